Source: an optimization exercise on an open RTL-to-GDS flow (aim: small area). Production flows keep margins and buffers that such runs may drop. RTL that was checked went through simulation tests only; none was proved equivalent to the original. Order is by start time. A run may have started before the one above it ended, and the first run may already hold edits. Not every run is shown, and edits may drop behaviour that the tests do not exercise. Only the layout flow was run in runs 6, 7, 12, 13, 18 and 19; the RTL was not checked for function there.

[flow/config.mk]
export PLATFORM = sky130hd
export DESIGN_NAME = tetris_core
export DESIGN_NICKNAME = tetris_core
export VERILOG_FILES = /design/flow/design.v
export SDC_FILE = /design/flow/constraint.sdc
export NUM_CORES = 4
export LEC_CHECK = 0
export CAP_MARGIN = 20
export CORE_MARGIN = 2
export CORE_UTILIZATION = 30
export PLACE_DENSITY = 0.4
export SLEW_MARGIN = 20
[flow/constraint.sdc]
create_clock -name core_clock -period 10.0 [get_ports {clk}]
set_input_delay 2.0000 -clock core_clock [delete_from_list [all_inputs] [get_ports {clk}]]
set_output_delay 2.0000 -clock core_clock [all_outputs]
set_load 0.01 [all_outputs]
[flow/design.v]
`timescale 1ns/1ps
module piece_unit (
	input  logic                 clk,
	input  logic                 reset,
	input  logic [2:0]           cmd,      
	input  logic [2:0]           kind,     
	input  logic                 commit,   
	output logic [(4 * (5 + 4))-1:0]  cand,
	output logic [(4 * (5 + 4))-1:0]  cells     
);
	localparam logic [(5 + 4)-1:0] PIVOT_I = {5'd0, 4'd5};
	localparam logic [(5 + 4)-1:0] PIVOT_STD = {5'd1, 4'd4};
	logic [(4 * (5 + 4))-1:0] cells_q;
	logic [(5 + 4)-1:0] pivot_q;
	logic [(5 + 4)-1:0] cand_pivot;
	assign cells = cells_q;
	function automatic logic [(4 * (5 + 4))-1:0] spawn_cells(input logic [2:0] k);
		case (k)
			3'd1: spawn_cells = {5'd1, 4'd5, 5'd1, 4'd4, 5'd1, 4'd3, 5'd0, 4'd4};
			3'd2: spawn_cells = {5'd1, 4'd5, 5'd1, 4'd4, 5'd0, 4'd5, 5'd0, 4'd4};
			3'd3: spawn_cells = {5'd1, 4'd5, 5'd1, 4'd4, 5'd1, 4'd3, 5'd0, 4'd5};
			3'd4: spawn_cells = {5'd1, 4'd5, 5'd1, 4'd4, 5'd1, 4'd3, 5'd0, 4'd3};
			3'd5: spawn_cells = {5'd1, 4'd4, 5'd1, 4'd3, 5'd0, 4'd5, 5'd0, 4'd4};
			3'd6: spawn_cells = {5'd1, 4'd5, 5'd1, 4'd4, 5'd0, 4'd4, 5'd0, 4'd3};
			3'd7: spawn_cells = {5'd0, 4'd6, 5'd0, 4'd5, 5'd0, 4'd4, 5'd0, 4'd3};
			default:  spawn_cells = '0;  
		endcase
	endfunction
	always_comb begin : cand_calc
		logic [5-1:0] r;
		logic [4-1:0] c;
		logic [5-1:0] pr;
		logic [4-1:0] pc;
		r = '0;
		c = '0;
		cand = cells_q;
		cand_pivot = pivot_q;
		pr = pivot_q[(5 + 4)-1:4];
		pc = pivot_q[4-1:0];
		case (cmd)
			3'd1: begin
				cand = spawn_cells(kind);
				cand_pivot = (kind == 3'd7) ? PIVOT_I : PIVOT_STD;
			end
			3'd2: begin
				for (int i = 0; i < 4; i++) begin
					cand[i*(5 + 4) +: 4] = cells_q[i*(5 + 4) +: 4] - 1'b1;  
				end
				cand_pivot[4-1:0] = pc - 1'b1;
			end
			3'd3: begin
				for (int i = 0; i < 4; i++) begin
					cand[i*(5 + 4) +: 4] = cells_q[i*(5 + 4) +: 4] + 1'b1;
				end
				cand_pivot[4-1:0] = pc + 1'b1;
			end
			3'd4: begin
				for (int i = 0; i < 4; i++) begin
					cand[i*(5 + 4) + 4 +: 5] = cells_q[i*(5 + 4) + 4 +: 5] + 1'b1;
				end
				cand_pivot[(5 + 4)-1:4] = pr + 1'b1;
			end
			3'd5: begin
				for (int i = 0; i < 4; i++) begin
					r = cells_q[i*(5 + 4) + 4 +: 5];
					c = cells_q[i*(5 + 4) +: 4];
					cand[i*(5 + 4) + 4 +: 5] = pr + 5'(c) - 5'(pc);
					cand[i*(5 + 4) +: 4] = pc - 4'(r) + 4'(pr);
				end
			end
			default: begin
				cand = cells_q;
			end
		endcase
	end
	always_ff @(posedge clk) begin
		if (reset) begin
			cells_q <= '0;
			pivot_q <= '0;
		end else if (commit) begin
			cells_q <= cand;
			pivot_q <= cand_pivot;
		end
	end
endmodule
`timescale 1ns/1ps
module board_store (
	input  logic                    clk,
	input  logic                    reset,
	input  logic [(4 * (5 + 4))-1:0]     cand,      
	input  logic [(4 * (5 + 4))-1:0]     cells,     
	input  logic                    op,
	input  logic                    req,
	output logic                    ack,
	output logic                    hit,       
	output logic [2:0]              cleared,   
	input  logic [5-1:0]       row_sel,
	output logic [10-1:0]  row_bits
);
	localparam logic [2:0] B_IDLE  = 3'd0;
	localparam logic [2:0] B_FIND  = 3'd1;
	localparam logic [2:0] B_SHIFT = 3'd2;
	localparam logic [2:0] B_WIPE  = 3'd3;
	localparam logic [2:0] B_DONE  = 3'd4;
	logic [10-1:0] grid [20];  
	logic [2:0] state;
	logic [5-1:0] row_q;
	logic [2:0] cleared_q;
	logic ack_q;
	logic full_any;
	logic [5-1:0] full_row;
	assign ack = ack_q;
	assign cleared = cleared_q;
	assign row_bits = (row_sel < 20) ? grid[row_sel] : '0;
	always_comb begin
		logic [5-1:0] r;
		logic [4-1:0] c;
		hit = 1'b0;
		for (int i = 0; i < 4; i++) begin
			r = cand[i*(5 + 4) + 4 +: 5];
			c = cand[i*(5 + 4) +: 4];
			if (r >= 20 || c >= 10) begin
				hit = 1'b1;
			end else if (grid[r][c]) begin
				hit = 1'b1;
			end
		end
	end
	always_comb begin
		full_any = 1'b0;
		full_row = '0;
		for (int r = 0; r < 20; r++) begin
			if (&grid[r]) begin
				full_any = 1'b1;
				full_row = 5'(r);
			end
		end
	end
	always_ff @(posedge clk) begin
		if (reset) begin
			for (int r = 0; r < 20; r++) begin
				grid[r] <= '0;
			end
			state <= B_IDLE;
			row_q <= '0;
			cleared_q <= '0;
			ack_q <= 1'b0;
		end else begin
			case (state)
				B_IDLE: begin
					if (req) begin
						cleared_q <= '0;
						if (op == 1'b1) begin
							row_q <= '0;
							state <= B_WIPE;
						end else begin
							for (int i = 0; i < 4; i++) begin
								grid[cells[i*(5 + 4) + 4 +: 5]][cells[i*(5 + 4) +: 4]] <= 1'b1;
							end
							state <= B_FIND;
						end
					end
				end
				B_FIND: begin
					if (!full_any) begin
						ack_q <= 1'b1;
						state <= B_DONE;
					end else if (full_row == '0) begin
						grid[0] <= '0;  
						cleared_q <= cleared_q + 1'b1;
					end else begin
						row_q <= full_row;
						state <= B_SHIFT;
					end
				end
				B_SHIFT: begin
					grid[row_q] <= grid[row_q - 1'b1];
					if (row_q == 5'(1)) begin
						grid[0] <= '0;
						cleared_q <= cleared_q + 1'b1;
						state <= B_FIND;
					end else begin
						row_q <= row_q - 1'b1;
					end
				end
				B_WIPE: begin
					grid[row_q] <= '0;
					if (row_q == 5'(20 - 1)) begin
						ack_q <= 1'b1;
						state <= B_DONE;
					end else begin
						row_q <= row_q + 1'b1;
					end
				end
				B_DONE: begin
					if (!req) begin
						ack_q <= 1'b0;
						state <= B_IDLE;
					end
				end
				default: state <= B_IDLE;
			endcase
		end
	end
endmodule
`timescale 1ns/1ps
module game_control (
	input  logic                 clk,
	input  logic                 reset,
	input  logic                 tick,
	input  logic                 start,
	input  logic                 left,
	input  logic                 right,
	input  logic                 rotate,
	input  logic                 down,
	input  logic [2:0]           next_kind,
	output logic [2:0]           piece_cmd,
	output logic [2:0]           piece_kind,
	output logic                 piece_commit,
	output logic                 bus_op,
	output logic                 bus_req,
	input  logic                 bus_ack,
	input  logic                 bus_hit,
	input  logic [2:0]           bus_cleared,
	output logic                 playing,
	output logic                 game_over,
	output logic [10-1:0]  lines,
	output logic [6-1:0]  level
);
	localparam int LEVEL_MAX = (1 << 6) - 1;
	localparam logic [2:0] ST_IDLE  = 3'd0;
	localparam logic [2:0] ST_SPAWN = 3'd1;
	localparam logic [2:0] ST_READY = 3'd2;
	localparam logic [2:0] ST_STEP  = 3'd3;
	localparam logic [2:0] ST_LOCK  = 3'd4;
	localparam logic [2:0] ST_OVER  = 3'd5;
	localparam logic [2:0] ST_CLEAR = 3'd6;
	logic [2:0] state;
	logic [2:0] cmd_q;
	logic [2:0] side_q;     
	logic [2:0] kind_q;     
	logic op_q;
	logic sample_q;         
	logic req_q;
	logic rotate_d;
	logic rot_edge;
	logic rot_latch;
	logic rot_go;
	logic down_go;
	logic [6-1:0] grav_cnt;
	logic [6-1:0] grav_period;
	logic grav_due;
	logic [10-1:0] lines_sum;
	logic [10-1:0] level_steps;
	logic [10:0] level_sum;
	assign piece_cmd = cmd_q;
	assign piece_kind = kind_q;
	assign piece_commit = sample_q && !bus_hit;
	assign bus_op = op_q;
	assign bus_req = req_q;
	assign rot_edge = rotate && !rotate_d;
	assign grav_period = (level >= 6'(10 - 1)) ?
		6'(1) : 6'(10) - level;
	assign grav_due = (grav_cnt + 1'b1) >= grav_period;
	assign lines_sum = lines + 10'(bus_cleared);
	assign level_steps = lines_sum / 4 - lines / 4;
	assign level_sum = level_steps + level;
	always_ff @(posedge clk) begin
		if (reset) begin
			state <= ST_IDLE;
			cmd_q <= 3'd0;
			side_q <= 3'd0;
			kind_q <= 3'd7;
			op_q <= 1'b0;
			sample_q <= 1'b0;
			req_q <= 1'b0;
			rotate_d <= 1'b0;
			rot_latch <= 1'b0;
			rot_go <= 1'b0;
			down_go <= 1'b0;
			grav_cnt <= '0;
			playing <= 1'b0;
			game_over <= 1'b0;
			lines <= '0;
			level <= '0;
		end else begin
			rotate_d <= rotate;
			if (rot_edge) rot_latch <= 1'b1;
			case (state)
				ST_IDLE, ST_OVER: begin
					if (start) begin
						rot_latch <= 1'b0;
						op_q <= 1'b1;
						req_q <= 1'b1;
						state <= ST_CLEAR;
					end
				end
				ST_CLEAR, ST_LOCK: begin
					if (req_q && bus_ack) begin
						req_q <= 1'b0;
						if (op_q == 1'b0) begin
							lines <= lines_sum;
							level <= (level_sum > LEVEL_MAX) ? 6'(LEVEL_MAX) :
								level_sum[6-1:0];
						end else begin
							lines <= '0;
							level <= '0;
						end
					end else if (!req_q && !bus_ack) begin
						state <= ST_SPAWN;
					end
				end
				ST_SPAWN: begin
					if (!sample_q) begin
						cmd_q <= 3'd1;
						kind_q <= next_kind;
						sample_q <= 1'b1;
					end else begin
						sample_q <= 1'b0;
						cmd_q <= 3'd0;
						if (bus_hit) begin
							playing <= 1'b0;
							game_over <= 1'b1;
							state <= ST_OVER;
						end else begin
							playing <= 1'b1;
							game_over <= 1'b0;
							grav_cnt <= '0;
							state <= ST_READY;
						end
					end
				end
				ST_READY: begin
					if (tick) begin
						rot_go <= (rot_latch || rot_edge) && (kind_q != 3'd2);
						rot_latch <= 1'b0;
						side_q <= (left && !right) ? 3'd2 :
							(right && !left) ? 3'd3 : 3'd0;
						down_go <= down || grav_due;
						grav_cnt <= (down || grav_due) ? '0 : grav_cnt + 1'b1;
						state <= ST_STEP;
					end
				end
				ST_STEP: begin
					if (!sample_q) begin
						sample_q <= 1'b1;
						if (rot_go) begin
							cmd_q <= 3'd5;
							rot_go <= 1'b0;
						end else if (side_q != 3'd0) begin
							cmd_q <= side_q;
							side_q <= 3'd0;
						end else if (down_go) begin
							cmd_q <= 3'd4;
							down_go <= 1'b0;
						end else begin
							sample_q <= 1'b0;
							state <= ST_READY;
						end
					end else begin
						sample_q <= 1'b0;
						cmd_q <= 3'd0;
						if (cmd_q == 3'd4 && bus_hit) begin  
							op_q <= 1'b0;
							req_q <= 1'b1;
							state <= ST_LOCK;
						end
					end
				end
				default: state <= ST_IDLE;
			endcase
		end
	end
endmodule
`timescale 1ns/1ps
module tetris_core (
	input  logic                    clk,
	input  logic                    reset,
	input  logic                    tick,
	input  logic                    start,
	input  logic                    left,
	input  logic                    right,
	input  logic                    rotate,
	input  logic                    down,
	input  logic [2:0]              next_kind,
	input  logic [5-1:0]       row_sel,
	output logic [10-1:0]  row_bits,
	output logic                    playing,
	output logic                    game_over,
	output logic [10-1:0]     lines,
	output logic [6-1:0]     level
);
	logic [2:0] piece_cmd;
	logic [2:0] piece_kind;
	logic piece_commit;
	logic [(4 * (5 + 4))-1:0] piece_cand;
	logic [(4 * (5 + 4))-1:0] piece_cells;
	logic bus_op;
	logic bus_req;
	logic bus_ack;
	logic bus_hit;
	logic [2:0] bus_cleared;
	piece_unit u_piece (
		.clk    (clk),
		.reset  (reset),
		.cmd    (piece_cmd),
		.kind   (piece_kind),
		.commit (piece_commit),
		.cand   (piece_cand),
		.cells  (piece_cells)
	);
	board_store u_board (
		.clk      (clk),
		.reset    (reset),
		.cand     (piece_cand),
		.cells    (piece_cells),
		.op       (bus_op),
		.req      (bus_req),
		.ack      (bus_ack),
		.hit      (bus_hit),
		.cleared  (bus_cleared),
		.row_sel  (row_sel),
		.row_bits (row_bits)
	);
	game_control u_ctrl (
		.clk          (clk),
		.reset        (reset),
		.tick         (tick),
		.start        (start),
		.left         (left),
		.right        (right),
		.rotate       (rotate),
		.down         (down),
		.next_kind    (next_kind),
		.piece_cmd    (piece_cmd),
		.piece_kind   (piece_kind),
		.piece_commit (piece_commit),
		.bus_op       (bus_op),
		.bus_req      (bus_req),
		.bus_ack      (bus_ack),
		.bus_hit      (bus_hit),
		.bus_cleared  (bus_cleared),
		.playing      (playing),
		.game_over    (game_over),
		.lines        (lines),
		.level        (level)
	);
endmodule
[flow/run.sh]
#!/bin/bash
# synth_recipe.tcl (not shown) runs the flow's synth.tcl, then flattens the netlist and writes it again
# the make line also repeats each setting of config.mk as NAME=value (left out here)
make -C /OpenROAD-flow-scripts/flow DESIGN_CONFIG=/design/flow/config.mk WORK_HOME=/design/flow/orfs CLKGATE_MAP_FILE= SYNTH_SCRIPT=/design/flow/synth_recipe.tcl finish
==> summary.txt, run 1 <==
Run status
  • Status: no timing/DRC/antenna violations

Floorplanning
  • Initial core utilization: 0.301
  • DIE WIDTH: ~410 um
  • Die height: 413 um
  • Core area: 167,000 um^2
  • Die Area: ~170,000 um^2
  • Std cell rows: 150
  • I/O pin cnt: 44

CTS
  • Bufs on Longest Clock Path: 3
  • Post-CTS Resized: 0
  • Setup Buffers After CTS: 0
  • CTS HTree Levels: 2
  • CTS tree: done
  • Cts hold-fix bufs: 0
  • Clock Latency Late Sink: between 700 and 800 ps
  • Clock Tree Root: clkbuf_16
  • CTS clk-pin slew, worst paths: ~60 ps
  • # clock sinks: approximately 420
  • TritonCTS Buffers: 61

Critical path
  • Crit Reg-Reg Startpoint: u_piece.cells_q[0]
  • Crit. End Element: flop
  • Crit start category: flop
  • Crit path kind: reg2reg
  • Worst setup path start: u_piece.cells_q[0]
  • Crit-path max FO: 26
  • Worst endpoint data arrival time: roughly 8200 ps
  • Req. time, crit path: approximately 11,000 ps

STA
  • RSZ-0062 raised after global routing: false
  • Fmax: 131 MHz
  • Final min period: ~7700 ps
  • Total Neg Setup Slack: 0 ps
  • Period utilization: 0.766
  • Hold Vio Cnt, Final: 0
  • Max_slew headroom: 0.176
  • Fin. max-slew vios: 0
  • Fin Clk Skew: between 60 and 70 ps
  • Tightest Pin Transition: roughly 1200 ps
  • Final setup violation count: 0

Detailed routing
  • Via-per-instance ratio: ~7.4
  • Routed wire per std cell: roughly 46 um
  • DRC violations left: 0
  • Vias: about 64,000
  • Initial DRC count: about 12,000
  • Routed Antenna Nets: 0
  • Total Routed Length: 393 mm
  • Drt pass-1 iters: 7

Finish
  • Register area: 11,600 um^2
  • Final nets: 6,497
  • Share of cells above drive strength 1: 0.116
  • Commonest cells after routing, fill and taps aside: nand2_1, nand3_1, nor2_1, a21oi_1, o21ai_0
  • Syn-to-layout area delta: 10.1%
  • Most common library cell in the layout ignoring fill and taps: nand2_1
  • Multi-input gate area: 35,900 um^2
  • Layout fillers: roughly 18,000

Yosys
  • Netlist cell types: 109
  • FF+latch count, synth: 419
  • Cell Area, Synth: ~50,000 um^2
  • Post-synth EDFFs: between 300 and 400
  • Register area share after synthesis: 0.231
  • Post-synth ARST share: 0
  • Gate Count Post-Synth: 6,637
  • Syn_area_per_cell: between 7 and 8 um^2
  • Ys flop type: edfxtp_1
  • Syn. warnings: 3

Global route
  • First-pass GRT wire length: 518 mm
  • Largest net degree at the start of global routing: roughly 130
  • Initial antenna violation count: between 50 and 60
  • Gr usage total: 0.444
  • Vias in the first global route: approximately 56,000
  • Remaining Overflow, GRT: 0

Min path
  • HP Start: u_ctrl.rot_go
  • Min-delay worst type: reg2reg

Flow run
  • Max Cap Violations: 0

Placed design
  • HPWL Detailed: ~280 mm
  • Final GP Congestion: approximately 1.1
  • Port buffer count: 43
state kept, by name, indices dropped and copies added, names as in the netlist:
signal             count
u_ctrl.grav_cnt        6
u_ctrl.cmd_q           3
u_ctrl.playing         1
u_ctrl.req_q           1
u_board.ack_q          1
u_ctrl.sample_q        1
u_ctrl.down_go         1
u_ctrl.level           6
u_ctrl.rotate_d        1
u_board.state          3
u_piece.cells_q       36
u_ctrl.rot_latch       1
u_board.cleared_q      3
u_ctrl.op_q            1
u_board.grid         320
u_board.row_q          5
u_ctrl.rot_go          1
u_ctrl.side_q          2
u_ctrl.kind_q          3
u_piece.pivot_q        9
u_ctrl.game_over       1
u_ctrl.lines          10
u_ctrl.state           3
per-layer routing:
metal / up-vias / GRT usage / part of all wire
met5: - / 0.00537 / 0.00087
met1: 31700 / 0.556 / 0.37
li1: 24800 / - / -
met2: 5840 / 0.599 / 0.39
met4: 32 / 0.305 / 0.084
met3: 1406 / 0.201 / 0.15
cells in the mapped netlist, types with 25 or more instances:
master	n	area share
buf_2	89	0.0089
nand2_1	1131	0.085
a21o_1	32	0.0048
o31ai_1	198	0.030
dfxtp_1	99	0.039
o21ai_0	368	0.037
nand4_1	113	0.014
fa_1	35	0.014
a221oi_1	37	0.0065
edfxtp_1	320	0.19
a311oi_1	36	0.0063
buf_1	65	0.0049
clkbuf_1	439	0.033
o22ai_1	219	0.027
nand2b_1	27	0.0034
o211ai_1	38	0.0057
and3_1	48	0.0060
nor2b_1	42	0.0052
a21oi_1	382	0.038
nor2_1	519	0.039
nor3_1	272	0.027
mux4_2	196	0.088
o221ai_1	127	0.022
xnor2_1	36	0.0063
a32oi_1	29	0.0051
a31oi_1	37	0.0046
nor3b_1	25	0.0037
mux2i_1	217	0.043
inv_1	117	0.0087
a211oi_1	38	0.0057
and2_1	33	0.0041
nand3_1	601	0.060
ha_1	88	0.022
a22oi_1	139	0.021
cell type report:
type / instances / share of cell area
Antenna cell: 27 / 0.00122
Clock buffer: 80 / 0.0289
Clock inverter: 31 / 0.00398
Inverter: 120 / 0.00815
Multi-Input combinational cell: 5449 / 0.650
Sequential cell: 419 / 0.210
Tap cell: 2204 / 0.0499
Timing Repair Buffer: 307 / 0.0475
worst max-delay path, cell delays in order, from the launching register on:
cell and delay, ps:
dfxtp_1 750, inv_1 240, ha_1 340, inv_1 40
ha_1 210, fa_1 460, xnor2_1 250, o22a_1 320
nand2_2 690, buf_4 510, nor2_1 700, a32o_1 270
or3_1 120, a211oi_1 70, or4_1 440, o211ai_1 300
nand4b_1 760, nor2_1 690, o311a_1 240, a211oi_2 70
cells by family (layout without fill, tap and decap cells):
group | count (synthesis) | after routing | share of synthesized area
compound gates | 1907 | 1907 | 0.255
simple gates | 2932 | 2932 | 0.266
xor+xnor | 56 | 56 | 0.00977
other cells | 0 | 27 | 0
flops | 419 | 419 | 0.231
fa+ha+maj | 123 | 123 | 0.0359
mux | 431 | 431 | 0.135
buf+inv | 769 | 538 | 0.0668
worst paths after layout:
| check | slack, ps | cells after the start | to |
|---|---|---|---|
| worst max-delay path | 2340 | 19 | u_ctrl.state[0] |
| worst max register to register | 2340 | 19 | u_ctrl.state[0] |
| worst min register to register | 490 | 2 | u_ctrl.rot_go |
| worst min-delay path | 490 | 2 | u_ctrl.rot_go |
through the flow:
stage,cells,cell area (um^2),hold WS (ps),utilization,setup WS (ps)
after floorplan,6637,50200,458,-,4330
after global placement,8488,53100,476,0.319,2470
after detailed placement,8493,53200,481,0.319,2300
after CTS,8604,55100,492,0.330,2270
after global routing,8614,55200,505,0.331,2340
final,8637,55300,489,0.332,2340
Power of run 1 is not shown: the default activity estimate is doubtful for this run.
==> run 2: changes to the inputs <==
==> flow/design.v (replaced) <==
`timescale 1ns/1ps
module piece_unit (
	input  logic [2:0]  kind,
	input  logic [1:0]  rot,
	input  logic [4:0]  pr,       
	input  logic [3:0]  pcx,      
	input  logic [4:0]  s,        
	output logic [13:0] mask,
	output logic        off_rows  
);
	function automatic logic [4:0] shape_row(input logic [2:0] k, input logic [1:0] r, input logic [4:0] d);
		case ({k, r, d})
			{3'd1, 2'd0, 5'd31}: shape_row = 5'b00100;
			{3'd1, 2'd0, 5'd0}: shape_row = 5'b01110;
			{3'd1, 2'd1, 5'd31}: shape_row = 5'b00100;
			{3'd1, 2'd1, 5'd0}: shape_row = 5'b01100;
			{3'd1, 2'd1, 5'd1}: shape_row = 5'b00100;
			{3'd1, 2'd2, 5'd0}: shape_row = 5'b01110;
			{3'd1, 2'd2, 5'd1}: shape_row = 5'b00100;
			{3'd1, 2'd3, 5'd31}: shape_row = 5'b00100;
			{3'd1, 2'd3, 5'd0}: shape_row = 5'b00110;
			{3'd1, 2'd3, 5'd1}: shape_row = 5'b00100;
			{3'd2, 2'd0, 5'd31}: shape_row = 5'b01100;
			{3'd2, 2'd0, 5'd0}: shape_row = 5'b01100;
			{3'd2, 2'd1, 5'd31}: shape_row = 5'b01100;
			{3'd2, 2'd1, 5'd0}: shape_row = 5'b01100;
			{3'd2, 2'd2, 5'd31}: shape_row = 5'b01100;
			{3'd2, 2'd2, 5'd0}: shape_row = 5'b01100;
			{3'd2, 2'd3, 5'd31}: shape_row = 5'b01100;
			{3'd2, 2'd3, 5'd0}: shape_row = 5'b01100;
			{3'd3, 2'd0, 5'd31}: shape_row = 5'b01000;
			{3'd3, 2'd0, 5'd0}: shape_row = 5'b01110;
			{3'd3, 2'd1, 5'd31}: shape_row = 5'b00100;
			{3'd3, 2'd1, 5'd0}: shape_row = 5'b00100;
			{3'd3, 2'd1, 5'd1}: shape_row = 5'b01100;
			{3'd3, 2'd2, 5'd0}: shape_row = 5'b01110;
			{3'd3, 2'd2, 5'd1}: shape_row = 5'b00010;
			{3'd3, 2'd3, 5'd31}: shape_row = 5'b00110;
			{3'd3, 2'd3, 5'd0}: shape_row = 5'b00100;
			{3'd3, 2'd3, 5'd1}: shape_row = 5'b00100;
			{3'd4, 2'd0, 5'd31}: shape_row = 5'b00010;
			{3'd4, 2'd0, 5'd0}: shape_row = 5'b01110;
			{3'd4, 2'd1, 5'd31}: shape_row = 5'b01100;
			{3'd4, 2'd1, 5'd0}: shape_row = 5'b00100;
			{3'd4, 2'd1, 5'd1}: shape_row = 5'b00100;
			{3'd4, 2'd2, 5'd0}: shape_row = 5'b01110;
			{3'd4, 2'd2, 5'd1}: shape_row = 5'b01000;
			{3'd4, 2'd3, 5'd31}: shape_row = 5'b00100;
			{3'd4, 2'd3, 5'd0}: shape_row = 5'b00100;
			{3'd4, 2'd3, 5'd1}: shape_row = 5'b00110;
			{3'd5, 2'd0, 5'd31}: shape_row = 5'b01100;
			{3'd5, 2'd0, 5'd0}: shape_row = 5'b00110;
			{3'd5, 2'd1, 5'd31}: shape_row = 5'b00100;
			{3'd5, 2'd1, 5'd0}: shape_row = 5'b01100;
			{3'd5, 2'd1, 5'd1}: shape_row = 5'b01000;
			{3'd5, 2'd2, 5'd0}: shape_row = 5'b01100;
			{3'd5, 2'd2, 5'd1}: shape_row = 5'b00110;
			{3'd5, 2'd3, 5'd31}: shape_row = 5'b00010;
			{3'd5, 2'd3, 5'd0}: shape_row = 5'b00110;
			{3'd5, 2'd3, 5'd1}: shape_row = 5'b00100;
			{3'd6, 2'd0, 5'd31}: shape_row = 5'b00110;
			{3'd6, 2'd0, 5'd0}: shape_row = 5'b01100;
			{3'd6, 2'd1, 5'd31}: shape_row = 5'b01000;
			{3'd6, 2'd1, 5'd0}: shape_row = 5'b01100;
			{3'd6, 2'd1, 5'd1}: shape_row = 5'b00100;
			{3'd6, 2'd2, 5'd0}: shape_row = 5'b00110;
			{3'd6, 2'd2, 5'd1}: shape_row = 5'b01100;
			{3'd6, 2'd3, 5'd31}: shape_row = 5'b00100;
			{3'd6, 2'd3, 5'd0}: shape_row = 5'b00110;
			{3'd6, 2'd3, 5'd1}: shape_row = 5'b00010;
			{3'd7, 2'd0, 5'd0}: shape_row = 5'b01111;
			{3'd7, 2'd1, 5'd30}: shape_row = 5'b00100;
			{3'd7, 2'd1, 5'd31}: shape_row = 5'b00100;
			{3'd7, 2'd1, 5'd0}: shape_row = 5'b00100;
			{3'd7, 2'd1, 5'd1}: shape_row = 5'b00100;
			{3'd7, 2'd2, 5'd0}: shape_row = 5'b11110;
			{3'd7, 2'd3, 5'd31}: shape_row = 5'b00100;
			{3'd7, 2'd3, 5'd0}: shape_row = 5'b00100;
			{3'd7, 2'd3, 5'd1}: shape_row = 5'b00100;
			{3'd7, 2'd3, 5'd2}: shape_row = 5'b00100;
			default: shape_row = 5'b00000;
		endcase
	endfunction
	function automatic logic [3:0] shape_reach(input logic [2:0] k, input logic [1:0] r);
		case ({k, r})
			{3'd1, 2'd0}: shape_reach = 4'b0100;
			{3'd1, 2'd1}: shape_reach = 4'b0110;
			{3'd1, 2'd2}: shape_reach = 4'b0010;
			{3'd1, 2'd3}: shape_reach = 4'b0110;
			{3'd2, 2'd0}: shape_reach = 4'b0100;
			{3'd2, 2'd1}: shape_reach = 4'b0010;
			{3'd2, 2'd2}: shape_reach = 4'b0010;
			{3'd2, 2'd3}: shape_reach = 4'b0100;
			{3'd3, 2'd0}: shape_reach = 4'b0100;
			{3'd3, 2'd1}: shape_reach = 4'b0110;
			{3'd3, 2'd2}: shape_reach = 4'b0010;
			{3'd3, 2'd3}: shape_reach = 4'b0110;
			{3'd4, 2'd0}: shape_reach = 4'b0100;
			{3'd4, 2'd1}: shape_reach = 4'b0110;
			{3'd4, 2'd2}: shape_reach = 4'b0010;
			{3'd4, 2'd3}: shape_reach = 4'b0110;
			{3'd5, 2'd0}: shape_reach = 4'b0100;
			{3'd5, 2'd1}: shape_reach = 4'b0110;
			{3'd5, 2'd2}: shape_reach = 4'b0010;
			{3'd5, 2'd3}: shape_reach = 4'b0110;
			{3'd6, 2'd0}: shape_reach = 4'b0100;
			{3'd6, 2'd1}: shape_reach = 4'b0110;
			{3'd6, 2'd2}: shape_reach = 4'b0010;
			{3'd6, 2'd3}: shape_reach = 4'b0110;
			{3'd7, 2'd0}: shape_reach = 4'b0000;
			{3'd7, 2'd1}: shape_reach = 4'b1110;
			{3'd7, 2'd2}: shape_reach = 4'b0000;
			{3'd7, 2'd3}: shape_reach = 4'b0111;
			default: shape_reach = 4'b0000;
		endcase
	endfunction
	logic [4:0] prow;
	logic [17:0] wide;
	logic [3:0] reach;
	assign prow = shape_row(kind, rot, s - pr);
	assign wide = {13'd0, prow} << pcx;
	assign mask = wide[15:2];
	assign reach = shape_reach(kind, rot);
	assign off_rows = (reach[3] && pr < 5'd2) || (reach[2] && pr == 5'd0) ||
		(reach[1] && pr == 5'd19) || (reach[0] && pr >= 5'd18);
endmodule
`timescale 1ns/1ps
module board_store (
	input  logic                    clk,
	input  logic                    reset,
	input  logic [10-1:0]  wr_row,
	output logic [4:0]              ph,
	output logic [10-1:0]  cur_row,    
	output logic [10-1:0]  next_row,   
	input  logic [5-1:0]       row_sel,
	output logic [10-1:0]  row_bits
);
	logic [10-1:0] ring [20];
	logic [5:0] diff;
	logic [4:0] idx;
	assign cur_row = ring[0];
	assign next_row = ring[1];
	always_ff @(posedge clk) begin
		for (int q = 0; q < 20 - 1; q++) begin
			ring[q] <= ring[q + 1];
		end
		ring[20 - 1] <= wr_row;
	end
	always_ff @(posedge clk) begin
		if (reset || ph == 5'd19) ph <= '0;
		else ph <= ph + 1'b1;
	end
	assign diff = {1'b0, row_sel} - {1'b0, ph};
	assign idx = diff[5] ? diff[4:0] + 5'd20 : diff[4:0];
	assign row_bits = (row_sel < 20) ? ring[idx] : '0;
endmodule
`timescale 1ns/1ps
module game_control (
	input  logic                    clk,
	input  logic                    reset,
	input  logic                    tick,
	input  logic                    start,
	input  logic                    left,
	input  logic                    right,
	input  logic                    rotate,
	input  logic                    down,
	input  logic [2:0]              next_kind,
	input  logic [4:0]              ph,
	input  logic [10-1:0]  cur_row,
	input  logic [10-1:0]  next_row,
	output logic [10-1:0]  wr_row,
	output logic [2:0]              shp_kind,
	output logic [1:0]              shp_rot,
	output logic [4:0]              shp_pr,
	output logic [3:0]              shp_pcx,
	input  logic [13:0]             shp_mask,
	input  logic                    shp_off_rows,
	output logic                    playing,
	output logic                    game_over,
	output logic [10-1:0]     lines,
	output logic [6-1:0]     level
);
	localparam logic [2:0] ST_IDLE  = 3'd0;
	localparam logic [2:0] ST_WIPE  = 3'd1;
	localparam logic [2:0] ST_READY = 3'd2;
	localparam logic [2:0] ST_TEST  = 3'd3;
	localparam logic [2:0] ST_LOCK  = 3'd4;
	logic [2:0] state;
	logic act;             
	logic run;             
	logic last;            
	logic [2:0] kind_q;
	logic [1:0] rot_q;
	logic [4:0] pr_q;
	logic [3:0] pcx_q;
	logic rot_go;
	logic sh_go;
	logic sh_left;
	logic dn_go;
	logic hit_acc;
	logic [2:0] cnt;       
	logic first;           
	logic dly;             
	logic [10-1:0] hold;
	logic sp_hit;
	logic rotate_d;
	logic rot_latch;
	logic rot_edge;
	logic [3:0] grav_cnt;
	logic grav_due;
	logic [10-1:0] pmask;
	logic [10-1:0] v;
	logic v_full;
	logic entry;
	logic hit_side;
	logic hit_down;
	logic hit_now;
	logic hit_all;
	logic [10-1:0] sp0;
	logic [10-1:0] sp1;
	logic sp_now;
	assign rot_edge = rotate && !rotate_d;
	assign grav_due = (level >= 6'(9)) || ({1'b0, grav_cnt} + {1'b0, level[3:0]} >= 5'd9);
	assign shp_kind = kind_q;
	assign shp_rot = rot_q + {1'b0, rot_go};
	assign shp_pr = pr_q;
	assign shp_pcx = (rot_go || !sh_go) ? pcx_q : sh_left ? pcx_q - 1'b1 : pcx_q + 1'b1;
	assign pmask = shp_mask[11:2];
	assign run = (state == ST_WIPE || state == ST_TEST || state == ST_LOCK) && (act || ph == 5'd0);
	assign last = run && ph == 5'd19;
	assign v = cur_row | ((state == ST_LOCK && first) ? pmask : '0);
	assign v_full = &v;
	assign entry = run && state == ST_LOCK && cnt != 3'd0 && ph == 5'd0;
	always_comb begin
		if ((run && state == ST_WIPE) || entry) wr_row = '0;
		else if (dly) wr_row = hold;
		else wr_row = v;
	end
	assign hit_side = |(pmask & cur_row) || shp_mask[0] || shp_mask[1] || shp_mask[12] || shp_mask[13];
	assign hit_down = |(pmask & ((ph == 5'd19) ? {10{1'b1}} : next_row));
	assign hit_now = (rot_go || sh_go) ? hit_side : hit_down;
	assign hit_all = hit_acc || hit_now || (rot_go && shp_off_rows);
	always_comb begin
		sp0 = '0;
		sp1 = '0;
		case (next_kind)
			3'd1: begin sp0[4] = 1'b1; sp1[5:3] = 3'b111; end
			3'd2: begin sp0[5:4] = 2'b11; sp1[5:4] = 2'b11; end
			3'd3: begin sp0[5] = 1'b1; sp1[5:3] = 3'b111; end
			3'd4: begin sp0[3] = 1'b1; sp1[5:3] = 3'b111; end
			3'd5: begin sp0[5:4] = 2'b11; sp1[4:3] = 2'b11; end
			3'd6: begin sp0[4:3] = 2'b11; sp1[5:4] = 2'b11; end
			3'd7: begin sp0[6:3] = 4'b1111; end
			default: ;
		endcase
	end
	assign sp_now = (ph == 5'd0 && |(wr_row & sp0)) || (ph == 5'd1 && |(wr_row & sp1));
	always_ff @(posedge clk) begin
		hold <= v;
	end
	always_ff @(posedge clk) begin
		if (reset) begin
			state <= ST_WIPE;
			act <= 1'b0;
			rot_go <= 1'b0;
			sh_go <= 1'b0;
			dn_go <= 1'b0;
			dly <= 1'b0;
			first <= 1'b0;
			rotate_d <= 1'b0;
			rot_latch <= 1'b0;
			playing <= 1'b0;
			game_over <= 1'b0;
			lines <= '0;
			level <= '0;
		end else begin
			rotate_d <= rotate;
			if (rot_edge) rot_latch <= 1'b1;
			act <= run && !last;
			if (run) begin
				hit_acc <= (ph != 5'd0 && hit_acc) || hit_now;
				sp_hit <= (ph != 5'd0 && sp_hit) || sp_now;
			end
			case (state)
				ST_IDLE: begin
					if (start) begin
						rot_latch <= 1'b0;
						playing <= 1'b1;
						game_over <= 1'b0;
						lines <= '0;
						level <= '0;
						kind_q <= next_kind;
						rot_q <= '0;
						pr_q <= (next_kind == 3'd7) ? 5'd0 : 5'd1;
						pcx_q <= (next_kind == 3'd7) ? 4'd7 : 4'd6;
						grav_cnt <= '0;
						state <= ST_WIPE;
					end
				end
				ST_WIPE: begin
					if (last) state <= playing ? ST_READY : ST_IDLE;
				end
				ST_READY: begin
					if (tick) begin
						rot_go <= (rot_latch || rot_edge) && (kind_q != 3'd2);
						rot_latch <= 1'b0;
						sh_go <= left ^ right;
						sh_left <= left;
						dn_go <= down || grav_due;
						grav_cnt <= (down || grav_due) ? '0 : grav_cnt + 1'b1;
						state <= ST_TEST;
					end
				end
				ST_TEST: begin
					if (!rot_go && !sh_go && !dn_go) begin
						state <= ST_READY;
					end else if (run) begin
						if (!rot_go && !sh_go) begin
							cnt <= ((ph == 5'd0) ? 3'd0 : cnt) + {2'b0, &(cur_row | pmask)};
						end
						if (last) begin
							if (rot_go) begin
								rot_go <= 1'b0;
								if (!hit_all) rot_q <= shp_rot;
							end else if (sh_go) begin
								sh_go <= 1'b0;
								if (!hit_all) pcx_q <= shp_pcx;
							end else begin
								dn_go <= 1'b0;
								if (!hit_all) begin
									pr_q <= pr_q + 1'b1;
								end else begin
									first <= 1'b1;
									state <= ST_LOCK;
								end
							end
						end
					end
				end
				ST_LOCK: begin
					if (run) begin
						dly <= (entry || dly) && !v_full;
					end
					if (last) begin
						first <= 1'b0;
						if (cnt != 3'd0) begin
							lines <= lines + 1'b1;
							if (lines[1:0] == 2'b11 && level != '1) level <= level + 1'b1;
						end
						if (cnt > 3'd1) begin
							cnt <= cnt - 1'b1;
						end else begin
							playing <= !(sp_hit || sp_now);
							game_over <= sp_hit || sp_now;
							kind_q <= next_kind;
							rot_q <= '0;
							pr_q <= (next_kind == 3'd7) ? 5'd0 : 5'd1;
							pcx_q <= (next_kind == 3'd7) ? 4'd7 : 4'd6;
							grav_cnt <= '0;
							state <= (sp_hit || sp_now) ? ST_IDLE : ST_READY;
						end
					end
				end
				default: state <= ST_IDLE;
			endcase
		end
	end
endmodule
`timescale 1ns/1ps
module tetris_core (
	input  logic                    clk,
	input  logic                    reset,
	input  logic                    tick,
	input  logic                    start,
	input  logic                    left,
	input  logic                    right,
	input  logic                    rotate,
	input  logic                    down,
	input  logic [2:0]              next_kind,
	input  logic [5-1:0]       row_sel,
	output logic [10-1:0]  row_bits,
	output logic                    playing,
	output logic                    game_over,
	output logic [10-1:0]     lines,
	output logic [6-1:0]     level
);
	logic [4:0] ph;
	logic [10-1:0] cur_row;
	logic [10-1:0] next_row;
	logic [10-1:0] wr_row;
	logic [2:0] shp_kind;
	logic [1:0] shp_rot;
	logic [4:0] shp_pr;
	logic [3:0] shp_pcx;
	logic [13:0] shp_mask;
	logic shp_off_rows;
	board_store u_board (
		.clk      (clk),
		.reset    (reset),
		.wr_row   (wr_row),
		.ph       (ph),
		.cur_row  (cur_row),
		.next_row (next_row),
		.row_sel  (row_sel),
		.row_bits (row_bits)
	);
	piece_unit u_piece (
		.kind     (shp_kind),
		.rot      (shp_rot),
		.pr       (shp_pr),
		.pcx      (shp_pcx),
		.s        (ph),
		.mask     (shp_mask),
		.off_rows (shp_off_rows)
	);
	game_control u_ctrl (
		.clk          (clk),
		.reset        (reset),
		.tick         (tick),
		.start        (start),
		.left         (left),
		.right        (right),
		.rotate       (rotate),
		.down         (down),
		.next_kind    (next_kind),
		.ph           (ph),
		.cur_row      (cur_row),
		.next_row     (next_row),
		.wr_row       (wr_row),
		.shp_kind     (shp_kind),
		.shp_rot      (shp_rot),
		.shp_pr       (shp_pr),
		.shp_pcx      (shp_pcx),
		.shp_mask     (shp_mask),
		.shp_off_rows (shp_off_rows),
		.playing      (playing),
		.game_over    (game_over),
		.lines        (lines),
		.level        (level)
	);
endmodule
==> summary.txt, run 2 <==
Detailed routing
  • Total Routed Length: 35.5 mm (was 393 mm)
  • Via-per-instance ratio: 5.24 (was 7.38)
  • Routed Antenna Nets: 0 (unchanged)
  • Routed wire per std cell: 20.2 um (was 45.5 um)
  • DRC violations left: 0 (unchanged)
  • Drt pass-1 iters: 5 (was 7)
  • Vias: 9,210 (was 63,700)
  • Initial DRC count: 579 (was 12,300)

Global route
  • Initial antenna violation count: 0 (was 54)
  • Vias in the first global route: 9,096 (was 56,200)
  • Largest net degree at the start of global routing: 38 (was 134)
  • First-pass GRT wire length: 55.0 mm (was 518 mm)
  • Remaining Overflow, GRT: 0 (unchanged)
  • Gr usage total: 0.181 (was 0.444)

Finish
  • Most common library cell in the layout ignoring fill and taps: dfxtp_1 (was nand2_1)
  • Inserted Diodes: 0 (was 27)
  • Syn-to-layout area delta: 17.6% (was 10.1%)
  • Final nets: 1,287 (was 6,497)
  • Commonest cells after routing, fill and taps aside: dfxtp_1, nor2_1, nand2_1, a22oi_1, a21oi_1 (was nand2_1, nand3_1, nor2_1, a21oi_1, o21ai_0)
  • Largest register FFs: 200 (was 320)
  • Largest Register: u_board.ring (was u_board.grid)
  • Share of cells above drive strength 1: 0.0730 (was 0.116)
  • Biggest regs: u_board.ring x200, u_ctrl.hold x10, u_ctrl.lines x10 (was u_board.grid x320, u_piece.cells_q x36, u_ctrl.lines x10)

Yosys
  • Yosys top cell area share: 0.429 (was 0.191)
  • Syn. warnings: 4 (was 3)
  • Netlist cell types: 86 (was 109)
  • Gate Count Post-Synth: 1,179 (was 6,637)
  • Cell Area, Synth: 11,400 um^2 (was 50,200 um^2)
  • Post-synth EDFFs: 24 (was 320)
  • Synth cell count leaders: dfxtp_1, nor2_1, nand2_1 (was nand2_1, nand3_1, nor2_1)
  • Library cell with the largest summed area after synthesis: dfxtp_1 (was edfxtp_1)
  • Ys flop type: dfxtp_1 (was edfxtp_1)
  • Top cells by area, synth: dfxtp_1, edfxtp_1, ha_1, a22oi_1, nor2_1 (was edfxtp_1, mux4_2, nand2_1, nand3_1, mux2i_1)
  • FF+latch count, synth: 268 (was 419)
  • Register area share after synthesis: 0.493 (was 0.231)
  • Top-count cell post-synth: dfxtp_1 (was nand2_1)
  • Post-synth ARST share: 0 (unchanged)
  • Syn_area_per_cell: 9.65 um^2 (was 7.56 um^2)

Floorplanning
  • Initial core utilization: 0.304 (was 0.301)
  • Core area: 37,500 um^2 (was 167,000 um^2)
  • DIE WIDTH: 199 um (was 413 um)
  • Std cell rows: 71 (was 150)
  • Die height: 199 um (was 413 um)
  • Die Area: 39,500 um^2 (was 171,000 um^2)
  • I/O pin cnt: 44 (unchanged)

CTS
  • Clock Tree Root: clkbuf_16 (unchanged)
  • Clock Latency Late Sink: 550 ps (was 770 ps)
  • CTS clk-pin slew, worst paths: 60 ps (about the same)
  • Setup Buffers After CTS: 0 (unchanged)
  • CTS tree: done (unchanged)
  • # clock sinks: 268 (was 419)
  • TritonCTS Buffers: 27 (was 61)
  • Bufs on Longest Clock Path: 3 (unchanged)
  • Post-CTS Resized: 0 (unchanged)
  • Cts hold-fix bufs: 0 (unchanged)
  • CTS HTree Levels: 1 (was 2)

STA
  • Final min period: 8350 ps (was 7660 ps)
  • RSZ-0062 raised after global routing: false (unchanged)
  • Total Neg Setup Slack: 0 ps (unchanged)
  • Max_slew headroom: 0.225 (was 0.176)
  • Hold Vio Cnt, Final: 0 (unchanged)
  • Final setup violation count: 0 (unchanged)
  • Fin. max-slew vios: 0 (unchanged)
  • Fin Clk Skew: 10.6 ps (was 64.9 ps)
  • Fmax: 120 MHz (was 131 MHz)
  • Tightest Pin Transition: 1130 ps (was 1240 ps)
  • Period utilization: 0.835 (was 0.766)

Placed design
  • Final GP Congestion: 0.862 (was 1.14)
  • HPWL Detailed: 24.9 mm (was 276 mm)
  • Port buffer count: 43 (unchanged)

Critical path
  • Req. time, crit path: 8000 ps (was 10,580 ps)
  • Crit path kind: in2out (was reg2reg)
  • Crit-path max FO: 7 (was 26)
  • CP cell instances: clkdlybuf4s50_1, ha_1, nor2b_1, o21ai_0, nand2_1, xnor2_1, inv_1, ha_1, nor3_1, nor3b_1, a21oi_1, o32ai_1, or2_2, nor2_1, buf_4, a221oi_1, nand3_1, nor2_1, a21oi_1, clkdlybuf4s50_1 (was inv_1, ha_1, inv_1, ha_1, fa_1, xnor2_1, o22a_1, nand2_2, buf_4, nor2_1, a32o_1, or3_1, a211oi_1, or4_1, o211ai_1, nand4b_1, nor2_1, o311a_1, a211oi_2)
  • CP max stage delay: 580 ps (was 760 ps)
  • Crit start category: primary input (was flop)
  • Slowest CP cell: clkdlybuf4s50_1 (was nand4b_1)
  • Worst endpoint data arrival time: 6350 ps (was 8240 ps)
  • Crit. End Element: output pin (was flop)

Flow run
  • Max Cap Violations: 0 (unchanged)

Min path
  • Min-delay worst type: reg2reg (unchanged)

Run status
  • Status: no timing/DRC/antenna violations (unchanged)
[run 2: cell types whose count changed in the layout (fill, tap and decap cells not counted), sizes merged, moves of 205 or more]
cell    previous run  this run
nor2             523       115
nor3             277        33
a21oi            385        50
edfxtp           320        24
nand2           1131        79
mux2i            217        12
buf              267        26
o21ai            379        46
o22ai            219         5
nand3            602        43
[run 2: final cells by class]
type,count,area (um^2)
flip-flops and latches,268,5610
fillers,3858,24100
inverters,43,161
repair buffers,69,626
multi-input cells,817,5390
well taps,511,639
clock inverters,11,133
clock buffers,39,823
[run 2: final timing paths]
kind,startpoint,to,slack (ps),cells after the start
min,u_board.ring[17][5],u_board.ring[16][5],340,0
max reg2reg,u_ctrl.rot_go,u_ctrl.cnt[2],3520,18
max,row_sel[1],row_bits[0],1650,20
min reg2reg,u_board.ring[17][5],u_board.ring[16][5],340,0
[run 2: routing by layer]
layer	vias to the layer above	GRT usage	routed length (um)
li1	4467	-	-
met1	4419	0.262	17200
met2	274	0.282	15700
met3	50	0.0241	1980
met4	0	0.0462	694
met5	-	0	0
[run 2: cells by family (layout without fill, tap and decap cells)]
family | Yosys count | count (layout) | synth area share
buf+inv | 94 | 162 | 0.0340
mux | 15 | 15 | 0.0145
flops | 268 | 268 | 0.493
xor+xnor | 37 | 37 | 0.0298
compound gates | 314 | 314 | 0.198
fa+ha+maj | 45 | 45 | 0.0521
simple gates | 406 | 406 | 0.179
[run 2: critical path, delay by kind of cell]
kind            cells  cell delay, ps
buf+inv             4            1390
xor+xnor            1             210
simple gates        8            1460
compound gates      5             790
fa+ha+maj           2             490
[run 2: per-stage QoR]
stage / setup WS, ps / hold slack [ps] / cells / area (um^2) / utilization
6_report: 1650 / 345 / 1758 / 13400 / 0.357
5_1_grt: 1260 / 354 / 1758 / 13400 / 0.357
4_1_cts: 1680 / 348 / 1758 / 13400 / 0.357
3_5_place_dp: 1710 / 336 / 1708 / 12400 / 0.331
3_3_place_gp: 1720 / 333 / 1708 / 12400 / 0.331
2_1_floorplan: 2700 / 326 / 1179 / 11400 / -
Power of run 2 is not shown: the default activity estimate is doubtful for this run.
==> run 3: changes to the inputs <==
--- a/flow/config.mk
+++ b/flow/config.mk
@@ -10,2 +10,3 @@
 export CORE_UTILIZATION = 30
+export CTS_BUF_LIST = sky130_fd_sc_hd__clkbuf_4
 export PLACE_DENSITY = 0.4
==> summary.txt, run 3 <==
Yosys
  • Gate Count Post-Synth: 1,179 (unchanged)
  • Syn_area_per_cell: 9.65 um^2 (unchanged)
  • Top-count cell post-synth: dfxtp_1 (unchanged)
  • FF+latch count, synth: 268 (unchanged)
  • Register area share after synthesis: 0.493 (unchanged)
  • Ys flop type: dfxtp_1 (unchanged)
  • Netlist cell types: 86 (unchanged)
  • Top cells by area, synth: dfxtp_1, edfxtp_1, ha_1, a22oi_1, nor2_1 (unchanged)
  • Yosys top cell area share: 0.429 (unchanged)
  • Library cell with the largest summed area after synthesis: dfxtp_1 (unchanged)
  • Post-synth EDFFs: 24 (unchanged)
  • Syn. warnings: 4 (unchanged)
  • Synth cell count leaders: dfxtp_1, nor2_1, nand2_1 (unchanged)
  • Post-synth ARST share: 0 (unchanged)
  • Cell Area, Synth: 11,400 um^2 (unchanged)

Critical path
  • CP most frequent cell: a211oi_1
  • Req. time, crit path: 8000 ps (about the same)
  • Crit. End Element: output pin (unchanged)
  • CP cell instances: clkdlybuf4s50_1, ha_1, nor2b_1, o21ai_0, nand2_1, xnor2_1, inv_1, ha_1, a211oi_1, a211oi_1, nand2b_1, nand2b_1, nor3b_1, buf_4, a22oi_1, nand4_1, a211oi_1, a31oi_1, clkdlybuf4s50_1 (was clkdlybuf4s50_1, ha_1, nor2b_1, o21ai_0, nand2_1, xnor2_1, inv_1, ha_1, nor3_1, nor3b_1, a21oi_1, o32ai_1, or2_2, nor2_1, buf_4, a221oi_1, nand3_1, nor2_1, a21oi_1, clkdlybuf4s50_1)
  • Worst endpoint data arrival time: 6380 ps (was 6350 ps)
  • CP max stage delay: 530 ps (was 580 ps)
  • Crit start category: primary input (unchanged)
  • Slowest CP cell: a211oi_1 (was clkdlybuf4s50_1)
  • Crit path kind: in2out (unchanged)
  • Crit-path max FO: 10 (was 7)
  • R2R Setup Slk: 3560 ps (was 3520 ps)

Detailed routing
  • Total Routed Length: 36.0 mm (was 35.5 mm)
  • Drt pass-1 iters: 5 (unchanged)
  • Routed Antenna Nets: 0 (unchanged)
  • Initial DRC count: 572 (was 579)
  • Via-per-instance ratio: 5.19 (was 5.24)
  • DRC violations left: 0 (unchanged)
  • Routed wire per std cell: 19.7 um (was 20.2 um)
  • Vias: 9,481 (was 9,210)

STA
  • Final min period: 8380 ps (was 8350 ps)
  • Hold Vio Cnt, Final: 0 (unchanged)
  • Fin Clk Skew: 37.5 ps (was 10.6 ps)
  • Fin. max-slew vios: 0 (unchanged)
  • Tightest Pin Transition: 1120 ps (was 1130 ps)
  • Total Neg Setup Slack: 0 ps (unchanged)
  • Fmax: 119 MHz (was 120 MHz)
  • Period utilization: 0.838 (was 0.835)
  • Final setup violation count: 0 (unchanged)
  • RSZ-0062 raised after global routing: false (unchanged)
  • Max_slew headroom: 0.235 (was 0.225)

Finish
  • Most common library cell in the layout ignoring fill and taps: dfxtp_1 (unchanged)
  • Final nets: 1,332 (was 1,287)
  • Share of cells above drive strength 1: 0.120 (was 0.0730)
  • Largest register FFs: 200 (unchanged)
  • Largest Register: u_board.ring (unchanged)
  • Syn-to-layout area delta: 17.0% (was 17.6%)
  • Biggest regs: u_board.ring x200, u_ctrl.hold x10, u_ctrl.lines x10 (unchanged)
  • Commonest cells after routing, fill and taps aside: dfxtp_1, nor2_1, clkbuf_4, nand2_1, a22oi_1 (was dfxtp_1, nor2_1, nand2_1, a22oi_1, a21oi_1)

CTS
  • TritonCTS Buffers: 72 (was 27)
  • Cts hold-fix bufs: 0 (unchanged)
  • CTS HTree Levels: 3 (was 1)
  • # clock sinks: 268 (unchanged)
  • Clock Latency Late Sink: 680 ps (was 550 ps)
  • CTS clk-pin slew, worst paths: 70 ps (was 60 ps)
  • Clock Tree Root: clkbuf_4 (was clkbuf_16)
  • Setup Buffers After CTS: 0 (unchanged)
  • Bufs on Longest Clock Path: 3 (unchanged)
  • CTS tree: done (unchanged)
  • Post-CTS Resized: 0 (unchanged)

Floorplanning
  • Die Area: 39,500 um^2 (unchanged)
  • I/O pin cnt: 44 (unchanged)
  • Core area: 37,500 um^2 (unchanged)
  • Std cell rows: 71 (unchanged)
  • Die height: 199 um (unchanged)
  • DIE WIDTH: 199 um (unchanged)
  • Initial core utilization: 0.304 (unchanged)

Min path
  • Min-delay worst type: reg2reg (unchanged)

Global route
  • First-pass GRT wire length: 55.8 mm (was 55.0 mm)
  • Vias in the first global route: 9,532 (was 9,096)
  • Initial antenna violation count: 2 (was 0)
  • Gr usage total: 0.185 (was 0.181)
  • Remaining Overflow, GRT: 0 (unchanged)
  • Largest net degree at the start of global routing: 38 (unchanged)

Flow run
  • Max Cap Violations: 0 (unchanged)

Placed design
  • HPWL Detailed: 24.9 mm (unchanged)
  • Port buffer count: 43 (unchanged)
  • Final GP Congestion: 0.862 (unchanged)

Run status
  • Status: no timing/DRC/antenna violations (unchanged)
run 3: metal layers:
metal | vias to the layer above | global-route usage | part of all wire
met1 | 4522 | 0.259 | 0.48
met5 | - | 0 | 0.00036
met3 | 51 | 0.0409 | 0.056
met4 | 2 | 0.0633 | 0.018
met2 | 300 | 0.281 | 0.44
li1 | 4606 | - | -
run 3: kinds of logic after synthesis:
kind of cell               count (synthesis)  synth area share
and+or+nand+nor                          406             0.179
DFF                                      268             0.493
buffers and inverters                     94            0.0340
adders and majority gates                 45            0.0521
xor gates and xnor gates                  37            0.0298
AOI/OAI and AO/OA                        314             0.198
muxes                                     15            0.0145
run 3: per-stage QoR:
stage | cells | area [um^2] | setup WS (ps) | hold WS (ps) | utilization
6_report | 1828 | 13300 | 1620 | 339 | 0.355
3_5_place_dp | 1708 | 12400 | 1710 | 336 | 0.331
5_1_grt | 1828 | 13300 | 1260 | 341 | 0.355
2_1_floorplan | 1179 | 11400 | 2700 | 326 | -
3_3_place_gp | 1708 | 12400 | 1720 | 333 | 0.331
4_1_cts | 1827 | 13300 | 1680 | 341 | 0.355
run 3: final cells by class:
| class | instances | area, um^2 |
|---|---|---|
| Antenna cell | 1 | 2.50 |
| Tap cell | 511 | 639 |
| Fill cell | 3930 | 24200 |
| Inverter | 43 | 161 |
| Clock buffer | 108 | 811 |
| Multi-Input combinational cell | 817 | 5390 |
| Timing Repair Buffer | 69 | 626 |
| Clock inverter | 11 | 77.6 |
| Sequential cell | 268 | 5610 |
run 3: final timing paths:
check,from,cells after the start,endpoint
worst max register to register,u_ctrl.rot_go,15,u_ctrl.pr_q[2]
worst min register to register,u_board.ring[17][4],0,u_board.ring[16][4]
worst min-delay path,u_board.ring[17][4],0,u_board.ring[16][4]
worst max-delay path,row_sel[1],19,row_bits[6]
run 3: worst max-delay path: cells and delay by family:
family,cells,cell delay (ps)
AOI/OAI and AO/OA,6,1410
buffers and inverters,4,1260
and+or+nand+nor,6,930
adders and majority gates,2,580
xor gates and xnor gates,1,210
Power of run 3 is not shown: the default activity estimate is doubtful for this run.
==> run 4: changes to the inputs <==
--- a/flow/config.mk
+++ b/flow/config.mk
@@ -9,5 +9,5 @@
 export CORE_MARGIN = 2
-export CORE_UTILIZATION = 30
+export CORE_UTILIZATION = 60
 export CTS_BUF_LIST = sky130_fd_sc_hd__clkbuf_4
-export PLACE_DENSITY = 0.4
+export PLACE_DENSITY = 0.7
 export SLEW_MARGIN = 20
==> summary.txt, run 4 <==
Yosys
  • Yosys top cell area share: 0.429 (unchanged)
  • Cell Area, Synth: 11,400 um^2 (unchanged)
  • Top-count cell post-synth: dfxtp_1 (unchanged)
  • Post-synth EDFFs: 24 (unchanged)
  • Syn. warnings: 4 (unchanged)
  • Ys flop type: dfxtp_1 (unchanged)
  • Netlist cell types: 86 (unchanged)
  • FF+latch count, synth: 268 (unchanged)
  • Gate Count Post-Synth: 1,179 (unchanged)
  • Register area share after synthesis: 0.493 (unchanged)
  • Top cells by area, synth: dfxtp_1, edfxtp_1, ha_1, a22oi_1, nor2_1 (unchanged)
  • Synth cell count leaders: dfxtp_1, nor2_1, nand2_1 (unchanged)
  • Library cell with the largest summed area after synthesis: dfxtp_1 (unchanged)
  • Syn_area_per_cell: 9.65 um^2 (unchanged)
  • Post-synth ARST share: 0 (unchanged)

Run status
  • Status: no timing/DRC/antenna violations (unchanged)

CTS
  • Bufs on Longest Clock Path: 3 (unchanged)
  • Clock Latency Late Sink: 670 ps (was 680 ps)
  • CTS clk-pin slew, worst paths: 70 ps (about the same)
  • CTS HTree Levels: 3 (unchanged)
  • # clock sinks: 268 (unchanged)
  • CTS tree: done (unchanged)
  • Post-CTS Resized: 0 (unchanged)
  • TritonCTS Buffers: 67 (was 72)
  • Cts hold-fix bufs: 0 (unchanged)
  • Clock Tree Root: clkbuf_4 (unchanged)
  • Setup Buffers After CTS: 0 (unchanged)

Critical path
  • Slowest CP cell: nor2_1 (was a211oi_1)
  • RR Endpoint: u_ctrl.pr_q[3] (was u_ctrl.pr_q[2])
  • Worst endpoint data arrival time: 7020 ps (was 6380 ps)
  • Crit path kind: in2out (unchanged)
  • Crit Reg-Reg Startpoint: u_ctrl.rot_go (unchanged)
  • CP delay by family, top: simple AND/OR/NAND/NOR gates (was compound AO/OA/AOI/OAI gates)
  • Req. time, crit path: 8000 ps (about the same)
  • Crit-path max FO: 10 (unchanged)
  • Crit. End Element: output pin (unchanged)
  • R2R Setup Slk: 3710 ps (was 3560 ps)
  • Worst Reg-to-Reg Cells: 15 (unchanged)
  • Crit start category: primary input (unchanged)
  • CP max stage delay: 960 ps (was 530 ps)
  • CP bufs+invs: 3 (was 4)
  • CP cell instances: clkdlybuf4s50_1, ha_1, nor2b_1, o21ai_0, nand2_1, xnor2_1, inv_1, ha_1, nor3_1, nor3b_1, a21oi_1, o32ai_1, or3b_2, nor2_1, a22oi_1, nand4_1, a211oi_1, a31oi_1, clkdlybuf4s50_1 (was clkdlybuf4s50_1, ha_1, nor2b_1, o21ai_0, nand2_1, xnor2_1, inv_1, ha_1, a211oi_1, a211oi_1, nand2b_1, nand2b_1, nor3b_1, buf_4, a22oi_1, nand4_1, a211oi_1, a31oi_1, clkdlybuf4s50_1)

Finish
  • Final nets: 1,323 (was 1,332)
  • Commonest cells after routing, fill and taps aside: dfxtp_1, nor2_1, clkbuf_4, nand2_1, a22oi_1 (unchanged)
  • Post-route cell area: 12,900 um^2 (was 13,300 um^2)
  • Share of cells above drive strength 1: 0.110 (was 0.120)
  • Register area: 5610 um^2 (unchanged)
  • Syn-to-layout area delta: 13.2% (was 17.0%)
  • Biggest regs: u_board.ring x200, u_ctrl.hold x10, u_ctrl.lines x10 (unchanged)
  • Multi-input gate area: 5400 um^2 (was 5390 um^2)
  • Layout fillers: 1,521 (was 3,930)
  • Most common library cell in the layout ignoring fill and taps: dfxtp_1 (unchanged)
  • Largest Register: u_board.ring (unchanged)
  • Largest register FFs: 200 (unchanged)

STA
  • Fmax: 111 MHz (was 119 MHz)
  • Period utilization: 0.902 (was 0.838)
  • Final setup margin: 977 ps (was 1620 ps)
  • RSZ-0062 raised after global routing: false (unchanged)
  • Final min period: 9020 ps (was 8380 ps)
  • Fin Clk Skew: 35.4 ps (was 37.5 ps)
  • Final setup violation count: 0 (unchanged)
  • Fin. max-slew vios: 0 (unchanged)
  • Total Neg Setup Slack: 0 ps (unchanged)
  • Tightest Pin Transition: 1240 ps (was 1120 ps)
  • Hold Vio Cnt, Final: 0 (unchanged)
  • Max_slew headroom: 0.172 (was 0.235)

Flow run
  • Max Cap Violations: 0 (unchanged)

Global route
  • Gr usage total: 0.310 (was 0.185)
  • Initial antenna violation count: 1 (was 2)
  • Largest net degree at the start of global routing: 38 (unchanged)
  • Remaining Overflow, GRT: 0 (unchanged)
  • Vias in the first global route: 9,355 (was 9,532)
  • First-pass GRT wire length: 49.4 mm (was 55.8 mm)

Placed design
  • Dpl cell area: 12,000 um^2 (was 12,400 um^2)
  • Setup WS pre-CTS: 1160 ps (was 1710 ps)
  • Port buffer count: 43 (unchanged)
  • Final GP Congestion: 0.935 (was 0.862)
  • HPWL Detailed: 21.0 mm (was 24.9 mm)

Floorplanning
  • Die height: 142 um (was 199 um)
  • Die Area: 20,100 um^2 (was 39,500 um^2)
  • I/O pin cnt: 44 (unchanged)
  • Core area: 18,600 um^2 (was 37,500 um^2)
  • DIE WIDTH: 142 um (was 199 um)
  • Std cell rows: 50 (was 71)
  • Initial core utilization: 0.610 (was 0.304)

Detailed routing
  • Initial DRC count: 954 (was 572)
  • Via-per-instance ratio: 6.33 (was 5.19)
  • DRC violations left: 0 (unchanged)
  • Routed wire per std cell: 20.0 um (was 19.7 um)
  • Drt pass-1 iters: 6 (was 5)
  • Total Routed Length: 30.8 mm (was 36.0 mm)
  • Vias: 9,749 (was 9,481)
  • Routed Antenna Nets: 0 (unchanged)

Min path
  • Worst Hold Depth: 0 (unchanged)
  • HP Start: u_board.ring[15][1] (was u_board.ring[17][4])
  • Hold EP: u_board.ring[14][1] (was u_board.ring[16][4])
  • Min-delay worst type: reg2reg (unchanged)
[run 4: logic make-up (layout without fill, tap and decap cells)]
kind of cell / count (synthesis) / after routing / share of synthesized area
compound gates: 314 / 314 / 0.198
xor+xnor: 37 / 37 / 0.0298
fa+ha+maj: 45 / 45 / 0.0521
buf+inv: 94 / 220 / 0.0340
flops: 268 / 268 / 0.493
mux: 15 / 15 / 0.0145
other cells: 0 / 1 / 0
simple gates: 406 / 406 / 0.179
[run 4: worst reg2reg max path: stages (launching register included)]
cell,delay (ps)
dfxtp_1,600
ha_1,290
xor2_2,650
inv_2,410
xnor2_1,230
nand4_1,110
nor3_1,60
o21ai_1,370
nand2_1,220
o31ai_4,450
o22ai_1,150
or4_1,490
a2111o_1,440
a221oi_2,510
a31oi_1,210
nor3_1,720
[run 4: stage by stage]
| step | cells | utilization | hold WS [ps] |
|---|---|---|---|
| after global placement | 1427 | 0.646 | 332 |
| final | 1540 | 0.691 | 336 |
| after detailed placement | 1427 | 0.646 | 335 |
| after global routing | 1540 | 0.691 | 324 |
| after CTS | 1539 | 0.691 | 328 |
| after floorplan | 1179 | - | 326 |
[run 4: per-layer routing]
layer  wire, um  GRT usage
met1      13900      0.440
met2      13700      0.482
met3       2680     0.0672
met4        526     0.0874
met5          0          0
[run 4: worst max path at each step]
| stage | endpoint | start | cells after the start |
|---|---|---|---|
| floorplan | row_bits[2] | row_sel[0] | 17 |
| global placement | row_bits[2] | row_sel[1] | 19 |
| detailed placement | row_bits[2] | row_sel[1] | 19 |
| CTS | row_bits[2] | row_sel[1] | 19 |
| global route | row_bits[2] | row_sel[1] | 19 |
| finish | row_bits[2] | row_sel[1] | 19 |
[run 4: cell type report]
type | count | share of cell area
Tap cell | 234 | 0.0227
Timing Repair Buffer | 65 | 0.0462
Clock buffer | 92 | 0.0536
Clock inverter | 20 | 0.0106
Sequential cell | 268 | 0.435
Inverter | 43 | 0.0125
Multi-Input combinational cell | 817 | 0.419
Antenna cell | 1 | 0.000194
Power of run 4 is not shown: the default activity estimate is doubtful for this run.
==> run 5: changes to the inputs <==
--- a/flow/config.mk
+++ b/flow/config.mk
@@ -10,3 +10,5 @@
 export CORE_UTILIZATION = 60
-export CTS_BUF_LIST = sky130_fd_sc_hd__clkbuf_4
+export CTS_BUF_LIST = sky130_fd_sc_hd__clkbuf_16
+export CTS_CLUSTER_DIAMETER = 100
+export CTS_CLUSTER_SIZE = 25
 export PLACE_DENSITY = 0.7
==> summary.txt, run 5 <==
CTS
  • CTS HTree Levels: 1 (was 3)
  • CTS clk-pin slew, worst paths: 90 ps (was 70 ps)
  • CTS tree: done (unchanged)
  • Clock Latency Late Sink: 510 ps (was 670 ps)
  • Clock Tree Root: clkbuf_16 (was clkbuf_4)
  • Bufs on Longest Clock Path: 3 (unchanged)
  • # clock sinks: 268 (unchanged)
  • Post-CTS Resized: 0 (unchanged)
  • Cts hold-fix bufs: 0 (unchanged)
  • Setup Buffers After CTS: 0 (unchanged)
  • TritonCTS Buffers: 14 (was 67)

Yosys
  • Post-synth ARST share: 0 (unchanged)
  • Top-count cell post-synth: dfxtp_1 (unchanged)
  • Gate Count Post-Synth: 1,179 (unchanged)
  • Ys flop type: dfxtp_1 (unchanged)
  • Synth cell count leaders: dfxtp_1, nor2_1, nand2_1 (unchanged)
  • Syn. warnings: 4 (unchanged)
  • FF+latch count, synth: 268 (unchanged)
  • Register area share after synthesis: 0.493 (unchanged)
  • Yosys top cell area share: 0.429 (unchanged)
  • Top cells by area, synth: dfxtp_1, edfxtp_1, ha_1, a22oi_1, nor2_1 (unchanged)
  • Syn_area_per_cell: 9.65 um^2 (unchanged)
  • Post-synth EDFFs: 24 (unchanged)
  • Cell Area, Synth: 11,400 um^2 (unchanged)
  • Netlist cell types: 86 (unchanged)
  • Library cell with the largest summed area after synthesis: dfxtp_1 (unchanged)

Detailed routing
  • Wire length on met3: 2.22 mm (was 2.68 mm)
  • Routed Antenna Nets: 0 (unchanged)
  • Met2 wire len: 13.4 mm (was 13.7 mm)
  • Total Routed Length: 30.2 mm (was 30.8 mm)
  • Drt pass-1 iters: 5 (was 6)
  • Via-per-instance ratio: 6.45 (was 6.33)
  • Initial DRC count: 936 (was 954)
  • DRC violations left: 0 (unchanged)
  • Highest Signal Layer: met4 (unchanged)
  • Routed wire per std cell: 20.9 um (was 20.0 um)
  • M1 WL: 14.0 mm (was 13.9 mm)
  • Vias: 9,325 (was 9,749)

Min path
  • Min-delay worst type: reg2reg (unchanged)
  • Worst Hold Depth: 0 (unchanged)
  • Hold EP: u_board.ring[9][7] (was u_board.ring[14][1])
  • HP Start: u_board.ring[10][7] (was u_board.ring[15][1])

Finish
  • Biggest regs: u_board.ring x200, u_ctrl.hold x10, u_ctrl.lines x10 (unchanged)
  • Share of cells above drive strength 1: 0.0479 (was 0.110)
  • Most common library cell in the layout ignoring fill and taps: dfxtp_1 (unchanged)
  • Inserted Diodes: 0 (was 1)
  • Largest Register: u_board.ring (unchanged)
  • Final core occ: 0.667 (was 0.691)
  • Largest register FFs: 200 (unchanged)
  • Commonest cells after routing, fill and taps aside: dfxtp_1, nor2_1, nand2_1, a22oi_1, a21oi_1 (was dfxtp_1, nor2_1, clkbuf_4, nand2_1, a22oi_1)
  • Final nets: 1,270 (was 1,323)
  • Syn-to-layout area delta: 9.29% (was 13.2%)
  • Post-route cell area: 12,400 um^2 (was 12,900 um^2)

STA
  • Final min period: 8980 ps (was 9020 ps)
  • Total Neg Setup Slack: 0 ps (unchanged)
  • Period utilization: 0.898 (was 0.902)
  • Tightest Pin Transition: 1160 ps (was 1240 ps)
  • RSZ-0062 raised after global routing: false (unchanged)
  • Final setup violation count: 0 (unchanged)
  • WHS: 342 ps (was 336 ps)
  • Hold Vio Cnt, Final: 0 (unchanged)
  • Fin Clk Skew: 38.3 ps (was 35.4 ps)
  • Fmax: 111 MHz (about the same)
  • Fin. max-slew vios: 0 (unchanged)
  • Max_slew headroom: 0.224 (was 0.172)

Flow run
  • Max Cap Violations: 0 (unchanged)

Global route
  • Gr usage total: 0.301 (was 0.310)
  • Vias in the first global route: 8,878 (was 9,355)
  • Remaining Overflow, GRT: 0 (unchanged)
  • First-pass GRT wire length: 48.1 mm (was 49.4 mm)
  • Initial antenna violation count: 0 (was 1)
  • Largest net degree at the start of global routing: 38 (unchanged)

Critical path
  • Crit start category: primary input (unchanged)
  • Crit path kind: in2out (unchanged)
  • Worst Reg-to-Reg Cells: 15 (unchanged)
  • Crit Reg-Reg Startpoint: u_ctrl.rot_go (unchanged)
  • Crit-path max FO: 10 (unchanged)
  • Slowest CP cell: nor2_1 (unchanged)
  • Worst endpoint data arrival time: 6980 ps (was 7020 ps)
  • CP cell instances: clkdlybuf4s50_1, ha_1, nor2b_1, o21ai_0, nand2_1, xnor2_1, inv_1, ha_1, nor3_1, nor3b_1, a21oi_1, o32ai_1, or3b_2, nor2_1, a22oi_1, nand4_1, a211oi_1, a31oi_1, clkdlybuf4s50_1 (unchanged)
  • Req. time, crit path: 8000 ps (about the same)
  • CP max stage delay: 900 ps (was 960 ps)
  • Crit. End Element: output pin (unchanged)
  • RR Endpoint: u_ctrl.pr_q[4] (was u_ctrl.pr_q[3])
  • R2R Setup Slk: 3720 ps (was 3710 ps)

Floorplanning
  • Core area: 18,600 um^2 (unchanged)
  • Die height: 142 um (unchanged)
  • Initial core utilization: 0.610 (unchanged)
  • I/O pin cnt: 44 (unchanged)
  • Std cell rows: 50 (unchanged)
  • DIE WIDTH: 142 um (unchanged)
  • Die Area: 20,100 um^2 (unchanged)

Run status
  • Status: no timing/DRC/antenna violations (unchanged)

Placed design
  • Port buffer count: 43 (unchanged)
  • HPWL Detailed: 21.0 mm (unchanged)
  • Final GP Congestion: 0.935 (unchanged)
  • Dpl cell area: 12,000 um^2 (unchanged)
[run 5: cell counts after synthesis]
No cell type changed its count.
[run 5: how the worst max path moves through the flow]
stage	startpoint	to	slack (ps)
finish	row_sel[1]	row_bits[2]	1020
global route	row_sel[1]	row_bits[2]	690
CTS	row_sel[1]	row_bits[2]	1090
detailed placement	row_sel[1]	row_bits[2]	1160
global placement	row_sel[1]	row_bits[2]	1380
floorplan	row_sel[0]	row_bits[2]	2700
[run 5: kinds of logic (layout without fill, tap and decap cells)]
group / Yosys count / after routing / synth area share
xor+xnor: 37 / 37 / 0.0298
flops: 268 / 268 / 0.493
compound gates: 314 / 314 / 0.198
mux: 15 / 15 / 0.0145
fa+ha+maj: 45 / 45 / 0.0521
buf+inv: 94 / 127 / 0.0340
simple gates: 406 / 406 / 0.179
[run 5: stage by stage]
step,setup slack (ps),cells
global placement,1380,1427
CTS,1090,1446
floorplan,2700,1179
global route,695,1446
finish,1020,1446
detailed placement,1160,1427
[run 5: area by class of cell]
type | instances | area (um^2)
well taps | 234 | 293
clock inverters | 5 | 36.3
flip-flops and latches | 268 | 5610
multi-input cells | 817 | 5400
inverters | 43 | 161
fillers | 1543 | 6200
clock buffers | 14 | 350
repair buffers | 65 | 596
[run 5: critical path, delay by kind of cell]
kind | cells | cell delay (ps)
AOI/OAI and AO/OA | 6 | 1060
xor gates and xnor gates | 1 | 190
adders and majority gates | 2 | 510
buffers and inverters | 3 | 1100
and+or+nand+nor | 7 | 2110
[run 5: routing by layer]
layer,vias to the layer above,track usage
met5,-,0
met2,394,0.474
met3,45,0.0466
met4,0,0.0605
li1,4430,-
met1,4456,0.441
Power of run 5 is not shown: the default activity estimate is doubtful for this run.
==> run 6: changes to the inputs <==
==> flow/design.v (replaced) <==
`timescale 1ns/1ps
module piece_unit (
	input  logic [7:0]  nb,
	input  logic [3:0]  far,
	input  logic [4:0]  rel,
	input  logic [3:0]  pcx,      
	output logic [4:0]  prow,     
	output logic [13:0] mask
);
	logic dm2, dm1, dz, dp1, dp2;
	logic [17:0] wide;
	assign dm2 = rel == 5'd18;
	assign dm1 = rel == 5'd19;
	assign dz  = rel == 5'd0;
	assign dp1 = rel == 5'd1;
	assign dp2 = rel == 5'd2;
	assign prow[0] = dz & far[2];
	assign prow[1] = (dm1 & nb[5]) | (dz & nb[4]) | (dp1 & nb[3]);
	assign prow[2] = (dm2 & far[3]) | (dm1 & nb[6]) | dz | (dp1 & nb[2]) | (dp2 & far[1]);
	assign prow[3] = (dm1 & nb[7]) | (dz & nb[0]) | (dp1 & nb[1]);
	assign prow[4] = dz & far[0];
	assign wide = {13'd0, prow} << pcx;
	assign mask = wide[15:2];
endmodule
`timescale 1ns/1ps
module board_store (
	input  logic                    clk,
	input  logic                    reset,
	input  logic [10-1:0]  wr_row,
	output logic [4:0]              ph,
	output logic [4:0]              ph_next,
	output logic [10-1:0]  cur_row,    
	output logic [10-1:0]  next_row,   
	input  logic [5-1:0]       row_sel,
	output logic [10-1:0]  row_bits
);
	logic [10-1:0] ring [20];
	logic [5:0] diff;
	logic [4:0] idx;
	logic [10-1:0] grp [5];
	assign cur_row = ring[0];
	assign next_row = ring[1];
	always_ff @(posedge clk) begin
		for (int q = 0; q < 20 - 1; q++) begin
			ring[q] <= ring[q + 1];
		end
		ring[20 - 1] <= wr_row;
	end
	assign ph_next = (ph == 5'd19) ? 5'd0 : ph + 1'b1;
	always_ff @(posedge clk) begin
		if (reset) ph <= '0;
		else ph <= ph_next;
	end
	logic [19:0] sel;
	logic [199:0] flat;
	assign diff = {1'b0, row_sel} - {1'b0, ph};
	assign idx = diff[5] ? diff[4:0] + 5'd20 : diff[4:0];
	always_comb begin
		for (int q = 0; q < 20; q++) begin
			sel[q] = (idx == q) && (row_sel < 20);
			flat[q*10 +: 10] = ring[q];
		end
	end
	row_mux u_mux (.sel(sel), .d(flat), .y(row_bits));
endmodule
module row_mux (
	input  logic [19:0]  sel,
	input  logic [199:0] d,
	output logic [9:0]   y
);
	always_comb begin
		y = '0;
		for (int q = 0; q < 20; q++) y |= sel[q] ? d[q*10 +: 10] : '0;
	end
endmodule
`timescale 1ns/1ps
module game_control (
	input  logic                    clk,
	input  logic                    reset,
	input  logic                    tick,
	input  logic                    start,
	input  logic                    left,
	input  logic                    right,
	input  logic                    rotate,
	input  logic                    down,
	input  logic [2:0]              next_kind,
	input  logic [4:0]              ph,
	input  logic [4:0]              ph_next,
	input  logic [10-1:0]  cur_row,
	input  logic [10-1:0]  next_row,
	output logic [10-1:0]  wr_row,
	output logic [7:0]              shp_nb,
	output logic [3:0]              shp_far,
	output logic [4:0]              shp_rel,
	output logic [3:0]              shp_pcx,
	input  logic [4:0]              shp_prow,
	input  logic [13:0]             shp_mask,
	output logic                    playing,
	output logic                    game_over,
	output logic [10-1:0]     lines,
	output logic [6-1:0]     level
);
	localparam logic [2:0] ST_IDLE  = 3'd0;
	localparam logic [2:0] ST_WIPE  = 3'd1;
	localparam logic [2:0] ST_READY = 3'd2;
	localparam logic [2:0] ST_TEST  = 3'd3;
	localparam logic [2:0] ST_LOCK  = 3'd4;
	logic [2:0] state;
	logic act;             
	logic run;             
	logic last;            
	logic [7:0] nb_q;
	logic [3:0] far_q;
	logic no_turn;         
	logic [4:0] rel_q;
	logic [3:0] pcx_q;
	logic rot_go;
	logic sh_go;
	logic sh_left;
	logic dn_go;
	logic acc;             
	logic [2:0] cnt;       
	logic first;           
	logic dly;             
	logic [10-1:0] hold;
	logic rotate_d;
	logic rot_latch;
	logic rot_edge;
	logic [3:0] grav;      
	logic grav_due;
	logic sat;             
	logic [10-1:0] pmask;
	logic [10-1:0] v;
	logic entry;
	logic off_rows;
	logic hit_side;
	logic hit_down;
	logic hit_now;
	logic hit_all;
	logic [10-1:0] sp0;
	logic [10-1:0] sp1;
	logic sp_now;
	logic [4:0] rel_inc;
	logic [7:0] sp_nb;
	logic sp_i;
	assign rot_edge = rotate && !rotate_d;
	assign level = (sat || lines[8]) ? '1 : lines[7:2];
	assign grav_due = (level > 6'(8)) || (grav > 4'd8);
	assign shp_nb = rot_go ? {nb_q[5:0], nb_q[7:6]} : nb_q;
	assign shp_far = rot_go ? {far_q[2:0], far_q[3]} : far_q;
	assign shp_rel = rel_q;
	assign shp_pcx = (rot_go || !sh_go) ? pcx_q : sh_left ? pcx_q - 1'b1 : pcx_q + 1'b1;
	assign pmask = shp_mask[11:2];
	assign run = (state == ST_WIPE || state == ST_TEST || state == ST_LOCK) && (act || ph == 5'd0);
	assign last = run && ph == 5'd19;
	assign v = cur_row | (first ? pmask : '0);
	assign entry = run && state == ST_LOCK && cnt != 3'd0 && ph == 5'd0;
	always_comb begin
		if ((run && state == ST_WIPE) || entry) wr_row = '0;
		else if (dly) wr_row = hold;
		else wr_row = v;
	end
	assign off_rows = (|shp_prow) && (
		(ph == 5'd19 && (rel_q == 5'd18 || rel_q == 5'd19)) || (ph == 5'd18 && rel_q == 5'd18) ||
		(ph == 5'd0 && (rel_q == 5'd1 || rel_q == 5'd2)) || (ph == 5'd1 && rel_q == 5'd2));
	assign hit_side = |(pmask & cur_row) || shp_mask[0] || shp_mask[1] || shp_mask[12] || shp_mask[13] || off_rows;
	assign hit_down = |(pmask & ((ph == 5'd19) ? {10{1'b1}} : next_row));
	assign hit_now = (rot_go || sh_go) ? hit_side : hit_down;
	assign hit_all = acc || hit_now;
	always_comb begin
		sp0 = '0;
		sp1 = '0;
		case (next_kind)
			3'd1: begin sp0[4] = 1'b1; sp1[5:3] = 3'b111; end
			3'd2: begin sp0[5:4] = 2'b11; sp1[5:4] = 2'b11; end
			3'd3: begin sp0[5] = 1'b1; sp1[5:3] = 3'b111; end
			3'd4: begin sp0[3] = 1'b1; sp1[5:3] = 3'b111; end
			3'd5: begin sp0[5:4] = 2'b11; sp1[4:3] = 2'b11; end
			3'd6: begin sp0[4:3] = 2'b11; sp1[5:4] = 2'b11; end
			3'd7: begin sp0[6:3] = 4'b1111; end
			default: ;
		endcase
	end
	assign sp_now = (ph == 5'd0 && |(wr_row & sp0)) || (ph == 5'd1 && |(wr_row & sp1));
	always_comb begin
		case (next_kind)
			3'd1: sp_nb = 8'b0101_0001;
			3'd2: sp_nb = 8'b1100_0001;
			3'd3: sp_nb = 8'b1001_0001;
			3'd4: sp_nb = 8'b0011_0001;
			3'd5: sp_nb = 8'b1101_0000;
			3'd6: sp_nb = 8'b0110_0001;
			default:  sp_nb = 8'b0001_0001;
		endcase
	end
	assign sp_i = next_kind == 3'd7;
	assign rel_inc = (rel_q == 5'd19) ? 5'd0 : rel_q + 1'b1;
	always_ff @(posedge clk) begin
		hold <= v;
	end
	always_ff @(posedge clk) begin
		if (reset) begin
			state <= ST_WIPE;
			act <= 1'b0;
			rot_go <= 1'b0;
			sh_go <= 1'b0;
			dn_go <= 1'b0;
			dly <= 1'b0;
			first <= 1'b0;
			rotate_d <= 1'b0;
			rot_latch <= 1'b0;
			playing <= 1'b0;
			game_over <= 1'b0;
			lines <= '0;
			sat <= 1'b0;
		end else begin
			rotate_d <= rotate;
			if (rot_edge) rot_latch <= 1'b1;
			act <= run && !last;
			rel_q <= rel_inc;
			sat <= sat || lines[8];
			if (run) begin
				acc <= (ph != 5'd0 && acc) || ((state == ST_LOCK) ? sp_now : hit_now);
			end
			case (state)
				ST_IDLE: begin
					if (start) begin
						rot_latch <= 1'b0;
						playing <= 1'b1;
						game_over <= 1'b0;
						lines <= '0;
						sat <= 1'b0;
						nb_q <= sp_nb;
						far_q <= sp_i ? 4'b0100 : 4'b0000;
						no_turn <= next_kind == 3'd2;
						rel_q <= sp_i ? ph_next : ph;
						pcx_q <= sp_i ? 4'd7 : 4'd6;
						grav <= '0;
						state <= ST_WIPE;
					end
				end
				ST_WIPE: begin
					if (last) state <= playing ? ST_READY : ST_IDLE;
				end
				ST_READY: begin
					if (tick) begin
						rot_go <= (rot_latch || rot_edge) && !no_turn;
						rot_latch <= 1'b0;
						sh_go <= left ^ right;
						sh_left <= left;
						dn_go <= down || grav_due;
						grav <= (down || grav_due) ? level[3:0] : grav + 1'b1;
						state <= ST_TEST;
					end
				end
				ST_TEST: begin
					if (!rot_go && !sh_go && !dn_go) begin
						state <= ST_READY;
					end else if (run) begin
						if (!rot_go && !sh_go) begin
							cnt <= ((ph == 5'd0) ? 3'd0 : cnt) + {2'b0, &(cur_row | pmask)};
						end
						if (last) begin
							if (rot_go) begin
								rot_go <= 1'b0;
								if (!hit_all) begin
									nb_q <= shp_nb;
									far_q <= shp_far;
								end
							end else if (sh_go) begin
								sh_go <= 1'b0;
								if (!hit_all) pcx_q <= shp_pcx;
							end else begin
								dn_go <= 1'b0;
								if (!hit_all) begin
									rel_q <= rel_q;   
								end else begin
									first <= 1'b1;
									state <= ST_LOCK;
								end
							end
						end
					end
				end
				ST_LOCK: begin
					if (run) begin
						dly <= (entry || dly) && !(&v);
					end
					if (entry) begin
						lines <= lines + 1'b1;
					end
					if (last) begin
						first <= 1'b0;
						if (cnt > 3'd1) begin
							cnt <= cnt - 1'b1;
						end else begin
							playing <= !(acc || sp_now);
							game_over <= acc || sp_now;
							nb_q <= sp_nb;
							far_q <= sp_i ? 4'b0100 : 4'b0000;
							no_turn <= next_kind == 3'd2;
							rel_q <= sp_i ? ph_next : ph;
							pcx_q <= sp_i ? 4'd7 : 4'd6;
							grav <= level[3:0];
							state <= (acc || sp_now) ? ST_IDLE : ST_READY;
						end
					end
				end
				default: state <= ST_IDLE;
			endcase
		end
	end
endmodule
`timescale 1ns/1ps
module tetris_core (
	input  logic                    clk,
	input  logic                    reset,
	input  logic                    tick,
	input  logic                    start,
	input  logic                    left,
	input  logic                    right,
	input  logic                    rotate,
	input  logic                    down,
	input  logic [2:0]              next_kind,
	input  logic [5-1:0]       row_sel,
	output logic [10-1:0]  row_bits,
	output logic                    playing,
	output logic                    game_over,
	output logic [10-1:0]     lines,
	output logic [6-1:0]     level
);
	logic [4:0] ph;
	logic [10-1:0] cur_row;
	logic [10-1:0] next_row;
	logic [10-1:0] wr_row;
	logic [7:0] shp_nb;
	logic [3:0] shp_far;
	logic [4:0] shp_prow;
	logic [4:0] ph_next;
	logic [4:0] shp_rel;
	logic [3:0] shp_pcx;
	logic [13:0] shp_mask;
	board_store u_board (
		.clk      (clk),
		.reset    (reset),
		.wr_row   (wr_row),
		.ph       (ph),
		.ph_next  (ph_next),
		.cur_row  (cur_row),
		.next_row (next_row),
		.row_sel  (row_sel),
		.row_bits (row_bits)
	);
	piece_unit u_piece (
		.nb       (shp_nb),
		.far      (shp_far),
		.rel      (shp_rel),
		.pcx      (shp_pcx),
		.prow     (shp_prow),
		.mask     (shp_mask)
	);
	game_control u_ctrl (
		.clk          (clk),
		.reset        (reset),
		.tick         (tick),
		.start        (start),
		.left         (left),
		.right        (right),
		.rotate       (rotate),
		.down         (down),
		.next_kind    (next_kind),
		.ph           (ph),
		.ph_next      (ph_next),
		.cur_row      (cur_row),
		.next_row     (next_row),
		.wr_row       (wr_row),
		.shp_nb       (shp_nb),
		.shp_far      (shp_far),
		.shp_rel      (shp_rel),
		.shp_pcx      (shp_pcx),
		.shp_prow     (shp_prow),
		.shp_mask     (shp_mask),
		.playing      (playing),
		.game_over    (game_over),
		.lines        (lines),
		.level        (level)
	);
endmodule
--- a/flow/config.mk
+++ b/flow/config.mk
@@ -15 +15,2 @@
 export SLEW_MARGIN = 20
+export SYNTH_HIERARCHICAL = 1
==> summary.txt, run 6 <==
Critical path
  • Crit-path max FO: 20 (was 10)
  • Req. time, crit path: 8000 ps (about the same)
  • CP cell instances: clkdlybuf4s50_1, inv_1, ha_1, inv_1, fa_1, xnor2_2, inv_4, ha_1, a211oi_1, o21ai_1, xnor2_1, buf_4, nor3_2, a22o_1, a221oi_1, and3_1, nand4_1, clkdlybuf4s50_1 (was clkdlybuf4s50_1, ha_1, nor2b_1, o21ai_0, nand2_1, xnor2_1, inv_1, ha_1, nor3_1, nor3b_1, a21oi_1, o32ai_1, or3b_2, nor2_1, a22oi_1, nand4_1, a211oi_1, a31oi_1, clkdlybuf4s50_1)
  • R2R Setup Slk: 4840 ps (was 3720 ps)
  • Crit start category: primary input (unchanged)
  • Crit path kind: in2out (unchanged)
  • Crit. End Element: output pin (unchanged)
  • Worst endpoint data arrival time: 6490 ps (was 6980 ps)
  • Slowest CP cell: nor3_2 (was nor2_1)
  • CP max stage delay: 940 ps (was 900 ps)

Global route
  • Remaining Overflow, GRT: 0 (unchanged)
  • Initial antenna violation count: 0 (unchanged)
  • Gr usage total: 0.270 (was 0.301)
  • Busiest layer in global routing: met1 (was met2)
  • First-pass GRT wire length: 42.0 mm (was 48.1 mm)
  • Met2 track demand over resource: 0.399 (was 0.474)
  • Met1 GRT Util: 0.414 (was 0.441)
  • Largest net degree at the start of global routing: 27 (was 38)
  • Grt met3 use: 0.0405 (was 0.0466)
  • Vias in the first global route: 7,684 (was 8,878)

Floorplanning
  • Die height: 138 um (was 142 um)
  • Std cell rows: 49 (was 50)
  • I/O pin cnt: 44 (unchanged)
  • Die Area: 19,000 um^2 (was 20,100 um^2)
  • DIE WIDTH: 138 um (was 142 um)
  • Core area: 17,800 um^2 (was 18,600 um^2)
  • Initial core utilization: 0.606 (was 0.610)

Detailed routing
  • Drt pass-1 iters: 5 (unchanged)
  • DRC violations left: 0 (unchanged)
  • Routed Antenna Nets: 0 (unchanged)
  • Total Routed Length: 26.4 mm (was 30.2 mm)
  • Vias: 8,033 (was 9,325)
  • Routed wire per std cell: 20.7 um (was 20.9 um)
  • Initial DRC count: 764 (was 936)
  • Via-per-instance ratio: 6.30 (was 6.45)

Finish
  • Multi-input gate area: 4500 um^2 (was 5400 um^2)
  • Inserted Diodes: 0 (unchanged)
  • Most common library cell in the layout ignoring fill and taps: dfxtp_1 (unchanged)
  • Commonest cells after routing, fill and taps aside: dfxtp_1, nor2_1, a21oi_1, inv_1, nand2_1 (was dfxtp_1, nor2_1, nand2_1, a22oi_1, a21oi_1)
  • Share of cells above drive strength 1: 0.0869 (was 0.0479)
  • Largest register FFs: 200 (unchanged)
  • Register area: 5720 um^2 (was 5610 um^2)
  • Syn-to-layout area delta: 8.28% (was 9.29%)
  • Largest Register: u_board.ring (unchanged)
  • Layout fillers: 1,463 (was 1,543)
  • Final nets: 1,084 (was 1,270)
  • Biggest regs: u_board.ring x200, u_ctrl.hold x10, u_ctrl.lines x10 (unchanged)

STA
  • RSZ-0062 raised after global routing: false (unchanged)
  • Fin. max-slew vios: 0 (unchanged)
  • Hold Vio Cnt, Final: 0 (unchanged)
  • Period utilization: 0.849 (was 0.898)
  • Total Neg Setup Slack: 0 ps (unchanged)
  • Final setup violation count: 0 (unchanged)
  • Max_slew headroom: 0.234 (was 0.224)
  • Fmax: 118 MHz (was 111 MHz)
  • Tightest Pin Transition: 1140 ps (was 1160 ps)
  • Fin Clk Skew: 27.8 ps (was 38.3 ps)
  • WHS: 345 ps (was 342 ps)
  • Final min period: 8490 ps (was 8980 ps)

CTS
  • Clock Tree Root: clkbuf_16 (unchanged)
  • Setup Buffers After CTS: 0 (unchanged)
  • # clock sinks: 270 (was 268)
  • Post-CTS Resized: 0 (unchanged)
  • Cts hold-fix bufs: 0 (unchanged)
  • TritonCTS Buffers: 14 (unchanged)
  • Clock Latency Late Sink: 500 ps (was 510 ps)
  • CTS tree: done (unchanged)
  • CTS HTree Levels: 1 (unchanged)
  • CTS clk-pin slew, worst paths: 90 ps (about the same)
  • Bufs on Longest Clock Path: 3 (unchanged)

Placed design
  • HPWL Detailed: 18.6 mm (was 21.0 mm)
  • Port buffer count: 43 (unchanged)
  • Final GP Congestion: 0.889 (was 0.935)

Yosys
  • Gate Count Post-Synth: 1,031 (was 1,179)
  • Syn. warnings: 10 (was 4)
  • Top-count cell post-synth: dfxtp_1 (unchanged)
  • Register area share after synthesis: 0.530 (was 0.493)
  • Syn_area_per_cell: 10.5 um^2 (was 9.65 um^2)
  • FF+latch count, synth: 270 (was 268)
  • Post-synth ARST share: 0 (unchanged)
  • Synth cell count leaders: dfxtp_1, nor2_1, a21oi_1 (was dfxtp_1, nor2_1, nand2_1)
  • Post-synth EDFFs: 31 (was 24)
  • Ys flop type: dfxtp_1 (unchanged)
  • Top cells by area, synth: dfxtp_1, edfxtp_1, a22o_1, a221oi_1, ha_1 (was dfxtp_1, edfxtp_1, ha_1, a22oi_1, nor2_1)
  • Cell Area, Synth: 10,800 um^2 (was 11,400 um^2)
  • Netlist cell types: 82 (was 86)
  • Yosys top cell area share: 0.444 (was 0.429)
  • Library cell with the largest summed area after synthesis: dfxtp_1 (unchanged)

Flow run
  • Max Cap Violations: 0 (unchanged)

Min path
  • Min-delay worst type: reg2reg (unchanged)

Run status
  • Status: no timing/DRC/antenna violations (unchanged)
[run 6: cell count changes after synthesis, sizes merged, moves of 22 or more]
cell,delta
nand3,-22
nor2,-46
a22o,+31
a221oi,+24
nand2,-33
a22oi,-32
buf,+28
[run 6: Yosys stat by module, one instance, submodules excluded, a selection]
| module | times used | flip-flops and latches | cells |
|---|---|---|---|
| board_store | 1 | 205 | 326 |
| game_control | 1 | 65 | 490 |
| row_mux | 1 | 0 | 140 |
| piece_unit | 1 | 0 | 75 |
[run 6: cell families (layout without fill, tap and decap cells)]
| kind of cell | after synthesis | in the layout | share of synthesized area |
|---|---|---|---|
| fa+ha+maj | 23 | 23 | 0.0281 |
| xor+xnor | 18 | 18 | 0.0153 |
| simple gates | 292 | 292 | 0.145 |
| flops | 270 | 270 | 0.530 |
| mux | 31 | 31 | 0.0312 |
| compound gates | 284 | 284 | 0.196 |
| buf+inv | 113 | 129 | 0.0540 |
[run 6: worst max-delay path, delay by kind of cell]
| kind | cells | cell delay [ps] |
|---|---|---|
| buffers and inverters | 6 | 1350 |
| AND/OR/NAND/NOR | 3 | 1230 |
| adder cells (fa/ha/maj) | 3 | 760 |
| AO/OA/AOI/OAI | 4 | 640 |
| XOR/XNOR | 2 | 510 |
[run 6: cell type report]
class / count / area share
Clock buffer: 15 / 0.0322
Clock inverter: 3 / 0.00118
Inverter: 45 / 0.0147
Multi-Input combinational cell: 648 / 0.386
Sequential cell: 270 / 0.490
Tap cell: 229 / 0.0246
Timing Repair Buffer: 66 / 0.0517
[run 6: path summary, 6_finish.rpt]
kind                              end  cells after the start                start
hold / removal    u_board.ring[16][7]                      0  u_board.ring[17][7]
setup reg to reg       u_ctrl.nb_q[5]                     12        u_ctrl.rot_go
setup / recovery          row_bits[9]                     18           row_sel[0]
hold reg to reg   u_board.ring[16][7]                      0  u_board.ring[17][7]
[run 6: layer usage]
| layer | share of wire | up-vias |
|---|---|---|
| met4 | 0.017 | 0 |
| met3 | 0.071 | 32 |
| li1 | - | 3830 |
| met5 | 0 | - |
| met2 | 0.44 | 297 |
| met1 | 0.47 | 3874 |
[run 6: through the flow]
stage	area (um^2)	util	std cells	setup slack, ps
5_1_grt	11700	0.656	1276	1290
3_5_place_dp	11300	0.634	1258	1640
2_1_floorplan	10800	-	1031	3190
6_report	11700	0.656	1276	1510
4_1_cts	11700	0.656	1276	1620
3_3_place_gp	11300	0.634	1258	1710
Power of run 6 is not shown: the default activity estimate is doubtful for this run.
==> run 7: changes to the inputs <==
--- a/flow/config.mk
+++ b/flow/config.mk
@@ -15,2 +15 @@
 export SLEW_MARGIN = 20
-export SYNTH_HIERARCHICAL = 1
==> summary.txt, run 7 <==
Run status
  • Status: no timing/DRC/antenna violations (unchanged)

Detailed routing
  • Initial DRC count: 1,041 (was 764)
  • Routed wire per std cell: 21.6 um (was 20.7 um)
  • Drt pass-1 iters: 5 (unchanged)
  • DRC violations left: 0 (unchanged)
  • Total Routed Length: 28.9 mm (was 26.4 mm)
  • Routed Antenna Nets: 0 (unchanged)
  • Vias: 8,715 (was 8,033)
  • Via-per-instance ratio: 6.51 (was 6.30)

Min path
  • HP Start: u_board.ring[16][3] (was u_board.ring[17][7])
  • Min-delay worst type: reg2reg (unchanged)

Global route
  • Gr usage total: 0.290 (was 0.270)
  • Vias in the first global route: 7,953 (was 7,684)
  • First-pass GRT wire length: 45.0 mm (was 42.0 mm)
  • Largest net degree at the start of global routing: 29 (was 27)
  • Initial antenna violation count: 0 (unchanged)
  • Remaining Overflow, GRT: 0 (unchanged)

Flow run
  • Max Cap Violations: 0 (unchanged)

Critical path
  • Crit Reg-Reg Startpoint: u_ctrl.sh_left (was u_ctrl.rot_go)
  • CP bufs+invs: 6 (unchanged)
  • CP most frequent cell: inv_1
  • CP cell instances: clkdlybuf4s50_1, inv_1, ha_1, inv_1, fa_1, xnor2_1, inv_1, ha_1, nor2_1, nor2_1, inv_1, o31ai_1, a221o_1, nor3_1, and2_1, a222oi_1, and3_1, nand4_1, clkdlybuf4s50_1 (was clkdlybuf4s50_1, inv_1, ha_1, inv_1, fa_1, xnor2_2, inv_4, ha_1, a211oi_1, o21ai_1, xnor2_1, buf_4, nor3_2, a22o_1, a221oi_1, and3_1, nand4_1, clkdlybuf4s50_1)
  • Crit start category: primary input (unchanged)
  • CP delay by family, top: simple AND/OR/NAND/NOR gates (was buffers and inverters)
  • Crit. End Element: output pin (unchanged)
  • Req. time, crit path: 8000 ps (about the same)
  • Crit-path max FO: 9 (was 20)
  • Slowest CP cell: nor3_1 (was nor3_2)
  • Worst setup path start: row_sel[0] (unchanged)
  • Worst endpoint data arrival time: 7050 ps (was 6490 ps)
  • CP max stage delay: 790 ps (was 940 ps)
  • Crit path kind: in2out (unchanged)

STA
  • Final min period: 9050 ps (was 8490 ps)
  • Period utilization: 0.905 (was 0.849)
  • Max_slew headroom: 0.284 (was 0.234)
  • Fin Clk Skew: 14.3 ps (was 27.8 ps)
  • Tightest Pin Transition: 1070 ps (was 1140 ps)
  • Final setup violation count: 0 (unchanged)
  • RSZ-0062 raised after global routing: false (unchanged)
  • Total Neg Setup Slack: 0 ps (unchanged)
  • Fmax: 110 MHz (was 118 MHz)
  • Fin. max-slew vios: 0 (unchanged)
  • Hold Vio Cnt, Final: 0 (unchanged)

Yosys
  • Cell Area, Synth: 11,000 um^2 (was 10,800 um^2)
  • Yosys top cell area share: 0.435 (was 0.444)
  • Top cells by area, synth: dfxtp_1, edfxtp_1, ha_1, a22oi_1, nor2_1 (was dfxtp_1, edfxtp_1, a22o_1, a221oi_1, ha_1)
  • Top-count cell post-synth: dfxtp_1 (unchanged)
  • Syn_area_per_cell: 10.1 um^2 (was 10.5 um^2)
  • Gate Count Post-Synth: 1,091 (was 1,031)
  • Register area share after synthesis: 0.520 (was 0.530)
  • Netlist cell types: 88 (was 82)
  • FF+latch count, synth: 270 (unchanged)
  • Post-synth EDFFs: 31 (unchanged)
  • Post-synth ARST share: 0 (unchanged)
  • Synth cell count leaders: dfxtp_1, nor2_1, nand2_1 (was dfxtp_1, nor2_1, a21oi_1)
  • Syn. warnings: 4 (was 10)
  • Ys flop type: dfxtp_1 (unchanged)
  • Library cell with the largest summed area after synthesis: dfxtp_1 (unchanged)

Floorplanning
  • I/O pin cnt: 44 (unchanged)
  • Die Area: 19,400 um^2 (was 19,000 um^2)
  • Core area: 18,000 um^2 (was 17,800 um^2)
  • DIE WIDTH: 139 um (was 138 um)
  • Initial core utilization: 0.612 (was 0.606)
  • Std cell rows: 49 (unchanged)
  • Die height: 139 um (was 138 um)

CTS
  • Bufs on Longest Clock Path: 3 (unchanged)
  • TritonCTS Buffers: 15 (was 14)
  • CTS tree: done (unchanged)
  • Clock Tree Root: clkbuf_16 (unchanged)
  • # clock sinks: 270 (unchanged)
  • CTS HTree Levels: 1 (unchanged)
  • Cts hold-fix bufs: 0 (unchanged)
  • Clock Latency Late Sink: 490 ps (was 500 ps)
  • Setup Buffers After CTS: 0 (unchanged)
  • CTS clk-pin slew, worst paths: 90 ps (about the same)
  • Post-CTS Resized: 0 (unchanged)

Finish
  • Largest Register: u_board.ring (unchanged)
  • Final nets: 1,154 (was 1,084)
  • Biggest regs: u_board.ring x200, u_ctrl.hold x10, u_ctrl.lines x10 (unchanged)
  • Commonest cells after routing, fill and taps aside: dfxtp_1, nor2_1, nand2_1, a21oi_1, a22oi_1 (was dfxtp_1, nor2_1, a21oi_1, inv_1, nand2_1)
  • Share of cells above drive strength 1: 0.0586 (was 0.0869)
  • Largest register FFs: 200 (unchanged)
  • Most common library cell in the layout ignoring fill and taps: dfxtp_1 (unchanged)
  • Inserted Diodes: 0 (unchanged)
  • Syn-to-layout area delta: 9.03% (was 8.28%)

Placed design
  • Port buffer count: 43 (unchanged)
  • HPWL Detailed: 20.9 mm (was 18.6 mm)
  • Final GP Congestion: 0.925 (was 0.889)
==> run 7: cells by family after synthesis <==
family,after synthesis,share of synthesized area
compound gates,285,0.191
xor+xnor,17,0.0135
fa+ha+maj,32,0.0378
buf+inv,97,0.0348
flops,270,0.520
mux,37,0.0371
simple gates,353,0.166
==> run 7: worst paths after layout <==
check	endpoint	slack (ps)	cells past startpoint
setup / recovery	row_bits[7]	950	19
hold / removal	u_board.ring[15][3]	340	0
setup reg to reg	u_ctrl.cnt[2]	4780	14
hold reg to reg	u_board.ring[15][3]	340	0
==> run 7: per-layer routing <==
metal / wire length (um) / global-route usage
met5: 0 / 0
met4: 502 / 0.0526
met3: 2650 / 0.0533
met2: 12500 / 0.436
met1: 13300 / 0.443
==> run 7: worst reg2reg max path: cells and delay by family (launching register included) <==
family / cells / cell delay [ps]
and+or+nand+nor: 4 / 1020
adders and majority gates: 3 / 840
DFF: 1 / 560
muxes: 1 / 360
AOI/OAI and AO/OA: 6 / 2190
==> run 7: cell type report <==
class,count,area (um^2)
well taps,229,287
repair buffers,52,498
clock inverters,5,43.8
multi-input cells,724,4900
flip-flops and latches,270,5720
fillers,1461,5980
clock buffers,15,375
inverters,43,161
==> run 7: through the flow <==
step	hold WS (ps)	instance area (um^2)	worst slack (ps)	util	instances
CTS	342	12000	1140	0.667	1338
detailed placement	330	11600	1160	0.644	1318
global placement	330	11600	1250	0.644	1318
global route	346	12000	735	0.667	1338
floorplan	323	11000	2640	-	1091
finish	344	12000	948	0.667	1338
Power of run 7 is not shown: the default activity estimate is doubtful for this run.
==> run 8: changes to the inputs <==
--- a/flow/design.v
+++ b/flow/design.v
@@ -120,2 +120,3 @@
 	logic dn_go;
+	logic sp_go;           
 	logic acc;             
@@ -139,5 +140,2 @@
 	logic hit_all;
-	logic [10-1:0] sp0;
-	logic [10-1:0] sp1;
-	logic sp_now;
 	logic [4:0] rel_inc;
@@ -146,2 +144,3 @@
 	assign rot_edge = rotate && !rotate_d;
+	assign no_turn = nb_q[0] && nb_q[7] && nb_q[6];
 	assign level = (sat || lines[8]) ? '1 : lines[7:2];
@@ -167,20 +166,5 @@
 	assign hit_down = |(pmask & ((ph == 5'd19) ? {10{1'b1}} : next_row));
-	assign hit_now = (rot_go || sh_go) ? hit_side : hit_down;
+	assign hit_now = (rot_go || sh_go || sp_go) ? hit_side : hit_down;
 	assign hit_all = acc || hit_now;
 	always_comb begin
-		sp0 = '0;
-		sp1 = '0;
-		case (next_kind)
-			3'd1: begin sp0[4] = 1'b1; sp1[5:3] = 3'b111; end
-			3'd2: begin sp0[5:4] = 2'b11; sp1[5:4] = 2'b11; end
-			3'd3: begin sp0[5] = 1'b1; sp1[5:3] = 3'b111; end
-			3'd4: begin sp0[3] = 1'b1; sp1[5:3] = 3'b111; end
-			3'd5: begin sp0[5:4] = 2'b11; sp1[4:3] = 2'b11; end
-			3'd6: begin sp0[4:3] = 2'b11; sp1[5:4] = 2'b11; end
-			3'd7: begin sp0[6:3] = 4'b1111; end
-			default: ;
-		endcase
-	end
-	assign sp_now = (ph == 5'd0 && |(wr_row & sp0)) || (ph == 5'd1 && |(wr_row & sp1));
-	always_comb begin
 		case (next_kind)
@@ -207,2 +191,3 @@
 			dn_go <= 1'b0;
+			sp_go <= 1'b0;
 			dly <= 1'b0;
@@ -222,3 +207,3 @@
 			if (run) begin
-				acc <= (ph != 5'd0 && acc) || ((state == ST_LOCK) ? sp_now : hit_now);
+				acc <= (ph != 5'd0 && acc) || hit_now;
 			end
@@ -234,3 +219,2 @@
 						far_q <= sp_i ? 4'b0100 : 4'b0000;
-						no_turn <= next_kind == 3'd2;
 						rel_q <= sp_i ? ph_next : ph;
@@ -256,6 +240,6 @@
 				ST_TEST: begin
-					if (!rot_go && !sh_go && !dn_go) begin
+					if (!rot_go && !sh_go && !dn_go && !sp_go) begin
 						state <= ST_READY;
 					end else if (run) begin
-						if (!rot_go && !sh_go) begin
+						if (!rot_go && !sh_go && !sp_go) begin
 							cnt <= ((ph == 5'd0) ? 3'd0 : cnt) + {2'b0, &(cur_row | pmask)};
@@ -272,2 +256,7 @@
 								if (!hit_all) pcx_q <= shp_pcx;
+							end else if (sp_go) begin
+								sp_go <= 1'b0;
+								playing <= !hit_all;
+								game_over <= hit_all;
+								state <= hit_all ? ST_IDLE : ST_READY;
 							end else begin
@@ -296,7 +285,4 @@
 						end else begin
-							playing <= !(acc || sp_now);
-							game_over <= acc || sp_now;
 							nb_q <= sp_nb;
 							far_q <= sp_i ? 4'b0100 : 4'b0000;
-							no_turn <= next_kind == 3'd2;
 							rel_q <= sp_i ? ph_next : ph;
@@ -304,3 +290,8 @@
 							grav <= level[3:0];
-							state <= (acc || sp_now) ? ST_IDLE : ST_READY;
+							if (first) begin
+								sp_go <= 1'b1;
+								state <= ST_TEST;
+							end else begin
+								state <= ST_READY;
+							end
 						end
--- a/flow/config.mk
+++ b/flow/config.mk
@@ -15 +15,2 @@
 export SLEW_MARGIN = 20
+export SYNTH_HIERARCHICAL = 1
==> summary.txt, run 8 <==
STA
  • RSZ-0062 raised after global routing: false (unchanged)
  • Final setup violation count: 0 (unchanged)
  • Final min period: 8610 ps (was 9050 ps)
  • Total Neg Setup Slack: 0 ps (unchanged)
  • Max_slew headroom: 0.238 (was 0.284)
  • Tightest Pin Transition: 1140 ps (was 1070 ps)
  • Period utilization: 0.861 (was 0.905)
  • Fin. max-slew vios: 0 (unchanged)
  • Fmax: 116 MHz (was 110 MHz)
  • Fin Clk Skew: 21.4 ps (was 14.3 ps)
  • Hold Vio Cnt, Final: 0 (unchanged)

Yosys
  • Library cell with the largest summed area after synthesis: dfxtp_1 (unchanged)
  • FF+latch count, synth: 270 (unchanged)
  • Syn. warnings: 10 (was 4)
  • Post-synth EDFFs: 30 (was 31)
  • Synth cell count leaders: dfxtp_1, nor2_1, nand2_1 (unchanged)
  • Syn_area_per_cell: 10.6 um^2 (was 10.1 um^2)
  • Top-count cell post-synth: dfxtp_1 (unchanged)
  • Yosys top cell area share: 0.444 (was 0.435)
  • Netlist cell types: 90 (was 88)
  • Ys flop type: dfxtp_1 (unchanged)
  • Cell Area, Synth: 10,800 um^2 (was 11,000 um^2)
  • Post-synth ARST share: 0 (unchanged)
  • Gate Count Post-Synth: 1,022 (was 1,091)
  • Top cells by area, synth: dfxtp_1, edfxtp_1, a221oi_1, a22o_1, ha_1 (was dfxtp_1, edfxtp_1, ha_1, a22oi_1, nor2_1)
  • Register area share after synthesis: 0.527 (was 0.520)

Placed design
  • Final GP Congestion: 0.900 (was 0.925)
  • HPWL Detailed: 17.3 mm (was 20.9 mm)
  • Port buffer count: 43 (unchanged)

Min path
  • Worst Hold Depth: 0 (unchanged)
  • Min-delay worst type: reg2reg (unchanged)

Global route
  • Gr usage total: 0.257 (was 0.290)
  • Vias in the first global route: 7,445 (was 7,953)
  • First-pass GRT wire length: 39.9 mm (was 45.0 mm)
  • Largest net degree at the start of global routing: 27 (was 29)
  • Remaining Overflow, GRT: 0 (unchanged)
  • Initial antenna violation count: 0 (unchanged)

CTS
  • TritonCTS Buffers: 14 (was 15)
  • Bufs on Longest Clock Path: 3 (unchanged)
  • # clock sinks: 270 (unchanged)
  • CTS clk-pin slew, worst paths: 90 ps (about the same)
  • CTS tree: done (unchanged)
  • Clock Tree Root: clkbuf_16 (unchanged)
  • Post-CTS Resized: 0 (unchanged)
  • Cts hold-fix bufs: 0 (unchanged)
  • CTS HTree Levels: 1 (unchanged)
  • Setup Buffers After CTS: 0 (unchanged)
  • Clock Latency Late Sink: 490 ps (about the same)

Detailed routing
  • Initial DRC count: 901 (was 1,041)
  • Total Routed Length: 25.1 mm (was 28.9 mm)
  • Via-per-instance ratio: 6.23 (was 6.51)
  • Routed Antenna Nets: 0 (unchanged)
  • Routed wire per std cell: 19.8 um (was 21.6 um)
  • Vias: 7,877 (was 8,715)
  • DRC violations left: 0 (unchanged)
  • Drt pass-1 iters: 7 (was 5)

Critical path
  • CP bufs+invs: 7 (was 6)
  • Crit start category: primary input (unchanged)
  • CP max stage delay: 780 ps (was 790 ps)
  • Crit path kind: in2out (unchanged)
  • CP delay by family, top: buffers and inverters (was simple AND/OR/NAND/NOR gates)
  • Crit. End Element: output pin (unchanged)
  • CP cell instances: clkdlybuf4s50_1, inv_1, ha_1, inv_1, fa_1, xnor2_2, inv_4, ha_1, a211oi_1, o21ai_1, xnor2_1, buf_4, nor3_1, buf_4, a22o_1, a221oi_1, and3_1, nand4_1, clkdlybuf4s50_1 (was clkdlybuf4s50_1, inv_1, ha_1, inv_1, fa_1, xnor2_1, inv_1, ha_1, nor2_1, nor2_1, inv_1, o31ai_1, a221o_1, nor3_1, and2_1, a222oi_1, and3_1, nand4_1, clkdlybuf4s50_1)
  • Worst endpoint data arrival time: 6610 ps (was 7050 ps)
  • Slowest CP cell: nor3_1 (unchanged)
  • Worst Reg-to-Reg Cells: 13 (was 14)
  • Crit-path max FO: 20 (was 9)
  • Req. time, crit path: 8000 ps (about the same)
  • Critical path depth: 19 (unchanged)

Finish
  • Most common library cell in the layout ignoring fill and taps: dfxtp_1 (unchanged)
  • Register area: 5710 um^2 (was 5720 um^2)
  • Layout fillers: 1,444 (was 1,461)
  • Largest register FFs: 200 (unchanged)
  • Commonest cells after routing, fill and taps aside: dfxtp_1, nor2_1, nand2_1, a21oi_1 (was dfxtp_1, nor2_1, nand2_1, a21oi_1, a22oi_1)
  • Largest Register: u_board.ring (unchanged)
  • Multi-input gate area: 4520 um^2 (was 4900 um^2)
  • Final nets: 1,073 (was 1,154)
  • Biggest regs: u_board.ring x200, u_ctrl.hold x10, u_ctrl.lines x10 (unchanged)
  • Syn-to-layout area delta: 7.86% (was 9.03%)
  • Inserted Diodes: 0 (unchanged)
  • Share of cells above drive strength 1: 0.102 (was 0.0586)

Run status
  • Status: no timing/DRC/antenna violations (unchanged)

Floorplanning
  • Core area: 17,800 um^2 (was 18,000 um^2)
  • Std cell rows: 49 (unchanged)
  • Die height: 138 um (was 139 um)
  • DIE WIDTH: 138 um (was 139 um)
  • Initial core utilization: 0.606 (was 0.612)
  • I/O pin cnt: 44 (unchanged)
  • Die Area: 19,100 um^2 (was 19,400 um^2)

Flow run
  • Max Cap Violations: 0 (unchanged)
-- run 8: changes by cell type after synthesis, sizes merged, moves of 14 or more --
cell    change
mux2i      -18
and2       -23
buf        +37
clkbuf     -21
a22oi      -22
nand3      -14
a22o       +28
nand2      -26
a221oi     +24
nor2       -15
-- run 8: metal layers --
layer | vias to the layer above | track usage | wire length [um]
met5 | - | 0 | 0
met4 | 0 | 0.0483 | 441
met3 | 32 | 0.0506 | 1940
met2 | 299 | 0.390 | 10700
met1 | 3771 | 0.388 | 12000
li1 | 3775 | - | -
-- run 8: modules after synthesis (local to each module, per instance), excerpt --
module	copies in the design	cells inside	cell area [um^2]
game_control	1	481	4270
row_mux	1	140	1120
piece_unit	1	75	459
board_store	1	326	4980
-- run 8: final timing paths --
kind	start	end	slack (ps)
setup / recovery	row_sel[0]	row_bits[9]	1390
hold / removal	u_board.ring[4][9]	u_board.ring[3][9]	350
hold reg to reg	u_board.ring[4][9]	u_board.ring[3][9]	350
setup reg to reg	u_ctrl.sh_left	u_ctrl.nb_q[4]	4880
-- run 8: cell families after synthesis --
group | count (synthesis) | share of synthesized area
and+or+nand+nor | 291 | 0.150
muxes | 26 | 0.0266
buffers and inverters | 115 | 0.0585
AOI/OAI and AO/OA | 273 | 0.190
DFF | 270 | 0.527
xor gates and xnor gates | 24 | 0.0201
adders and majority gates | 23 | 0.0280
-- run 8: metrics by stage --
step                std cells  hold slack, ps  instance area [um^2]  worst slack, ps  utilization
floorplan                1022             331                 10800             3190            -
global placement         1247             333                 11300             1590        0.632
detailed placement       1247             337                 11300             1510        0.632
CTS                      1265             348                 11700             1450        0.654
global route             1265             353                 11700             1150        0.654
finish                   1265             351                 11700             1390        0.654
-- run 8: final cells by class --
cell class | instances | area share
Inverter | 45 | 0.0147
Tap cell | 229 | 0.0245
Multi-Input combinational cell | 637 | 0.387
Clock buffer | 15 | 0.0322
Sequential cell | 270 | 0.489
Clock inverter | 3 | 0.00118
Timing Repair Buffer | 66 | 0.0517
Power of run 8 is not shown: the default activity estimate is doubtful for this run.
==> run 9: changes to the inputs <==
==> flow/flow/run.sh (new file) <==
#!/bin/bash
# The standard layout (standard.sh) with two changes:
#  - each port gets the smallest buffer, buf_1, as its port buffer
#  - clock tree synthesis inserts no dummy loads
# The full output of the flow goes to standard.log in the work folder.
cd "$(dirname "$0")/.."
export BUFFER_PORTS_ARGS="-buffer_cell sky130_fd_sc_hd__buf_1"
export CTS_ARGS="-sink_clustering_enable -repair_clock_nets -sink_clustering_size 25 -sink_clustering_max_diameter 100 -buf_list sky130_fd_sc_hd__clkbuf_16 -dont_use_dummy_load"
bash standard.sh > standard.log 2>&1
==> flow/standard.sh (new file) <==
#!/bin/bash
# synth_recipe.tcl (not shown) runs the flow's synth.tcl, then flattens the netlist and writes it again
# the make line also repeats each setting of config.mk as NAME=value (left out here)
make -C /OpenROAD-flow-scripts/flow DESIGN_CONFIG=/design/flow/config.mk WORK_HOME=/design/flow/orfs CLKGATE_MAP_FILE= SYNTH_SCRIPT=/design/flow/synth_recipe.tcl "${@:-finish}"
removed: flow/run.sh
==> summary.txt, run 9 <==
Critical path
  • Crit start category: primary input (unchanged)
  • CP endpoint: row_bits[2] (was row_bits[9])
  • Worst Reg-to-Reg Cells: 12 (was 13)
  • Worst endpoint data arrival time: 5820 ps (was 6610 ps)
  • Worst setup path start: row_sel[0] (unchanged)
  • R2R Setup Slk: 5100 ps (was 4880 ps)
  • Crit path kind: in2out (unchanged)
  • RR Endpoint: u_ctrl.nb_q[6] (was u_ctrl.nb_q[4])
  • Crit. End Element: output pin (unchanged)
  • Crit Reg-Reg Startpoint: u_ctrl.rot_go (was u_ctrl.sh_left)
  • Req. time, crit path: 8000 ps (about the same)
  • Crit-path max FO: 20 (unchanged)

STA
  • Max_slew headroom: 0.245 (was 0.238)
  • Final setup violation count: 0 (unchanged)
  • Fmax: 128 MHz (was 116 MHz)
  • Period utilization: 0.782 (was 0.861)
  • Hold Vio Cnt, Final: 0 (unchanged)
  • Fin Clk Skew: 37.7 ps (was 21.4 ps)
  • Final min period: 7820 ps (was 8610 ps)
  • Tightest Pin Transition: 1130 ps (was 1140 ps)
  • Total Neg Setup Slack: 0 ps (unchanged)
  • RSZ-0062 raised after global routing: false (unchanged)
  • Fin. max-slew vios: 0 (unchanged)
  • Final setup margin: 2180 ps (was 1390 ps)

Yosys
  • Post-synth EDFFs: 30 (unchanged)
  • Register area share after synthesis: 0.527 (unchanged)
  • Top-count cell post-synth: dfxtp_1 (unchanged)
  • Top cells by area, synth: dfxtp_1, edfxtp_1, a221oi_1, a22o_1, ha_1 (unchanged)
  • Syn. warnings: 10 (unchanged)
  • Netlist cell types: 90 (unchanged)
  • Yosys top cell area share: 0.444 (unchanged)
  • Syn_area_per_cell: 10.6 um^2 (unchanged)
  • FF+latch count, synth: 270 (unchanged)
  • Synth cell count leaders: dfxtp_1, nor2_1, nand2_1 (unchanged)
  • Gate Count Post-Synth: 1,022 (unchanged)
  • Library cell with the largest summed area after synthesis: dfxtp_1 (unchanged)
  • Ys flop type: dfxtp_1 (unchanged)
  • Cell Area, Synth: 10,800 um^2 (unchanged)
  • Post-synth ARST share: 0 (unchanged)

Finish
  • Most common library cell in the layout ignoring fill and taps: dfxtp_1 (unchanged)
  • Largest register FFs: 200 (unchanged)
  • Non-filler cells, final: 1,264 (was 1,265)
  • Inserted Diodes: 0 (unchanged)
  • Largest Register: u_board.ring (unchanged)
  • Biggest regs: u_board.ring x200, u_ctrl.hold x10, u_ctrl.lines x10 (unchanged)
  • Final nets: 1,076 (was 1,073)
  • Layout fillers: 1,461 (was 1,444)
  • Share of cells above drive strength 1: 0.101 (was 0.102)
  • Syn-to-layout area delta: 5.13% (was 7.86%)
  • Commonest cells after routing, fill and taps aside: dfxtp_1, nor2_1, nand2_1, a21oi_1 (unchanged)

CTS
  • Clock Tree Root: clkbuf_16 (unchanged)
  • # clock sinks: 270 (unchanged)
  • Bufs on Longest Clock Path: 3 (unchanged)
  • Cts hold-fix bufs: 0 (unchanged)
  • Post-CTS Resized: 0 (unchanged)
  • CTS HTree Levels: 1 (unchanged)
  • TritonCTS Buffers: 14 (unchanged)
  • Clock Latency Late Sink: 500 ps (was 490 ps)
  • Setup Buffers After CTS: 0 (unchanged)
  • CTS tree: done (unchanged)
  • CTS clk-pin slew, worst paths: 90 ps (about the same)

Placed design
  • Port buffer count: 43 (unchanged)
  • HPWL Detailed: 17.4 mm (was 17.3 mm)
  • Setup WS pre-CTS: 2270 ps (was 1510 ps)
  • Placed cells: 1,250 (was 1,247)
  • Final GP Congestion: 0.914 (was 0.900)

Floorplanning
  • Initial core utilization: 0.606 (unchanged)
  • Std cell rows: 49 (unchanged)
  • Die height: 138 um (unchanged)
  • DIE WIDTH: 138 um (unchanged)
  • Die Area: 19,100 um^2 (unchanged)
  • I/O pin cnt: 44 (unchanged)
  • Core area: 17,800 um^2 (unchanged)

Run status
  • Status: no timing/DRC/antenna violations (unchanged)

Global route
  • Remaining Overflow, GRT: 0 (unchanged)
  • Met2 track demand over resource: 0.391 (was 0.390)
  • Busiest layer in global routing: met2 (unchanged)
  • Gr usage total: 0.256 (was 0.257)
  • Largest net degree at the start of global routing: 26 (was 27)
  • First-pass GRT wire length: 40.0 mm (was 39.9 mm)
  • Vias in the first global route: 7,504 (was 7,445)
  • Initial antenna violation count: 0 (unchanged)
  • Grt met3 use: 0.0360 (was 0.0506)
  • Met1 GRT Util: 0.387 (was 0.388)

Detailed routing
  • Total Routed Length: 24.8 mm (was 25.1 mm)
  • DRC violations left: 0 (unchanged)
  • Drt pass-1 iters: 5 (was 7)
  • Via-per-instance ratio: 6.24 (was 6.23)
  • Initial DRC count: 691 (was 901)
  • Routed Antenna Nets: 0 (unchanged)
  • Vias: 7,884 (was 7,877)
  • Routed wire per std cell: 19.6 um (was 19.8 um)

Flow run
  • Max Cap Violations: 0 (unchanged)

Min path
  • Min-delay worst type: reg2reg (unchanged)
run 9: cell counts after synthesis:
No cell type changed its count.
run 9: cell type report:
cell class                 count  area [um^2]  share of cell area
clock buffer                  14          350              0.0308
inverter                      45          171              0.0151
multi-input combinational    637         4510               0.396
sequential                   270         5710               0.502
tap                          229          287              0.0252
timing repair buffer          69          357              0.0313
run 9: cells by family after synthesis:
logic type                 Yosys count  synth area share
AOI/OAI and AO/OA                  273             0.190
xor gates and xnor gates            24            0.0201
adders and majority gates           23            0.0280
buffers and inverters              115            0.0585
DFF                                270             0.527
muxes                               26            0.0266
and+or+nand+nor                    291             0.150
run 9: layer usage:
metal | up-vias | share of wire | wire (um)
li1 | 3786 | - | -
met3 | 35 | 0.060 | 1480
met2 | 274 | 0.44 | 11000
met5 | - | 0 | 0
met1 | 3789 | 0.48 | 11900
met4 | 0 | 0.018 | 435
run 9: worst min path at each step:
stage	startpoint	end	slack, ps	depth (start not counted)
2_1_floorplan	u_board.ring[2][0]	u_board.ring[1][0]	330	0
3_3_place_gp	u_board.ring[12][1]	u_board.ring[11][1]	330	0
3_5_place_dp	u_board.ring[18][1]	u_board.ring[17][1]	340	0
4_1_cts	u_board.ring[19][2]	u_board.ring[18][2]	340	0
5_1_grt	u_board.ring[14][3]	u_board.ring[13][3]	350	0
6_report	u_board.ring[19][2]	u_board.ring[18][2]	350	0
run 9: per-stage QoR:
step                      hold slack, ps  area, um^2   util
after floorplan                      331       10800      -
after global placement               334       11000  0.618
after detailed placement             337       11000  0.618
after CTS                            340       11400  0.637
after global routing                 352       11400  0.638
final                                349       11400  0.638
run 9: worst max-delay path: stages:
cell and delay [ps]:
buf_1 70, inv_1 70, ha_1 140, inv_1 50, fa_1 420, xnor2_2 370, inv_4 90, ha_1 210
a211oi_1 210, o21ai_1 110, xnor2_1 130, buf_4 200, nor3_2 920, a22o_1 300, a221oi_1 50, and3_1 230
nand4_1 90, buf_1 150
run 9: per-module statistics from Yosys (local to each module, per instance), excerpt:
module,copies in the design,cell area (um^2)
board_store,1,4980
game_control,1,4270
piece_unit,1,459
row_mux,1,1120
Power of run 9 is not shown: the default activity estimate is doubtful for this run.
==> run 10: changes to the inputs <==
--- a/flow/config.mk
+++ b/flow/config.mk
@@ -7,3 +7,3 @@
 export LEC_CHECK = 0
-export CAP_MARGIN = 20
+export CAP_MARGIN = 5
 export CORE_MARGIN = 2
@@ -13,4 +13,5 @@
 export CTS_CLUSTER_SIZE = 25
+export GPL_TIMING_DRIVEN = 0
 export PLACE_DENSITY = 0.7
-export SLEW_MARGIN = 20
+export SLEW_MARGIN = 5
 export SYNTH_HIERARCHICAL = 1
==> summary.txt, run 10 <==
STA
  • Hold Vio Cnt, Final: 0 (unchanged)
  • Period utilization: 0.771 (was 0.782)
  • Fin Clk Skew: 21.3 ps (was 37.7 ps)
  • Total Neg Setup Slack: 0 ps (unchanged)
  • RSZ-0062 raised after global routing: false (unchanged)
  • Final min period: 7710 ps (was 7820 ps)
  • Tightest Pin Transition: 1120 ps (was 1130 ps)
  • Final setup violation count: 0 (unchanged)
  • Fmax: 130 MHz (was 128 MHz)
  • Fin. max-slew vios: 0 (unchanged)
  • Max_slew headroom: 0.249 (was 0.245)

CTS
  • # clock sinks: 270 (unchanged)
  • CTS clk-pin slew, worst paths: 100 ps (was 90 ps)
  • Post-CTS Resized: 0 (unchanged)
  • CTS HTree Levels: 1 (unchanged)
  • Bufs on Longest Clock Path: 3 (unchanged)
  • CTS tree: done (unchanged)
  • Setup Buffers After CTS: 0 (unchanged)
  • TritonCTS Buffers: 14 (unchanged)
  • Cts hold-fix bufs: 0 (unchanged)
  • Clock Latency Late Sink: 490 ps (was 500 ps)
  • Clock Tree Root: clkbuf_16 (unchanged)

Critical path
  • Crit-path max FO: 10 (was 20)
  • CP delay by family, top: buffers and inverters (was simple AND/OR/NAND/NOR gates)
  • CP bufs+invs: 7 (was 6)
  • Crit start category: primary input (unchanged)
  • Crit path kind: in2out (unchanged)
  • Slowest CP cell: clkbuf_1 (was nor3_2)
  • Crit. End Element: output pin (unchanged)
  • Req. time, crit path: 8000 ps (about the same)
  • CP max stage delay: 690 ps (was 920 ps)
  • CP cell instances: buf_1, inv_1, ha_1, inv_1, fa_1, xnor2_2, inv_4, ha_1, a211oi_1, o21ai_1, xnor2_1, buf_2, nor3_1, clkbuf_1, a221oi_1, and3_1, nand4_1, buf_1 (was buf_1, inv_1, ha_1, inv_1, fa_1, xnor2_2, inv_4, ha_1, a211oi_1, o21ai_1, xnor2_1, buf_4, nor3_2, a22o_1, a221oi_1, and3_1, nand4_1, buf_1)
  • Worst endpoint data arrival time: 5710 ps (was 5820 ps)

Yosys
  • Top cells by area, synth: dfxtp_1, edfxtp_1, a221oi_1, a22o_1, ha_1 (unchanged)
  • Syn. warnings: 10 (unchanged)
  • FF+latch count, synth: 270 (unchanged)
  • Top-count cell post-synth: dfxtp_1 (unchanged)
  • Register area share after synthesis: 0.527 (unchanged)
  • Gate Count Post-Synth: 1,022 (unchanged)
  • Post-synth EDFFs: 30 (unchanged)
  • Largest family of logic cells by synthesized area: compound AO/OA/AOI/OAI gates (unchanged)
  • Synth cell count leaders: dfxtp_1, nor2_1, nand2_1 (unchanged)
  • Cell Area, Synth: 10,800 um^2 (unchanged)
  • Compound-cell area share of the yosys netlist: 0.190 (unchanged)
  • Library cell with the largest summed area after synthesis: dfxtp_1 (unchanged)
  • XOR/XNOR Fraction of Synth Area: 0.0201 (unchanged)
  • Post-synthesis mux area share: 0.0266 (unchanged)
  • Netlist cell types: 90 (unchanged)
  • Post-synthesis adder-cell area fraction: 0.0280 (unchanged)
  • Post-synth ARST share: 0 (unchanged)
  • Post-synthesis simple-gate area fraction: 0.150 (unchanged)
  • Yosys top cell area share: 0.444 (unchanged)
  • Ys flop type: dfxtp_1 (unchanged)
  • Syn_area_per_cell: 10.6 um^2 (unchanged)

Detailed routing
  • Routed Antenna Nets: 0 (unchanged)
  • Vias: 8,038 (was 7,884)
  • Via-per-instance ratio: 6.15 (was 6.24)
  • DRC violations left: 0 (unchanged)
  • Total Routed Length: 26.1 mm (was 24.8 mm)
  • Initial DRC count: 674 (was 691)
  • Drt pass-1 iters: 5 (unchanged)
  • Routed wire per std cell: 20.0 um (was 19.6 um)

Global route
  • First-pass GRT wire length: 41.6 mm (was 40.0 mm)
  • Largest net degree at the start of global routing: 26 (unchanged)
  • Gr usage total: 0.268 (was 0.256)
  • Initial antenna violation count: 0 (unchanged)
  • Remaining Overflow, GRT: 0 (unchanged)
  • Vias in the first global route: 7,709 (was 7,504)

Placed design
  • Port buffer count: 43 (unchanged)
  • HPWL Detailed: 18.0 mm (was 17.4 mm)
  • Final GP Congestion: 0.913 (was 0.914)

Min path
  • Min-delay worst type: reg2reg (unchanged)

Floorplanning
  • DIE WIDTH: 138 um (unchanged)
  • Initial core utilization: 0.606 (unchanged)
  • I/O pin cnt: 44 (unchanged)
  • Die height: 138 um (unchanged)
  • Die Area: 19,100 um^2 (unchanged)
  • Core area: 17,800 um^2 (unchanged)
  • Std cell rows: 49 (unchanged)

Finish
  • Share of cells above drive strength 1: 0.114 (was 0.101)
  • Largest Register: u_board.ring (unchanged)
  • Largest register FFs: 200 (unchanged)
  • Syn-to-layout area delta: 7.39% (was 5.13%)
  • Commonest cells after routing, fill and taps aside: dfxtp_1, nor2_1, nand2_1, a21oi_1 (unchanged)
  • Inserted Diodes: 0 (unchanged)
  • Biggest regs: u_board.ring x200, u_ctrl.hold x10, u_ctrl.lines x10 (unchanged)
  • Final nets: 1,120 (was 1,076)
  • Most common library cell in the layout ignoring fill and taps: dfxtp_1 (unchanged)

Flow run
  • Max Cap Violations: 0 (unchanged)

Run status
  • Status: no timing/DRC/antenna violations (unchanged)
-- run 10: cell types whose count changed in the layout (fill, tap and decap cells not counted), moves of 3 or more --
cell	before	now
clkbuf_1	0	23
nor3_1	36	39
nor3_2	5	2
buf_4	26	22
clkbuf_8	0	4
buf_6	0	8
buf_2	0	13
-- run 10: per-module statistics from Yosys, one instance, submodules excluded, excerpt --
| module | times used | cell area, um^2 | cells | flip-flops and latches |
|---|---|---|---|---|
| piece_unit | 1 | 459 | 75 | 0 |
| board_store | 1 | 4980 | 326 | 205 |
| game_control | 1 | 4270 | 481 | 65 |
| row_mux | 1 | 1120 | 140 | 0 |
-- run 10: cell type report --
class	instances	area, um^2
Fill cell	1473	6220
Clock buffer	14	350
Sequential cell	270	5710
Buffer	70	462
Tap cell	229	287
Timing Repair Buffer	43	161
Multi-Input combinational cell	637	4480
Inverter	45	171
-- run 10: worst paths after layout --
kind	start	to	slack [ps]	depth (start not counted)
setup / recovery	row_sel[0]	row_bits[3]	2290	18
hold / removal	u_board.ring[7][9]	u_board.ring[6][9]	350	0
setup reg to reg	u_ctrl.rot_go	u_ctrl.nb_q[3]	4630	14
hold reg to reg	u_board.ring[7][9]	u_board.ring[6][9]	350	0
-- run 10: worst reg2reg max path, stage by stage, from the launching register on --
cell,delay (ps)
dfxtp_1,330
buf_4,180
clkbuf_1,450
mux2_2,410
mux2_2,260
a32oi_1,440
mux2i_2,200
a21oi_1,310
nor3_1,80
or4_1,510
a221oi_1,280
nand4b_1,200
nor3_2,230
nor2_2,150
o31ai_2,940
-- run 10: metrics by stage --
step           worst slack [ps]  area [um^2]   util  hold WS [ps]  std cells
3_5_place_dp               2370        11300  0.632           337       1294
5_1_grt                    2010        11600  0.651           355       1308
3_3_place_gp               2340        11300  0.632           333       1294
4_1_cts                    2320        11600  0.651           339       1308
6_report                   2290        11600  0.651           346       1308
2_1_floorplan              3190        10800      -           331       1022
-- run 10: layer usage --
layer	routed length, um	share of wire	up-vias	global-route usage
li1	-	-	3860	-
met1	12600	0.48	3874	0.406
met2	11300	0.43	264	0.407
met3	1730	0.066	40	0.0440
met4	396	0.015	0	0.0516
met5	0	0	-	0
-- run 10: logic make-up (layout without fill, tap and decap cells) --
logic type | count (synthesis) | in the layout
adder cells (fa/ha/maj) | 23 | 23
multiplexers | 26 | 26
flip-flops | 270 | 270
buffers and inverters | 115 | 172
XOR/XNOR | 24 | 24
AO/OA/AOI/OAI | 273 | 273
AND/OR/NAND/NOR | 291 | 291
Power of run 10 is not shown: the default activity estimate is doubtful for this run.
==> run 11: changes to the inputs <==
==> flow/config.mk (replaced) <==
export PLATFORM = sky130hd
export DESIGN_NAME = tetris_core
export DESIGN_NICKNAME = tetris_core
export VERILOG_FILES = /design/flow/design.v
export SDC_FILE = /design/flow/constraint.sdc
export NUM_CORES = 4
export LEC_CHECK = 0
export CAP_MARGIN = 20
export CORE_MARGIN = 2
export CORE_UTILIZATION = 75
export PLACE_DENSITY = 0.85
export SLEW_MARGIN = 20
export SYNTH_HIERARCHICAL = 1
==> summary.txt, run 11 <==
CTS
  • CTS HTree Levels: 1 (unchanged)
  • Cts hold-fix bufs: 0 (unchanged)
  • Setup Buffers After CTS: 0 (unchanged)
  • CTS clk-pin slew, worst paths: 100 ps (about the same)
  • # clock sinks: 270 (unchanged)
  • CTS tree: done (unchanged)
  • Clock Tree Root: clkbuf_16 (unchanged)
  • Post-CTS Resized: 0 (unchanged)
  • Clock Latency Late Sink: 490 ps (about the same)
  • TritonCTS Buffers: 14 (unchanged)
  • Bufs on Longest Clock Path: 3 (unchanged)

STA
  • Fin Clk Skew: 26.9 ps (was 21.3 ps)
  • Fmax: 127 MHz (was 130 MHz)
  • Tightest Pin Transition: 1200 ps (was 1120 ps)
  • Max_slew headroom: 0.198 (was 0.249)
  • Final setup violation count: 0 (unchanged)
  • RSZ-0062 raised after global routing: false (unchanged)
  • Final setup margin: 2130 ps (was 2290 ps)
  • Fin. max-slew vios: 0 (unchanged)
  • Final min period: 7870 ps (was 7710 ps)
  • Total Neg Setup Slack: 0 ps (unchanged)
  • Period utilization: 0.787 (was 0.771)
  • Hold Vio Cnt, Final: 0 (unchanged)

Yosys
  • Post-synth EDFFs: 30 (unchanged)
  • Syn_area_per_cell: 10.6 um^2 (unchanged)
  • Gate Count Post-Synth: 1,022 (unchanged)
  • Netlist cell types: 90 (unchanged)
  • Ys flop type: dfxtp_1 (unchanged)
  • Synth cell count leaders: dfxtp_1, nor2_1, nand2_1 (unchanged)
  • Post-synth ARST share: 0 (unchanged)
  • Register area share after synthesis: 0.527 (unchanged)
  • FF+latch count, synth: 270 (unchanged)
  • Cell Area, Synth: 10,800 um^2 (unchanged)
  • Yosys top cell area share: 0.444 (unchanged)
  • Syn. warnings: 10 (unchanged)
  • Library cell with the largest summed area after synthesis: dfxtp_1 (unchanged)
  • Top-count cell post-synth: dfxtp_1 (unchanged)
  • Top cells by area, synth: dfxtp_1, edfxtp_1, a221oi_1, a22o_1, ha_1 (unchanged)

Critical path
  • Worst setup path start: row_sel[0] (unchanged)
  • Req. time, crit path: 8000 ps (about the same)
  • Crit path kind: in2out (unchanged)
  • RR Endpoint: u_ctrl.far_q[0] (was u_ctrl.nb_q[3])
  • Crit-path max FO: 20 (was 10)
  • CP endpoint: row_bits[3] (unchanged)
  • Worst Reg-to-Reg Cells: 12 (was 14)
  • Crit Reg-Reg Startpoint: u_ctrl.rot_go (unchanged)
  • Crit start category: primary input (unchanged)
  • R2R Setup Slk: 5180 ps (was 4630 ps)
  • Crit. End Element: output pin (unchanged)
  • Worst endpoint data arrival time: 5870 ps (was 5710 ps)

Placed design
  • Final GP Congestion: 0.910 (was 0.913)
  • Dpl cell area: 11,000 um^2 (was 11,300 um^2)
  • Port buffer count: 43 (unchanged)
  • HPWL Detailed: 17.2 mm (was 18.0 mm)
  • Setup WS pre-CTS: 2210 ps (was 2370 ps)
  • Placed cells: 1,200 (was 1,294)

Global route
  • Vias in the first global route: 7,666 (was 7,709)
  • Initial antenna violation count: 0 (unchanged)
  • Gr usage total: 0.331 (was 0.268)
  • Largest net degree at the start of global routing: 26 (unchanged)
  • Remaining Overflow, GRT: 0 (unchanged)
  • First-pass GRT wire length: 39.6 mm (was 41.6 mm)

Finish
  • Syn-to-layout area delta: 4.54% (was 7.39%)
  • Post-route cell area: 11,300 um^2 (was 11,600 um^2)
  • Most common library cell in the layout ignoring fill and taps: dfxtp_1 (unchanged)
  • Non-filler cells, final: 1,214 (was 1,308)
  • Largest register FFs: 200 (unchanged)
  • Final nets: 1,075 (was 1,120)
  • Share of cells above drive strength 1: 0.102 (was 0.114)
  • Commonest cells after routing, fill and taps aside: dfxtp_1, nor2_1, nand2_1, a21oi_1 (unchanged)
  • Biggest regs: u_board.ring x200, u_ctrl.hold x10, u_ctrl.lines x10 (unchanged)
  • Inserted Diodes: 0 (unchanged)
  • Largest Register: u_board.ring (unchanged)

Detailed routing
  • Drt pass-1 iters: 5 (unchanged)
  • Total Routed Length: 25.3 mm (was 26.1 mm)
  • DRC violations left: 0 (unchanged)
  • Vias: 8,150 (was 8,038)
  • Routed Antenna Nets: 0 (unchanged)
  • Via-per-instance ratio: 6.71 (was 6.15)
  • Routed wire per std cell: 20.8 um (was 20.0 um)
  • Initial DRC count: 836 (was 674)

Floorplanning
  • Core area: 14,000 um^2 (was 17,800 um^2)
  • Std cell rows: 43 (was 49)
  • Die Area: 15,400 um^2 (was 19,100 um^2)
  • I/O pin cnt: 44 (unchanged)
  • Initial core utilization: 0.774 (was 0.606)
  • Die height: 124 um (was 138 um)
  • DIE WIDTH: 124 um (was 138 um)

Flow run
  • Max Cap Violations: 0 (unchanged)

Min path
  • Min-delay worst type: reg2reg (unchanged)

Run status
  • Status: no timing/DRC/antenna violations (unchanged)
[run 11: cell types whose count changed in the layout (fill, tap and decap cells not counted), sizes merged]
| cell | change |
|---|---|
| buf | -18 |
| clkbuf | -27 |
[run 11: worst min path at each step]
stage / from / to / cells after the start / slack [ps]
4_1_cts: u_board.ring[16][6] / u_board.ring[15][6] / 0 / 340
3_3_place_gp: u_board.ring[5][3] / u_board.ring[4][3] / 0 / 330
5_1_grt: u_board.ring[3][3] / u_board.ring[2][3] / 0 / 360
3_5_place_dp: u_board.ring[5][4] / u_board.ring[4][4] / 0 / 340
2_1_floorplan: u_board.ring[2][0] / u_board.ring[1][0] / 0 / 330
6_report: u_board.ring[16][6] / u_board.ring[15][6] / 0 / 350
[run 11: cells by family after synthesis]
| family | count (synthesis) | share of synthesized area |
|---|---|---|
| flops | 270 | 0.527 |
| compound gates | 273 | 0.190 |
| mux | 26 | 0.0266 |
| xor+xnor | 24 | 0.0201 |
| simple gates | 291 | 0.150 |
| fa+ha+maj | 23 | 0.0280 |
| buf+inv | 115 | 0.0585 |
[run 11: final cells by class]
type | instances | area (um^2)
fill | 905 | 2680
clock buffer | 14 | 350
inverter | 45 | 171
tap | 180 | 225
sequential | 270 | 5710
multi-input combinational | 637 | 4510
timing repair buffer | 68 | 349
[run 11: Yosys stat by module (local to each module, per instance), a selection]
| module | times used | cells | flops+latches | cell area, um^2 |
|---|---|---|---|---|
| board_store | 1 | 326 | 205 | 4980 |
| game_control | 1 | 481 | 65 | 4270 |
| piece_unit | 1 | 75 | 0 | 459 |
| row_mux | 1 | 140 | 0 | 1120 |
[run 11: critical path, cell delays in order]
cell and delay [ps]:
buf_1 70, inv_1 70, ha_1 140, inv_1 50
fa_1 420, xnor2_2 380, inv_4 90, ha_1 210
a211oi_1 200, o21ai_1 110, xnor2_1 130, buf_4 200
nor3_2 950, a22o_1 280, a221oi_1 50, and3_1 240
nand4_1 110, buf_1 160
[run 11: per-layer routing]
metal	GRT usage	up-vias	wire, um
li1	-	3788	-
met1	0.472	3883	11000
met2	0.524	403	11300
met3	0.0559	76	2240
met4	0.0941	0	735
met5	0	-	0
[run 11: through the flow]
step / hold WS, ps / utilization
after floorplan: 331 / -
after global placement: 333 / 0.783
after detailed placement: 337 / 0.783
after CTS: 342 / 0.808
after global routing: 355 / 0.809
final: 348 / 0.809
Power of run 11 is not shown: the default activity estimate is doubtful for this run.
==> run 12: changes to the inputs <==
--- a/flow/design.v
+++ b/flow/design.v
@@ -1,41 +1,40 @@
 `timescale 1ns/1ps
-module piece_unit (
-	input  logic [7:0]  nb,
-	input  logic [3:0]  far,
-	input  logic [4:0]  rel,
-	input  logic [3:0]  pcx,      
-	output logic [4:0]  prow,     
-	output logic [13:0] mask
+module row_mux (
+	input  logic [20-1:0]               sel,
+	input  logic [20*10-1:0]   d,
+	output logic [10-1:0]               y
 );
-	logic dm2, dm1, dz, dp1, dp2;
-	logic [17:0] wide;
-	assign dm2 = rel == 5'd18;
-	assign dm1 = rel == 5'd19;
-	assign dz  = rel == 5'd0;
-	assign dp1 = rel == 5'd1;
-	assign dp2 = rel == 5'd2;
-	assign prow[0] = dz & far[2];
-	assign prow[1] = (dm1 & nb[5]) | (dz & nb[4]) | (dp1 & nb[3]);
-	assign prow[2] = (dm2 & far[3]) | (dm1 & nb[6]) | dz | (dp1 & nb[2]) | (dp2 & far[1]);
-	assign prow[3] = (dm1 & nb[7]) | (dz & nb[0]) | (dp1 & nb[1]);
-	assign prow[4] = dz & far[0];
-	assign wide = {13'd0, prow} << pcx;
-	assign mask = wide[15:2];
+	always_comb begin
+		y = '0;
+		for (int q = 0; q < 20; q++) y |= sel[q] ? d[q*10 +: 10] : '0;
+	end
 endmodule
 `timescale 1ns/1ps
-module board_store (
+module tetris_core (
 	input  logic                    clk,
 	input  logic                    reset,
-	input  logic [10-1:0]  wr_row,
-	output logic [4:0]              ph,
-	output logic [4:0]              ph_next,
-	output logic [10-1:0]  cur_row,    
-	output logic [10-1:0]  next_row,   
+	input  logic                    tick,
+	input  logic                    start,
+	input  logic                    left,
+	input  logic                    right,
+	input  logic                    rotate,
+	input  logic                    down,
+	input  logic [2:0]              next_kind,
 	input  logic [5-1:0]       row_sel,
-	output logic [10-1:0]  row_bits
+	output logic [10-1:0]  row_bits,
+	output logic                    playing,
+	output logic                    game_over,
+	output logic [10-1:0]     lines,
+	output logic [6-1:0]     level
 );
 	logic [10-1:0] ring [20];
+	logic [4:0] ph;
+	logic [4:0] ph_next;
+	logic [10-1:0] cur_row;    
+	logic [10-1:0] next_row;   
+	logic [10-1:0] wr_row;
 	logic [5:0] diff;
 	logic [4:0] idx;
-	logic [10-1:0] grp [5];
+	logic [20-1:0] sel;
+	logic [20*10-1:0] flat;
 	assign cur_row = ring[0];
@@ -53,4 +52,2 @@
 	end
-	logic [19:0] sel;
-	logic [199:0] flat;
 	assign diff = {1'b0, row_sel} - {1'b0, ph};
@@ -64,40 +61,9 @@
 	row_mux u_mux (.sel(sel), .d(flat), .y(row_bits));
-endmodule
-module row_mux (
-	input  logic [19:0]  sel,
-	input  logic [199:0] d,
-	output logic [9:0]   y
-);
-	always_comb begin
-		y = '0;
-		for (int q = 0; q < 20; q++) y |= sel[q] ? d[q*10 +: 10] : '0;
-	end
-endmodule
-`timescale 1ns/1ps
-module game_control (
-	input  logic                    clk,
-	input  logic                    reset,
-	input  logic                    tick,
-	input  logic                    start,
-	input  logic                    left,
-	input  logic                    right,
-	input  logic                    rotate,
-	input  logic                    down,
-	input  logic [2:0]              next_kind,
-	input  logic [4:0]              ph,
-	input  logic [4:0]              ph_next,
-	input  logic [10-1:0]  cur_row,
-	input  logic [10-1:0]  next_row,
-	output logic [10-1:0]  wr_row,
-	output logic [7:0]              shp_nb,
-	output logic [3:0]              shp_far,
-	output logic [4:0]              shp_rel,
-	output logic [3:0]              shp_pcx,
-	input  logic [4:0]              shp_prow,
-	input  logic [13:0]             shp_mask,
-	output logic                    playing,
-	output logic                    game_over,
-	output logic [10-1:0]     lines,
-	output logic [6-1:0]     level
-);
+	logic [7:0] shp_nb;
+	logic [3:0] shp_far;
+	logic [3:0] shp_pcx;
+	logic [4:0] shp_prow;     
+	logic [13:0] shp_mask;    
+	logic [17:0] shp_wide;
+	logic dm2, dm1, dz, dp1, dp2;
 	localparam logic [2:0] ST_IDLE  = 3'd0;
@@ -149,4 +115,15 @@
 	assign shp_far = rot_go ? {far_q[2:0], far_q[3]} : far_q;
-	assign shp_rel = rel_q;
 	assign shp_pcx = (rot_go || !sh_go) ? pcx_q : sh_left ? pcx_q - 1'b1 : pcx_q + 1'b1;
+	assign dm2 = rel_q == 5'd18;
+	assign dm1 = rel_q == 5'd19;
+	assign dz  = rel_q == 5'd0;
+	assign dp1 = rel_q == 5'd1;
+	assign dp2 = rel_q == 5'd2;
+	assign shp_prow[0] = dz & shp_far[2];
+	assign shp_prow[1] = (dm1 & shp_nb[5]) | (dz & shp_nb[4]) | (dp1 & shp_nb[3]);
+	assign shp_prow[2] = (dm2 & shp_far[3]) | (dm1 & shp_nb[6]) | dz | (dp1 & shp_nb[2]) | (dp2 & shp_far[1]);
+	assign shp_prow[3] = (dm1 & shp_nb[7]) | (dz & shp_nb[0]) | (dp1 & shp_nb[1]);
+	assign shp_prow[4] = dz & shp_far[0];
+	assign shp_wide = {13'd0, shp_prow} << shp_pcx;
+	assign shp_mask = shp_wide[15:2];
 	assign pmask = shp_mask[11:2];
@@ -304,76 +281 @@
 endmodule
-`timescale 1ns/1ps
-module tetris_core (
-	input  logic                    clk,
-	input  logic                    reset,
-	input  logic                    tick,
-	input  logic                    start,
-	input  logic                    left,
-	input  logic                    right,
-	input  logic                    rotate,
-	input  logic                    down,
-	input  logic [2:0]              next_kind,
-	input  logic [5-1:0]       row_sel,
-	output logic [10-1:0]  row_bits,
-	output logic                    playing,
-	output logic                    game_over,
-	output logic [10-1:0]     lines,
-	output logic [6-1:0]     level
-);
-	logic [4:0] ph;
-	logic [10-1:0] cur_row;
-	logic [10-1:0] next_row;
-	logic [10-1:0] wr_row;
-	logic [7:0] shp_nb;
-	logic [3:0] shp_far;
-	logic [4:0] shp_prow;
-	logic [4:0] ph_next;
-	logic [4:0] shp_rel;
-	logic [3:0] shp_pcx;
-	logic [13:0] shp_mask;
-	board_store u_board (
-		.clk      (clk),
-		.reset    (reset),
-		.wr_row   (wr_row),
-		.ph       (ph),
-		.ph_next  (ph_next),
-		.cur_row  (cur_row),
-		.next_row (next_row),
-		.row_sel  (row_sel),
-		.row_bits (row_bits)
-	);
-	piece_unit u_piece (
-		.nb       (shp_nb),
-		.far      (shp_far),
-		.rel      (shp_rel),
-		.pcx      (shp_pcx),
-		.prow     (shp_prow),
-		.mask     (shp_mask)
-	);
-	game_control u_ctrl (
-		.clk          (clk),
-		.reset        (reset),
-		.tick         (tick),
-		.start        (start),
-		.left         (left),
-		.right        (right),
-		.rotate       (rotate),
-		.down         (down),
-		.next_kind    (next_kind),
-		.ph           (ph),
-		.ph_next      (ph_next),
-		.cur_row      (cur_row),
-		.next_row     (next_row),
-		.wr_row       (wr_row),
-		.shp_nb       (shp_nb),
-		.shp_far      (shp_far),
-		.shp_rel      (shp_rel),
-		.shp_pcx      (shp_pcx),
-		.shp_prow     (shp_prow),
-		.shp_mask     (shp_mask),
-		.playing      (playing),
-		.game_over    (game_over),
-		.lines        (lines),
-		.level        (level)
-	);
-endmodule
--- a/flow/config.mk
+++ b/flow/config.mk
@@ -9,4 +9,4 @@
 export CORE_MARGIN = 2
-export CORE_UTILIZATION = 75
-export PLACE_DENSITY = 0.85
+export CORE_UTILIZATION = 60
+export PLACE_DENSITY = 0.7
 export SLEW_MARGIN = 20
==> summary.txt, run 12 <==
Run status
  • Status: no timing/DRC/antenna violations (unchanged)

Placed design
  • HPWL Detailed: 18.5 mm (was 17.2 mm)
  • Final GP Congestion: 0.973 (was 0.910)
  • Port buffer count: 43 (unchanged)

CTS
  • Clock Tree Root: clkbuf_16 (unchanged)
  • TritonCTS Buffers: 15 (was 14)
  • Setup Buffers After CTS: 0 (unchanged)
  • CTS tree: done (unchanged)
  • Clock Latency Late Sink: 500 ps (was 490 ps)
  • Post-CTS Resized: 0 (unchanged)
  • CTS clk-pin slew, worst paths: 90 ps (was 100 ps)
  • Cts hold-fix bufs: 0 (unchanged)
  • Bufs on Longest Clock Path: 3 (unchanged)
  • CTS HTree Levels: 1 (unchanged)
  • # clock sinks: 270 (unchanged)

Global route
  • Initial antenna violation count: 0 (unchanged)
  • Largest net degree at the start of global routing: 30 (was 26)
  • Vias in the first global route: 7,563 (was 7,666)
  • Remaining Overflow, GRT: 0 (unchanged)
  • Gr usage total: 0.282 (was 0.331)
  • First-pass GRT wire length: 40.9 mm (was 39.6 mm)

Yosys
  • Syn. warnings: 9 (was 10)
  • Cell Area, Synth: 10,700 um^2 (was 10,800 um^2)
  • FF+latch count, synth: 270 (unchanged)
  • Netlist cell types: 83 (was 90)
  • Top cells by area, synth: dfxtp_1, edfxtp_1, a221oi_1, a22o_1, nor2_1 (was dfxtp_1, edfxtp_1, a221oi_1, a22o_1, ha_1)
  • Top-count cell post-synth: dfxtp_1 (unchanged)
  • Post-synth EDFFs: 30 (unchanged)
  • Post-synth ARST share: 0 (unchanged)
  • Syn_area_per_cell: 10.5 um^2 (was 10.6 um^2)
  • Synth cell count leaders: dfxtp_1, nor2_1, a21oi_1 (was dfxtp_1, nor2_1, nand2_1)
  • Ys flop type: dfxtp_1 (unchanged)
  • Yosys top cell area share: 0.450 (was 0.444)
  • Register area share after synthesis: 0.535 (was 0.527)
  • Gate Count Post-Synth: 1,020 (was 1,022)
  • Library cell with the largest summed area after synthesis: dfxtp_1 (unchanged)

STA
  • Tightest Pin Transition: 1110 ps (was 1200 ps)
  • Total Neg Setup Slack: 0 ps (unchanged)
  • Fin. max-slew vios: 0 (unchanged)
  • Max_slew headroom: 0.257 (was 0.198)
  • Fmax: 134 MHz (was 127 MHz)
  • Final setup violation count: 0 (unchanged)
  • Fin Clk Skew: 52.9 ps (was 26.9 ps)
  • RSZ-0062 raised after global routing: false (unchanged)
  • Period utilization: 0.746 (was 0.787)
  • Hold Vio Cnt, Final: 0 (unchanged)
  • Final min period: 7460 ps (was 7870 ps)

Critical path
  • Crit start category: primary input (unchanged)
  • Crit-path max FO: 10 (was 20)
  • Crit. End Element: output pin (unchanged)
  • Req. time, crit path: 8000 ps (about the same)
  • Crit path kind: in2out (unchanged)
  • Worst endpoint data arrival time: 5460 ps (was 5870 ps)

Detailed routing
  • Via-per-instance ratio: 6.29 (was 6.71)
  • Initial DRC count: 684 (was 836)
  • Routed wire per std cell: 20.7 um (was 20.8 um)
  • Drt pass-1 iters: 5 (unchanged)
  • DRC violations left: 0 (unchanged)
  • Routed Antenna Nets: 0 (unchanged)
  • Vias: 8,005 (was 8,150)
  • Total Routed Length: 26.3 mm (was 25.3 mm)

Finish
  • Syn-to-layout area delta: 6.70% (was 4.54%)
  • Share of cells above drive strength 1: 0.0678 (was 0.102)
  • Biggest regs: ring x200, hold x10, lines x10 (was u_board.ring x200, u_ctrl.hold x10, u_ctrl.lines x10)
  • Most common library cell in the layout ignoring fill and taps: dfxtp_1 (unchanged)
  • Largest register FFs: 200 (unchanged)
  • Layout fillers: 1,444 (was 905)
  • Commonest cells after routing, fill and taps aside: dfxtp_1, nor2_1, a21oi_1, nand2_1 (was dfxtp_1, nor2_1, nand2_1, a21oi_1)
  • Inserted Diodes: 0 (unchanged)
  • Final nets: 1,091 (was 1,075)
  • Largest Register: ring (was u_board.ring)

Min path
  • Min-delay worst type: reg2reg (unchanged)

Flow run
  • Max Cap Violations: 0 (unchanged)

Floorplanning
  • Die height: 137 um (was 124 um)
  • I/O pin cnt: 44 (unchanged)
  • DIE WIDTH: 137 um (was 124 um)
  • Die Area: 18,900 um^2 (was 15,400 um^2)
  • Core area: 17,400 um^2 (was 14,000 um^2)
  • Initial core utilization: 0.615 (was 0.774)
  • Std cell rows: 48 (was 43)
==> run 12: cell count changes in the layout (fill, tap and decap cells not counted), sizes merged, moves of 7 or more <==
cell / delta
nor2: +25
a21oi: +7
inv: -9
mux2: -17
nor2b: -10
mux2i: +18
o22ai: -9
==> run 12: cell families after synthesis <==
group                    count (synthesis)  share of synthesized area
buffers and inverters                   88                     0.0394
AO/OA/AOI/OAI                          283                      0.199
multiplexers                            28                     0.0277
flip-flops                             270                      0.535
AND/OR/NAND/NOR                        300                      0.144
adder cells (fa/ha/maj)                 26                     0.0319
XOR/XNOR                                25                     0.0230
==> run 12: final timing paths <==
kind	slack (ps)	to	cells past startpoint	from
min reg2reg	300	ring[10][6]	0	ring[11][6]
min	300	ring[10][6]	0	ring[11][6]
max	2540	row_bits[4]	14	row_sel[1]
max reg2reg	5070	far_q[1]	9	rot_go
==> run 12: cell type report <==
class | instances | area (um^2) | share of cell area
clock buffers | 15 | 375 | 0.0330
well taps | 225 | 282 | 0.0247
repair buffers | 64 | 319 | 0.0280
inverters | 36 | 135 | 0.0119
multi-input cells | 662 | 4570 | 0.401
flip-flops and latches | 270 | 5710 | 0.501
==> run 12: per-layer routing <==
metal / track usage / vias up / wire [um]
met5: 0 / - / 0
met1: 0.403 / 3819 / 12100
met4: 0.0693 / 0 / 572
met3: 0.0394 / 41 / 1880
met2: 0.453 / 298 / 11800
li1: - / 3847 / -
==> run 12: per-stage QoR <==
stage                util  hold slack, ps  setup WS, ps  cell area (um^2)  cells
CTS                 0.656             299          2560             11400   1272
global route        0.656             304          2370             11400   1272
finish              0.656             298          2540             11400   1272
floorplan               -             331          3550             10700   1020
detailed placement  0.634             337          2570             11000   1257
global placement    0.634             333          2730             11000   1257
==> run 12: worst max-delay path, cell delays in order <==
cell and delay [ps]:
buf_1 110, ha_1 300, a21o_1 180, a21oi_1 230, xnor2_1 180, ha_1 260, mux2i_1 280, nand4_1 240
nor2_1 900, a22o_1 280, a221oi_1 50, and3_1 190, nand4_1 100, buf_1 160
==> run 12: modules after synthesis (local to each module, per instance) <==
| module | copies in the design | flip-flops and latches | cell area [um^2] | cells inside |
|---|---|---|---|---|
| row_mux | 1 | 0 | 1120 | 140 |
| tetris_core | 1 | 270 | 9550 | 880 |
Power of run 12 is not shown: the default activity estimate is doubtful for this run.
==> run 13: changes to the inputs <==
--- a/flow/design.v
+++ b/flow/design.v
@@ -82,2 +82,5 @@
 	logic [3:0] pcx_q;
+	logic [7:0] nb_cw, nb_ccw;
+	logic [3:0] far_cw, far_ccw;
+	logic rot_req;
 	logic rot_go;
@@ -111,7 +114,12 @@
 	assign no_turn = nb_q[0] && nb_q[7] && nb_q[6];
+	assign rot_req = (rot_latch || rot_edge) && !no_turn;
 	assign level = (sat || lines[8]) ? '1 : lines[7:2];
 	assign grav_due = (level > 6'(8)) || (grav > 4'd8);
-	assign shp_nb = rot_go ? {nb_q[5:0], nb_q[7:6]} : nb_q;
-	assign shp_far = rot_go ? {far_q[2:0], far_q[3]} : far_q;
-	assign shp_pcx = (rot_go || !sh_go) ? pcx_q : sh_left ? pcx_q - 1'b1 : pcx_q + 1'b1;
+	assign shp_nb = nb_q;
+	assign shp_far = far_q;
+	assign shp_pcx = pcx_q;
+	assign nb_cw = {nb_q[5:0], nb_q[7:6]};
+	assign far_cw = {far_q[2:0], far_q[3]};
+	assign nb_ccw = {nb_q[1:0], nb_q[7:2]};
+	assign far_ccw = {far_q[0], far_q[3:1]};
 	assign dm2 = rel_q == 5'd18;
@@ -207,3 +215,9 @@
 					if (tick) begin
-						rot_go <= (rot_latch || rot_edge) && !no_turn;
+						rot_go <= rot_req;
+						if (rot_req) begin
+							nb_q <= nb_cw;
+							far_q <= far_cw;
+						end else if (left ^ right) begin
+							pcx_q <= left ? pcx_q - 1'b1 : pcx_q + 1'b1;
+						end
 						rot_latch <= 1'b0;
@@ -226,9 +240,10 @@
 								rot_go <= 1'b0;
-								if (!hit_all) begin
-									nb_q <= shp_nb;
-									far_q <= shp_far;
+								if (hit_all) begin
+									nb_q <= nb_ccw;
+									far_q <= far_ccw;
 								end
+								if (sh_go) pcx_q <= sh_left ? pcx_q - 1'b1 : pcx_q + 1'b1;
 							end else if (sh_go) begin
 								sh_go <= 1'b0;
-								if (!hit_all) pcx_q <= shp_pcx;
+								if (hit_all) pcx_q <= sh_left ? pcx_q + 1'b1 : pcx_q - 1'b1;
 							end else if (sp_go) begin
==> summary.txt, run 13 <==
Yosys
  • Ys flop type: dfxtp_1 (unchanged)
  • Yosys top cell area share: 0.455 (was 0.450)
  • XOR/XNOR Fraction of Synth Area: 0.0207 (was 0.0230)
  • Top-count cell post-synth: dfxtp_1 (unchanged)
  • Post-synthesis simple-gate area fraction: 0.144 (about the same)
  • Compound-cell area share of the yosys netlist: 0.198 (was 0.199)
  • Post-synthesis adder-cell area fraction: 0.0303 (was 0.0319)
  • Post-synth EDFFs: 30 (unchanged)
  • Post-synth ARST share: 0 (unchanged)
  • Gate Count Post-Synth: 1,034 (was 1,020)
  • Register area share after synthesis: 0.540 (was 0.535)
  • Post-synthesis mux area share: 0.0241 (was 0.0277)
  • Top cells by area, synth: dfxtp_1, edfxtp_1, a221oi_1, a22o_1, nor2_1 (unchanged)
  • Syn. warnings: 9 (unchanged)
  • Synth cell count leaders: dfxtp_1, nor2_1, a21oi_1 (unchanged)
  • Library cell with the largest summed area after synthesis: dfxtp_1 (unchanged)
  • FF+latch count, synth: 270 (unchanged)
  • Largest family of logic cells by synthesized area: compound AO/OA/AOI/OAI gates (unchanged)
  • Cell Area, Synth: 10,600 um^2 (was 10,700 um^2)
  • Netlist cell types: 71 (was 83)
  • Syn_area_per_cell: 10.2 um^2 (was 10.5 um^2)

CTS
  • Clock Tree Root: clkbuf_16 (unchanged)
  • # clock sinks: 270 (unchanged)
  • CTS tree: done (unchanged)
  • TritonCTS Buffers: 14 (was 15)
  • Post-CTS Resized: 0 (unchanged)
  • CTS clk-pin slew, worst paths: 90 ps (about the same)
  • CTS HTree Levels: 1 (unchanged)
  • Cts hold-fix bufs: 0 (unchanged)
  • Bufs on Longest Clock Path: 3 (unchanged)
  • Setup Buffers After CTS: 0 (unchanged)
  • Clock Latency Late Sink: 490 ps (was 500 ps)

Detailed routing
  • Highest Signal Layer: met4 (unchanged)
  • Drt pass-1 iters: 5 (unchanged)
  • Routed wire per std cell: 21.4 um (was 20.7 um)
  • Initial DRC count: 885 (was 684)
  • Met2 wire len: 12.1 mm (was 11.8 mm)
  • Vias: 8,269 (was 8,005)
  • Wire length on met3: 2.53 mm (was 1.88 mm)
  • Routed Antenna Nets: 0 (unchanged)
  • Total Routed Length: 27.5 mm (was 26.3 mm)
  • Via-per-instance ratio: 6.45 (was 6.29)
  • M1 WL: 12.3 mm (was 12.1 mm)
  • DRC violations left: 0 (unchanged)

Critical path
  • Worst endpoint data arrival time: 5770 ps (was 5460 ps)
  • Crit start category: primary input (unchanged)
  • CP max stage delay: 950 ps (was 900 ps)
  • Crit. End Element: output pin (unchanged)
  • CP cell instances: buf_1, inv_1, ha_1, inv_1, fa_1, xor2_1, ha_1, nor2_1, xnor2_1, nand2_1, nor3_1, buf_4, a22o_1, a221oi_1, and3_1, nand4_1, buf_1 (was buf_1, ha_1, a21o_1, a21oi_1, xnor2_1, ha_1, mux2i_1, nand4_1, nor2_1, a22o_1, a221oi_1, and3_1, nand4_1, buf_1)
  • Crit-path max FO: 8 (was 10)
  • CP delay by family, top: simple AND/OR/NAND/NOR gates (unchanged)
  • Crit path kind: in2out (unchanged)
  • Slowest CP cell: nor3_1 (was nor2_1)
  • Req. time, crit path: 8000 ps (about the same)
  • CP bufs+invs: 5 (was 2)

Finish
  • Inserted Diodes: 0 (unchanged)
  • Layout fillers: 1,415 (was 1,444)
  • Largest register FFs: 200 (unchanged)
  • Share of cells above drive strength 1: 0.0482 (was 0.0678)
  • Commonest cells after routing, fill and taps aside: dfxtp_1, nor2_1, a21oi_1, nand2_1, a221oi_1 (was dfxtp_1, nor2_1, a21oi_1, nand2_1)
  • Final nets: 1,100 (was 1,091)
  • Syn-to-layout area delta: 6.46% (was 6.70%)
  • Largest Register: ring (unchanged)
  • Biggest regs: ring x200, hold x10, lines x10 (unchanged)
  • Most common library cell in the layout ignoring fill and taps: dfxtp_1 (unchanged)
  • Non-filler cells, final: 1,282 (was 1,272)

STA
  • RSZ-0062 raised after global routing: false (unchanged)
  • Fin Clk Skew: 25.0 ps (was 52.9 ps)
  • Max_slew headroom: 0.173 (was 0.257)
  • Total Neg Setup Slack: 0 ps (unchanged)
  • Tightest Pin Transition: 1240 ps (was 1110 ps)
  • Fmax: 129 MHz (was 134 MHz)
  • Hold Vio Cnt, Final: 0 (unchanged)
  • Final min period: 7770 ps (was 7460 ps)
  • Period utilization: 0.777 (was 0.746)
  • Final setup margin: 2230 ps (was 2540 ps)
  • Fin. max-slew vios: 0 (unchanged)
  • Final setup violation count: 0 (unchanged)

Global route
  • Initial antenna violation count: 0 (unchanged)
  • Gr usage total: 0.296 (was 0.282)
  • Vias in the first global route: 7,895 (was 7,563)
  • Remaining Overflow, GRT: 0 (unchanged)
  • Largest net degree at the start of global routing: 39 (was 30)
  • First-pass GRT wire length: 43.0 mm (was 40.9 mm)

Floorplanning
  • Die height: 137 um (about the same)
  • Core area: 17,200 um^2 (was 17,400 um^2)
  • Initial core utilization: 0.613 (was 0.615)
  • Die Area: 18,700 um^2 (was 18,900 um^2)
  • DIE WIDTH: 137 um (about the same)
  • I/O pin cnt: 44 (unchanged)
  • Std cell rows: 48 (unchanged)

Placed design
  • Port buffer count: 43 (unchanged)
  • Placed cells: 1,268 (was 1,257)
  • Setup WS pre-CTS: 2330 ps (was 2570 ps)
  • Final GP Congestion: 0.917 (was 0.973)
  • HPWL Detailed: 18.6 mm (was 18.5 mm)

Flow run
  • Max Cap Violations: 0 (unchanged)

Run status
  • Status: no timing/DRC/antenna violations (unchanged)

Min path
  • Min-delay worst type: reg2reg (unchanged)
run 13: cell count changes after synthesis, moves of 7 or more:
cell      before  now
nand2b_1      12   21
o21ai_0       33   41
nand3_1       23   16
clkbuf_1      29   36
run 13: layout make-up:
cell class                      count  area (um^2)  share of cell area
Sequential cell                   270         5710               0.508
Multi-Input combinational cell    666         4410               0.392
Clock buffer                       14          350              0.0312
Timing Repair Buffer               67          342              0.0304
Tap cell                          225          282              0.0250
Inverter                           40          150              0.0134
run 13: cell families (layout without fill, tap and decap cells):
kind of cell,count (synthesis),after routing
xor gates and xnor gates,25,25
DFF,270,270
and+or+nand+nor,302,302
adders and majority gates,25,25
muxes,25,25
buffers and inverters,98,121
AOI/OAI and AO/OA,289,289
run 13: stage by stage:
stage / area [um^2] / utilization / hold slack, ps
floorplan: 10600 / - / 331
global placement: 10900 / 0.632 / 335
detailed placement: 10900 / 0.632 / 337
CTS: 11200 / 0.652 / 351
global route: 11200 / 0.652 / 358
finish: 11200 / 0.652 / 348
run 13: worst paths after layout:
check / startpoint / to / slack (ps) / cells past startpoint
worst max-delay path: row_sel[0] / row_bits[0] / 2230 / 17
worst min-delay path: ring[12][1] / ring[11][1] / 350 / 0
worst max register to register: rel_q[0] / cnt[2] / 5150 / 15
worst min register to register: ring[12][1] / ring[11][1] / 350 / 0
run 13: metal layers:
| layer | global-route usage | vias to the layer above |
|---|---|---|
| met3 | 0.0648 | 43 |
| met2 | 0.453 | 369 |
| met1 | 0.428 | 3987 |
| met5 | 0 | - |
| li1 | - | 3870 |
| met4 | 0.0729 | 0 |
run 13: Yosys stat by module (local to each module, per instance):
module | flip-flops and latches | times used
row_mux | 0 | 1
tetris_core | 270 | 1
Power of run 13 is not shown: the default activity estimate is doubtful for this run.
==> run 14: changes to the inputs <==
--- a/flow/design.v
+++ b/flow/design.v
@@ -66,3 +66,2 @@
 	logic [13:0] shp_mask;    
-	logic [17:0] shp_wide;
 	logic dm2, dm1, dz, dp1, dp2;
@@ -134,4 +133,10 @@
 	assign shp_prow[4] = dz & shp_far[0];
-	assign shp_wide = {13'd0, shp_prow} << shp_pcx;
-	assign shp_mask = shp_wide[15:2];
+	logic [15:0] pc_oh;
+	always_comb begin
+		for (int j = 0; j < 16; j++) pc_oh[j] = shp_pcx == 4'(j);
+		for (int c = 0; c < 14; c++) begin
+			shp_mask[c] = 1'b0;
+			for (int k = 0; k < 5; k++) if (c + 2 - k >= 0 && c + 2 - k < 16) shp_mask[c] |= shp_prow[k] & pc_oh[c + 2 - k];
+		end
+	end
 	assign pmask = shp_mask[11:2];
==> summary.txt, run 14 <==
Global route
  • Largest net degree at the start of global routing: 29 (was 39)
  • First-pass GRT wire length: 40.0 mm (was 43.0 mm)
  • Vias in the first global route: 7,460 (was 7,895)
  • Initial antenna violation count: 0 (unchanged)
  • Gr usage total: 0.277 (was 0.296)
  • Remaining Overflow, GRT: 0 (unchanged)

Critical path
  • CP cell instances: buf_1, ha_1, a21o_1, a21oi_1, xnor2_1, ha_1, mux2i_1, nand2_1, or3b_2, nor2_1, a22o_1, a221oi_1, and3_1, nand4_1, buf_1 (was buf_1, inv_1, ha_1, inv_1, fa_1, xor2_1, ha_1, nor2_1, xnor2_1, nand2_1, nor3_1, buf_4, a22o_1, a221oi_1, and3_1, nand4_1, buf_1)
  • Req. time, crit path: 8000 ps (about the same)
  • CP delay by family, top: simple AND/OR/NAND/NOR gates (unchanged)
  • Crit path kind: in2out (unchanged)
  • Crit start category: primary input (unchanged)
  • CP max stage delay: 840 ps (was 950 ps)
  • CP bufs+invs: 2 (was 5)
  • Crit-path max FO: 10 (was 8)
  • Slowest CP cell: nor2_1 (was nor3_1)
  • Crit. End Element: output pin (unchanged)
  • Worst endpoint data arrival time: 5800 ps (was 5770 ps)

Floorplanning
  • DIE WIDTH: 136 um (was 137 um)
  • Std cell rows: 48 (unchanged)
  • Initial core utilization: 0.608 (was 0.613)
  • Core area: 17,100 um^2 (was 17,200 um^2)
  • I/O pin cnt: 44 (unchanged)
  • Die Area: 18,400 um^2 (was 18,700 um^2)
  • Die height: 136 um (was 137 um)

Finish
  • Layout fillers: 1,442 (was 1,415)
  • Multi-input gate area: 4320 um^2 (was 4410 um^2)
  • Largest Register: ring (unchanged)
  • Most common library cell in the layout ignoring fill and taps: dfxtp_1 (unchanged)
  • Final nets: 1,059 (was 1,100)
  • Inserted Diodes: 0 (unchanged)
  • Biggest regs: ring x200, hold x10, lines x10 (unchanged)
  • Non-filler cells, final: 1,238 (was 1,282)
  • Commonest cells after routing, fill and taps aside: dfxtp_1, nor2_1, nand2_1, a22o_1 (was dfxtp_1, nor2_1, a21oi_1, nand2_1, a221oi_1)
  • Share of cells above drive strength 1: 0.0533 (was 0.0482)
  • Largest register FFs: 200 (unchanged)
  • Syn-to-layout area delta: 6.37% (was 6.46%)
  • Register area: 5710 um^2 (unchanged)

Detailed routing
  • DRC violations left: 0 (unchanged)
  • Initial DRC count: 676 (was 885)
  • Routed Antenna Nets: 0 (unchanged)
  • Routed wire per std cell: 20.4 um (was 21.4 um)
  • Drt pass-1 iters: 6 (was 5)
  • Vias: 7,902 (was 8,269)
  • Via-per-instance ratio: 6.38 (was 6.45)
  • Total Routed Length: 25.2 mm (was 27.5 mm)

STA
  • Final setup violation count: 0 (unchanged)
  • Tightest Pin Transition: 1190 ps (was 1240 ps)
  • Period utilization: 0.780 (was 0.777)
  • Fin Clk Skew: 20.3 ps (was 25.0 ps)
  • Final min period: 7800 ps (was 7770 ps)
  • Hold Vio Cnt, Final: 0 (unchanged)
  • Max_slew headroom: 0.207 (was 0.173)
  • Fin. max-slew vios: 0 (unchanged)
  • Total Neg Setup Slack: 0 ps (unchanged)
  • Fmax: 128 MHz (was 129 MHz)
  • RSZ-0062 raised after global routing: false (unchanged)

Yosys
  • Top-count cell post-synth: dfxtp_1 (unchanged)
  • Post-synth EDFFs: 30 (unchanged)
  • Cell Area, Synth: 10,400 um^2 (was 10,600 um^2)
  • Yosys top cell area share: 0.461 (was 0.455)
  • Gate Count Post-Synth: 993 (was 1,034)
  • Netlist cell types: 70 (was 71)
  • Post-synth ARST share: 0 (unchanged)
  • Register area share after synthesis: 0.548 (was 0.540)
  • Synth cell count leaders: dfxtp_1, nor2_1, nand2_1 (was dfxtp_1, nor2_1, a21oi_1)
  • Top cells by area, synth: dfxtp_1, edfxtp_1, a22o_1, a221oi_1, ha_1 (was dfxtp_1, edfxtp_1, a221oi_1, a22o_1, nor2_1)
  • Library cell with the largest summed area after synthesis: dfxtp_1 (unchanged)
  • Ys flop type: dfxtp_1 (unchanged)
  • FF+latch count, synth: 270 (unchanged)
  • Syn_area_per_cell: 10.5 um^2 (was 10.2 um^2)
  • Syn. warnings: 9 (unchanged)

Placed design
  • Port buffer count: 43 (unchanged)
  • HPWL Detailed: 17.5 mm (was 18.6 mm)
  • Final GP Congestion: 0.930 (was 0.917)
  • Placed cells: 1,224 (was 1,268)

Run status
  • Status: no timing/DRC/antenna violations (unchanged)

CTS
  • Post-CTS Resized: 0 (unchanged)
  • Setup Buffers After CTS: 0 (unchanged)
  • CTS tree: done (unchanged)
  • Clock Tree Root: clkbuf_16 (unchanged)
  • # clock sinks: 270 (unchanged)
  • Clock Latency Late Sink: 480 ps (was 490 ps)
  • CTS HTree Levels: 1 (unchanged)
  • Cts hold-fix bufs: 0 (unchanged)
  • TritonCTS Buffers: 14 (unchanged)
  • CTS clk-pin slew, worst paths: 90 ps (about the same)
  • Bufs on Longest Clock Path: 3 (unchanged)

Flow run
  • Max Cap Violations: 0 (unchanged)

Min path
  • Min-delay worst type: reg2reg (unchanged)
run 14: cell count changes after synthesis, sizes merged, moves of 5 or more:
cell    previous run  this run
nand3             16        25
a21oi             58        45
nand2b            21        12
nor3              40        18
a22o              42        52
and2               7         2
o22ai              4        22
o31ai              9         4
a211o              0         5
inv               39        31
a21o               7        14
o21ai             41        30
run 14: final timing paths:
kind	start	to	slack, ps	cells after the start
setup / recovery	row_sel[1]	row_bits[9]	2200	15
hold / removal	ring[7][9]	ring[6][9]	350	0
setup reg to reg	rel_q[0]	rel_q[0]	5510	10
hold reg to reg	ring[7][9]	ring[6][9]	350	0
run 14: kinds of logic after synthesis:
| kind of cell | synth area share |
|---|---|
| buf+inv | 0.0392 |
| xor+xnor | 0.0160 |
| simple gates | 0.133 |
| mux | 0.0209 |
| flops | 0.548 |
| compound gates | 0.208 |
| fa+ha+maj | 0.0344 |
run 14: cell type report:
cell class,count,area share
clock buffers,14,0.0316
inverters,31,0.0105
well taps,225,0.0254
multi-input cells,636,0.390
flip-flops and latches,270,0.515
repair buffers,62,0.0274
run 14: Yosys stat by module, one instance, submodules excluded:
| module | cell area (um^2) | cells |
|---|---|---|
| tetris_core | 9300 | 853 |
| row_mux | 1120 | 140 |
run 14: worst register-to-register path, delay by kind of cell (launching register included):
kind	cells	cell delay, ps
AO/OA/AOI/OAI	6	2070
AND/OR/NAND/NOR	3	1270
flip-flops	1	470
adder cells (fa/ha/maj)	1	330
run 14: layer usage:
metal  vias up  global-route usage  share of wire
met3        47              0.0385          0.083
li1       3742                   -              -
met4         0              0.0654          0.021
met2       332               0.434           0.44
met1      3781               0.409           0.46
met5         -                   0              0
run 14: stage by stage:
stage	hold WS (ps)	setup slack [ps]	instance area (um^2)	util
4_1_cts	353	2250	11100	0.647
2_1_floorplan	331	3180	10400	-
3_3_place_gp	334	2350	10700	0.626
5_1_grt	356	1900	11100	0.647
6_report	349	2200	11100	0.647
3_5_place_dp	337	2170	10700	0.627
Power of run 14 is not shown: the default activity estimate is doubtful for this run.
==> run 15: changes to the inputs <==
--- a/flow/flow/run.sh
+++ b/flow/flow/run.sh
@@ -7,3 +7,3 @@
 export BUFFER_PORTS_ARGS="-buffer_cell sky130_fd_sc_hd__buf_1"
-export CTS_ARGS="-sink_clustering_enable -repair_clock_nets -sink_clustering_size 25 -sink_clustering_max_diameter 100 -buf_list sky130_fd_sc_hd__clkbuf_16 -dont_use_dummy_load"
+export CTS_ARGS="-sink_clustering_enable -repair_clock_nets -sink_clustering_size 20 -sink_clustering_max_diameter 60 -buf_list sky130_fd_sc_hd__clkbuf_8 -dont_use_dummy_load"
 bash standard.sh > standard.log 2>&1
==> summary.txt, run 15 <==
Run status
  • Status: no timing/DRC/antenna violations (unchanged)

Floorplanning
  • DIE WIDTH: 136 um (unchanged)
  • Std cell rows: 48 (unchanged)
  • Die Area: 18,400 um^2 (unchanged)
  • Die height: 136 um (unchanged)
  • Core area: 17,100 um^2 (unchanged)
  • Initial core utilization: 0.608 (unchanged)
  • I/O pin cnt: 44 (unchanged)

Global route
  • Remaining Overflow, GRT: 0 (unchanged)
  • First-pass GRT wire length: 40.1 mm (was 40.0 mm)
  • Vias in the first global route: 7,485 (was 7,460)
  • Largest net degree at the start of global routing: 29 (unchanged)
  • Initial antenna violation count: 0 (unchanged)
  • Gr usage total: 0.278 (was 0.277)

CTS
  • Clock Tree Root: clkbuf_8 (was clkbuf_16)
  • Setup Buffers After CTS: 0 (unchanged)
  • Clock Latency Late Sink: 540 ps (was 480 ps)
  • CTS clk-pin slew, worst paths: 110 ps (was 90 ps)
  • TritonCTS Buffers: 19 (was 14)
  • Bufs on Longest Clock Path: 3 (unchanged)
  • Cts hold-fix bufs: 0 (unchanged)
  • CTS HTree Levels: 1 (unchanged)
  • CTS tree: done (unchanged)
  • # clock sinks: 270 (unchanged)
  • Post-CTS Resized: 0 (unchanged)

Yosys
  • Post-synth ARST share: 0 (unchanged)
  • Top cells by area, synth: dfxtp_1, edfxtp_1, a22o_1, a221oi_1, ha_1 (unchanged)
  • Top-count cell post-synth: dfxtp_1 (unchanged)
  • Register area share after synthesis: 0.548 (unchanged)
  • Synth cell count leaders: dfxtp_1, nor2_1, nand2_1 (unchanged)
  • Gate Count Post-Synth: 993 (unchanged)
  • Netlist cell types: 70 (unchanged)
  • Compound-cell area share of the yosys netlist: 0.208 (unchanged)
  • Library cell with the largest summed area after synthesis: dfxtp_1 (unchanged)
  • Syn_area_per_cell: 10.5 um^2 (unchanged)
  • Largest family of logic cells by synthesized area: compound AO/OA/AOI/OAI gates (unchanged)
  • FF+latch count, synth: 270 (unchanged)
  • XOR/XNOR Fraction of Synth Area: 0.0160 (unchanged)
  • Post-synthesis adder-cell area fraction: 0.0344 (unchanged)
  • Syn. warnings: 9 (unchanged)
  • Ys flop type: dfxtp_1 (unchanged)
  • Cell Area, Synth: 10,400 um^2 (unchanged)
  • Post-synthesis simple-gate area fraction: 0.133 (unchanged)
  • Post-synthesis mux area share: 0.0209 (unchanged)
  • Post-synth EDFFs: 30 (unchanged)
  • Yosys top cell area share: 0.461 (unchanged)

Flow run
  • Max Cap Violations: 0 (unchanged)

Placed design
  • Setup WS pre-CTS: 2170 ps (unchanged)
  • Final GP Congestion: 0.930 (unchanged)
  • HPWL Detailed: 17.5 mm (unchanged)
  • Port buffer count: 43 (unchanged)

Detailed routing
  • DRC violations left: 0 (unchanged)
  • Via-per-instance ratio: 6.35 (was 6.38)
  • M1 WL: 11.7 mm (was 11.6 mm)
  • Met2 wire len: 11.0 mm (about the same)
  • Highest Signal Layer: met4 (unchanged)
  • Routed Antenna Nets: 0 (unchanged)
  • Drt pass-1 iters: 6 (unchanged)
  • Routed wire per std cell: 20.4 um (about the same)
  • Vias: 7,897 (was 7,902)
  • Wire length on met3: 2.02 mm (was 2.09 mm)
  • Total Routed Length: 25.3 mm (was 25.2 mm)
  • Initial DRC count: 572 (was 676)

Critical path
  • CP delay by family, top: simple AND/OR/NAND/NOR gates (unchanged)
  • Crit path kind: in2out (unchanged)
  • Req. time, crit path: 8000 ps (about the same)
  • RR Endpoint: rel_q[4] (was rel_q[0])
  • Worst Reg-to-Reg Cells: 10 (unchanged)
  • Worst setup path start: row_sel[1] (unchanged)
  • Crit. End Element: output pin (unchanged)
  • CP endpoint: row_bits[9] (unchanged)
  • CP max stage delay: 860 ps (was 840 ps)
  • Crit start category: primary input (unchanged)
  • Crit-path max FO: 10 (unchanged)
  • CP bufs+invs: 2 (unchanged)
  • Crit Reg-Reg Startpoint: rel_q[0] (unchanged)
  • Critical path depth: 15 (unchanged)
  • Slowest CP cell: nor2_1 (unchanged)
  • Worst endpoint data arrival time: 5810 ps (was 5800 ps)
  • CP cell instances: buf_1, ha_1, a21o_1, a21oi_1, xnor2_1, ha_1, mux2i_1, nand2_1, or3b_2, nor2_1, a22o_1, a221oi_1, and3_1, nand4_1, buf_1 (unchanged)
  • R2R Setup Slk: 5490 ps (was 5510 ps)

STA
  • Fmax: 128 MHz (about the same)
  • Final min period: 7810 ps (was 7800 ps)
  • RSZ-0062 raised after global routing: false (unchanged)
  • Tightest Pin Transition: 1190 ps (about the same)
  • Fin Clk Skew: 59.9 ps (was 20.3 ps)
  • Final setup violation count: 0 (unchanged)
  • Hold Vio Cnt, Final: 0 (unchanged)
  • WHS: 303 ps (was 349 ps)
  • Period utilization: 0.781 (was 0.780)
  • Total Neg Setup Slack: 0 ps (unchanged)
  • Max_slew headroom: 0.205 (was 0.207)
  • Final setup margin: 2190 ps (was 2200 ps)
  • Fin. max-slew vios: 0 (unchanged)

Finish
  • Largest register FFs: 200 (unchanged)
  • Final nets: 1,065 (was 1,059)
  • Inserted Diodes: 0 (unchanged)
  • Layout fillers: 1,442 (unchanged)
  • Biggest regs: ring x200, hold x10, lines x10 (unchanged)
  • Commonest cells after routing, fill and taps aside: dfxtp_1, nor2_1, nand2_1, a22o_1 (unchanged)
  • Syn-to-layout area delta: 5.59% (was 6.37%)
  • Final core occ: 0.642 (was 0.647)
  • Largest Register: ring (unchanged)
  • Share of cells above drive strength 1: 0.0589 (was 0.0533)
  • Most common library cell in the layout ignoring fill and taps: dfxtp_1 (unchanged)

Min path
  • Min-delay worst type: reg2reg (unchanged)
[run 15: cell counts after synthesis]
No cell type changed its count.
[run 15: Yosys stat by module (local to each module, per instance)]
module	flip-flops and latches	cell area (um^2)	cells	copies in the design
row_mux	0	1120	140	1
tetris_core	270	9300	853	1
[run 15: cell type report]
class / instances / area, um^2 / share of cell area
well taps: 225 / 282 / 0.0256
clock buffers: 19 / 262 / 0.0238
inverters: 31 / 116 / 0.0106
flip-flops and latches: 270 / 5710 / 0.519
repair buffers: 63 / 312 / 0.0283
multi-input cells: 636 / 4320 / 0.393
[run 15: per-stage QoR]
stage,instances,cell area [um^2]
floorplan,993,10400
detailed placement,1224,10700
finish,1244,11000
global placement,1224,10700
CTS,1243,11000
global route,1244,11000
[run 15: how the worst min path moves through the flow]
stage / endpoint / depth (start not counted) / start / slack (ps)
final: ring[18][8] / 0 / ring[19][8] / 300
after global routing: ring[18][8] / 0 / ring[19][8] / 300
after CTS: ring[18][8] / 0 / ring[19][8] / 300
after detailed placement: ring[16][1] / 0 / ring[17][1] / 340
after global placement: ring[3][2] / 0 / ring[4][2] / 330
after floorplan: ring[1][0] / 0 / ring[2][0] / 330
[run 15: metal layers]
metal  vias up  track usage
met5         -            0
met4         0       0.0752
met3        49       0.0397
met2       327        0.433
met1      3768        0.407
li1       3753            -
[run 15: cell families after synthesis]
kind of cell	count (synthesis)
simple gates	278
buf+inv	87
mux	21
flops	270
compound gates	290
fa+ha+maj	28
xor+xnor	19
[run 15: worst reg2reg max path: stages, from the launching register on]
cell       delay, ps
edfxtp_1         470
ha_1             330
a22o_1           260
a22oi_1          770
o22ai_1          190
or3_1            480
or4_1            550
o31a_1           300
a2bb2oi_2        190
nor2_4           250
a31oi_1          360
Power of run 15 is not shown: the default activity estimate is doubtful for this run.
==> run 16: changes to the inputs <==
--- a/flow/flow/run.sh
+++ b/flow/flow/run.sh
@@ -7,3 +7,3 @@
 export BUFFER_PORTS_ARGS="-buffer_cell sky130_fd_sc_hd__buf_1"
-export CTS_ARGS="-sink_clustering_enable -repair_clock_nets -sink_clustering_size 20 -sink_clustering_max_diameter 60 -buf_list sky130_fd_sc_hd__clkbuf_8 -dont_use_dummy_load"
+export CTS_ARGS="-sink_clustering_enable -repair_clock_nets -sink_clustering_size 16 -sink_clustering_max_diameter 80 -buf_list sky130_fd_sc_hd__clkbuf_8 -dont_use_dummy_load"
 bash standard.sh > standard.log 2>&1
--- a/flow/config.mk
+++ b/flow/config.mk
@@ -7,3 +7,3 @@
 export LEC_CHECK = 0
-export CAP_MARGIN = 20
+export CAP_MARGIN = 0
 export CORE_MARGIN = 2
@@ -11,3 +11,3 @@
 export PLACE_DENSITY = 0.7
-export SLEW_MARGIN = 20
+export SLEW_MARGIN = 0
 export SYNTH_HIERARCHICAL = 1
==> summary.txt, run 16 <==
Finish
  • Most common library cell in the layout ignoring fill and taps: dfxtp_1 (unchanged)
  • Inserted Diodes: 0 (unchanged)
  • Largest Register: ring (unchanged)
  • Share of cells above drive strength 1: 0.0559 (was 0.0589)
  • Biggest regs: ring x200, hold x10, lines x10 (unchanged)
  • Syn-to-layout area delta: 5.57% (was 5.59%)
  • Final nets: 1,065 (unchanged)
  • Commonest cells after routing, fill and taps aside: dfxtp_1, nor2_1, nand2_1, a22o_1 (unchanged)
  • Largest register FFs: 200 (unchanged)

Floorplanning
  • Die Area: 18,400 um^2 (unchanged)
  • Initial core utilization: 0.608 (unchanged)
  • DIE WIDTH: 136 um (unchanged)
  • Std cell rows: 48 (unchanged)
  • Die height: 136 um (unchanged)
  • Core area: 17,100 um^2 (unchanged)
  • I/O pin cnt: 44 (unchanged)

CTS
  • Setup Buffers After CTS: 0 (unchanged)
  • Post-CTS Resized: 0 (unchanged)
  • Clock Latency Late Sink: 540 ps (about the same)
  • TritonCTS Buffers: 20 (was 19)
  • CTS tree: done (unchanged)
  • CTS HTree Levels: 1 (unchanged)
  • Clock Tree Root: clkbuf_8 (unchanged)
  • CTS clk-pin slew, worst paths: 100 ps (was 110 ps)
  • Cts hold-fix bufs: 0 (unchanged)
  • # clock sinks: 270 (unchanged)
  • Bufs on Longest Clock Path: 3 (unchanged)

Critical path
  • CP max stage delay: 820 ps (was 860 ps)
  • Crit. End Element: output pin (unchanged)
  • Worst endpoint data arrival time: 5800 ps (was 5810 ps)
  • CP cell instances: buf_1, ha_1, a21o_1, a21oi_1, xnor2_1, ha_1, mux2i_1, nand2_1, or3b_2, nor2_1, a22o_1, a221oi_1, and3_1, nand4_1, buf_1 (unchanged)
  • Crit path kind: in2out (unchanged)
  • Crit-path max FO: 10 (unchanged)
  • Crit start category: primary input (unchanged)
  • Slowest CP cell: nor2_1 (unchanged)
  • Req. time, crit path: 8000 ps (about the same)

Yosys
  • Library cell with the largest summed area after synthesis: dfxtp_1 (unchanged)
  • FF+latch count, synth: 270 (unchanged)
  • Register area share after synthesis: 0.548 (unchanged)
  • Syn. warnings: 9 (unchanged)
  • Top cells by area, synth: dfxtp_1, edfxtp_1, a22o_1, a221oi_1, ha_1 (unchanged)
  • Cell Area, Synth: 10,400 um^2 (unchanged)
  • Syn_area_per_cell: 10.5 um^2 (unchanged)
  • Synth cell count leaders: dfxtp_1, nor2_1, nand2_1 (unchanged)
  • Gate Count Post-Synth: 993 (unchanged)
  • Top-count cell post-synth: dfxtp_1 (unchanged)
  • Ys flop type: dfxtp_1 (unchanged)
  • Post-synth ARST share: 0 (unchanged)
  • Yosys top cell area share: 0.461 (unchanged)
  • Netlist cell types: 70 (unchanged)
  • Post-synth EDFFs: 30 (unchanged)

STA
  • Max_slew headroom: 0.131 (was 0.205)
  • Period utilization: 0.780 (was 0.781)
  • Fin Clk Skew: 27.1 ps (was 59.9 ps)
  • Fin. max-slew vios: 0 (unchanged)
  • Fmax: 128 MHz (about the same)
  • RSZ-0062 raised after global routing: false (unchanged)
  • Total Neg Setup Slack: 0 ps (unchanged)
  • Hold Vio Cnt, Final: 0 (unchanged)
  • Final setup violation count: 0 (unchanged)
  • Final min period: 7800 ps (was 7810 ps)
  • Tightest Pin Transition: 1300 ps (was 1190 ps)

Run status
  • Status: no timing/DRC/antenna violations (unchanged)

Global route
  • Initial antenna violation count: 0 (unchanged)
  • First-pass GRT wire length: 40.2 mm (was 40.1 mm)
  • Largest net degree at the start of global routing: 29 (unchanged)
  • Busiest layer in global routing: met2 (unchanged)
  • Remaining Overflow, GRT: 0 (unchanged)
  • Vias in the first global route: 7,522 (was 7,485)
  • Grt met3 use: 0.0546 (was 0.0397)
  • Met2 track demand over resource: 0.431 (was 0.433)
  • Gr usage total: 0.278 (about the same)
  • Met1 GRT Util: 0.402 (was 0.407)

Detailed routing
  • Via-per-instance ratio: 6.36 (was 6.35)
  • DRC violations left: 0 (unchanged)
  • Vias: 7,907 (was 7,897)
  • Initial DRC count: 614 (was 572)
  • Total Routed Length: 25.4 mm (was 25.3 mm)
  • Routed wire per std cell: 20.4 um (about the same)
  • Drt pass-1 iters: 5 (was 6)
  • Routed Antenna Nets: 0 (unchanged)

Placed design
  • Port buffer count: 43 (unchanged)
  • Final GP Congestion: 0.930 (unchanged)
  • HPWL Detailed: 17.6 mm (was 17.5 mm)

Flow run
  • Max Cap Violations: 0 (unchanged)

Min path
  • Min-delay worst type: reg2reg (unchanged)
## run 16: layer usage
| layer | routed length (um) | part of all wire |
|---|---|---|
| met1 | 11600 | 0.46 |
| met2 | 11100 | 0.44 |
| met3 | 2220 | 0.087 |
| met4 | 500 | 0.020 |
| met5 | 0 | 0 |
## run 16: final cells by class
class                   instances  area, um^2
fillers                      1425        6120
flip-flops and latches        270        5710
multi-input cells             636        4310
repair buffers                 62         304
well taps                     225         282
clock buffers                  20         275
inverters                      31         116
## run 16: final timing paths
path                                   from     endpoint  slack [ps]  cells past startpoint
worst max register to register     rel_q[0]     rel_q[0]        5540                     10
worst max-delay path             row_sel[1]  row_bits[9]        2200                     15
worst min-delay path            ring[19][7]  ring[18][7]         330                      0
worst min register to register  ring[19][7]  ring[18][7]         330                      0
## run 16: cells by family after synthesis
kind of cell / Yosys count / share of synthesized area
simple gates: 278 / 0.133
xor+xnor: 19 / 0.0160
flops: 270 / 0.548
mux: 21 / 0.0209
buf+inv: 87 / 0.0392
compound gates: 290 / 0.208
fa+ha+maj: 28 / 0.0344
## run 16: Yosys stat by module, one instance, submodules excluded
module,flops+latches,cells inside,cell area [um^2],copies in the design
tetris_core,270,853,9300,1
row_mux,0,140,1120,1
## run 16: critical path: cells and delay by family
family	cells	cell delay, ps
multiplexers	1	230
AND/OR/NAND/NOR	5	1850
AO/OA/AOI/OAI	4	710
buffers and inverters	2	280
adder cells (fa/ha/maj)	2	570
XOR/XNOR	1	180
## run 16: stage by stage
stage | cell area (um^2) | setup WS, ps | std cells | hold slack, ps | util
global placement | 10700 | 2350 | 1224 | 334 | 0.626
finish | 11000 | 2200 | 1244 | 333 | 0.642
floorplan | 10400 | 3180 | 993 | 331 | -
CTS | 11000 | 2150 | 1244 | 349 | 0.642
global route | 11000 | 1930 | 1244 | 332 | 0.642
detailed placement | 10700 | 2170 | 1224 | 337 | 0.626
Power of run 16 is not shown: the default activity estimate is doubtful for this run.
==> run 17: changes to the inputs <==
--- a/flow/config.mk
+++ b/flow/config.mk
@@ -7,3 +7,3 @@
 export LEC_CHECK = 0
-export CAP_MARGIN = 0
+export CAP_MARGIN = 20
 export CORE_MARGIN = 2
@@ -11,3 +11,3 @@
 export PLACE_DENSITY = 0.7
-export SLEW_MARGIN = 0
+export SLEW_MARGIN = 20
 export SYNTH_HIERARCHICAL = 1
==> summary.txt, run 17 <==
CTS
  • Post-CTS Resized: 0 (unchanged)
  • CTS clk-pin slew, worst paths: 100 ps (about the same)
  • CTS HTree Levels: 1 (unchanged)
  • Clock Latency Late Sink: 540 ps (about the same)
  • Clock Tree Root: clkbuf_8 (unchanged)
  • Bufs on Longest Clock Path: 3 (unchanged)
  • # clock sinks: 270 (unchanged)
  • Setup Buffers After CTS: 0 (unchanged)
  • CTS tree: done (unchanged)
  • TritonCTS Buffers: 20 (unchanged)
  • Cts hold-fix bufs: 0 (unchanged)

STA
  • Fin Clk Skew: 25.7 ps (was 27.1 ps)
  • Final setup violation count: 0 (unchanged)
  • Final min period: 7820 ps (was 7800 ps)
  • Period utilization: 0.782 (was 0.780)
  • Fin. max-slew vios: 0 (unchanged)
  • Tightest Pin Transition: 1250 ps (was 1300 ps)
  • Hold Vio Cnt, Final: 0 (unchanged)
  • Fmax: 128 MHz (about the same)
  • RSZ-0062 raised after global routing: false (unchanged)
  • Max_slew headroom: 0.164 (was 0.131)
  • Total Neg Setup Slack: 0 ps (unchanged)

Critical path
  • RR Endpoint: rel_q[2] (was rel_q[0])
  • R2R Setup Slk: 5520 ps (was 5540 ps)
  • Crit. End Element: output pin (unchanged)
  • Req. time, crit path: 8000 ps (about the same)
  • Crit-path max FO: 10 (unchanged)
  • Worst Reg-to-Reg Cells: 10 (unchanged)
  • Crit start category: primary input (unchanged)
  • CP endpoint: row_bits[9] (unchanged)
  • Crit path kind: in2out (unchanged)
  • Worst endpoint data arrival time: 5820 ps (was 5800 ps)
  • Worst setup path start: row_sel[1] (unchanged)
  • Crit Reg-Reg Startpoint: rel_q[0] (unchanged)

Finish
  • Biggest regs: ring x200, hold x10, lines x10 (unchanged)
  • Share of cells above drive strength 1: 0.0598 (was 0.0559)
  • Commonest cells after routing, fill and taps aside: dfxtp_1, nor2_1, nand2_1, a22o_1 (unchanged)
  • Inserted Diodes: 0 (unchanged)
  • Most common library cell in the layout ignoring fill and taps: dfxtp_1 (unchanged)
  • Syn-to-layout area delta: 5.72% (was 5.57%)
  • Largest register FFs: 200 (unchanged)
  • Final nets: 1,066 (was 1,065)
  • Largest Register: ring (unchanged)

Placed design
  • Final GP Congestion: 0.930 (unchanged)
  • HPWL Detailed: 17.5 mm (was 17.6 mm)
  • Port buffer count: 43 (unchanged)

Detailed routing
  • Routed wire per std cell: 20.4 um (about the same)
  • Vias: 7,897 (was 7,907)
  • DRC violations left: 0 (unchanged)
  • Drt pass-1 iters: 5 (unchanged)
  • Initial DRC count: 601 (was 614)
  • Total Routed Length: 25.4 mm (about the same)
  • Via-per-instance ratio: 6.34 (was 6.36)
  • Routed Antenna Nets: 0 (unchanged)

Yosys
  • Synth cell count leaders: dfxtp_1, nor2_1, nand2_1 (unchanged)
  • Yosys top cell area share: 0.461 (unchanged)
  • Ys flop type: dfxtp_1 (unchanged)
  • Post-synth EDFFs: 30 (unchanged)
  • Library cell with the largest summed area after synthesis: dfxtp_1 (unchanged)
  • Syn_area_per_cell: 10.5 um^2 (unchanged)
  • Top cells by area, synth: dfxtp_1, edfxtp_1, a22o_1, a221oi_1, ha_1 (unchanged)
  • Register area share after synthesis: 0.548 (unchanged)
  • Syn. warnings: 9 (unchanged)
  • Netlist cell types: 70 (unchanged)
  • Cell Area, Synth: 10,400 um^2 (unchanged)
  • Post-synth ARST share: 0 (unchanged)
  • FF+latch count, synth: 270 (unchanged)
  • Top-count cell post-synth: dfxtp_1 (unchanged)
  • Gate Count Post-Synth: 993 (unchanged)

Floorplanning
  • Die height: 136 um (unchanged)
  • Initial core utilization: 0.608 (unchanged)
  • Core area: 17,100 um^2 (unchanged)
  • Std cell rows: 48 (unchanged)
  • I/O pin cnt: 44 (unchanged)
  • Die Area: 18,400 um^2 (unchanged)
  • DIE WIDTH: 136 um (unchanged)

Flow run
  • Max Cap Violations: 0 (unchanged)

Global route
  • Initial antenna violation count: 0 (unchanged)
  • Remaining Overflow, GRT: 0 (unchanged)
  • First-pass GRT wire length: 40.4 mm (was 40.2 mm)
  • Vias in the first global route: 7,531 (was 7,522)
  • Largest net degree at the start of global routing: 29 (unchanged)
  • Gr usage total: 0.280 (was 0.278)

Run status
  • Status: no timing/DRC/antenna violations (unchanged)

Min path
  • Min-delay worst type: reg2reg (unchanged)
-- run 17: cell count changes in the layout (fill, tap and decap cells not counted), sizes merged --
cell,previous run,this run
buf,62,63
-- run 17: worst max-delay path, stage by stage --
cell and delay, ps:
buf_1 110, ha_1 300, a21o_1 170, a21oi_1 210, xnor2_1 180, ha_1 270
mux2i_1 230, nand2_1 160, or3b_2 530, nor2_1 850, a22o_1 260, a221oi_1 60
and3_1 230, nand4_1 100, buf_1 160
-- run 17: worst min-delay path by stage --
stage                 from          end  slack [ps]  cells after the start
6_report        ring[2][2]   ring[1][2]         330                      0
2_1_floorplan   ring[2][0]   ring[1][0]         330                      0
3_5_place_dp   ring[17][1]  ring[16][1]         340                      0
3_3_place_gp    ring[4][2]   ring[3][2]         330                      0
5_1_grt        ring[19][7]  ring[18][7]         330                      0
4_1_cts        ring[13][3]  ring[12][3]         350                      0
-- run 17: kinds of logic (layout without fill, tap and decap cells) --
family                     count (synthesis)  in the layout  share of synthesized area
adders and majority gates                 28             28                     0.0344
and+or+nand+nor                          278            278                      0.133
xor gates and xnor gates                  19             19                     0.0160
buffers and inverters                     87            114                     0.0392
AOI/OAI and AO/OA                        290            290                      0.208
DFF                                      270            270                      0.548
muxes                                     21             21                     0.0209
-- run 17: layout make-up --
cell class / count / area, um^2
multi-input cells: 636 / 4320
well taps: 225 / 282
flip-flops and latches: 270 / 5710
repair buffers: 63 / 312
fillers: 1448 / 6110
clock buffers: 20 / 275
inverters: 31 / 116
-- run 17: metrics by stage --
step                      cells  instance area, um^2   util  hold WS [ps]  setup WS (ps)
after global placement     1224                10700  0.626           334           2350
after CTS                  1244                11000  0.643           347           2250
after global routing       1245                11000  0.643           333           1900
after detailed placement   1224                10700  0.627           337           2170
final                      1245                11000  0.643           335           2180
after floorplan             993                10400      -           331           3180
-- run 17: routing by layer --
metal | track usage | up-vias | routed length, um
met2 | 0.435 | 325 | 11000
met3 | 0.0501 | 54 | 2170
met4 | 0.0747 | 0 | 593
met5 | 0 | - | 0
met1 | 0.405 | 3767 | 11600
li1 | - | 3751 | -
-- run 17: per-module statistics from Yosys, one instance, submodules excluded --
| module | flip-flops and latches | cells | times used |
|---|---|---|---|
| row_mux | 0 | 140 | 1 |
| tetris_core | 270 | 853 | 1 |
Power of run 17 is not shown: the default activity estimate is doubtful for this run.
==> run 18: changes to the inputs <==
--- a/flow/design.v
+++ b/flow/design.v
@@ -6,5 +6,28 @@
 );
+	logic [10-1:0] g_n [7];
+	logic [20:0] sel21;
+	logic [21*10-1:0] d21;
+	assign sel21 = {1'b0, sel};
+	assign d21 = {{10{1'b0}}, d};
+	for (genvar g = 0; g < 7; g++) begin : grp
+		row_mux3 u_g (
+			.sel (sel21[3*g +: 3]),
+			.d   (d21[3*g*10 +: 3*10]),
+			.y_n (g_n[g])
+		);
+	end
 	always_comb begin
 		y = '0;
-		for (int q = 0; q < 20; q++) y |= sel[q] ? d[q*10 +: 10] : '0;
+		for (int g = 0; g < 7; g++) y |= ~g_n[g];
+	end
+endmodule
+module row_mux3 (
+	input  logic [2:0]                 sel,
+	input  logic [3*10-1:0]   d,
+	output logic [10-1:0]     y_n
+);
+	always_comb begin
+		for (int c = 0; c < 10; c++) begin
+			y_n[c] = !((sel[0] && d[c]) || (sel[1] && d[10 + c]) || (sel[2] && d[2*10 + c]));
+		end
 	end
==> summary.txt, run 18 <==
Finish
  • Most common library cell in the layout ignoring fill and taps: dfxtp_1 (unchanged)
  • Syn-to-layout area delta: 4.21% (was 5.72%)
  • Inserted Diodes: 0 (unchanged)
  • Commonest cells after routing, fill and taps aside: dfxtp_1, nor2_1, a222oi_1, nand2_1, a21oi_1 (was dfxtp_1, nor2_1, nand2_1, a22o_1)
  • Largest Register: ring (unchanged)
  • Share of cells above drive strength 1: 0.0449 (was 0.0598)
  • Final nets: 1,093 (was 1,066)
  • Largest register FFs: 200 (unchanged)
  • Biggest regs: ring x200, hold x10, lines x10 (unchanged)

STA
  • WHS: 317 ps (was 335 ps)
  • Hold Vio Cnt, Final: 0 (unchanged)
  • Total Neg Setup Slack: 0 ps (unchanged)
  • Period utilization: 0.758 (was 0.782)
  • Final setup violation count: 0 (unchanged)
  • Fin Clk Skew: 47.9 ps (was 25.7 ps)
  • Fin. max-slew vios: 0 (unchanged)
  • RSZ-0062 raised after global routing: false (unchanged)
  • Final min period: 7580 ps (was 7820 ps)
  • Fmax: 132 MHz (was 128 MHz)
  • Tightest Pin Transition: 1060 ps (was 1250 ps)
  • Max_slew headroom: 0.291 (was 0.164)
  • Final setup margin: 2420 ps (was 2180 ps)

Yosys
  • Register area share after synthesis: 0.533 (was 0.548)
  • Yosys top cell area share: 0.449 (was 0.461)
  • Top cells by area, synth: dfxtp_1, edfxtp_1, a222oi_1, nor2_1, ha_1 (was dfxtp_1, edfxtp_1, a22o_1, a221oi_1, ha_1)
  • Synth cell count leaders: dfxtp_1, nor2_1, a222oi_1 (was dfxtp_1, nor2_1, nand2_1)
  • Largest family of logic cells by synthesized area: compound AO/OA/AOI/OAI gates (unchanged)
  • Syn_area_per_cell: 10.4 um^2 (was 10.5 um^2)
  • Cell Area, Synth: 10,700 um^2 (was 10,400 um^2)
  • FF+latch count, synth: 270 (unchanged)
  • Post-synth ARST share: 0 (unchanged)
  • Gate Count Post-Synth: 1,025 (was 993)
  • Compound-cell area share of the yosys netlist: 0.189 (was 0.208)
  • Netlist cell types: 80 (was 70)
  • Top-count cell post-synth: dfxtp_1 (unchanged)
  • Library cell with the largest summed area after synthesis: dfxtp_1 (unchanged)
  • Post-synthesis adder-cell area fraction: 0.0334 (was 0.0344)
  • Post-synthesis mux area share: 0.0188 (was 0.0209)
  • Ys flop type: dfxtp_1 (unchanged)
  • Post-synth EDFFs: 30 (unchanged)
  • Post-synthesis simple-gate area fraction: 0.160 (was 0.133)
  • XOR/XNOR Fraction of Synth Area: 0.0188 (was 0.0160)
  • Syn. warnings: 11 (was 9)

Floorplanning
  • Core area: 17,400 um^2 (was 17,100 um^2)
  • Die height: 138 um (was 136 um)
  • DIE WIDTH: 138 um (was 136 um)
  • I/O pin cnt: 44 (unchanged)
  • Std cell rows: 48 (unchanged)
  • Die Area: 18,900 um^2 (was 18,400 um^2)
  • Initial core utilization: 0.617 (was 0.608)

Critical path
  • Crit. End Element: output pin (unchanged)
  • Crit path kind: in2out (unchanged)
  • Crit start category: primary input (unchanged)
  • Worst Reg-to-Reg Cells: 11 (was 10)
  • Crit-path max FO: 10 (unchanged)
  • Req. time, crit path: 8000 ps (about the same)
  • Worst endpoint data arrival time: 5580 ps (was 5820 ps)

Detailed routing
  • Routed wire per std cell: 20.4 um (about the same)
  • Vias: 8,135 (was 7,897)
  • Drt pass-1 iters: 9 (was 5)
  • Via-per-instance ratio: 6.40 (was 6.34)
  • Routed Antenna Nets: 0 (unchanged)
  • DRC violations left: 0 (unchanged)
  • Initial DRC count: 1,032 (was 601)
  • Total Routed Length: 26.0 mm (was 25.4 mm)

Global route
  • First-pass GRT wire length: 41.2 mm (was 40.4 mm)
  • Remaining Overflow, GRT: 0 (unchanged)
  • Gr usage total: 0.276 (was 0.280)
  • Vias in the first global route: 7,642 (was 7,531)
  • Initial antenna violation count: 0 (unchanged)
  • Largest net degree at the start of global routing: 27 (was 29)

CTS
  • Setup Buffers After CTS: 0 (unchanged)
  • Post-CTS Resized: 0 (unchanged)
  • # clock sinks: 270 (unchanged)
  • Clock Tree Root: clkbuf_8 (unchanged)
  • Bufs on Longest Clock Path: 3 (unchanged)
  • CTS tree: done (unchanged)
  • Cts hold-fix bufs: 0 (unchanged)
  • Clock Latency Late Sink: 540 ps (about the same)
  • CTS HTree Levels: 1 (unchanged)
  • TritonCTS Buffers: 20 (unchanged)
  • CTS clk-pin slew, worst paths: 90 ps (was 100 ps)

Placed design
  • Final GP Congestion: 0.960 (was 0.930)
  • HPWL Detailed: 18.8 mm (was 17.5 mm)
  • Setup WS pre-CTS: 2430 ps (was 2170 ps)
  • Port buffer count: 43 (unchanged)

Flow run
  • Max Cap Violations: 0 (unchanged)

Run status
  • Status: no timing/DRC/antenna violations (unchanged)

Min path
  • Min-delay worst type: reg2reg (unchanged)
  • Worst Hold Depth: 0 (unchanged)
[run 18: cell count changes after synthesis, moves of 10 or more]
cell      previous run  this run
and4_1               1        11
and3_1              15         5
a221oi_1            45         4
a222oi_1             0        70
a22o_1              52        13
a22oi_1             26         4
[run 18: final timing paths]
kind	from	endpoint	slack [ps]
setup reg to reg	rel_q[0]	pcx_q[1]	5710
setup / recovery	row_sel[0]	row_bits[4]	2420
hold / removal	ring[2][8]	ring[1][8]	320
hold reg to reg	ring[2][8]	ring[1][8]	320
[run 18: cell type report]
cell class / count / area (um^2)
clock buffer: 20 / 275
timing repair buffer: 51 / 221
sequential: 270 / 5710
tap: 225 / 282
inverter: 35 / 131
fill: 1433 / 6200
multi-input combinational: 671 / 4550
[run 18: metrics by stage]
stage          instance area [um^2]   util  cells
2_1_floorplan                 10700      -   1035
5_1_grt                       11200  0.643   1272
3_5_place_dp                  10900  0.627   1252
4_1_cts                       11200  0.643   1272
3_3_place_gp                  10900  0.627   1252
6_report                      11200  0.643   1272
[run 18: cells by family after synthesis]
group	Yosys count
muxes	20
and+or+nand+nor	325
other	1
xor gates and xnor gates	23
adders and majority gates	28
buffers and inverters	94
AOI/OAI and AO/OA	264
DFF	270
[run 18: worst max-delay path: stages]
cell	delay [ps]
buf_1	70
inv_1	40
ha_1	130
inv_1	60
fa_1	400
xor2_1	270
ha_1	280
mux2i_1	220
nand2_1	160
or3b_2	540
nor2_1	630
a222oi_1	240
and4_1	270
nand4_1	90
buf_1	170
[run 18: layer usage]
| layer | vias to the layer above | global-route usage | wire length [um] |
|---|---|---|---|
| met4 | 0 | 0.0830 | 686 |
| met5 | - | 0 | 0 |
| li1 | 3914 | - | - |
| met2 | 282 | 0.464 | 12100 |
| met1 | 3892 | 0.369 | 11700 |
| met3 | 47 | 0.0405 | 1500 |
[run 18: Yosys stat by module, one instance, submodules excluded]
module       copies in the design  area [um^2]
tetris_core                     1         9660
row_mux3                        7          128
row_mux                         1          154
Power of run 18 is not shown: the default activity estimate is doubtful for this run.
==> run 19: changes to the inputs <==
--- a/flow/design.v
+++ b/flow/design.v
@@ -6,28 +6,5 @@
 );
-	logic [10-1:0] g_n [7];
-	logic [20:0] sel21;
-	logic [21*10-1:0] d21;
-	assign sel21 = {1'b0, sel};
-	assign d21 = {{10{1'b0}}, d};
-	for (genvar g = 0; g < 7; g++) begin : grp
-		row_mux3 u_g (
-			.sel (sel21[3*g +: 3]),
-			.d   (d21[3*g*10 +: 3*10]),
-			.y_n (g_n[g])
-		);
-	end
 	always_comb begin
 		y = '0;
-		for (int g = 0; g < 7; g++) y |= ~g_n[g];
-	end
-endmodule
-module row_mux3 (
-	input  logic [2:0]                 sel,
-	input  logic [3*10-1:0]   d,
-	output logic [10-1:0]     y_n
-);
-	always_comb begin
-		for (int c = 0; c < 10; c++) begin
-			y_n[c] = !((sel[0] && d[c]) || (sel[1] && d[10 + c]) || (sel[2] && d[2*10 + c]));
-		end
+		for (int q = 0; q < 20; q++) y |= sel[q] ? d[q*10 +: 10] : '0;
 	end
@@ -113,3 +90,5 @@
 	logic acc;             
-	logic [2:0] cnt;       
+	logic full_seen;       
+	logic del_pass;        
+	logic del_now;
 	logic first;           
@@ -168,3 +147,4 @@
 	assign v = cur_row | (first ? pmask : '0);
-	assign entry = run && state == ST_LOCK && cnt != 3'd0 && ph == 5'd0;
+	assign entry = run && state == ST_LOCK && full_seen && ph == 5'd0;
+	assign del_now = (ph == 5'd0) ? full_seen : del_pass;
 	always_comb begin
@@ -263,3 +243,3 @@
 						if (!rot_go && !sh_go && !sp_go) begin
-							cnt <= ((ph == 5'd0) ? 3'd0 : cnt) + {2'b0, &(cur_row | pmask)};
+							full_seen <= (ph != 5'd0 && full_seen) || &(cur_row | pmask);
 						end
@@ -296,2 +276,4 @@
 						dly <= (entry || dly) && !(&v);
+						del_pass <= del_now;
+						full_seen <= (ph != 5'd0 && full_seen) || (del_now && !entry && !dly && (&v));
 					end
@@ -302,5 +284,3 @@
 						first <= 1'b0;
-						if (cnt > 3'd1) begin
-							cnt <= cnt - 1'b1;
-						end else begin
+						if (!(full_seen || (del_now && !dly && (&v)))) begin
 							nb_q <= sp_nb;
==> summary.txt, run 19 <==
Run status
  • Status: no timing/DRC/antenna violations (unchanged)

Yosys
  • Netlist cell types: 93 (was 80)
  • FF+latch count, synth: 269 (was 270)
  • Top-count cell post-synth: dfxtp_1 (unchanged)
  • Yosys top cell area share: 0.430 (was 0.449)
  • Register area share after synthesis: 0.508 (was 0.533)
  • Syn. warnings: 9 (was 11)
  • Ys flop type: dfxtp_1 (unchanged)
  • Top cells by area, synth: dfxtp_1, edfxtp_1, a22o_1, a221oi_1, nor2_1 (was dfxtp_1, edfxtp_1, a222oi_1, nor2_1, ha_1)
  • Cell Area, Synth: 11,200 um^2 (was 10,700 um^2)
  • Post-synth ARST share: 0 (unchanged)
  • Gate Count Post-Synth: 1,099 (was 1,025)
  • Post-synth EDFFs: 29 (was 30)
  • Library cell with the largest summed area after synthesis: dfxtp_1 (unchanged)
  • Synth cell count leaders: dfxtp_1, nor2_1, nand2_1 (was dfxtp_1, nor2_1, a222oi_1)
  • Syn_area_per_cell: 10.2 um^2 (was 10.4 um^2)

Finish
  • Biggest regs: ring x200, hold x10, lines x10 (unchanged)
  • Layout fillers: 1,500 (was 1,433)
  • Inserted Diodes: 0 (unchanged)
  • Post-route cell area: 11,700 um^2 (was 11,200 um^2)
  • Final nets: 1,161 (was 1,093)
  • Share of cells above drive strength 1: 0.0670 (was 0.0449)
  • Commonest cells after routing, fill and taps aside: dfxtp_1, nor2_1, nand2_1, a21oi_1, o21ai_0 (was dfxtp_1, nor2_1, a222oi_1, nand2_1, a21oi_1)
  • Largest Register: ring (unchanged)
  • Most common library cell in the layout ignoring fill and taps: dfxtp_1 (unchanged)
  • Multi-input gate area: 5050 um^2 (was 4550 um^2)
  • Register area: 5680 um^2 (was 5710 um^2)
  • Syn-to-layout area delta: 4.92% (was 4.21%)
  • Final core occ: 0.648 (was 0.643)
  • Largest register FFs: 200 (unchanged)

Critical path
  • Crit Reg-Reg Startpoint: pcx_q[2] (was rel_q[0])
  • CP max stage delay: 890 ps (was 630 ps)
  • Worst setup path start: row_sel[1] (was row_sel[0])
  • CP cell instances: buf_1, ha_1, a21o_1, a21oi_1, xnor2_1, ha_1, mux2i_1, nand2_1, or3b_2, nor2_1, a22o_1, a221oi_1, and3_1, nand4_1, buf_1 (was buf_1, inv_1, ha_1, inv_1, fa_1, xor2_1, ha_1, mux2i_1, nand2_1, or3b_2, nor2_1, a222oi_1, and4_1, nand4_1, buf_1)
  • Worst endpoint data arrival time: 5830 ps (was 5580 ps)
  • Crit-path max FO: 10 (unchanged)
  • Req. time, crit path: 8000 ps (about the same)
  • Crit path kind: in2out (unchanged)
  • Crit. End Element: output pin (unchanged)
  • Slowest CP cell: nor2_1 (unchanged)
  • Crit start category: primary input (unchanged)

Placed design
  • Dpl cell area: 11,400 um^2 (was 10,900 um^2)
  • Port buffer count: 43 (unchanged)
  • Final GP Congestion: 1.03 (was 0.960)
  • HPWL Detailed: 21.4 mm (was 18.8 mm)

Floorplanning
  • Std cell rows: 49 (was 48)
  • Core area: 18,100 um^2 (was 17,400 um^2)
  • Die height: 140 um (was 138 um)
  • DIE WIDTH: 140 um (was 138 um)
  • Initial core utilization: 0.617 (about the same)
  • I/O pin cnt: 44 (unchanged)
  • Die Area: 19,700 um^2 (was 18,900 um^2)

STA
  • WHS: 317 ps (about the same)
  • Period utilization: 0.783 (was 0.758)
  • RSZ-0062 raised after global routing: false (unchanged)
  • Final setup violation count: 0 (unchanged)
  • Hold Vio Cnt, Final: 0 (unchanged)
  • Fin Clk Skew: 56.3 ps (was 47.9 ps)
  • Fin. max-slew vios: 0 (unchanged)
  • Max_slew headroom: 0.219 (was 0.291)
  • Total Neg Setup Slack: 0 ps (unchanged)
  • Fmax: 128 MHz (was 132 MHz)
  • Final min period: 7830 ps (was 7580 ps)
  • Tightest Pin Transition: 1170 ps (was 1060 ps)

Detailed routing
  • Initial DRC count: 870 (was 1,032)
  • Routed Antenna Nets: 0 (unchanged)
  • Via-per-instance ratio: 6.63 (was 6.40)
  • DRC violations left: 0 (unchanged)
  • Total Routed Length: 30.5 mm (was 26.0 mm)
  • Drt pass-1 iters: 6 (was 9)
  • Routed wire per std cell: 22.6 um (was 20.4 um)
  • Vias: 8,946 (was 8,135)

CTS
  • CTS clk-pin slew, worst paths: 100 ps (was 90 ps)
  • Bufs on Longest Clock Path: 3 (unchanged)
  • # clock sinks: 269 (was 270)
  • Clock Latency Late Sink: 550 ps (was 540 ps)
  • Cts hold-fix bufs: 0 (unchanged)
  • CTS HTree Levels: 1 (unchanged)
  • CTS tree: done (unchanged)
  • TritonCTS Buffers: 20 (unchanged)
  • Setup Buffers After CTS: 0 (unchanged)
  • Clock Tree Root: clkbuf_8 (unchanged)
  • Post-CTS Resized: 0 (unchanged)

Global route
  • Remaining Overflow, GRT: 0 (unchanged)
  • Initial antenna violation count: 0 (unchanged)
  • First-pass GRT wire length: 47.2 mm (was 41.2 mm)
  • Largest net degree at the start of global routing: 35 (was 27)
  • Gr usage total: 0.304 (was 0.276)
  • Vias in the first global route: 8,348 (was 7,642)

Min path
  • HP Start: ring[7][7] (was ring[2][8])
  • Min-delay worst type: reg2reg (unchanged)

Flow run
  • Max Cap Violations: 0 (unchanged)
[run 19: cell types whose count changed in the layout (fill, tap and decap cells not counted), sizes merged, moves of 9 or more]
| cell | before | now |
|---|---|---|
| buf | 51 | 61 |
| o21ai | 39 | 50 |
| o22ai | 14 | 5 |
| mux2i | 19 | 31 |
| a22oi | 5 | 27 |
| a222oi | 70 | 1 |
| conb | 11 | 0 |
| nor2 | 91 | 100 |
| a22o | 13 | 44 |
| a221oi | 4 | 44 |
| and3 | 6 | 19 |
| and4 | 11 | 0 |
[run 19: worst paths after layout]
check	end	slack [ps]	depth (start not counted)
hold / removal	ring[6][7]	320	0
setup / recovery	row_bits[2]	2170	15
setup reg to reg	nb_q[0]	5700	9
hold reg to reg	ring[6][7]	320	0
[run 19: cell families after synthesis]
| group | count (synthesis) | synth area share |
|---|---|---|
| AOI/OAI and AO/OA | 319 | 0.215 |
| xor gates and xnor gates | 21 | 0.0165 |
| adders and majority gates | 23 | 0.0265 |
| buffers and inverters | 95 | 0.0399 |
| DFF | 269 | 0.508 |
| muxes | 35 | 0.0322 |
| and+or+nand+nor | 337 | 0.162 |
[run 19: cell type report]
class	count	share of cell area
clock buffer	20	0.0235
tap	229	0.0245
multi-input combinational	735	0.431
inverter	35	0.0112
sequential	269	0.485
timing repair buffer	61	0.0253
[run 19: layer usage]
layer | global-route usage | vias to the layer above | wire length, um
li1 | - | 4154 | -
met1 | 0.415 | 4251 | 13000
met2 | 0.481 | 448 | 13600
met3 | 0.0458 | 93 | 2510
met4 | 0.138 | 0 | 1360
met5 | 0 | - | 0
[run 19: worst max-delay path, delay by kind of cell]
kind | cells | cell delay [ps]
buf+inv | 2 | 280
fa+ha+maj | 2 | 560
simple gates | 5 | 1860
compound gates | 4 | 740
xor+xnor | 1 | 180
mux | 1 | 230
[run 19: modules after synthesis, one instance, submodules excluded]
module	flip-flops and latches	cell area (um^2)	cells inside	copies in the design
row_mux	0	1120	140	1
tetris_core	269	10000	959	1
[run 19: per-stage QoR]
step           instances  worst slack (ps)
2_1_floorplan       1099              3180
3_5_place_dp        1329              2190
3_3_place_gp        1329              2300
6_report            1349              2170
4_1_cts             1349              2180
5_1_grt             1349              2020
Power of run 19 is not shown: the default activity estimate is doubtful for this run.
==> run 20: changes to the inputs <==
--- a/flow/design.v
+++ b/flow/design.v
@@ -90,5 +90,3 @@
 	logic acc;             
-	logic full_seen;       
-	logic del_pass;        
-	logic del_now;
+	logic [2:0] cnt;       
 	logic first;           
@@ -147,4 +145,3 @@
 	assign v = cur_row | (first ? pmask : '0);
-	assign entry = run && state == ST_LOCK && full_seen && ph == 5'd0;
-	assign del_now = (ph == 5'd0) ? full_seen : del_pass;
+	assign entry = run && state == ST_LOCK && cnt != 3'd0 && ph == 5'd0;
 	always_comb begin
@@ -243,3 +240,3 @@
 						if (!rot_go && !sh_go && !sp_go) begin
-							full_seen <= (ph != 5'd0 && full_seen) || &(cur_row | pmask);
+							cnt <= ((ph == 5'd0) ? 3'd0 : cnt) + {2'b0, &(cur_row | pmask)};
 						end
@@ -276,4 +273,2 @@
 						dly <= (entry || dly) && !(&v);
-						del_pass <= del_now;
-						full_seen <= (ph != 5'd0 && full_seen) || (del_now && !entry && !dly && (&v));
 					end
@@ -284,3 +279,5 @@
 						first <= 1'b0;
-						if (!(full_seen || (del_now && !dly && (&v)))) begin
+						if (cnt > 3'd1) begin
+							cnt <= cnt - 1'b1;
+						end else begin
 							nb_q <= sp_nb;
--- a/flow/flow/run.sh
+++ b/flow/flow/run.sh
@@ -7,3 +7,3 @@
 export BUFFER_PORTS_ARGS="-buffer_cell sky130_fd_sc_hd__buf_1"
-export CTS_ARGS="-sink_clustering_enable -repair_clock_nets -sink_clustering_size 16 -sink_clustering_max_diameter 80 -buf_list sky130_fd_sc_hd__clkbuf_8 -dont_use_dummy_load"
+export CTS_ARGS="-sink_clustering_enable -repair_clock_nets -sink_clustering_size 10 -sink_clustering_max_diameter 50 -buf_list sky130_fd_sc_hd__clkbuf_4 -dont_use_dummy_load"
 bash standard.sh > standard.log 2>&1
==> summary.txt, run 20 <==
CTS
  • Bufs on Longest Clock Path: 3 (unchanged)
  • Setup Buffers After CTS: 0 (unchanged)
  • Clock Latency Late Sink: 630 ps (was 550 ps)
  • CTS tree: done (unchanged)
  • TritonCTS Buffers: 34 (was 20)
  • Post-CTS Resized: 0 (unchanged)
  • Clock Tree Root: clkbuf_4 (was clkbuf_8)
  • CTS HTree Levels: 2 (was 1)
  • Cts hold-fix bufs: 0 (unchanged)
  • CTS clk-pin slew, worst paths: 100 ps (about the same)
  • # clock sinks: 270 (was 269)

Global route
  • Initial antenna violation count: 1 (was 0)
  • Remaining Overflow, GRT: 0 (unchanged)
  • Vias in the first global route: 7,643 (was 8,348)
  • First-pass GRT wire length: 40.5 mm (was 47.2 mm)
  • Largest net degree at the start of global routing: 29 (was 35)
  • Gr usage total: 0.282 (was 0.304)

Placed design
  • HPWL Detailed: 17.5 mm (was 21.4 mm)
  • Dpl cell area: 10,700 um^2 (was 11,400 um^2)
  • Port buffer count: 43 (unchanged)
  • Placed cells: 1,224 (was 1,329)
  • Final GP Congestion: 0.930 (was 1.03)

Detailed routing
  • Drt pass-1 iters: 5 (was 6)
  • Total Routed Length: 25.5 mm (was 30.5 mm)
  • Vias: 7,999 (was 8,946)
  • Routed Antenna Nets: 0 (unchanged)
  • Via-per-instance ratio: 6.34 (was 6.63)
  • Routed wire per std cell: 20.2 um (was 22.6 um)
  • DRC violations left: 0 (unchanged)
  • Initial DRC count: 570 (was 870)

Yosys
  • Post-synth ARST share: 0 (unchanged)
  • Cell Area, Synth: 10,400 um^2 (was 11,200 um^2)
  • Syn. warnings: 9 (unchanged)
  • Top-count cell post-synth: dfxtp_1 (unchanged)
  • Syn_area_per_cell: 10.5 um^2 (was 10.2 um^2)
  • Top cells by area, synth: dfxtp_1, edfxtp_1, a22o_1, a221oi_1, ha_1 (was dfxtp_1, edfxtp_1, a22o_1, a221oi_1, nor2_1)
  • Yosys top cell area share: 0.461 (was 0.430)
  • Post-synthesis mux area share: 0.0209 (was 0.0322)
  • FF+latch count, synth: 270 (was 269)
  • Synth cell count leaders: dfxtp_1, nor2_1, nand2_1 (unchanged)
  • Compound-cell area share of the yosys netlist: 0.208 (was 0.215)
  • Library cell with the largest summed area after synthesis: dfxtp_1 (unchanged)
  • XOR/XNOR Fraction of Synth Area: 0.0160 (was 0.0165)
  • Ys flop type: dfxtp_1 (unchanged)
  • Register area share after synthesis: 0.548 (was 0.508)
  • Post-synth EDFFs: 30 (was 29)
  • Gate Count Post-Synth: 993 (was 1,099)
  • Post-synthesis simple-gate area fraction: 0.133 (was 0.162)
  • Post-synthesis adder-cell area fraction: 0.0344 (was 0.0265)
  • Netlist cell types: 70 (was 93)
  • Largest family of logic cells by synthesized area: compound AO/OA/AOI/OAI gates (unchanged)

Finish
  • Biggest regs: ring x200, hold x10, lines x10 (unchanged)
  • Largest Register: ring (unchanged)
  • Commonest cells after routing, fill and taps aside: dfxtp_1, nor2_1, nand2_1, a22o_1 (was dfxtp_1, nor2_1, nand2_1, a21oi_1, o21ai_0)
  • Share of cells above drive strength 1: 0.0734 (was 0.0670)
  • Post-route cell area: 11,000 um^2 (was 11,700 um^2)
  • Final nets: 1,081 (was 1,161)
  • Non-filler cells, final: 1,262 (was 1,349)
  • Largest register FFs: 200 (unchanged)
  • Syn-to-layout area delta: 5.65% (was 4.92%)
  • Layout fillers: 1,452 (was 1,500)
  • Most common library cell in the layout ignoring fill and taps: dfxtp_1 (unchanged)

Critical path
  • Crit. End Element: output pin (unchanged)
  • Crit-path max FO: 10 (unchanged)
  • Req. time, crit path: 8000 ps (about the same)
  • Worst endpoint data arrival time: 5790 ps (was 5830 ps)
  • Crit start category: primary input (unchanged)
  • Crit path kind: in2out (unchanged)

Floorplanning
  • I/O pin cnt: 44 (unchanged)
  • Die height: 136 um (was 140 um)
  • Die Area: 18,400 um^2 (was 19,700 um^2)
  • Core area: 17,100 um^2 (was 18,100 um^2)
  • Initial core utilization: 0.608 (was 0.617)
  • DIE WIDTH: 136 um (was 140 um)
  • Std cell rows: 48 (was 49)

STA
  • Max_slew headroom: 0.231 (was 0.219)
  • Fin Clk Skew: 69.4 ps (was 56.3 ps)
  • Total Neg Setup Slack: 0 ps (unchanged)
  • Final setup violation count: 0 (unchanged)
  • Final min period: 7790 ps (was 7830 ps)
  • Tightest Pin Transition: 1150 ps (was 1170 ps)
  • Period utilization: 0.779 (was 0.783)
  • Fmax: 128 MHz (about the same)
  • Fin. max-slew vios: 0 (unchanged)
  • Hold Vio Cnt, Final: 0 (unchanged)
  • RSZ-0062 raised after global routing: false (unchanged)

Flow run
  • Max Cap Violations: 0 (unchanged)

Min path
  • Min-delay worst type: reg2reg (unchanged)

Run status
  • Status: no timing/DRC/antenna violations (unchanged)
## run 20: changes by cell type after synthesis, moves of 8 or more
| cell | delta |
|---|---|
| a22o_1 | +8 |
| mux2i_1 | -13 |
| nor2_1 | -17 |
| o21ai_0 | -17 |
| o22ai_1 | +17 |
## run 20: area by class of cell
cell class              count  area, um^2  share of cell area
clock buffers              34         255              0.0232
repair buffers             64         319              0.0290
flip-flops and latches    270        5710               0.519
diodes                      2        5.00            0.000455
multi-input cells         636        4320               0.393
well taps                 225         282              0.0256
inverters                  31         116              0.0106
## run 20: kinds of logic after synthesis
group	after synthesis
AO/OA/AOI/OAI	290
XOR/XNOR	19
adder cells (fa/ha/maj)	28
buffers and inverters	87
flip-flops	270
multiplexers	21
AND/OR/NAND/NOR	278
## run 20: metal layers
layer  GRT usage  up-vias  part of all wire
met1       0.406     3801              0.46
met4      0.0862        0             0.025
met2       0.436      345              0.43
li1            -     3799                 -
met5           0        -                 0
met3      0.0505       54             0.086
## run 20: critical path, stage by stage
cell and delay [ps]:
buf_1 110, ha_1 300, a21o_1 170, a21oi_1 210, xnor2_1 180, ha_1 270
mux2i_1 230, nand2_1 160, or3b_2 530, nor2_1 830, a22o_1 260, a221oi_1 60
and3_1 220, nand4_1 100, buf_1 160
## run 20: final timing paths
| check | slack [ps] | start | depth (start not counted) | to |
|---|---|---|---|---|
| worst max-delay path | 2210 | row_sel[1] | 15 | row_bits[9] |
| worst min-delay path | 330 | ring[2][6] | 0 | ring[1][6] |
| worst max register to register | 5540 | rel_q[0] | 10 | rel_q[0] |
| worst min register to register | 330 | ring[2][6] | 0 | ring[1][6] |
## run 20: per-stage QoR
stage	util	hold WS [ps]	setup slack, ps
floorplan	-	331	3180
global placement	0.626	334	2350
detailed placement	0.627	337	2170
CTS	0.641	334	2250
global route	0.643	353	1900
finish	0.643	326	2210
## run 20: modules after synthesis, one instance, submodules excluded
module       cells  flip-flops and latches
tetris_core    853                     270
row_mux        140                       0
Power of run 20 is not shown: the default activity estimate is doubtful for this run.
==> run 21: changes to the inputs <==
--- a/flow/flow/run.sh
+++ b/flow/flow/run.sh
@@ -7,3 +7,3 @@
 export BUFFER_PORTS_ARGS="-buffer_cell sky130_fd_sc_hd__buf_1"
-export CTS_ARGS="-sink_clustering_enable -repair_clock_nets -sink_clustering_size 10 -sink_clustering_max_diameter 50 -buf_list sky130_fd_sc_hd__clkbuf_4 -dont_use_dummy_load"
+export CTS_ARGS="-sink_clustering_enable -repair_clock_nets -sink_clustering_size 16 -sink_clustering_max_diameter 80 -buf_list sky130_fd_sc_hd__clkbuf_8 -dont_use_dummy_load"
 bash standard.sh > standard.log 2>&1
--- a/flow/config.mk
+++ b/flow/config.mk
@@ -10,3 +10,3 @@
 export CORE_UTILIZATION = 60
-export PLACE_DENSITY = 0.7
+export PLACE_DENSITY = 0.9
 export SLEW_MARGIN = 20
==> summary.txt, run 21 <==
Critical path
  • Worst endpoint data arrival time: 5780 ps (was 5790 ps)
  • Req. time, crit path: 8000 ps (about the same)
  • CP bufs+invs: 4 (was 2)
  • Crit. End Element: output pin (unchanged)
  • CP cell instances: buf_1, inv_1, ha_1, inv_1, fa_1, xor2_1, ha_1, mux2i_1, nand2_1, or3b_2, nor3_2, a22o_1, a221oi_1, and3_1, nand4_1, buf_1 (was buf_1, ha_1, a21o_1, a21oi_1, xnor2_1, ha_1, mux2i_1, nand2_1, or3b_2, nor2_1, a22o_1, a221oi_1, and3_1, nand4_1, buf_1)
  • Worst Reg-to-Reg Cells: 10 (unchanged)
  • Worst setup path start: row_sel[0] (was row_sel[1])
  • CP delay by family, top: simple AND/OR/NAND/NOR gates (unchanged)
  • CP max stage delay: 850 ps (was 830 ps)
  • Slowest CP cell: nor3_2 (was nor2_1)
  • R2R Setup Slk: 5580 ps (was 5540 ps)
  • Critical path depth: 16 (was 15)
  • Crit path kind: in2out (unchanged)
  • RR Endpoint: rel_q[2] (was rel_q[0])
  • Crit-path max FO: 10 (unchanged)
  • Crit start category: primary input (unchanged)
  • Crit Reg-Reg Startpoint: rel_q[0] (unchanged)

Detailed routing
  • Routed wire per std cell: 20.7 um (was 20.2 um)
  • Total Routed Length: 25.8 mm (was 25.5 mm)
  • Vias: 8,152 (was 7,999)
  • Drt pass-1 iters: 6 (was 5)
  • Via-per-instance ratio: 6.55 (was 6.34)
  • Initial DRC count: 691 (was 570)
  • Routed Antenna Nets: 0 (unchanged)
  • DRC violations left: 0 (unchanged)

Yosys
  • Top cells by area, synth: dfxtp_1, edfxtp_1, a22o_1, a221oi_1, ha_1 (unchanged)
  • Top-count cell post-synth: dfxtp_1 (unchanged)
  • Cell Area, Synth: 10,400 um^2 (unchanged)
  • FF+latch count, synth: 270 (unchanged)
  • Register area share after synthesis: 0.548 (unchanged)
  • Library cell with the largest summed area after synthesis: dfxtp_1 (unchanged)
  • Syn. warnings: 9 (unchanged)
  • Syn_area_per_cell: 10.5 um^2 (unchanged)
  • Gate Count Post-Synth: 993 (unchanged)
  • Ys flop type: dfxtp_1 (unchanged)
  • Synth cell count leaders: dfxtp_1, nor2_1, nand2_1 (unchanged)
  • Post-synth ARST share: 0 (unchanged)
  • Post-synth EDFFs: 30 (unchanged)
  • Netlist cell types: 70 (unchanged)
  • Yosys top cell area share: 0.461 (unchanged)

CTS
  • TritonCTS Buffers: 20 (was 34)
  • CTS HTree Levels: 1 (was 2)
  • CTS clk-pin slew, worst paths: 100 ps (about the same)
  • Post-CTS Resized: 0 (unchanged)
  • Clock Latency Late Sink: 530 ps (was 630 ps)
  • Bufs on Longest Clock Path: 3 (unchanged)
  • CTS tree: done (unchanged)
  • # clock sinks: 270 (unchanged)
  • Clock Tree Root: clkbuf_8 (was clkbuf_4)
  • Cts hold-fix bufs: 0 (unchanged)
  • Setup Buffers After CTS: 0 (unchanged)

Finish
  • Post-route cell area: 11,000 um^2 (about the same)
  • Non-filler cells, final: 1,245 (was 1,262)
  • Inserted Diodes: 0 (was 2)
  • Largest register FFs: 200 (unchanged)
  • Share of cells above drive strength 1: 0.0588 (was 0.0734)
  • Final nets: 1,066 (was 1,081)
  • Syn-to-layout area delta: 5.69% (was 5.65%)
  • Biggest regs: ring x200, hold x10, lines x10 (unchanged)
  • Largest Register: ring (unchanged)
  • Most common library cell in the layout ignoring fill and taps: dfxtp_1 (unchanged)
  • Commonest cells after routing, fill and taps aside: dfxtp_1, nor2_1, nand2_1, a22o_1 (unchanged)

STA
  • Fin. max-slew vios: 0 (unchanged)
  • Final min period: 7780 ps (was 7790 ps)
  • Tightest Pin Transition: 1210 ps (was 1150 ps)
  • Max_slew headroom: 0.188 (was 0.231)
  • Final setup violation count: 0 (unchanged)
  • RSZ-0062 raised after global routing: false (unchanged)
  • Hold Vio Cnt, Final: 0 (unchanged)
  • Fmax: 129 MHz (was 128 MHz)
  • Period utilization: 0.778 (was 0.779)
  • Total Neg Setup Slack: 0 ps (unchanged)
  • Fin Clk Skew: 36.1 ps (was 69.4 ps)

Global route
  • Gr usage total: 0.280 (was 0.282)
  • Initial antenna violation count: 0 (was 1)
  • Vias in the first global route: 7,821 (was 7,643)
  • Remaining Overflow, GRT: 0 (unchanged)
  • First-pass GRT wire length: 40.8 mm (was 40.5 mm)
  • Largest net degree at the start of global routing: 29 (unchanged)

Run status
  • Status: no timing/DRC/antenna violations (unchanged)

Placed design
  • Dpl cell area: 10,700 um^2 (about the same)
  • Placed cells: 1,223 (was 1,224)
  • HPWL Detailed: 17.5 mm (about the same)
  • Port buffer count: 43 (unchanged)
  • Final GP Congestion: 0.994 (was 0.930)

Floorplanning
  • Initial core utilization: 0.608 (unchanged)
  • Die Area: 18,400 um^2 (unchanged)
  • Std cell rows: 48 (unchanged)
  • Core area: 17,100 um^2 (unchanged)
  • DIE WIDTH: 136 um (unchanged)
  • Die height: 136 um (unchanged)
  • I/O pin cnt: 44 (unchanged)

Min path
  • HP Start: ring[6][3] (was ring[2][6])
  • Worst Hold Depth: 0 (unchanged)
  • Hold EP: ring[5][3] (was ring[1][6])
  • Min-delay worst type: reg2reg (unchanged)

Flow run
  • Max Cap Violations: 0 (unchanged)
-- run 21: stage by stage --
stage,utilization,setup slack [ps],hold slack [ps]
2_1_floorplan,-,3180,331
3_3_place_gp,0.626,2430,334
3_5_place_dp,0.626,2280,338
4_1_cts,0.642,2280,328
5_1_grt,0.643,2000,332
6_report,0.643,2220,326
-- run 21: worst max-delay path by stage --
stage | end | slack [ps]
final | row_bits[6] | 2220
after global placement | row_bits[4] | 2430
after CTS | row_bits[3] | 2280
after detailed placement | row_bits[7] | 2280
after floorplan | row_bits[0] | 3180
after global routing | row_bits[8] | 2000
-- run 21: worst register-to-register path, stage by stage (launching register included) --
cell and delay [ps]:
edfxtp_1 470, ha_1 320, a22o_1 260, a22oi_1 750, o22ai_1 190, or3_1 480
or4_1 560, o31a_1 300, a2bb2oi_2 190, nor2_4 250, a31oi_1 320
-- run 21: final cells by class --
type                       instances  area (um^2)
timing repair buffer              63          312
clock buffer                      20          275
fill                            1320         6110
inverter                          31          116
multi-input combinational        636         4320
sequential                       270         5710
tap                              225          282
-- run 21: kinds of logic after synthesis --
logic type / synth area share
adder cells (fa/ha/maj): 0.0344
buffers and inverters: 0.0392
flip-flops: 0.548
AND/OR/NAND/NOR: 0.133
multiplexers: 0.0209
AO/OA/AOI/OAI: 0.208
XOR/XNOR: 0.0160
-- run 21: Yosys stat by module (local to each module, per instance) --
module	area [um^2]	copies in the design	flip-flops and latches
tetris_core	9300	1	270
row_mux	1120	1	0
-- run 21: routing by layer --
metal  vias to the layer above  share of wire  global-route usage
met2                       445           0.46               0.445
met3                        74           0.10              0.0700
met4                         0          0.027              0.0839
met5                         -              0                   0
li1                       3747              -                   -
met1                      3886           0.41               0.380
Power of run 21 is not shown: the default activity estimate is doubtful for this run.
==> run 22: changes to the inputs <==
--- a/flow/flow/run.sh
+++ b/flow/flow/run.sh
@@ -7,2 +7,3 @@
 export BUFFER_PORTS_ARGS="-buffer_cell sky130_fd_sc_hd__buf_1"
+export GPL_KEEP_OVERFLOW=0
 export CTS_ARGS="-sink_clustering_enable -repair_clock_nets -sink_clustering_size 16 -sink_clustering_max_diameter 80 -buf_list sky130_fd_sc_hd__clkbuf_8 -dont_use_dummy_load"
--- a/flow/config.mk
+++ b/flow/config.mk
@@ -10,3 +10,3 @@
 export CORE_UTILIZATION = 60
-export PLACE_DENSITY = 0.9
+export PLACE_DENSITY = 0.7
 export SLEW_MARGIN = 20
==> summary.txt, run 22 <==
Run status
  • Status: no timing/DRC/antenna violations (unchanged)

Global route
  • Vias in the first global route: 7,465 (was 7,821)
  • Initial antenna violation count: 0 (unchanged)
  • Remaining Overflow, GRT: 0 (unchanged)
  • Busiest layer in global routing: met2 (unchanged)
  • Largest net degree at the start of global routing: 29 (unchanged)
  • First-pass GRT wire length: 40.4 mm (was 40.8 mm)
  • Met1 GRT Util: 0.416 (was 0.380)
  • Gr usage total: 0.279 (was 0.280)
  • Met2 track demand over resource: 0.426 (was 0.445)
  • Grt met3 use: 0.0412 (was 0.0700)

CTS
  • # clock sinks: 270 (unchanged)
  • Clock Latency Late Sink: 540 ps (was 530 ps)
  • TritonCTS Buffers: 20 (unchanged)
  • CTS HTree Levels: 1 (unchanged)
  • Bufs on Longest Clock Path: 3 (unchanged)
  • CTS clk-pin slew, worst paths: 100 ps (about the same)
  • Cts hold-fix bufs: 0 (unchanged)
  • Post-CTS Resized: 0 (unchanged)
  • Setup Buffers After CTS: 0 (unchanged)
  • CTS tree: done (unchanged)
  • Clock Tree Root: clkbuf_8 (unchanged)

STA
  • Final setup violation count: 0 (unchanged)
  • RSZ-0062 raised after global routing: false (unchanged)
  • Total Neg Setup Slack: 0 ps (unchanged)
  • WHS: 348 ps (was 326 ps)
  • Final min period: 7780 ps (about the same)
  • Max_slew headroom: 0.192 (was 0.188)
  • Fin Clk Skew: 20.9 ps (was 36.1 ps)
  • Hold Vio Cnt, Final: 0 (unchanged)
  • Fmax: 128 MHz (was 129 MHz)
  • Tightest Pin Transition: 1210 ps (about the same)
  • Period utilization: 0.778 (about the same)
  • Fin. max-slew vios: 0 (unchanged)
  • Final setup margin: 2220 ps (about the same)

Floorplanning
  • Die height: 136 um (unchanged)
  • Core area: 17,100 um^2 (unchanged)
  • Initial core utilization: 0.608 (unchanged)
  • Std cell rows: 48 (unchanged)
  • I/O pin cnt: 44 (unchanged)
  • DIE WIDTH: 136 um (unchanged)
  • Die Area: 18,400 um^2 (unchanged)

Placed design
  • Dpl cell area: 10,700 um^2 (about the same)
  • Final GP Congestion: 0.938 (was 0.994)
  • Port buffer count: 43 (unchanged)
  • Setup WS pre-CTS: 2280 ps (about the same)
  • HPWL Detailed: 17.6 mm (was 17.5 mm)

Finish
  • Largest Register: ring (unchanged)
  • Syn-to-layout area delta: 5.30% (was 5.69%)
  • Layout fillers: 1,401 (was 1,320)
  • Final nets: 1,051 (was 1,066)
  • Largest register FFs: 200 (unchanged)
  • Biggest regs: ring x200, hold x10, lines x10 (unchanged)
  • Inserted Diodes: 0 (unchanged)
  • Multi-input gate area: 4380 um^2 (was 4320 um^2)
  • Share of cells above drive strength 1: 0.0567 (was 0.0588)
  • Register area: 5710 um^2 (unchanged)
  • Post-route cell area: 11,000 um^2 (about the same)
  • Most common library cell in the layout ignoring fill and taps: dfxtp_1 (unchanged)
  • Commonest cells after routing, fill and taps aside: dfxtp_1, nor2_1, nand2_1, a22o_1 (unchanged)

Critical path
  • Worst endpoint data arrival time: 5780 ps (about the same)
  • R2R Setup Slk: 5520 ps (was 5580 ps)
  • Crit. End Element: output pin (unchanged)
  • Crit-path max FO: 10 (unchanged)
  • Crit start category: primary input (unchanged)
  • Req. time, crit path: 8000 ps (about the same)
  • Crit path kind: in2out (unchanged)

Yosys
  • Top cells by area, synth: dfxtp_1, edfxtp_1, a22o_1, a221oi_1, ha_1 (unchanged)
  • Top-count cell post-synth: dfxtp_1 (unchanged)
  • Synth cell count leaders: dfxtp_1, nor2_1, nand2_1 (unchanged)
  • Library cell with the largest summed area after synthesis: dfxtp_1 (unchanged)
  • Netlist cell types: 70 (unchanged)
  • Ys flop type: dfxtp_1 (unchanged)
  • Post-synth ARST share: 0 (unchanged)
  • FF+latch count, synth: 270 (unchanged)
  • Syn. warnings: 9 (unchanged)
  • Yosys top cell area share: 0.461 (unchanged)
  • Register area share after synthesis: 0.548 (unchanged)
  • Post-synth EDFFs: 30 (unchanged)
  • Syn_area_per_cell: 10.5 um^2 (unchanged)
  • Gate Count Post-Synth: 993 (unchanged)
  • Cell Area, Synth: 10,400 um^2 (unchanged)

Min path
  • Min-delay worst type: reg2reg (unchanged)

Detailed routing
  • Vias: 7,964 (was 8,152)
  • Via-per-instance ratio: 6.47 (was 6.55)
  • Routed wire per std cell: 20.4 um (was 20.7 um)
  • Routed Antenna Nets: 0 (unchanged)
  • DRC violations left: 0 (unchanged)
  • Drt pass-1 iters: 5 (was 6)
  • Initial DRC count: 605 (was 691)
  • Total Routed Length: 25.1 mm (was 25.8 mm)

Flow run
  • Max Cap Violations: 0 (unchanged)
-- run 22: area by class of cell --
class / count / share of cell area
Sequential cell: 270 / 0.520
Inverter: 31 / 0.0106
Timing Repair Buffer: 48 / 0.0189
Tap cell: 225 / 0.0257
Multi-Input combinational cell: 636 / 0.399
Clock buffer: 20 / 0.0251
-- run 22: stage by stage --
| stage | instances | utilization |
|---|---|---|
| after global routing | 1230 | 0.641 |
| after CTS | 1230 | 0.640 |
| after floorplan | 993 | - |
| final | 1230 | 0.641 |
| after detailed placement | 1210 | 0.623 |
| after global placement | 1205 | 0.617 |
-- run 22: metal layers --
layer | vias to the layer above | part of all wire
met3 | 52 | 0.084
li1 | 3728 | -
met2 | 358 | 0.44
met1 | 3826 | 0.46
met5 | - | 0
met4 | 0 | 0.020
-- run 22: cell families after synthesis --
kind of cell	Yosys count	share of synthesized area
compound gates	290	0.208
simple gates	278	0.133
flops	270	0.548
buf+inv	87	0.0392
fa+ha+maj	28	0.0344
mux	21	0.0209
xor+xnor	19	0.0160
-- run 22: worst max-delay path: stages --
cell and delay (ps):
buf_1 70, inv_1 60, ha_1 150, inv_1 60, fa_1 400, xor2_1 260, ha_1 270, mux2i_1 220
nand2_1 190, or3b_2 580, nor2_1 750, a22o_1 260, a221oi_1 50, and3_1 210, nand4_1 100, buf_1 170
-- run 22: Yosys stat by module, one instance, submodules excluded --
| module | copies in the design | cell area (um^2) |
|---|---|---|
| row_mux | 1 | 1120 |
| tetris_core | 1 | 9300 |
-- run 22: worst paths after layout --
kind / start / depth (start not counted) / endpoint
worst max-delay path: row_sel[0] / 16 / row_bits[9]
worst min-delay path: ring[4][5] / 0 / ring[3][5]
worst max register to register: rel_q[0] / 10 / rel_q[3]
worst min register to register: ring[4][5] / 0 / ring[3][5]
Power of run 22 is not shown: the default activity estimate is doubtful for this run.
==> run 23: changes to the inputs <==
--- a/flow/flow/run.sh
+++ b/flow/flow/run.sh
@@ -1,5 +1,8 @@
 #!/bin/bash
-# The standard layout (standard.sh) with two changes:
+# The standard layout (standard.sh) with these changes:
 #  - each port gets the smallest buffer, buf_1, as its port buffer
-#  - clock tree synthesis inserts no dummy loads
+#  - timing-driven global placement does not keep its trial resizing
+#    (repair_design after placement still fixes slew and capacitance)
+#  - clock tree synthesis uses clkbuf_8 in clusters of at most 16 sinks and
+#    inserts no dummy loads
 # The full output of the flow goes to standard.log in the work folder.
==> summary.txt, run 23 <==
Finish
  • Final nets: 1,051 (unchanged)
  • Inserted Diodes: 0 (unchanged)
  • Commonest cells after routing, fill and taps aside: dfxtp_1, nor2_1, nand2_1, a22o_1 (unchanged)
  • Most common library cell in the layout ignoring fill and taps: dfxtp_1 (unchanged)
  • Post-route cell area: 11,000 um^2 (unchanged)
  • Largest register FFs: 200 (unchanged)
  • Largest Register: ring (unchanged)
  • Share of cells above drive strength 1: 0.0567 (unchanged)
  • Syn-to-layout area delta: 5.30% (unchanged)
  • Biggest regs: ring x200, hold x10, lines x10 (unchanged)
  • Layout fillers: 1,401 (unchanged)

CTS
  • # clock sinks: 270 (unchanged)
  • CTS HTree Levels: 1 (unchanged)
  • CTS tree: done (unchanged)
  • Setup Buffers After CTS: 0 (unchanged)
  • Clock Latency Late Sink: 540 ps (about the same)
  • Post-CTS Resized: 0 (unchanged)
  • Bufs on Longest Clock Path: 3 (unchanged)
  • TritonCTS Buffers: 20 (unchanged)
  • CTS clk-pin slew, worst paths: 100 ps (about the same)
  • Cts hold-fix bufs: 0 (unchanged)
  • Clock Tree Root: clkbuf_8 (unchanged)

STA
  • Max_slew headroom: 0.192 (unchanged)
  • Tightest Pin Transition: 1210 ps (unchanged)
  • Fin. max-slew vios: 0 (unchanged)
  • Hold Vio Cnt, Final: 0 (unchanged)
  • Fin Clk Skew: 20.9 ps (unchanged)
  • Total Neg Setup Slack: 0 ps (unchanged)
  • Final setup violation count: 0 (unchanged)
  • Final min period: 7780 ps (unchanged)
  • Fmax: 128 MHz (unchanged)
  • Period utilization: 0.778 (unchanged)
  • RSZ-0062 raised after global routing: false (unchanged)

Yosys
  • Post-synth EDFFs: 30 (unchanged)
  • Post-synth ARST share: 0 (unchanged)
  • Register area share after synthesis: 0.548 (unchanged)
  • FF+latch count, synth: 270 (unchanged)
  • Synth cell count leaders: dfxtp_1, nor2_1, nand2_1 (unchanged)
  • Syn. warnings: 9 (unchanged)
  • Syn_area_per_cell: 10.5 um^2 (unchanged)
  • Yosys top cell area share: 0.461 (unchanged)
  • Cell Area, Synth: 10,400 um^2 (unchanged)
  • Top-count cell post-synth: dfxtp_1 (unchanged)
  • Ys flop type: dfxtp_1 (unchanged)
  • Gate Count Post-Synth: 993 (unchanged)
  • Top cells by area, synth: dfxtp_1, edfxtp_1, a22o_1, a221oi_1, ha_1 (unchanged)
  • Library cell with the largest summed area after synthesis: dfxtp_1 (unchanged)
  • Netlist cell types: 70 (unchanged)

Min path
  • Min-delay worst type: reg2reg (unchanged)

Run status
  • Status: no timing/DRC/antenna violations (unchanged)

Detailed routing
  • DRC violations left: 0 (unchanged)
  • Initial DRC count: 605 (unchanged)
  • Routed Antenna Nets: 0 (unchanged)
  • Total Routed Length: 25.1 mm (unchanged)
  • Vias: 7,964 (unchanged)
  • Routed wire per std cell: 20.4 um (unchanged)
  • Drt pass-1 iters: 5 (unchanged)
  • Via-per-instance ratio: 6.47 (unchanged)

Global route
  • Vias in the first global route: 7,465 (unchanged)
  • Largest net degree at the start of global routing: 29 (unchanged)
  • Initial antenna violation count: 0 (unchanged)
  • Gr usage total: 0.279 (unchanged)
  • First-pass GRT wire length: 40.4 mm (unchanged)
  • Remaining Overflow, GRT: 0 (unchanged)

Placed design
  • Final GP Congestion: 0.938 (unchanged)
  • Dpl cell area: 10,700 um^2 (unchanged)
  • Port buffer count: 43 (unchanged)
  • HPWL Detailed: 17.6 mm (unchanged)

Critical path
  • Crit-path max FO: 10 (unchanged)
  • Worst endpoint data arrival time: 5780 ps (about the same)
  • Crit start category: primary input (unchanged)
  • Req. time, crit path: 8000 ps (about the same)
  • Crit. End Element: output pin (unchanged)
  • Crit path kind: in2out (unchanged)

Floorplanning
  • I/O pin cnt: 44 (unchanged)
  • Die Area: 18,400 um^2 (unchanged)
  • Initial core utilization: 0.608 (unchanged)
  • Die height: 136 um (unchanged)
  • DIE WIDTH: 136 um (unchanged)
  • Core area: 17,100 um^2 (unchanged)
  • Std cell rows: 48 (unchanged)

Flow run
  • Max Cap Violations: 0 (unchanged)
==> run 23: cell counts after synthesis <==
No cell type changed its count.
==> run 23: path summary, 6_finish.rpt <==
path              startpoint           to  slack (ps)  cells past startpoint
hold reg to reg   ring[4][5]   ring[3][5]         350                      0
hold / removal    ring[4][5]   ring[3][5]         350                      0
setup / recovery  row_sel[0]  row_bits[9]        2220                     16
setup reg to reg    rel_q[0]     rel_q[3]        5520                     10
==> run 23: stage by stage <==
stage	setup slack [ps]	instances	hold WS (ps)	util
after detailed placement	2280	1210	337	0.623
final	2220	1230	348	0.641
after floorplan	3180	993	331	-
after global placement	1620	1205	334	0.617
after global routing	1900	1230	356	0.641
after CTS	2250	1230	343	0.640
==> run 23: kinds of logic (layout without fill, tap and decap cells) <==
group | Yosys count | count (layout) | share of synthesized area
compound gates | 290 | 290 | 0.208
simple gates | 278 | 278 | 0.133
flops | 270 | 270 | 0.548
buf+inv | 87 | 99 | 0.0392
fa+ha+maj | 28 | 28 | 0.0344
mux | 21 | 21 | 0.0209
xor+xnor | 19 | 19 | 0.0160
==> run 23: layer usage <==
metal  wire length (um)  share of wire  track usage  vias up
met4                511          0.020       0.0723        0
met3               2120          0.084       0.0412       52
met1              11500           0.46        0.416     3826
met2              11000           0.44        0.426      358
li1                   -              -            -     3728
met5                  0              0            0        -
==> run 23: area by class of cell <==
class	instances	area [um^2]	share of cell area
clock buffers	20	275	0.0251
inverters	31	116	0.0106
multi-input cells	636	4380	0.399
flip-flops and latches	270	5710	0.520
well taps	225	282	0.0257
repair buffers	48	208	0.0189
==> run 23: worst max-delay path, cell delays in order <==
cell and delay (ps):
buf_1 70, inv_1 60, ha_1 150, inv_1 60
fa_1 400, xor2_1 260, ha_1 270, mux2i_1 220
nand2_1 190, or3b_2 580, nor2_1 750, a22o_1 260
a221oi_1 50, and3_1 210, nand4_1 100, buf_1 170
==> run 23: modules after synthesis (local to each module, per instance) <==
module | flip-flops and latches | cell area, um^2 | cells inside | copies in the design
tetris_core | 270 | 9300 | 853 | 1
row_mux | 0 | 1120 | 140 | 1
Power of run 23 is not shown: the default activity estimate is doubtful for this run.
==> run 24: changes to the inputs <==
--- a/flow/config.mk
+++ b/flow/config.mk
@@ -7,3 +7,3 @@
 export LEC_CHECK = 0
-export CAP_MARGIN = 20
+export CAP_MARGIN = 10
 export CORE_MARGIN = 2
@@ -11,3 +11,3 @@
 export PLACE_DENSITY = 0.7
-export SLEW_MARGIN = 20
+export SLEW_MARGIN = 10
 export SYNTH_HIERARCHICAL = 1
==> summary.txt, run 24 <==
Global route
  • Largest net degree at the start of global routing: 29 (unchanged)
  • First-pass GRT wire length: 40.2 mm (was 40.4 mm)
  • Vias in the first global route: 7,421 (was 7,465)
  • Gr usage total: 0.278 (was 0.279)
  • Initial antenna violation count: 0 (unchanged)
  • Remaining Overflow, GRT: 0 (unchanged)

Yosys
  • Netlist cell types: 70 (unchanged)
  • Top cells by area, synth: dfxtp_1, edfxtp_1, a22o_1, a221oi_1, ha_1 (unchanged)
  • Post-synth ARST share: 0 (unchanged)
  • Ys flop type: dfxtp_1 (unchanged)
  • Yosys top cell area share: 0.461 (unchanged)
  • FF+latch count, synth: 270 (unchanged)
  • Top-count cell post-synth: dfxtp_1 (unchanged)
  • Cell Area, Synth: 10,400 um^2 (unchanged)
  • Library cell with the largest summed area after synthesis: dfxtp_1 (unchanged)
  • Synth cell count leaders: dfxtp_1, nor2_1, nand2_1 (unchanged)
  • Syn. warnings: 9 (unchanged)
  • Register area share after synthesis: 0.548 (unchanged)
  • Syn_area_per_cell: 10.5 um^2 (unchanged)
  • Gate Count Post-Synth: 993 (unchanged)
  • Post-synth EDFFs: 30 (unchanged)

Critical path
  • Crit path kind: in2out (unchanged)
  • Crit start category: primary input (unchanged)
  • Req. time, crit path: 8000 ps (about the same)
  • Crit-path max FO: 10 (unchanged)
  • Crit. End Element: output pin (unchanged)
  • Worst endpoint data arrival time: 5940 ps (was 5780 ps)

STA
  • Tightest Pin Transition: 1220 ps (was 1210 ps)
  • Final min period: 7940 ps (was 7780 ps)
  • Final setup violation count: 0 (unchanged)
  • Fin. max-slew vios: 0 (unchanged)
  • Max_slew headroom: 0.183 (was 0.192)
  • Fin Clk Skew: 37.7 ps (was 20.9 ps)
  • Hold Vio Cnt, Final: 0 (unchanged)
  • Period utilization: 0.794 (was 0.778)
  • Total Neg Setup Slack: 0 ps (unchanged)
  • RSZ-0062 raised after global routing: false (unchanged)
  • Fmax: 126 MHz (was 128 MHz)

Finish
  • Largest register FFs: 200 (unchanged)
  • Syn-to-layout area delta: 4.95% (was 5.30%)
  • Share of cells above drive strength 1: 0.0479 (was 0.0567)
  • Commonest cells after routing, fill and taps aside: dfxtp_1, nor2_1, nand2_1, a22o_1 (unchanged)
  • Most common library cell in the layout ignoring fill and taps: dfxtp_1 (unchanged)
  • Final nets: 1,049 (was 1,051)
  • Biggest regs: ring x200, hold x10, lines x10 (unchanged)
  • Largest Register: ring (unchanged)
  • Inserted Diodes: 0 (unchanged)
  • Post-route cell area: 10,900 um^2 (was 11,000 um^2)

Run status
  • Status: no timing/DRC/antenna violations (unchanged)

Detailed routing
  • Routed wire per std cell: 20.5 um (was 20.4 um)
  • Vias: 7,872 (was 7,964)
  • Initial DRC count: 647 (was 605)
  • Routed Antenna Nets: 0 (unchanged)
  • DRC violations left: 0 (unchanged)
  • Via-per-instance ratio: 6.41 (was 6.47)
  • Total Routed Length: 25.2 mm (was 25.1 mm)
  • Drt pass-1 iters: 6 (was 5)

CTS
  • CTS tree: done (unchanged)
  • # clock sinks: 270 (unchanged)
  • Clock Latency Late Sink: 540 ps (about the same)
  • Setup Buffers After CTS: 0 (unchanged)
  • CTS clk-pin slew, worst paths: 100 ps (about the same)
  • TritonCTS Buffers: 20 (unchanged)
  • CTS HTree Levels: 1 (unchanged)
  • Post-CTS Resized: 0 (unchanged)
  • Clock Tree Root: clkbuf_8 (unchanged)
  • Bufs on Longest Clock Path: 3 (unchanged)
  • Cts hold-fix bufs: 0 (unchanged)

Floorplanning
  • Die Area: 18,400 um^2 (unchanged)
  • DIE WIDTH: 136 um (unchanged)
  • Initial core utilization: 0.608 (unchanged)
  • Core area: 17,100 um^2 (unchanged)
  • Std cell rows: 48 (unchanged)
  • I/O pin cnt: 44 (unchanged)
  • Die height: 136 um (unchanged)

Placed design
  • HPWL Detailed: 17.5 mm (was 17.6 mm)
  • Final GP Congestion: 0.938 (unchanged)
  • Port buffer count: 43 (unchanged)
  • Dpl cell area: 10,600 um^2 (was 10,700 um^2)

Flow run
  • Max Cap Violations: 0 (unchanged)

Min path
  • Min-delay worst type: reg2reg (unchanged)
==> run 24: cell counts after synthesis <==
No cell type changed its count.
==> run 24: cell families after synthesis <==
kind of cell,Yosys count,synth area share
muxes,21,0.0209
and+or+nand+nor,278,0.133
adders and majority gates,28,0.0344
DFF,270,0.548
AOI/OAI and AO/OA,290,0.208
xor gates and xnor gates,19,0.0160
buffers and inverters,87,0.0392
==> run 24: final timing paths <==
check | startpoint | end | slack, ps | depth (start not counted)
worst max register to register | rel_q[0] | nb_q[5] | 5470 | 11
worst min-delay path | ring[16][7] | ring[15][7] | 330 | 0
worst min register to register | ring[16][7] | ring[15][7] | 330 | 0
worst max-delay path | row_sel[0] | row_bits[0] | 2060 | 16
==> run 24: modules after synthesis (local to each module, per instance) <==
module | area (um^2) | cells | times used | flops+latches
row_mux | 1120 | 140 | 1 | 0
tetris_core | 9300 | 853 | 1 | 270
==> run 24: metal layers <==
layer / vias up / track usage / part of all wire
met5: - / 0 / 0
met4: 0 / 0.0706 / 0.023
met3: 51 / 0.0527 / 0.091
met2: 352 / 0.422 / 0.44
met1: 3753 / 0.410 / 0.45
li1: 3716 / - / -
==> run 24: worst max-delay path: stages <==
cell and delay (ps):
buf_1 70, inv_1 60, ha_1 150, inv_1 60
fa_1 400, xor2_1 260, ha_1 270, mux2i_1 220
nand2_1 180, or3b_2 560, nor3b_2 900, a22o_1 270
a221oi_1 60, and3_1 220, nand4_1 100, buf_1 160
==> run 24: metrics by stage <==
step	instances	hold WS (ps)	setup WS (ps)	util
after global routing	1228	334	1800	0.639
after floorplan	993	331	3180	-
after detailed placement	1208	337	2270	0.622
final	1228	331	2060	0.639
after global placement	1205	334	1620	0.617
after CTS	1228	338	2250	0.638
==> run 24: layout make-up <==
type,count,area (um^2)
fillers,1403,6190
inverters,31,116
clock buffers,20,275
well taps,225,282
repair buffers,46,193
flip-flops and latches,270,5710
multi-input cells,636,4360
Power of run 24 is not shown: the default activity estimate is doubtful for this run.

what the ideal ports hide:
Ports are ideal in the flow. The routed layouts listed here were re-timed in OpenROAD.
Step 1 (the two cells are an assumption about what drives the block):
set clk [get_ports {clk}]
set_driving_cell -lib_cell sky130_fd_sc_hd__clkbuf_16 $clk
set_driving_cell -lib_cell sky130_fd_sc_hd__buf_2 [delete_from_list [all_inputs] $clk]
Step 2 adds t to the input delays and takes it off the output delays; t is the mean of the earliest and latest rising clock arrival at the registers after step 1. Input paths then give back, and output paths get back, about the clock's delay inside the block.
a / b / c = ideal ports / drivers / drivers and shift; a / b = the first two.
| run | t, ns | slack for setup (ns) | worst setup path at the end |
|---|---|---|---|
| run 1 | 0.822 | 2.339 / 2.339 / 2.339 | register to register |
| run 2 | 0.595 | 1.646 / 1.618 / 1.618 | input to output |
| run 3 | 0.704 | 1.624 / 1.597 / 1.597 | input to output |
| run 4 | 0.695 | 0.977 / 0.954 / 0.954 | input to output |
| run 5 | 0.540 | 1.022 / 0.999 / 0.999 | input to output |
| run 6 | 0.532 | 1.512 / 1.491 / 1.491 | input to output |
| run 7 | 0.522 | 0.948 / 0.927 / 0.927 | input to output |
| run 8 | 0.520 | 1.390 / 1.369 / 1.369 | input to output |
| run 9 | 0.526 | 2.180 / 2.160 / 2.160 | input to output |
| run 10 | 0.526 | 2.287 / 2.262 / 2.262 | input to output |
| run 11 | 0.520 | 2.132 / 2.114 / 2.114 | input to output |
| run 12 | 0.522 | 2.545 / 2.526 / 2.526 | input to output |
| run 13 | 0.518 | 2.233 / 2.214 / 2.214 | input to output |
| run 14 | 0.517 | 2.203 / 2.180 / 2.180 | input to output |
| run 15 | 0.554 | 2.186 / 2.163 / 2.163 | input to output |
| run 16 | 0.565 | 2.204 / 2.180 / 2.180 | input to output |
| run 17 | 0.568 | 2.178 / 2.155 / 2.155 | input to output |
| run 18 | 0.556 | 2.417 / 2.396 / 2.396 | input to output |
| run 19 | 0.557 | 2.169 / 2.149 / 2.149 | input to output |
| run 20 | 0.631 | 2.209 / 2.186 / 2.186 | input to output |
| run 21 | 0.552 | 2.220 / 2.200 / 2.200 | input to output |
| run 22 | 0.571 | 2.216 / 2.194 / 2.194 | input to output |
| run 23 | 0.571 | 2.216 / 2.194 / 2.194 | input to output |
| run 24 | 0.559 | 2.057 / 2.037 / 2.037 | input to output |
After both steps setup and hold are still met in every run listed. For run 2, which loses most, drivers alone change the setup slack by -0.028 ns; drivers and shift together by -0.028 ns.
